What follows belongs to an exercise in optimizing a design on an open flow for small area and a short achievable clock period; a production flow would make more cautious choices.
At most, simulation tests tie the RTL to the original design; equivalence was not proved.
The runs stand in the order in which they began. Some may have run side by side, so a run need not build on the results above it, and the first need not be the original design.
Not every run is shown, and edits may drop behaviour that the tests do not exercise.
For runs 1 to 3, 7, 8 and 10 to 14, only the layout was checked, not whether the RTL still works.
Power figures rest on the tool's default switching activity, not on a simulated workload.

==> design/flow/design.v <==
package isa_pkg;
	localparam int OPCODE_BITS = 6;
	localparam int REG_BITS = 5;
	localparam int IMM_BITS = 14;
	typedef logic [OPCODE_BITS-1:0] opcode_t;
	typedef logic [2:0] op_class_t;
	localparam op_class_t CLS_ALU = 3'd0;
	localparam op_class_t CLS_ALU0 = 3'd1;
	localparam op_class_t CLS_MULDIV = 3'd2;
	localparam op_class_t CLS_BRANCH = 3'd3;
	localparam op_class_t CLS_MEM = 3'd4;
	localparam opcode_t OP_NOP = 6'h00;
	localparam opcode_t OP_ADD = 6'h01;
	localparam opcode_t OP_SUB = 6'h02;
	localparam opcode_t OP_ADDI = 6'h03;
	localparam opcode_t OP_SHL = 6'h04;
	localparam opcode_t OP_SHLI = 6'h05;
	localparam opcode_t OP_MUL = 6'h08;
	localparam opcode_t OP_DIV = 6'h09;
	localparam opcode_t OP_BEQ = 6'h10;
	localparam opcode_t OP_LD = 6'h18;
	localparam opcode_t OP_ST = 6'h19;
	localparam int OPCODE_LSB = 26;
	function automatic op_class_t op_class_of(input opcode_t op);
		op_class_t cls;
		cls = CLS_ALU;
		case (op)
			OP_NOP, OP_ADD, OP_SUB: cls = CLS_ALU;
			OP_ADDI: cls = CLS_ALU;
			OP_SHL: cls = CLS_ALU0;
			OP_SHLI: cls = CLS_ALU0;
			OP_MUL, OP_DIV: cls = CLS_MULDIV;
			OP_BEQ: cls = CLS_BRANCH;
			OP_LD, OP_ST: cls = CLS_MEM;
			default: cls = CLS_ALU;
		endcase
		op_class_of = cls;
	endfunction
	function automatic logic op_is_imm(input opcode_t op);
		logic is_imm;
		is_imm = 1'b0;
		case (op)
			OP_ADDI, OP_SHLI, OP_BEQ, OP_LD, OP_ST: is_imm = 1'b1;
			default: is_imm = 1'b0;
		endcase
		op_is_imm = is_imm;
	endfunction
endpackage
package dispatch_pkg;
	localparam int SLOT_COUNT = 5;
	localparam int SLOT_ALU0 = 0;
	localparam int SLOT_ALU1 = 1;
	localparam int SLOT_MULDIV = 2;
	localparam int SLOT_BRANCH = 3;
	localparam int SLOT_MEM = 4;
	localparam int PREG_BITS = 7;
	localparam int OPERAND_BITS = 16;
	typedef logic [PREG_BITS-1:0] preg_t;
endpackage
`timescale 1ns/1ps
module dispatch_top #(
	parameter int ROB_ENTRIES = 8,
	parameter int RS_DEPTH = 4,
	localparam int IDX_BITS = $clog2(ROB_ENTRIES),
	localparam int NSLOT = dispatch_pkg::SLOT_COUNT,
	localparam int PW = dispatch_pkg::PREG_BITS,
	localparam int OPW = dispatch_pkg::OPERAND_BITS,
	localparam int OCW = isa_pkg::OPCODE_BITS
) (
	input  logic clk,
	input  logic rst_n,
	input  logic alloc_v,
	input  logic [31:0] alloc_instr,
	input  logic [PW-1:0] alloc_psrc1,
	input  logic [PW-1:0] alloc_psrc2,
	input  logic [PW-1:0] alloc_pdst,
	input  logic [1:0] alloc_src_ready,
	output logic alloc_ready,
	input  logic wakeup_v,
	input  logic [PW-1:0] wakeup_tag,
	input  logic [ROB_ENTRIES-1:0] stomp_mask,
	input  logic commit_v,
	input  logic [NSLOT-1:0] credit_return,
	input  logic cfg_we,
	input  logic [NSLOT-1:0] cfg_wdata,
	output logic [NSLOT-1:0] cfg_rdata,
	output logic [NSLOT-1:0] issue_v,
	output logic [NSLOT*IDX_BITS-1:0] issue_rob_idx,
	output logic [NSLOT*OCW-1:0] issue_opcode,
	output logic [NSLOT*PW-1:0] issue_pdst,
	output logic [NSLOT*PW-1:0] issue_psrc1,
	output logic [NSLOT*OPW-1:0] issue_operand2,
	output logic [NSLOT-1:0] issue_is_imm
);
	localparam int N = ROB_ENTRIES;
	localparam int IMMW = isa_pkg::IMM_BITS;
	logic [N-1:0] valid;
	logic [N-1:0] taken;        
	logic [N-1:0] stomp;
	logic [N-1:0] rdy1;
	logic [N-1:0] rdy2;
	logic [N-1:0][OCW-1:0] op;
	logic [N-1:0][IMMW-1:0] fld;
	logic [N-1:0][PW-1:0] ps1;
	logic [N-1:0][PW-1:0] pd;
	logic [IDX_BITS-1:0] head;
	logic [IDX_BITS-1:0] tail;
	logic full;
	logic wk_v;
	logic [PW-1:0] wk_tag;
	logic [NSLOT-1:0] iv;
	logic [NSLOT-1:0][N-1:0] pick;
	logic [NSLOT-1:0] pst;
	logic [NSLOT-1:0][RS_DEPTH-1:0] crd;
	logic [NSLOT-1:0] en;
	logic [N-1:0] c_alu, c_alu0, c_md, c_br, c_mem, e_imm;
	logic [N-1:0] r1, r2, elig, dm;
	always_comb begin
		for (int i = 0; i < N; i++) begin
			c_md[i] = (op[i][5:1] == 5'b00100);
			c_br[i] = (op[i] == 6'h10);
			c_mem[i] = (op[i][5:1] == 5'b01100);
			c_alu0[i] = (op[i][5:1] == 5'b00010);
			c_alu[i] = !(c_md[i] || c_br[i] || c_mem[i] || c_alu0[i]);
			e_imm[i] = (op[i] == 6'h03) || (op[i] == 6'h05) || c_br[i] || c_mem[i];
			r1[i] = rdy1[i] || (wk_v && ps1[i] == wk_tag);
			r2[i] = rdy2[i] || (wk_v && fld[i][PW-1:0] == wk_tag);
			elig[i] = valid[i] && !taken[i] && (stomp[i] || (r1[i] && (e_imm[i] || r2[i])));
			dm[i] = 1'b0;
			for (int s = 0; s < NSLOT; s++)
				dm[i] = dm[i] || pick[s][i];
		end
	end
	function automatic logic [N-1:0] first_one(input logic [N-1:0] x);
		logic seen;
		seen = 1'b0;
		for (int i = 0; i < N; i++) begin
			first_one[i] = x[i] && !seen;
			seen = seen || x[i];
		end
	endfunction
	logic [NSLOT-1:0] free;
	logic [NSLOT-1:0][N-1:0] sel;
	logic [NSLOT-1:0] sel_v;
	logic [NSLOT-1:0] sel_st;
	logic [N-1:0] sel_mask;
	always_comb begin
		for (int s = 0; s < NSLOT; s++)
			free[s] = en[s] && (iv[s] ? crd[s][1] : crd[s][0]);
		sel[0] = free[0] ? first_one(elig & (c_alu | c_alu0)) : '0;
		sel[1] = free[1] ? first_one(elig & c_alu & ~sel[0]) : '0;
		sel[2] = free[2] ? first_one(elig & c_md) : '0;
		sel[3] = free[3] ? first_one(elig & c_br) : '0;
		sel[4] = free[4] ? first_one(elig & c_mem) : '0;
		sel_mask = '0;
		for (int s = 0; s < NSLOT; s++) begin
			sel_v[s] = |sel[s];
			sel_st[s] = |(sel[s] & stomp);
			sel_mask = sel_mask | sel[s];
		end
	end
	logic do_alloc, do_commit;
	logic [N-1:0] head_oh, tail_oh;
	logic [IDX_BITS-1:0] tail_inc;
	logic [OCW-1:0] a_op;
	logic a_imm;
	logic [IMMW-1:0] a_fld;
	always_comb begin
		for (int i = 0; i < N; i++) begin
			head_oh[i] = (head == IDX_BITS'(i));
			tail_oh[i] = (tail == IDX_BITS'(i));
		end
	end
	assign tail_inc = tail + 1'b1;
	assign alloc_ready = !full;
	assign do_alloc = alloc_v && !full;
	assign do_commit = commit_v && |(head_oh & valid & taken & ~dm);
	assign a_op = alloc_instr[31:isa_pkg::OPCODE_LSB];
	assign a_imm = (a_op == 6'h03) || (a_op == 6'h05) || (a_op == 6'h10) || (a_op[5:1] == 5'b01100);
	assign a_fld = a_imm ? alloc_instr[IMMW-1:0] : {{(IMMW - PW){1'b0}}, alloc_psrc2};
	always_ff @(posedge clk) begin
		if (!rst_n) begin
			head <= '0;
			tail <= '0;
			full <= 1'b0;
			valid <= '0;
		end else begin
			for (int i = 0; i < N; i++) begin
				if (valid[i]) begin
					if (do_commit && head_oh[i])
						valid[i] <= 1'b0;
				end else begin
					if (do_alloc && tail_oh[i])
						valid[i] <= 1'b1;
				end
			end
			if (do_commit)
				head <= head + 1'b1;
			if (do_alloc)
				tail <= tail_inc;
			full <= !do_commit && (full || (do_alloc && tail_inc == head));
		end
	end
	always_ff @(posedge clk) begin
		for (int i = 0; i < N; i++) begin
			if (!valid[i]) begin
				op[i] <= a_op;
				fld[i] <= a_fld;
				ps1[i] <= alloc_psrc1;
				pd[i] <= alloc_pdst;
				rdy1[i] <= alloc_src_ready[0];
				rdy2[i] <= alloc_src_ready[1];
				stomp[i] <= 1'b0;
				taken[i] <= 1'b0;
			end else begin
				rdy1[i] <= r1[i];
				rdy2[i] <= r2[i];
				stomp[i] <= stomp[i] || stomp_mask[i];
				taken[i] <= taken[i] || sel_mask[i];
			end
		end
		wk_v <= wakeup_v;
		wk_tag <= wakeup_tag;
	end
	always_ff @(posedge clk) begin
		if (!rst_n)
			iv <= '0;
		else
			iv <= sel_v;
		pick <= sel;
		pst <= sel_st;
	end
	always_ff @(posedge clk) begin
		for (int s = 0; s < NSLOT; s++) begin
			if (!rst_n)
				crd[s] <= '1;
			else if (iv[s] && !credit_return[s])
				crd[s] <= {1'b0, crd[s][RS_DEPTH-1:1]};
			else if (!iv[s] && credit_return[s])
				crd[s] <= {crd[s][RS_DEPTH-2:0], 1'b1};
		end
		if (!rst_n)
			en <= '1;
		else if (cfg_we)
			en <= cfg_wdata;
	end
	assign cfg_rdata = en;
	assign issue_v = iv;
	logic [NSLOT-1:0][OCW-1:0] x_op;
	logic [NSLOT-1:0][IMMW-1:0] x_fld;
	logic [NSLOT-1:0][PW-1:0] x_ps1;
	logic [NSLOT-1:0][PW-1:0] x_pd;
	logic [NSLOT-1:0][IDX_BITS-1:0] x_idx;
	always_comb begin
		for (int s = 0; s < NSLOT; s++) begin
			x_op[s] = '0;
			x_fld[s] = '0;
			x_ps1[s] = '0;
			x_pd[s] = '0;
			x_idx[s] = '0;
			for (int i = 0; i < N; i++) begin
				if (pick[s][i]) begin
					x_op[s] = x_op[s] | op[i];
					x_fld[s] = x_fld[s] | fld[i];
					x_ps1[s] = x_ps1[s] | ps1[i];
					x_pd[s] = x_pd[s] | pd[i];
					x_idx[s] = x_idx[s] | IDX_BITS'(i);
				end
			end
		end
	end
	always_comb begin
		for (int s = 0; s < NSLOT; s++) begin
			issue_rob_idx[s*IDX_BITS +: IDX_BITS] = x_idx[s];
			issue_pdst[s*PW +: PW] = x_pd[s];
			issue_psrc1[s*PW +: PW] = pst[s] ? '0 : x_ps1[s];
			issue_operand2[s*OPW +: OPW] = pst[s] ? '0 :
				{{(OPW - IMMW){x_fld[s][IMMW-1]}}, x_fld[s]};
		end
		issue_opcode[0 +: OCW] = pst[0] ? '0 : x_op[0];
		issue_is_imm[0] = !pst[0] && (x_op[0] == 6'h03 || x_op[0] == 6'h05);
		issue_opcode[OCW +: OCW] = pst[1] ? '0 : x_op[1];
		issue_is_imm[1] = !pst[1] && (x_op[1] == 6'h03);
		issue_opcode[2*OCW +: OCW] = pst[2] ? '0 : {5'b00100, x_op[2][0]};
		issue_is_imm[2] = 1'b0;
		issue_operand2[2*OPW +: OPW] = pst[2] ? '0 : {{(OPW - PW){1'b0}}, x_fld[2][PW-1:0]};
		issue_opcode[3*OCW +: OCW] = pst[3] ? '0 : 6'h10;
		issue_is_imm[3] = !pst[3];
		issue_opcode[4*OCW +: OCW] = pst[4] ? '0 : {5'b01100, x_op[4][0]};
		issue_is_imm[4] = !pst[4];
	end
endmodule
==> design/flow/run.sh <==
#!/bin/bash
# synth_recipe.tcl (not shown) runs the flow's synth.tcl, then flattens the netlist and writes it again
# the make line also repeats each setting of config.mk as NAME=value (left out here)
make -C /OpenROAD-flow-scripts/flow DESIGN_CONFIG=/design/flow/config.mk WORK_HOME=/design/flow/orfs CLKGATE_MAP_FILE= SYNTH_SCRIPT=/design/flow/synth_recipe.tcl finish
==> design/flow/config.mk <==
export PLATFORM = sky130hd
export DESIGN_NAME = dispatch_top
export DESIGN_NICKNAME = dispatch_top
export VERILOG_FILES = /design/flow/design.v
export SDC_FILE = /design/flow/constraint.sdc
export NUM_CORES = 4
export LEC_CHECK = 0
export CAP_MARGIN = 20
export CORE_MARGIN = 2
export CORE_UTILIZATION = 40
export SLEW_MARGIN = 20
==> design/flow/constraint.sdc <==
create_clock -name core_clock -period 7.5 [get_ports {clk}]
set_input_delay 1.5000 -clock core_clock [delete_from_list [all_inputs] [get_ports {clk}]]
set_output_delay 1.5000 -clock core_clock [all_outputs]
set_load 0.01 [all_outputs]
==> results of run 1 <==
[cell usage in the layout, fill, tap and decap left out, types with 9 or more instances in the layout]
master / count
nand4_1: 73
dfxtp_1: 110
mux2_2: 15
edfxtp_1: 272
inv_1: 33
dfxtp_2: 20
and2_1: 13
xor2_1: 63
conb_1: 22
a22oi_1: 592
nor2b_1: 32
nand3_1: 18
clkdlybuf4s50_1: 262
nand2b_1: 14
xnor2_1: 59
nor2_1: 97
nor3_1: 28
ha_1: 17
and4_1: 10
clkbuf_16: 46
a31oi_1: 9
or4_1: 20
o21ai_0: 21
mux2i_1: 19
nor4_1: 23
buf_4: 56
nor3b_1: 11
a311oi_1: 9
a41oi_1: 108
nand2_1: 57
nand4b_1: 11
a21oi_1: 38
[worst max-delay path, delay by kind of cell, from the launching register on]
family          cells  cell delay (ns)
flops               1             0.90
compound gates      2             0.66
buf+inv             2             1.25
[report_power, final]
group / internal, mW / switching (mW)
Clock: 1.35 / 0.991
Combinational: 0.212 / 0.304
Sequential: 2.52 / 0.262
Total: 4.09 / 1.56
[cells by family (layout without fill, tap and decap cells)]
| logic type | after synthesis | in the layout |
|---|---|---|
| adders and majority gates | 17 | 17 |
| buffers and inverters | 260 | 442 |
| xor gates and xnor gates | 125 | 125 |
| AOI/OAI and AO/OA | 843 | 843 |
| and+or+nand+nor | 465 | 465 |
| muxes | 34 | 34 |
| DFF | 402 | 402 |
| other | 1 | 24 |
[cell type report]
type	count	area, sq um
Timing Repair Buffer	318	3040
Fill cell	5063	29000
Inverter	42	158
Clock buffer	51	1170
Sequential cell	402	10800
Multi-Input combinational cell	1506	11000
Tap cell	756	946
Clock inverter	31	368
Antenna cell	2	5.00
[worst min path at each step]
stage                          from                    to  slack (ns)  cells past startpoint
2_1_floorplan  crd[11]$_SDFFE_PN1P_  crd[11]$_SDFFE_PN1P_        0.44                      2
3_3_place_gp   crd[11]$_SDFFE_PN1P_  crd[11]$_SDFFE_PN1P_        0.44                      2
3_5_place_dp    crd[2]$_SDFFE_PN1P_   crd[2]$_SDFFE_PN1P_        0.46                      2
4_1_cts         crd[2]$_SDFFE_PN1P_   crd[2]$_SDFFE_PN1P_        0.48                      2
5_1_grt         crd[2]$_SDFFE_PN1P_   crd[2]$_SDFFE_PN1P_        0.51                      2
6_report        crd[2]$_SDFFE_PN1P_   crd[2]$_SDFFE_PN1P_        0.47                      2
[routing by layer]
metal,vias to the layer above,track usage (%),share of wire (%)
li1,9069,-,-
met4,4,21.7,7.4
met1,11044,48.8,37
met5,-,0,0.016
met3,706,10.8,14
met2,2363,54.0,42
[state kept, by name, indices dropped and copies added, names as in the netlist]
name    flops
pick       40
full        1
pst         5
en          5
head        3
wk_v        1
crd        20
op         48
stomp       8
fld       112
ps1        56
rdy1        8
taken       8
rdy2        8
iv          5
valid       8
pd         56
wk_tag      7
tail        3
[synthesized netlist by cell type, drive strengths merged (8+ instances only)]
library cell	n
nor4	32
a41oi	110
clkbuf	157
mux2	15
a21oi	38
mux2i	19
and4	11
nand2	57
xnor2	60
nor3	30
inv	41
a211oi	9
and3	8
dfxtp	130
ha	17
a22oi	592
nor3b	11
nand4b	12
o21ai	23
nand2b	15
a31oi	10
buf	61
or4	20
and2	15
a311oi	9
nor2b	33
nand4	73
nor2	98
xor2	65
nand3	19
edfxtp	272
[through the flow]
step | instances | hold slack [ns] | util, %
2_1_floorplan | 2168 | 0.435 | -
3_3_place_gp | 3024 | 0.444 | 45.9
3_5_place_dp | 3024 | 0.462 | 45.9
4_1_cts | 3106 | 0.476 | 48.6
5_1_grt | 3107 | 0.507 | 48.6
6_report | 3108 | 0.472 | 48.6
==> results.cfg, run 1 <==
[outcome]
outcome = complete, no violations

[job]
drv_cap = 0

[detailed_routing]
firstDrtPassIters = 12
ant_nets = 0
drcViolationCount = 0
drtIter0Drc = 4731
wire_per_inst_um = 36.6
wirelength_um = 114000
vias = 23186
viasPerCell = 7.46

[setup_path]
r2r-end = pst[2]$_DFF_P_
cp-startpoint = pick[1]$_DFF_P_
r2r_slack_ns = 3.38
critPathSlowestCell = dfxtp_1
cp.required_ns = 6.00
crit_arrival_ns = 3.45
start_kind = flop
critPathCaptureType = output pin
crit_type = flop to output pin
slowest_delay_ns = 0.90
reg2reg_from = wk_tag[1]$_DFF_P_
r2r_cells = 9
cp_max_fo = 24
endpoint = issue_operand2[1]
path_cells = buf_4 -> a22oi_1 -> a41oi_1 -> clkdlybuf4s50_1

[clock_network]
clk_pin_slew_ns = 0.06
cts-root-buf = clkbuf_16
numCtsBuffers = 45
post-cts-setup-buffer-count = 0
cts_resized = 0
htreeDepth = 2
cts_tree = done
cts_hold_buffers = 0
cts_sinks = 402
insertion_delay_ns = 0.60
clk_path_buf_depth = 3

[timing]
slew_viol_final = 0
hold_viol_final = 0
tightest_slew_ns = 1.23
finalSetupTns_ns = 0
timing.fmax_mhz = 202
finalClockSkew_ns = 0.0319
min_period_ns = 4.95
setup_slack_ns = 2.55
setup_viol = 0
rsz0062_at_grt = no
relSlewSlack_pct = 17.9
fin_crit_sh_pct = 66.0

[min_path]
hold_path.class = flop to flop

[synthesis]
synth_edf_count = 272
syn-instance-count = 2147
post_synth_main_area_contributors = edfxtp_1, a22oi_1, dfxtp_1, a41oi_1, clkbuf_1
ys_ff_latch = 402
yosys.area_share.adder_pct = 0.930
synthArstFlopShare_pct = 0
yosys.area.top_type = edfxtp_1
yosysWarnings = 1
synth_compound_area_share_pct = 28.2
avgSynthCellArea_sq_um = 10.7
synth_flop_cell = edfxtp_1
synthMuxAreaShare_pct = 1.57
ys_seq_area_share_pct = 47.1
synth-simple-area-share_pct = 12.0
synth_cell_types = 95
synth_comb_area_leader = compound AO/OA/AOI/OAI gates
yosysTopAreaCellShare_pct = 35.7
synth_xor_area_share_pct = 4.88
netlist_area_sq_um = 22900

[global_routing]
antenna_found_initial = 4
grt_pass1_wl_um = 161000
gr-total-overflow = 0
grt_max_degree = 39
grt_usage_pct = 37.1
grt_pass1_vias = 22410

[die]
die_x_um = 243
core.rowCount = 87
fp.dieArea_sq_um = 59100
die_h_um = 243
start_util_pct = 40.5
pin_count = 297
coreArea_sq_um = 56500

[power_and_ir_drop]
p_per_area_nw_per_um2 = 205
leakage_nw = 8.87
total_power_mw = 5.64
peakVddDrop_v = 0.000182

[placed_design]
dpl.hpwl_um = 69000
placed_area_sq_um = 25900
port_buffers = 262
gp_congestion = 0.960
pre_cts_slack_ns = 3.30

[finish]
area_delta_synth_final_pct = 20.0
drive_gt1_share_pct = 9.11
finalInstanceArea_sq_um = 27500
finalNetCount = 2418
==> inputs of run 2 (changes only) <==
--- a/design/flow/config.mk
+++ b/design/flow/config.mk
@@ -8,4 +8,6 @@
 export CAP_MARGIN = 20
 export CORE_MARGIN = 2
 export CORE_UTILIZATION = 40
+export CTS_BUF_LIST = sky130_fd_sc_hd__clkbuf_4 sky130_fd_sc_hd__clkbuf_8
+export SETUP_SLACK_MARGIN = 3.0
 export SLEW_MARGIN = 20
==> run 2 against run 1 <==
- sequential share of layout area decreased by 0.063 points
- clock-buffer cell count up 47
- non-clock buffer count did not move
- total power fell by 2.0%
- final cell count increased by 1.6%
- wire length up 0.11%
- clock skew rose by 0.032 ns
- setup slack better by 0.43 ns
- critical path type unchanged
- worst hold slack improved by 0.0015 ns
- die area unchanged
- clock power down 5%
- still clean on timing, DRC and antenna
==> results.cfg, run 2 <==
[timing]
relSlewSlack_pct = 24.4
finalClockSkew_ns = 0.0641
min_period_ns = 4.52
finalSetupTns_ns = 0
rsz0062_at_grt = yes
slew_viol_final = 0
setup_viol = 0
timing.fmax_mhz = 221
tightest_slew_ns = 1.13
hold_viol_final = 0
fin_crit_sh_pct = 60.2

[detailed_routing]
wirelength_um = 114000
firstDrtPassIters = 10
drtIter0Drc = 4397
wire_per_inst_um = 36.0
viasPerCell = 7.38
ant_nets = 0
vias = 23286
drcViolationCount = 0

[finish]
top_register = fld
multi_input_area_sq_um = 11000
drive_gt1_share_pct = 11.5
seqCellArea_sq_um = 10800
final_cell_mix = a22oi_1, edfxtp_1, clkdlybuf4s50_1
final_common_cell = a22oi_1
finalNetCount = 2446
final_cells = 3157
largestRegisters = fld x112, pd x56, ps1 x56
largest_reg_flops = 112
num-fill-cells = 5080
area_delta_synth_final_pct = 20.7

[power_and_ir_drop]
peakVddDrop_v = 0.000135
p_per_area_nw_per_um2 = 200
cell_internal_pwr_mw = 3.97
sequentialPowerShare_pct = 50.3
combPwrFrac_pct = 9.4
switching_share_pct = 28.2
pwr-share-clk_pct = 40.3
power.switching_mw = 1.56
leakage_nw = 8.95

[synthesis]
ys_ff_latch = 402
synth_cell_types = 95
yosysWarnings = 1
synth_flop_cell = edfxtp_1
yosys.area_share.adder_pct = 0.930
synth_xor_area_share_pct = 4.88
synthArstFlopShare_pct = 0
synth_compound_area_share_pct = 28.2
ys_top_cells_by_count = a22oi_1, edfxtp_1, clkbuf_1
netlist_area_sq_um = 22900
post_synth_main_area_contributors = edfxtp_1, a22oi_1, dfxtp_1, a41oi_1, clkbuf_1
synthMuxAreaShare_pct = 1.57
ys_seq_area_share_pct = 47.1
synth.most_common_cell = a22oi_1
avgSynthCellArea_sq_um = 10.7
synth_edf_count = 272
syn-instance-count = 2147
yosysTopAreaCellShare_pct = 35.7
synth_comb_area_leader = compound AO/OA/AOI/OAI gates
synth-simple-area-share_pct = 12.0
yosys.area.top_type = edfxtp_1

[placed_design]
placed_cells_incl_taps = 3024
dpl.hpwl_um = 69000
gp_congestion = 0.960
port_buffers = 262

[die]
coreArea_sq_um = 56500
die_h_um = 243
pin_count = 297
die_x_um = 243
core.rowCount = 87
start_util_pct = 40.5
fp.dieArea_sq_um = 59100

[min_path]
hold-path-cell-count = 2
hold_path.class = flop to flop
hold_path_end = crd[2]$_SDFFE_PN1P_
hold_start = crd[2]$_SDFFE_PN1P_

[setup_path]
r2r_slack_ns = 3.31
cp.required_ns = 6.00
critPathCaptureType = output pin
crit_arrival_ns = 3.02
cp_max_fo = 20
crit_type = flop to output pin
r2r_cells = 9
r2r-end = pst[2]$_DFF_P_
start_kind = flop
reg2reg_from = wk_tag[1]$_DFF_P_

[global_routing]
grt_usage_pct = 37.3
gr-total-overflow = 0
grt_max_degree = 39
antenna_found_initial = 5
grt_pass1_vias = 22590
grt_pass1_wl_um = 161000

[outcome]
outcome = complete, no violations

[clock_network]
clk_pin_slew_ns = 0.06
insertion_delay_ns = 0.71
cts-root-buf = clkbuf_8
numCtsBuffers = 73
cts_tree = done
clk_path_buf_depth = 3
cts_sinks = 402
htreeDepth = 3
post-cts-setup-buffer-count = 0

[job]
drv_cap = 0
-- run 2: per-layer routing --
metal	track usage, %	share of wire (%)	wire length [um]
met3	12.0	15	16600
met1	48.7	37	41600
met5	0	0.019	22
met4	20.3	6.6	7520
met2	54.7	42	48000
-- run 2: timing repair --
| action | in CTS | in global routing |
|---|---|---|
| gates resized for setup | 26 | 21 |
| hold buffers | 0 | 0 |
| setup endpoints to repair | 72 | 19 |
-- run 2: logic make-up after synthesis --
kind of cell / count (synthesis)
flops: 402
mux: 34
simple gates: 465
xor+xnor: 125
fa+ha+maj: 17
other cells: 1
compound gates: 843
buf+inv: 260
-- run 2: cell type report --
class | instances | area share [%]
Multi-Input combinational cell | 1506 | 39.9
Sequential cell | 402 | 39.2
Timing Repair Buffer | 318 | 11.3
Clock buffer | 98 | 4.54
Tap cell | 756 | 3.43
Clock inverter | 32 | 1.02
Inverter | 42 | 0.571
Antenna cell | 3 | 0.0272
-- run 2: how the worst max path moves through the flow --
stage | from | endpoint | slack [ns] | cells after the start
2_1_floorplan | pick[24]$_DFF_P_ | issue_operand2[62] | 4.44 | 5
3_3_place_gp | pick[32]$_DFF_P_ | issue_operand2[79] | 3.30 | 4
3_5_place_dp | pick[32]$_DFF_P_ | issue_operand2[79] | 3.30 | 4
4_1_cts | pick[11]$_DFF_P_ | issue_is_imm[1] | 3.01 | 6
5_1_grt | pick[12]$_DFF_P_ | issue_is_imm[1] | 2.91 | 6
6_report | pick[9]$_DFF_P_ | issue_operand2[31] | 2.98 | 4
-- run 2: power groups by stage --
stage | Clock, mW | Sequential [mW] | Combinational, mW
3_3_place_gp | 0 | 2.81 | 0.497
6_report | 2.23 | 2.78 | 0.518
4_1_cts | 2.25 | 2.77 | 0.507
3_5_place_dp | 0 | 2.81 | 0.503
5_1_grt | 2.35 | 2.79 | 0.544
2_1_floorplan | 0 | 2.71 | 0.308
-- run 2: critical path, stage by stage, from the launching register on --
cell	delay (ns)
dfxtp_4	0.65
buf_4	0.43
a22oi_1	0.15
a41oi_1	0.46
clkdlybuf4s50_1	0.64
-- run 2: per-stage QoR --
| step | setup slack, ns | utilization (%) | area [sq um] | power [mW] | hold WS, ns |
|---|---|---|---|---|---|
| 2_1_floorplan | 4.44 | - | 23000 | 3.01 | 0.435 |
| 3_5_place_dp | 3.30 | 45.9 | 25900 | 3.31 | 0.462 |
| 3_3_place_gp | 3.30 | 45.9 | 25900 | 3.31 | 0.444 |
| 6_report | 2.98 | 48.9 | 27600 | 5.53 | 0.473 |
| 4_1_cts | 3.01 | 48.7 | 27500 | 5.53 | 0.476 |
| 5_1_grt | 2.91 | 48.9 | 27600 | 5.68 | 0.508 |
==> inputs of run 3 (changes only) <==
==> design/flow/flow/run.sh (new file) <==
#!/bin/bash
# Standard ORFS layout, but the port buffers use the smallest plain buffer
# instead of the delay cell buffer_ports picks by default.
set -euo pipefail
export BUFFER_PORTS_ARGS="-buffer_cell sky130_fd_sc_hd__buf_1"
bash standard.sh > orfs_flow.log 2>&1
==> design/flow/standard.sh (new file) <==
#!/bin/bash
# synth_recipe.tcl (not shown) runs the flow's synth.tcl, then flattens the netlist and writes it again
# the make line also repeats each setting of config.mk as NAME=value (left out here)
make -C /OpenROAD-flow-scripts/flow DESIGN_CONFIG=/design/flow/config.mk WORK_HOME=/design/flow/orfs CLKGATE_MAP_FILE= SYNTH_SCRIPT=/design/flow/synth_recipe.tcl "${@:-finish}"
--- a/design/flow/config.mk
+++ b/design/flow/config.mk
@@ -8,6 +8,5 @@
 export CAP_MARGIN = 20
 export CORE_MARGIN = 2
 export CORE_UTILIZATION = 40
-export CTS_BUF_LIST = sky130_fd_sc_hd__clkbuf_4 sky130_fd_sc_hd__clkbuf_8
 export SETUP_SLACK_MARGIN = 3.0
 export SLEW_MARGIN = 20
removed: design/flow/run.sh
==> run 3 against run 2 <==
- first-iteration DRC count is 19% higher
- global-route usage is 0.92 points lower
- highest routed layer unchanged
- clock skew is 0.029 ns lower
- via count is 0.82% lower
- critical path type unchanged
- synthesized area stayed put
- combinational power is 12% lower
- final area is 6.5% lower
- still clean
==> results.cfg, run 3 <==
[detailed_routing]
drcViolationCount = 0
ant_nets = 0
drtIter0Drc = 5250
vias = 23096
viasPerCell = 7.43
firstDrtPassIters = 9
wire_per_inst_um = 36.1
wirelength_um = 112000

[clock_network]
cts-root-buf = clkbuf_16
clk_pin_slew_ns = 0.06
cts_resized = 0
clk_path_buf_depth = 3
numCtsBuffers = 47
cts_hold_buffers = 0
insertion_delay_ns = 0.61
cts_tree = done
post-cts-setup-buffer-count = 0
cts_sinks = 402
htreeDepth = 2

[setup_path]
r2r-end = pst[1]$_DFF_P_
endpoint = issue_operand2[69]
r2r_slack_ns = 3.46
cp_max_fo = 18
cp.required_ns = 6.00
crit_type = flop to output pin
reg2reg_from = wk_tag[4]$_DFF_P_
start_kind = flop
r2r_cells = 9
cp-startpoint = pick[35]$_DFF_P_
crit_arrival_ns = 2.98
critPathCaptureType = output pin

[die]
fp.dieArea_sq_um = 59100
start_util_pct = 40.5
coreArea_sq_um = 56500
die_h_um = 243
die_x_um = 243
pin_count = 297
core.rowCount = 87

[timing]
tightest_slew_ns = 1.27
rsz0062_at_grt = no
hold_slack_ns = 0.478
setup_viol = 0
min_period_ns = 4.48
relSlewSlack_pct = 15.4
slew_viol_final = 0
hold_viol_final = 0
finalSetupTns_ns = 0
timing.fmax_mhz = 223
finalClockSkew_ns = 0.0354
fin_crit_sh_pct = 59.7

[global_routing]
grtUsageMet1_pct = 47.6
grt_pass1_wl_um = 157000
grt_usage_pct = 36.4
use_met3_pct = 12.3
antenna_found_initial = 7
gr-total-overflow = 0
grt_max_degree = 39
grt_pass1_vias = 21991
met2_usage_pct = 52.9
busiest_layer = met2

[min_path]
hold_path.class = flop to flop

[finish]
fin_util_pct = 45.7
finalNetCount = 2415
area_delta_synth_final_pct = 12.9
drive_gt1_share_pct = 8.98
multi_input_area_sq_um = 11000
largest_reg_flops = 112
top_register = fld
final_cell_mix = a22oi_1, edfxtp_1, buf_1
largestRegisters = fld x112, pd x56, ps1 x56
seqCellArea_sq_um = 10800
num-fill-cells = 5166
final_common_cell = a22oi_1

[synthesis]
synth_flop_cell = edfxtp_1
synth.most_common_cell = a22oi_1
synthArstFlopShare_pct = 0
synth_cell_types = 95
avgSynthCellArea_sq_um = 10.7
yosysWarnings = 1
ys_top_cells_by_count = a22oi_1, edfxtp_1, clkbuf_1
post_synth_main_area_contributors = edfxtp_1, a22oi_1, dfxtp_1, a41oi_1, clkbuf_1
yosysTopAreaCellShare_pct = 35.7
ys_ff_latch = 402
netlist_area_sq_um = 22900
syn-instance-count = 2147
ys_seq_area_share_pct = 47.1
yosys.area.top_type = edfxtp_1
synth_edf_count = 272

[outcome]
outcome = complete, no violations

[job]
drv_cap = 0

[placed_design]
gp_congestion = 0.964
port_buffers = 262
dpl.hpwl_um = 65600

[power_and_ir_drop]
p_per_area_nw_per_um2 = 218
peakVddDrop_v = 0.000213
leakage_nw = 8.23
[run 3: cell counts after synthesis]
No cell type changed its count.
[run 3: routing by layer]
layer | wire length [um] | vias up
li1 | - | 9047
met1 | 40800 | 10982
met2 | 46600 | 2411
met3 | 17200 | 654
met4 | 7610 | 2
met5 | 39 | -
[run 3: cells by family (layout without fill, tap and decap cells)]
family	Yosys count	after routing	share of synthesized area, %
other cells	1	25	0.0164
flops	402	402	47.1
simple gates	465	465	12.0
fa+ha+maj	17	17	0.930
mux	34	34	1.57
compound gates	843	843	28.2
buf+inv	260	441	5.32
xor+xnor	125	125	4.88
[run 3: area by class of cell]
type	count	share of cell area, %
flip-flops and latches	402	41.8
well taps	756	3.66
clock buffers	59	5.02
clock inverters	27	1.10
diodes	3	0.0291
multi-input cells	1506	42.5
repair buffers	313	5.29
inverters	42	0.610
[run 3: worst max-delay path, cell delays in order, from the launching register on]
cell     delay, ns
dfxtp_1       1.16
buf_4         0.47
a22oi_1       0.14
a41oi_1       0.41
buf_1         0.19
[run 3: worst min-delay path by stage]
| stage | start | end | slack (ns) | cells past startpoint |
|---|---|---|---|---|
| finish | crd[19]$_SDFFE_PN1P_ | crd[19]$_SDFFE_PN1P_ | 0.48 | 2 |
| global route | crd[19]$_SDFFE_PN1P_ | crd[19]$_SDFFE_PN1P_ | 0.50 | 2 |
| CTS | crd[10]$_SDFFE_PN1P_ | crd[10]$_SDFFE_PN1P_ | 0.48 | 2 |
| detailed placement | crd[10]$_SDFFE_PN1P_ | crd[10]$_SDFFE_PN1P_ | 0.47 | 2 |
| global placement | crd[15]$_SDFFE_PN1P_ | crd[15]$_SDFFE_PN1P_ | 0.45 | 2 |
| floorplan | crd[11]$_SDFFE_PN1P_ | crd[11]$_SDFFE_PN1P_ | 0.44 | 2 |
[run 3: through the flow]
| step | worst slack (ns) | power, mW | area (sq um) | std cells |
|---|---|---|---|---|
| after CTS | 3.11 | 5.61 | 25800 | 3105 |
| after floorplan | 4.44 | 3.01 | 23000 | 2168 |
| after global routing | 3.04 | 5.77 | 25800 | 3107 |
| after detailed placement | 3.61 | 3.25 | 24200 | 3019 |
| final | 3.02 | 5.63 | 25800 | 3108 |
| after global placement | 3.53 | 3.25 | 24200 | 3019 |
[run 3: power by group]
| part | internal [mW] | switching (mW) | total [mW] |
|---|---|---|---|
| combinational | 0.157 | 0.300 | 0.457 |
| clock | 1.40 | 0.988 | 2.39 |
| sequential | 2.53 | 0.261 | 2.79 |
| total | 4.08 | 1.55 | 5.63 |
==> inputs of run 4 (changes only) <==
--- a/design/flow/design.v
+++ b/design/flow/design.v
@@ -99,6 +99,7 @@
 	logic [N-1:0] stomp;
 	logic [N-1:0] rdy1;
 	logic [N-1:0] rdy2;
+	logic [N-1:0] elig_q;       
 	logic [N-1:0][OCW-1:0] op;
 	logic [N-1:0][IMMW-1:0] fld;
 	logic [N-1:0][PW-1:0] ps1;
@@ -106,15 +107,15 @@
 	logic [IDX_BITS-1:0] head;
 	logic [IDX_BITS-1:0] tail;
 	logic full;
-	logic wk_v;
-	logic [PW-1:0] wk_tag;
 	logic [NSLOT-1:0] iv;
 	logic [NSLOT-1:0][N-1:0] pick;
+	logic [NSLOT-1:0][N-1:0] pick_ns;   
 	logic [NSLOT-1:0] pst;
+	logic [1:0] pimm;           
 	logic [NSLOT-1:0][RS_DEPTH-1:0] crd;
 	logic [NSLOT-1:0] en;
-	logic [N-1:0] c_alu, c_alu0, c_md, c_br, c_mem, e_imm;
-	logic [N-1:0] r1, r2, elig, dm;
+	logic [N-1:0] c_alu, c_alu0, c_md, c_br, c_mem, c_imm;
+	logic [N-1:0] elig, dm;
 	always_comb begin
 		for (int i = 0; i < N; i++) begin
 			c_md[i] = (op[i][5:1] == 5'b00100);
@@ -122,10 +123,7 @@
 			c_mem[i] = (op[i][5:1] == 5'b01100);
 			c_alu0[i] = (op[i][5:1] == 5'b00010);
 			c_alu[i] = !(c_md[i] || c_br[i] || c_mem[i] || c_alu0[i]);
-			e_imm[i] = (op[i] == 6'h03) || (op[i] == 6'h05) || c_br[i] || c_mem[i];
-			r1[i] = rdy1[i] || (wk_v && ps1[i] == wk_tag);
-			r2[i] = rdy2[i] || (wk_v && fld[i][PW-1:0] == wk_tag);
-			elig[i] = valid[i] && !taken[i] && (stomp[i] || (r1[i] && (e_imm[i] || r2[i])));
+			c_imm[i] = (op[i] == 6'h03) || (op[i] == 6'h05) || c_br[i] || c_mem[i];
 			dm[i] = 1'b0;
 			for (int s = 0; s < NSLOT; s++)
 				dm[i] = dm[i] || pick[s][i];
@@ -147,6 +145,7 @@
 	always_comb begin
 		for (int s = 0; s < NSLOT; s++)
 			free[s] = en[s] && (iv[s] ? crd[s][1] : crd[s][0]);
+		elig = elig_q;
 		sel[0] = free[0] ? first_one(elig & (c_alu | c_alu0)) : '0;
 		sel[1] = free[1] ? first_one(elig & c_alu & ~sel[0]) : '0;
 		sel[2] = free[2] ? first_one(elig & c_md) : '0;
@@ -201,6 +200,27 @@
 			full <= !do_commit && (full || (do_alloc && tail_inc == head));
 		end
 	end
+	logic a_r1, a_r2;
+	logic [N-1:0] n_r1, n_r2, n_stomp, n_imm, pre_elig;
+	assign a_r1 = alloc_src_ready[0] || (wakeup_v && alloc_psrc1 == wakeup_tag);
+	assign a_r2 = alloc_src_ready[1] || (wakeup_v && alloc_psrc2 == wakeup_tag);
+	always_comb begin
+		for (int i = 0; i < N; i++) begin
+			if (valid[i]) begin
+				n_r1[i] = rdy1[i] || (wakeup_v && ps1[i] == wakeup_tag);
+				n_r2[i] = rdy2[i] || (wakeup_v && fld[i][PW-1:0] == wakeup_tag);
+				n_stomp[i] = stomp[i] || stomp_mask[i];
+				n_imm[i] = c_imm[i];
+				pre_elig[i] = !taken[i] && rst_n;
+			end else begin
+				n_r1[i] = a_r1;
+				n_r2[i] = a_r2;
+				n_stomp[i] = 1'b0;
+				n_imm[i] = a_imm;
+				pre_elig[i] = do_alloc && tail_oh[i] && rst_n;
+			end
+		end
+	end
 	always_ff @(posedge clk) begin
 		for (int i = 0; i < N; i++) begin
 			if (!valid[i]) begin
@@ -208,19 +228,16 @@
 				fld[i] <= a_fld;
 				ps1[i] <= alloc_psrc1;
 				pd[i] <= alloc_pdst;
-				rdy1[i] <= alloc_src_ready[0];
-				rdy2[i] <= alloc_src_ready[1];
-				stomp[i] <= 1'b0;
 				taken[i] <= 1'b0;
 			end else begin
-				rdy1[i] <= r1[i];
-				rdy2[i] <= r2[i];
-				stomp[i] <= stomp[i] || stomp_mask[i];
 				taken[i] <= taken[i] || sel_mask[i];
 			end
+			rdy1[i] <= n_r1[i];
+			rdy2[i] <= n_r2[i];
+			stomp[i] <= n_stomp[i];
+			elig_q[i] <= pre_elig[i] && !sel_mask[i] &&
+				(n_stomp[i] || (n_r1[i] && (n_imm[i] || n_r2[i])));
 		end
-		wk_v <= wakeup_v;
-		wk_tag <= wakeup_tag;
 	end
 	always_ff @(posedge clk) begin
 		if (!rst_n)
@@ -228,6 +245,10 @@
 		else
 			iv <= sel_v;
 		pick <= sel;
+		pimm[0] <= |(sel[0] & ~stomp & c_imm);
+		pimm[1] <= |(sel[1] & ~stomp & c_imm);
+		for (int s = 0; s < NSLOT; s++)
+			pick_ns[s] <= sel[s] & ~stomp;
 		pst <= sel_st;
 	end
 	always_ff @(posedge clk) begin
@@ -260,11 +281,13 @@
 			x_idx[s] = '0;
 			for (int i = 0; i < N; i++) begin
 				if (pick[s][i]) begin
+					x_pd[s] = x_pd[s] | pd[i];
+					x_idx[s] = x_idx[s] | IDX_BITS'(i);
+				end
+				if (pick_ns[s][i]) begin
 					x_op[s] = x_op[s] | op[i];
 					x_fld[s] = x_fld[s] | fld[i];
 					x_ps1[s] = x_ps1[s] | ps1[i];
-					x_pd[s] = x_pd[s] | pd[i];
-					x_idx[s] = x_idx[s] | IDX_BITS'(i);
 				end
 			end
 		end
@@ -273,20 +296,19 @@
 		for (int s = 0; s < NSLOT; s++) begin
 			issue_rob_idx[s*IDX_BITS +: IDX_BITS] = x_idx[s];
 			issue_pdst[s*PW +: PW] = x_pd[s];
-			issue_psrc1[s*PW +: PW] = pst[s] ? '0 : x_ps1[s];
-			issue_operand2[s*OPW +: OPW] = pst[s] ? '0 :
-				{{(OPW - IMMW){x_fld[s][IMMW-1]}}, x_fld[s]};
-		end
-		issue_opcode[0 +: OCW] = pst[0] ? '0 : x_op[0];
-		issue_is_imm[0] = !pst[0] && (x_op[0] == 6'h03 || x_op[0] == 6'h05);
-		issue_opcode[OCW +: OCW] = pst[1] ? '0 : x_op[1];
-		issue_is_imm[1] = !pst[1] && (x_op[1] == 6'h03);
-		issue_opcode[2*OCW +: OCW] = pst[2] ? '0 : {5'b00100, x_op[2][0]};
+			issue_psrc1[s*PW +: PW] = x_ps1[s];
+			issue_operand2[s*OPW +: OPW] = {{(OPW - IMMW){x_fld[s][IMMW-1]}}, x_fld[s]};
+		end
+		issue_opcode[0 +: OCW] = x_op[0];
+		issue_is_imm[0] = pimm[0];
+		issue_opcode[OCW +: OCW] = x_op[1];
+		issue_is_imm[1] = pimm[1];
+		issue_opcode[2*OCW +: OCW] = {2'b00, !pst[2], 2'b00, x_op[2][0]};
 		issue_is_imm[2] = 1'b0;
-		issue_operand2[2*OPW +: OPW] = pst[2] ? '0 : {{(OPW - PW){1'b0}}, x_fld[2][PW-1:0]};
-		issue_opcode[3*OCW +: OCW] = pst[3] ? '0 : 6'h10;
+		issue_operand2[2*OPW +: OPW] = {{(OPW - PW){1'b0}}, x_fld[2][PW-1:0]};
+		issue_opcode[3*OCW +: OCW] = {1'b0, !pst[3], 4'b0000};
 		issue_is_imm[3] = !pst[3];
-		issue_opcode[4*OCW +: OCW] = pst[4] ? '0 : {5'b01100, x_op[4][0]};
+		issue_opcode[4*OCW +: OCW] = {1'b0, !pst[4], !pst[4], 2'b00, x_op[4][0]};
 		issue_is_imm[4] = !pst[4];
 	end
 endmodule
==> run 4 against run 3 <==
- final cell count increased by 3.5%
- clock skew is essentially flat
- combinational power is 8.1% lower
- total power rose by 5.2%
- die area rose by 2.5%
- register-to-register slack improved by 0.47 ns
- wire length shrank 1.2%
- synthesized cell count grew 5.4%
- largest cell class is now flip-flops and latches
- largest power group unchanged
==> results.cfg, run 4 <==
[global_routing]
antenna_found_initial = 4
grt_max_degree = 40
gr-total-overflow = 0
grt_pass1_vias = 22243
grt_usage_pct = 35.6
grt_pass1_wl_um = 156000

[finish]
top_register = fld
finalNetCount = 2513
drive_gt1_share_pct = 7.19
largestRegisters = fld x112, pd x56, ps1 x56
area_delta_synth_final_pct = 12.9
seqCellArea_sq_um = 11600
multi_input_area_sq_um = 10800
final_common_cell = a22oi_1
largest_reg_flops = 112
final_cell_mix = a22oi_1, edfxtp_1, buf_1
num-fill-cells = 5467

[timing]
hold_viol_final = 0
setup_viol = 0
rsz0062_at_grt = no
timing.fmax_mhz = 247
setup_slack_ns = 3.45
relSlewSlack_pct = 17.1
slew_viol_final = 0
finalClockSkew_ns = 0.0357
min_period_ns = 4.05
fin_crit_sh_pct = 54.0
tightest_slew_ns = 1.24
finalSetupTns_ns = 0

[detailed_routing]
drtIter0Drc = 4017
viasPerCell = 7.14
firstDrtPassIters = 9
wire_per_inst_um = 34.5
ant_nets = 0
vias = 22957
wirelength_um = 111000
drcViolationCount = 0

[power_and_ir_drop]
leakage_nw = 9.17
p_per_area_nw_per_um2 = 224
peakVddDrop_v = 0.000168

[synthesis]
netlist_area_sq_um = 23500
synth_flop_cell = edfxtp_1
synth_cell_types = 71
synthArstFlopShare_pct = 0
ys_seq_area_share_pct = 49.3
syn-instance-count = 2263
avgSynthCellArea_sq_um = 10.4
post_synth_main_area_contributors = edfxtp_1, a22oi_1, dfxtp_1, nand4_1, xor2_1
yosysWarnings = 1
yosys.area.top_type = edfxtp_1
synth.most_common_cell = a22oi_1
synth_edf_count = 272
yosysTopAreaCellShare_pct = 34.8
ys_top_cells_by_count = a22oi_1, edfxtp_1, nand4_1
ys_ff_latch = 442

[die]
coreArea_sq_um = 57800
pin_count = 297
die_x_um = 246
core.rowCount = 88
start_util_pct = 40.6
fp.dieArea_sq_um = 60600
die_h_um = 246

[placed_design]
gp_congestion = 0.966
dpl.hpwl_um = 69000
port_buffers = 262
pre_cts_slack_ns = 3.38

[clock_network]
cts_resized = 0
clk_pin_slew_ns = 0.06
insertion_delay_ns = 0.62
cts_tree = done
post-cts-setup-buffer-count = 0
htreeDepth = 2
clk_path_buf_depth = 3
cts-root-buf = clkbuf_16
numCtsBuffers = 49
cts_sinks = 442
cts_hold_buffers = 0

[setup_path]
crit_type = flop to output pin
crit_arrival_ns = 2.55
cp_max_fo = 27
critPathCaptureType = output pin
cp.required_ns = 6.00
start_kind = flop

[outcome]
outcome = complete, no violations

[job]
drv_cap = 0

[min_path]
hold_path.class = flop to flop
[run 4: changes by cell type in the layout (fill, tap and decap cells not counted), sizes merged, moves of 14 or more]
cell	before	now
a41oi	110	10
buf	313	294
nor2	98	114
dfxtp	130	170
nand4	73	179
inv	44	61
nor3	30	44
[run 4: area by class of cell]
| class | instances | share of cell area [%] |
|---|---|---|
| Antenna cell | 2 | 0.0189 |
| Clock buffer | 67 | 5.25 |
| Clock inverter | 23 | 1.13 |
| Inverter | 58 | 0.821 |
| Multi-Input combinational cell | 1565 | 40.8 |
| Sequential cell | 442 | 43.7 |
| Tap cell | 765 | 3.61 |
| Timing Repair Buffer | 294 | 4.62 |
[run 4: worst max-delay path: stages (launching register included)]
cell and delay [ns]:
dfxtp_2 1.13, a22oi_1 0.22, nand4_1 0.30, buf_1 0.25
[run 4: logic make-up after synthesis]
kind of cell | share of synthesized area (%)
AOI/OAI and AO/OA | 23.7
and+or+nand+nor | 14.5
DFF | 49.3
buffers and inverters | 4.99
xor gates and xnor gates | 5.11
muxes | 1.54
adders and majority gates | 0.906
other | 0.0160
[run 4: path summary, 6_finish.rpt]
path	cells past startpoint	end	slack, ns	start
worst min-delay path	2	crd[6]$_SDFFE_PN1P_	0.47	crd[6]$_SDFFE_PN1P_
worst max-delay path	3	issue_psrc1[0]	3.45	pick_ns[1]$_DFF_P_
worst min register to register	2	crd[6]$_SDFFE_PN1P_	0.47	crd[6]$_SDFFE_PN1P_
worst max register to register	8	elig_q[7]$_DFF_P_	3.93	op[12]$_DFFE_PN_
[run 4: layer usage]
layer  track usage [%]  part of all wire (%)  vias up
li1                  -                     -     9280
met1              45.1                    36    10940
met2              54.0                    44     2160
met3              10.2                    14      571
met4              20.5                   6.8        6
met5             0.654                 0.067        -
[run 4: power breakdown]
group | switching (mW) | internal (mW) | total, mW
clock | 1.02 | 1.51 | 2.53
sequential | 0.253 | 2.72 | 2.98
combinational | 0.275 | 0.145 | 0.420
[run 4: stage by stage]
stage | utilization [%] | instance area [sq um] | power [mW] | instances | hold slack [ns]
2_1_floorplan | - | 23500 | 3.18 | 2284 | 0.435
3_3_place_gp | 42.9 | 24800 | 3.41 | 3124 | 0.452
3_5_place_dp | 42.9 | 24800 | 3.42 | 3124 | 0.466
4_1_cts | 45.9 | 26500 | 5.92 | 3214 | 0.482
5_1_grt | 45.9 | 26500 | 6.09 | 3215 | 0.521
6_report | 45.9 | 26500 | 5.93 | 3216 | 0.474
==> inputs of run 5 (changes only) <==
--- a/design/flow/config.mk
+++ b/design/flow/config.mk
@@ -8,5 +8,5 @@
 export CAP_MARGIN = 20
 export CORE_MARGIN = 2
 export CORE_UTILIZATION = 40
-export SETUP_SLACK_MARGIN = 3.0
+export SETUP_SLACK_MARGIN = 4.0
 export SLEW_MARGIN = 20
==> run 5 against run 4 <==
- still clean on timing, DRC and antenna
- clock power about the same
- sequential power about the same
- clock skew decreased by 0.015 ns
- wire length decreased by 0.69%
- setup slack improved by 0.53 ns
- global-route usage decreased by 0.86 points
- final cell count increased by 0.68%
- core utilization increased by 0.74 points
- sequential share of layout area decreased by 0.55 points
- highest routed layer unchanged
==> results.cfg, run 5 <==
[outcome]
outcome = complete, no violations

[synthesis]
yosys.area.top_type = edfxtp_1
synth.most_common_cell = a22oi_1
ys_ff_latch = 442
synthArstFlopShare_pct = 0
yosysWarnings = 1
ys_seq_area_share_pct = 49.3
ys_top_cells_by_count = a22oi_1, edfxtp_1, nand4_1
netlist_area_sq_um = 23500
synth_flop_cell = edfxtp_1
yosysTopAreaCellShare_pct = 34.8
post_synth_main_area_contributors = edfxtp_1, a22oi_1, dfxtp_1, nand4_1, xor2_1
avgSynthCellArea_sq_um = 10.4
synth_cell_types = 71
syn-instance-count = 2263
synth_edf_count = 272

[global_routing]
grt_pass1_vias = 22013
grt_usage_pct = 34.7
grt_max_degree = 40
grt_pass1_wl_um = 153000
antenna_found_initial = 4
gr-total-overflow = 0

[timing]
min_period_ns = 3.52
fin_crit_sh_pct = 46.9
tightest_slew_ns = 1.16
relSlewSlack_pct = 21.9
timing.fmax_mhz = 284
setup_viol = 0
rsz0062_at_grt = yes
finalSetupTns_ns = 0
hold_viol_final = 0
slew_viol_final = 0
hold_slack_ns = 0.478
finalClockSkew_ns = 0.0204

[setup_path]
r2r_slack_ns = 4.21
cp_max_fo = 22
reg2reg_from = op[1]$_DFFE_PN_
critPathCaptureType = output pin
crit_arrival_ns = 2.02
start_kind = flop
crit_type = flop to output pin
cp.required_ns = 6.00
r2r-end = elig_q[7]$_DFF_P_
r2r_cells = 8

[clock_network]
clk_path_buf_depth = 3
htreeDepth = 2
cts_tree = done
numCtsBuffers = 50
clk_pin_slew_ns = 0.06
cts_sinks = 442
insertion_delay_ns = 0.63
cts-root-buf = clkbuf_16
cts_hold_buffers = 0

[die]
start_util_pct = 40.6
die_h_um = 246
fp.dieArea_sq_um = 60600
die_x_um = 246
pin_count = 297
coreArea_sq_um = 57800
core.rowCount = 88

[finish]
final_common_cell = a22oi_1
largest_reg_flops = 112
largestRegisters = fld x112, pd x56, ps1 x56
top_register = fld
finalNetCount = 2535
final_cell_mix = a22oi_1, edfxtp_1, buf_1
area_delta_synth_final_pct = 14.8
drive_gt1_share_pct = 8.29
diodes = 0

[min_path]
hold-path-cell-count = 2
hold_start = crd[18]$_SDFFE_PN1P_
hold_path_end = crd[18]$_SDFFE_PN1P_
hold_path.class = flop to flop

[power_and_ir_drop]
total_power_mw = 5.93
peakVddDrop_v = 0.000171
p_per_area_nw_per_um2 = 220
leakage_nw = 9.35

[detailed_routing]
vias = 23015
wirelength_um = 110000
ant_nets = 0
wire_per_inst_um = 34.0
viasPerCell = 7.11
drcViolationCount = 0
drtIter0Drc = 3967
firstDrtPassIters = 10

[placed_design]
port_buffers = 262
dpl.hpwl_um = 67900
gp_congestion = 0.950

[job]
drv_cap = 0
## run 5: cell counts after synthesis
No cell type changed its count.
## run 5: timing repair
action,in CTS,in global routing
gates cloned,0,0
endpoints found under the setup margin,89,12
hold endpoints to repair,0,0
gates resized for setup,25,7
pin swaps,1,1
setup buffers,4,10
## run 5: how the worst max path moves through the flow
| stage | slack [ns] | endpoint | startpoint | depth (start not counted) |
|---|---|---|---|---|
| 2_1_floorplan | 4.00 | elig_q[7]$_DFF_P_ | wakeup_tag[6] | 9 |
| 3_3_place_gp | 3.49 | elig_q[7]$_DFF_P_ | wakeup_tag[0] | 8 |
| 3_5_place_dp | 3.51 | elig_q[7]$_DFF_P_ | wakeup_tag[0] | 8 |
| 4_1_cts | 4.00 | issue_psrc1[0] | pick_ns[0]$_DFF_P_ | 3 |
| 5_1_grt | 4.00 | issue_opcode[11] | pick_ns[10]$_DFF_P_ | 4 |
| 6_report | 3.98 | issue_psrc1[30] | pick_ns[35]$_DFF_P_ | 4 |
## run 5: kinds of logic after synthesis
family | after synthesis | synth area share [%]
muxes | 34 | 1.54
DFF | 442 | 49.3
and+or+nand+nor | 608 | 14.5
adders and majority gates | 17 | 0.906
other | 1 | 0.0160
AOI/OAI and AO/OA | 747 | 23.7
xor gates and xnor gates | 137 | 5.11
buffers and inverters | 277 | 4.99
## run 5: metal layers
metal | up-vias | wire [um] | track usage (%)
li1 | 9319 | - | -
met1 | 10993 | 40000 | 44.6
met2 | 2129 | 48000 | 53.5
met3 | 572 | 15000 | 9.07
met4 | 2 | 7200 | 18.3
met5 | - | 13 | 0
## run 5: per-stage QoR
stage	setup WS, ns	utilization, %	std cells	instance area, sq um
after floorplan	4.00	-	2284	23600
after global placement	3.49	43.0	3131	24900
after detailed placement	3.51	43.0	3131	24900
after CTS	4.00	46.2	3228	26700
after global routing	4.00	46.6	3238	26900
final	3.98	46.6	3238	26900
## run 5: layout make-up
cell class	count	area (sq um)
clock buffer	68	1450
clock inverter	25	268
fill	5409	30900
inverter	58	218
multi-input combinational	1565	10800
sequential	442	11600
tap	765	957
timing repair buffer	315	1580
## run 5: report_power, final
group	leakage (nW)	switching, mW	internal [mW]
registers	4.34	0.246	2.72
logic	4.18	0.281	0.152
clock network	0.826	1.06	1.47
total	9.35	1.59	4.35
## run 5: critical path, stage by stage (launching register included)
cell     delay [ns]
dfxtp_1        0.31
buf_4          0.40
a22oi_1        0.16
nand4_1        0.30
buf_1          0.21
==> inputs of run 6 (changes only) <==
--- a/design/flow/config.mk
+++ b/design/flow/config.mk
@@ -8,5 +8,5 @@
 export CAP_MARGIN = 20
 export CORE_MARGIN = 2
 export CORE_UTILIZATION = 40
-export SETUP_SLACK_MARGIN = 4.0
+export SETUP_SLACK_MARGIN = 4.4
 export SLEW_MARGIN = 20
==> run 6 against run 5 <==
- highest routed layer unchanged
- via count up 15%
- worst hold slack got worse by 0.0021 ns
- fmax is 1.7% lower
- setup slack worse by 0.060 ns
- non-clock buffer count increased by 385
==> results.cfg, run 6 <==
[outcome]
outcome = complete, no violations

[finish]
num-fill-cells = 4560
drive_gt1_share_pct = 41.8
final_common_cell = a22oi_2
area_delta_synth_final_pct = 44.9
finalNetCount = 2919
finalInstanceArea_sq_um = 34000
seqCellArea_sq_um = 11800
largest_reg_flops = 112
largestRegisters = fld x112, pd x56, ps1 x56
multi_input_area_sq_um = 12800
top_register = fld
final_cell_mix = a22oi_2, edfxtp_1, buf_4

[global_routing]
grt_pass1_vias = 24053
gr-total-overflow = 0
grtUsageMet1_pct = 48.8
grt_max_degree = 40
met2_usage_pct = 57.7
busiest_layer = met2
grt_usage_pct = 39.7
use_met3_pct = 14.1
grt_pass1_wl_um = 173000
antenna_found_initial = 2

[synthesis]
ys_ff_latch = 442
ys_seq_area_share_pct = 49.3
ys_top_cells_by_count = a22oi_1, edfxtp_1, nand4_1
yosys.area.top_type = edfxtp_1
avgSynthCellArea_sq_um = 10.4
post_synth_main_area_contributors = edfxtp_1, a22oi_1, dfxtp_1, nand4_1, xor2_1
synth_edf_count = 272
synth_flop_cell = edfxtp_1
synthArstFlopShare_pct = 0
netlist_area_sq_um = 23500
yosysTopAreaCellShare_pct = 34.8
syn-instance-count = 2263
yosysWarnings = 1
synth.most_common_cell = a22oi_1
synth_cell_types = 71

[detailed_routing]
firstDrtPassIters = 10
ant_nets = 0
viasPerCell = 7.34
drtIter0Drc = 4945
vias = 26582
drcViolationCount = 0
wire_per_inst_um = 36.4
wirelength_um = 132000

[setup_path]
cp.required_ns = 6.00
r2r_cells = 10
critPathCaptureType = output pin
crit_type = flop to output pin
crit_arrival_ns = 2.08
cp_max_fo = 5
start_kind = flop

[die]
fp.dieArea_sq_um = 60600
pin_count = 297
start_util_pct = 40.6
die_h_um = 246
coreArea_sq_um = 57800
die_x_um = 246
core.rowCount = 88

[timing]
rsz0062_at_grt = yes
hold_slack_ns = 0.476
min_period_ns = 3.58
timing.fmax_mhz = 279
fin_crit_sh_pct = 47.7
hold_viol_final = 0
slew_viol_final = 0
relSlewSlack_pct = 40.1
finalSetupTns_ns = 0
setup_viol = 0
tightest_slew_ns = 0.889
finalClockSkew_ns = 0.0419

[clock_network]
cts_sinks = 442
cts-root-buf = clkbuf_16
htreeDepth = 2
insertion_delay_ns = 0.63
clk_pin_slew_ns = 0.06
numCtsBuffers = 49
clk_path_buf_depth = 3
cts_hold_buffers = 0
cts_tree = done

[power_and_ir_drop]
power.switching_mw = 1.73
p_per_area_nw_per_um2 = 181
leakage_nw = 12.7
peakVddDrop_v = 0.000169
cell_internal_pwr_mw = 4.41
sequentialPowerShare_pct = 48.2
pwr-share-clk_pct = 40.9
switching_share_pct = 28.2
total_power_mw = 6.15
combPwrFrac_pct = 10.9

[min_path]
hold-path-cell-count = 2
hold_path.class = flop to flop

[placed_design]
dpl.hpwl_um = 68000
port_buffers = 262
placed_area_sq_um = 24900
gp_congestion = 0.951

[job]
drv_cap = 0
[run 6: cell counts after synthesis]
No cell type changed its count.
[run 6: what timing repair did]
| action | CTS | global route |
|---|---|---|
| gates resized for setup | 502 | 430 |
| setup endpoints to repair | 186 | 185 |
| gates cloned | 23 | 12 |
| setup buffers | 247 | 115 |
| pin swaps | 178 | 218 |
[run 6: final cells by class]
| cell class | count | area share [%] |
|---|---|---|
| Multi-Input combinational cell | 1565 | 37.6 |
| Sequential cell | 442 | 34.8 |
| Timing Repair Buffer | 700 | 19.3 |
| Clock buffer | 59 | 3.93 |
| Tap cell | 765 | 2.81 |
| Clock inverter | 30 | 0.920 |
| Inverter | 58 | 0.640 |
| Antenna cell | 2 | 0.0147 |
[run 6: cell families (layout without fill, tap and decap cells)]
family                     count (synthesis)  count (layout)  share of synthesized area (%)
xor gates and xnor gates                 137             137                           5.11
DFF                                      442             442                           49.3
adders and majority gates                 17              17                          0.906
muxes                                     34              34                           1.54
and+or+nand+nor                          608             608                           14.5
AOI/OAI and AO/OA                        747             747                           23.7
other                                      1              24                         0.0160
buffers and inverters                    277             847                           4.99
[run 6: layer usage]
metal / routed length (um) / vias up
met4: 13200 / 6
li1: - / 10106
met1: 44400 / 12572
met5: 142 / -
met3: 21000 / 1037
met2: 52900 / 2861
[run 6: final timing paths]
path | startpoint | endpoint | slack [ns]
worst min-delay path | crd[10]$_SDFFE_PN1P_ | crd[10]$_SDFFE_PN1P_ | 0.48
worst min register to register | crd[10]$_SDFFE_PN1P_ | crd[10]$_SDFFE_PN1P_ | 0.48
worst max register to register | op[12]$_DFFE_PN_ | elig_q[7]$_DFF_P_ | 4.40
worst max-delay path | pd[45]$_DFFE_PN_ | issue_pdst[3] | 3.92
[run 6: stage by stage]
stage / cells / utilization (%) / setup slack, ns
finish: 3621 / 58.8 / 3.92
global route: 3619 / 58.8 / 3.89
CTS: 3492 / 54.0 / 4.13
detailed placement: 3133 / 43.1 / 3.54
global placement: 3133 / 43.1 / 3.57
floorplan: 2284 / - / 4.31
[run 6: power groups by stage]
| stage | Combinational (mW) | Clock (mW) | Sequential, mW |
|---|---|---|---|
| 2_1_floorplan | 0.293 | 0 | 2.89 |
| 3_3_place_gp | 0.406 | 0 | 3.00 |
| 3_5_place_dp | 0.411 | 0 | 3.00 |
| 4_1_cts | 0.558 | 2.51 | 2.92 |
| 5_1_grt | 0.689 | 2.61 | 2.97 |
| 6_report | 0.668 | 2.52 | 2.96 |
[run 6: critical path, cell delays in order, from the launching register on]
cell,delay [ns]
edfxtp_1,0.55
buf_4,0.21
a22oi_2,0.14
nand4_1,0.30
buf_2,0.26
==> inputs of run 7 (changes only) <==
--- a/design/flow/design.v
+++ b/design/flow/design.v
@@ -95,11 +95,16 @@
 	localparam int N = ROB_ENTRIES;
 	localparam int IMMW = isa_pkg::IMM_BITS;
 	logic [N-1:0] valid;
-	logic [N-1:0] taken;        
+	logic [N-1:0] pnd_alu;      
+	logic [N-1:0] pnd_any0;     
+	logic [N-1:0] pnd_md;
+	logic [N-1:0] pnd_br;
+	logic [N-1:0] pnd_mem;
 	logic [N-1:0] stomp;
 	logic [N-1:0] rdy1;
 	logic [N-1:0] rdy2;
-	logic [N-1:0] elig_q;       
+	logic [N-1:0] m1;
+	logic [N-1:0] m2;
 	logic [N-1:0][OCW-1:0] op;
 	logic [N-1:0][IMMW-1:0] fld;
 	logic [N-1:0][PW-1:0] ps1;
@@ -114,21 +119,6 @@
 	logic [1:0] pimm;           
 	logic [NSLOT-1:0][RS_DEPTH-1:0] crd;
 	logic [NSLOT-1:0] en;
-	logic [N-1:0] c_alu, c_alu0, c_md, c_br, c_mem, c_imm;
-	logic [N-1:0] elig, dm;
-	always_comb begin
-		for (int i = 0; i < N; i++) begin
-			c_md[i] = (op[i][5:1] == 5'b00100);
-			c_br[i] = (op[i] == 6'h10);
-			c_mem[i] = (op[i][5:1] == 5'b01100);
-			c_alu0[i] = (op[i][5:1] == 5'b00010);
-			c_alu[i] = !(c_md[i] || c_br[i] || c_mem[i] || c_alu0[i]);
-			c_imm[i] = (op[i] == 6'h03) || (op[i] == 6'h05) || c_br[i] || c_mem[i];
-			dm[i] = 1'b0;
-			for (int s = 0; s < NSLOT; s++)
-				dm[i] = dm[i] || pick[s][i];
-		end
-	end
 	function automatic logic [N-1:0] first_one(input logic [N-1:0] x);
 		logic seen;
 		seen = 1'b0;
@@ -137,20 +127,27 @@
 			seen = seen || x[i];
 		end
 	endfunction
+	logic [N-1:0] rdy, dm, alu_imm;
 	logic [NSLOT-1:0] free;
 	logic [NSLOT-1:0][N-1:0] sel;
 	logic [NSLOT-1:0] sel_v;
 	logic [NSLOT-1:0] sel_st;
 	logic [N-1:0] sel_mask;
 	always_comb begin
+		for (int i = 0; i < N; i++) begin
+			rdy[i] = stomp[i] || ((rdy1[i] || m1[i]) && (rdy2[i] || m2[i]));
+			alu_imm[i] = (op[i] == 6'h03) || (op[i] == 6'h05);
+			dm[i] = 1'b0;
+			for (int s = 0; s < NSLOT; s++)
+				dm[i] = dm[i] || pick[s][i];
+		end
 		for (int s = 0; s < NSLOT; s++)
 			free[s] = en[s] && (iv[s] ? crd[s][1] : crd[s][0]);
-		elig = elig_q;
-		sel[0] = free[0] ? first_one(elig & (c_alu | c_alu0)) : '0;
-		sel[1] = free[1] ? first_one(elig & c_alu & ~sel[0]) : '0;
-		sel[2] = free[2] ? first_one(elig & c_md) : '0;
-		sel[3] = free[3] ? first_one(elig & c_br) : '0;
-		sel[4] = free[4] ? first_one(elig & c_mem) : '0;
+		sel[0] = free[0] ? first_one(rdy & pnd_any0) : '0;
+		sel[1] = free[1] ? first_one(rdy & pnd_alu & ~sel[0]) : '0;
+		sel[2] = free[2] ? first_one(rdy & pnd_md) : '0;
+		sel[3] = free[3] ? first_one(rdy & pnd_br) : '0;
+		sel[4] = free[4] ? first_one(rdy & pnd_mem) : '0;
 		sel_mask = '0;
 		for (int s = 0; s < NSLOT; s++) begin
 			sel_v[s] = |sel[s];
@@ -159,10 +156,10 @@
 		end
 	end
 	logic do_alloc, do_commit;
-	logic [N-1:0] head_oh, tail_oh;
+	logic [N-1:0] head_oh, tail_oh, pnd;
 	logic [IDX_BITS-1:0] tail_inc;
 	logic [OCW-1:0] a_op;
-	logic a_imm;
+	logic a_imm, a_md, a_br, a_mem, a_alu0, a_m1, a_m2;
 	logic [IMMW-1:0] a_fld;
 	always_comb begin
 		for (int i = 0; i < N; i++) begin
@@ -170,27 +167,48 @@
 			tail_oh[i] = (tail == IDX_BITS'(i));
 		end
 	end
+	assign pnd = pnd_any0 | pnd_md | pnd_br | pnd_mem;
 	assign tail_inc = tail + 1'b1;
 	assign alloc_ready = !full;
 	assign do_alloc = alloc_v && !full;
-	assign do_commit = commit_v && |(head_oh & valid & taken & ~dm);
+	assign do_commit = commit_v && |(head_oh & valid & ~pnd & ~dm);
 	assign a_op = alloc_instr[31:isa_pkg::OPCODE_LSB];
-	assign a_imm = (a_op == 6'h03) || (a_op == 6'h05) || (a_op == 6'h10) || (a_op[5:1] == 5'b01100);
+	assign a_md = (a_op[5:1] == 5'b00100);
+	assign a_br = (a_op == 6'h10);
+	assign a_mem = (a_op[5:1] == 5'b01100);
+	assign a_alu0 = (a_op[5:1] == 5'b00010);
+	assign a_imm = (a_op == 6'h03) || (a_op == 6'h05) || a_br || a_mem;
 	assign a_fld = a_imm ? alloc_instr[IMMW-1:0] : {{(IMMW - PW){1'b0}}, alloc_psrc2};
+	assign a_m1 = wakeup_v && alloc_psrc1 == wakeup_tag;
+	assign a_m2 = wakeup_v && alloc_psrc2 == wakeup_tag;
 	always_ff @(posedge clk) begin
 		if (!rst_n) begin
 			head <= '0;
 			tail <= '0;
 			full <= 1'b0;
 			valid <= '0;
+			pnd_alu <= '0;
+			pnd_any0 <= '0;
+			pnd_md <= '0;
+			pnd_br <= '0;
+			pnd_mem <= '0;
 		end else begin
 			for (int i = 0; i < N; i++) begin
 				if (valid[i]) begin
 					if (do_commit && head_oh[i])
 						valid[i] <= 1'b0;
+					pnd_alu[i] <= pnd_alu[i] && !sel_mask[i];
+					pnd_any0[i] <= pnd_any0[i] && !sel_mask[i];
+					pnd_md[i] <= pnd_md[i] && !sel_mask[i];
+					pnd_br[i] <= pnd_br[i] && !sel_mask[i];
+					pnd_mem[i] <= pnd_mem[i] && !sel_mask[i];
 				end else begin
-					if (do_alloc && tail_oh[i])
-						valid[i] <= 1'b1;
+					valid[i] <= do_alloc && tail_oh[i];
+					pnd_alu[i] <= do_alloc && tail_oh[i] && !(a_md || a_br || a_mem || a_alu0);
+					pnd_any0[i] <= do_alloc && tail_oh[i] && !(a_md || a_br || a_mem);
+					pnd_md[i] <= do_alloc && tail_oh[i] && a_md;
+					pnd_br[i] <= do_alloc && tail_oh[i] && a_br;
+					pnd_mem[i] <= do_alloc && tail_oh[i] && a_mem;
 				end
 			end
 			if (do_commit)
@@ -200,27 +218,6 @@
 			full <= !do_commit && (full || (do_alloc && tail_inc == head));
 		end
 	end
-	logic a_r1, a_r2;
-	logic [N-1:0] n_r1, n_r2, n_stomp, n_imm, pre_elig;
-	assign a_r1 = alloc_src_ready[0] || (wakeup_v && alloc_psrc1 == wakeup_tag);
-	assign a_r2 = alloc_src_ready[1] || (wakeup_v && alloc_psrc2 == wakeup_tag);
-	always_comb begin
-		for (int i = 0; i < N; i++) begin
-			if (valid[i]) begin
-				n_r1[i] = rdy1[i] || (wakeup_v && ps1[i] == wakeup_tag);
-				n_r2[i] = rdy2[i] || (wakeup_v && fld[i][PW-1:0] == wakeup_tag);
-				n_stomp[i] = stomp[i] || stomp_mask[i];
-				n_imm[i] = c_imm[i];
-				pre_elig[i] = !taken[i] && rst_n;
-			end else begin
-				n_r1[i] = a_r1;
-				n_r2[i] = a_r2;
-				n_stomp[i] = 1'b0;
-				n_imm[i] = a_imm;
-				pre_elig[i] = do_alloc && tail_oh[i] && rst_n;
-			end
-		end
-	end
 	always_ff @(posedge clk) begin
 		for (int i = 0; i < N; i++) begin
 			if (!valid[i]) begin
@@ -228,15 +225,18 @@
 				fld[i] <= a_fld;
 				ps1[i] <= alloc_psrc1;
 				pd[i] <= alloc_pdst;
-				taken[i] <= 1'b0;
+				rdy1[i] <= alloc_src_ready[0];
+				rdy2[i] <= alloc_src_ready[1] || a_imm;
+				m1[i] <= a_m1;
+				m2[i] <= a_m2;
+				stomp[i] <= 1'b0;
 			end else begin
-				taken[i] <= taken[i] || sel_mask[i];
+				rdy1[i] <= rdy1[i] || m1[i];
+				rdy2[i] <= rdy2[i] || m2[i];
+				m1[i] <= wakeup_v && ps1[i] == wakeup_tag;
+				m2[i] <= wakeup_v && fld[i][PW-1:0] == wakeup_tag;
+				stomp[i] <= stomp[i] || stomp_mask[i];
 			end
-			rdy1[i] <= n_r1[i];
-			rdy2[i] <= n_r2[i];
-			stomp[i] <= n_stomp[i];
-			elig_q[i] <= pre_elig[i] && !sel_mask[i] &&
-				(n_stomp[i] || (n_r1[i] && (n_imm[i] || n_r2[i])));
 		end
 	end
 	always_ff @(posedge clk) begin
@@ -245,8 +245,8 @@
 		else
 			iv <= sel_v;
 		pick <= sel;
-		pimm[0] <= |(sel[0] & ~stomp & c_imm);
-		pimm[1] <= |(sel[1] & ~stomp & c_imm);
+		pimm[0] <= |(sel[0] & ~stomp & alu_imm);
+		pimm[1] <= |(sel[1] & ~stomp & alu_imm);
 		for (int s = 0; s < NSLOT; s++)
 			pick_ns[s] <= sel[s] & ~stomp;
 		pst <= sel_st;
--- a/design/flow/config.mk
+++ b/design/flow/config.mk
@@ -8,5 +8,7 @@
 export CAP_MARGIN = 20
 export CORE_MARGIN = 2
 export CORE_UTILIZATION = 40
+export CTS_CLUSTER_DIAMETER = 150
+export CTS_CLUSTER_SIZE = 24
 export SETUP_SLACK_MARGIN = 4.4
 export SLEW_MARGIN = 20
==> run 7 against run 6 <==
- sequential power rose by 9.5%
- still clean
- synthesized cell count rose by 1.8%
- setup slack got worse by 0.046 ns
- first-iteration DRC count fell by 4.6%
- sequential share of layout area rose by 3.2 points
==> results.cfg, run 7 <==
[outcome]
outcome = complete, no violations

[timing]
fin_crit_sh_pct = 48.3
slew_viol_final = 0
rsz0062_at_grt = yes
finalClockSkew_ns = 0.0529
timing.fmax_mhz = 276
relSlewSlack_pct = 39.4
min_period_ns = 3.63
setup_viol = 0
tightest_slew_ns = 0.908
hold_viol_final = 0
finalSetupTns_ns = 0

[global_routing]
grt_pass1_vias = 24197
antenna_found_initial = 8
gr-total-overflow = 0
grt_usage_pct = 38.4
grt_max_degree = 38
grt_pass1_wl_um = 176000

[power_and_ir_drop]
combPwrFrac_pct = 13.8
leakage_nw = 12.1
pwr-share-clk_pct = 27.5
sequentialPowerShare_pct = 58.7
p_per_area_nw_per_um2 = 166
total_power_mw = 5.52
peakVddDrop_v = 0.000166
cell_internal_pwr_mw = 3.88
power.switching_mw = 1.64
switching_share_pct = 29.7

[synthesis]
synth_edf_count = 272
synth_cell_types = 83
yosys.area.top_type = edfxtp_1
post_synth_main_area_contributors = edfxtp_1, a22oi_1, dfxtp_1, nand4_1, xnor2_1
netlist_area_sq_um = 24500
synth.most_common_cell = a22oi_1
synthArstFlopShare_pct = 0
syn-instance-count = 2303
ys_ff_latch = 482
yosysTopAreaCellShare_pct = 33.3
yosysWarnings = 1
avgSynthCellArea_sq_um = 10.7
ys_seq_area_share_pct = 50.4
ys_top_cells_by_count = a22oi_1, edfxtp_1, dfxtp_1
synth_flop_cell = edfxtp_1

[clock_network]
insertion_delay_ns = 0.61
cts_sinks = 482
cts_hold_buffers = 0
cts-root-buf = clkbuf_16
htreeDepth = 1
clk_pin_slew_ns = 0.10
cts_tree = done
numCtsBuffers = 24
clk_path_buf_depth = 3

[die]
die_x_um = 252
fp.dieArea_sq_um = 63400
start_util_pct = 40.6
die_h_um = 252
pin_count = 297
coreArea_sq_um = 60500
core.rowCount = 90

[finish]
largest_reg_flops = 112
drive_gt1_share_pct = 37.6
area_delta_synth_final_pct = 35.4
largestRegisters = fld x112, pd x56, ps1 x56
num-fill-cells = 5057
finalNetCount = 2905
final_cell_mix = a22oi_2, a22oi_1, edfxtp_1
final_common_cell = a22oi_2
top_register = fld
finalInstanceArea_sq_um = 33200
fin_util_pct = 54.9

[detailed_routing]
vias = 25996
firstDrtPassIters = 9
viasPerCell = 7.22
ant_nets = 0
drcViolationCount = 0
drtIter0Drc = 4718
wirelength_um = 130000
wire_per_inst_um = 36.2

[setup_path]
crit_arrival_ns = 2.13
cp.required_ns = 6.00
path_cells = buf_12 -> buf_4 -> a22oi_1 -> nand4_1 -> buf_2
r2r_slack_ns = 4.65
slowest_delay_ns = 0.37
cp_max_fo = 5
critPathSlowestCell = dfxtp_4
crit_type = flop to output pin
critPathCaptureType = output pin
start_kind = flop

[min_path]
hold_path.class = flop to flop

[placed_design]
placed_area_sq_um = 26000
port_buffers = 262
dpl.hpwl_um = 73800
gp_congestion = 0.977

[job]
drv_cap = 0
==> run 7: changes by cell type in the layout (fill, tap and decap cells not counted), sizes merged, moves of 14 or more <==
cell | before | now
dfxtp | 170 | 210
nand2 | 69 | 53
buf | 671 | 655
xor2 | 75 | 48
inv | 66 | 42
nor2 | 114 | 137
a22oi | 590 | 609
nand4 | 179 | 194
clkbuf | 85 | 53
nor4 | 33 | 16
nand2b | 15 | 1
o22ai | 0 | 17
a22o | 2 | 21
xnor2 | 62 | 92
==> run 7: path summary, 6_finish.rpt <==
kind,start,endpoint,cells after the start
max,pick_ns[9]$_DFF_P_,issue_operand2[16],5
max reg2reg,iv[0]$_SDFF_PN0_,pnd_md[6]$_SDFF_PN0_,7
min reg2reg,crd[7]$_SDFFE_PN1P_,crd[7]$_SDFFE_PN1P_,2
min,crd[7]$_SDFFE_PN1P_,crd[7]$_SDFFE_PN1P_,2
==> run 7: power by group through the flow <==
stage	combinational, mW	clock [mW]	sequential, mW
after global routing	0.788	1.61	3.24
after CTS	0.643	1.52	3.19
after global placement	0.508	0	3.27
after detailed placement	0.513	0	3.28
after floorplan	0.336	0	3.17
final	0.760	1.52	3.24
==> run 7: stage by stage <==
step	hold slack, ns	worst slack [ns]	cells
final	0.484	3.87	3603
after global placement	0.444	3.54	3196
after global routing	0.506	3.95	3600
after floorplan	0.435	4.41	2324
after detailed placement	0.464	3.57	3196
after CTS	0.484	4.06	3484
==> run 7: final cells by class <==
cell class	instances	area, sq um	share of cell area [%]
multi-input cells	1581	12800	38.5
flip-flops and latches	482	12600	38.0
repair buffers	669	5960	17.9
well taps	782	978	2.95
clock buffers	39	657	1.98
inverters	44	166	0.501
clock inverters	2	46.3	0.139
diodes	4	10.0	0.0301
==> run 7: logic make-up (layout without fill, tap and decap cells) <==
kind of cell    count (synthesis)  after routing  share of synthesized area [%]
fa+ha+maj                      17             17                          0.867
buf+inv                       261            754                           4.53
compound gates                787            787                           24.0
mux                            32             32                           1.39
xor+xnor                      140            140                           5.00
simple gates                  583            583                           13.8
other cells                     1             26                         0.0153
flops                         482            482                           50.4
==> run 7: critical path: cells and delay by family, from the launching register on <==
| family | cells | cell delay, ns |
|---|---|---|
| flip-flops | 1 | 0.37 |
| AND/OR/NAND/NOR | 1 | 0.31 |
| buffers and inverters | 3 | 0.56 |
| AO/OA/AOI/OAI | 1 | 0.26 |
==> run 7: what timing repair did <==
action / CTS / global route
gates cloned: 18 / 4
resized for setup: 524 / 307
pin swaps: 214 / 167
endpoints found under the setup margin: 186 / 230
setup buffers: 229 / 111
==> run 7: metal layers <==
metal / GRT usage (%) / vias to the layer above / wire length (um)
met5: 0.695 / - / 122
met4: 25.6 / 8 / 11600
met3: 11.3 / 827 / 18700
met1: 47.2 / 12383 / 44900
met2: 58.4 / 2605 / 55100
li1: - / 10173 / -
==> inputs of run 8 (changes only) <==
--- a/design/flow/config.mk
+++ b/design/flow/config.mk
@@ -10,5 +10,5 @@
 export CORE_UTILIZATION = 40
 export CTS_CLUSTER_DIAMETER = 150
 export CTS_CLUSTER_SIZE = 24
-export SETUP_SLACK_MARGIN = 4.4
+export SETUP_SLACK_MARGIN = 4.1
 export SLEW_MARGIN = 20
==> run 8 against run 7 <==
- sequential share of layout area increased by 6.7 points
- still clean on timing, DRC and antenna
- critical path depth decreased by 2
- clock power barely moved
- combinational power is 25% lower
- setup slack improved by 0.072 ns
- total power fell by 3.9%
- via count is 8.0% lower
- global-route usage decreased by 4.1 points
==> results.cfg, run 8 <==
[placed_design]
dpl.hpwl_um = 71900
port_buffers = 262
gp_congestion = 1.01

[setup_path]
cp_max_fo = 6
critPathCaptureType = output pin
r2r_slack_ns = 4.60
critPathSlowestCell = edfxtp_1
crit_type = flop to output pin
crit_arrival_ns = 2.05
start_kind = flop
r2r_cells = 6
slowest_delay_ns = 0.52
cp.required_ns = 6.00
path_cells = a22oi_2 -> nand4_1 -> buf_2

[timing]
timing.fmax_mhz = 281
rsz0062_at_grt = yes
hold_viol_final = 0
min_period_ns = 3.55
relSlewSlack_pct = 38.3
fin_crit_sh_pct = 47.4
setup_viol = 0
hold_slack_ns = 0.482
slew_viol_final = 0
finalClockSkew_ns = 0.0260
finalSetupTns_ns = 0
tightest_slew_ns = 0.924

[die]
die_x_um = 252
core.rowCount = 90
fp.dieArea_sq_um = 63400
die_h_um = 252
start_util_pct = 40.6
coreArea_sq_um = 60500
pin_count = 297

[outcome]
outcome = complete, no violations

[synthesis]
syn-instance-count = 2303
ys_top_cells_by_count = a22oi_1, edfxtp_1, dfxtp_1
yosysWarnings = 1
synth_edf_count = 272
post_synth_main_area_contributors = edfxtp_1, a22oi_1, dfxtp_1, nand4_1, xnor2_1
synthArstFlopShare_pct = 0
ys_seq_area_share_pct = 50.4
synth_cell_types = 83
avgSynthCellArea_sq_um = 10.7
ys_ff_latch = 482
yosysTopAreaCellShare_pct = 33.3
netlist_area_sq_um = 24500
synth.most_common_cell = a22oi_1
yosys.area.top_type = edfxtp_1
synth_flop_cell = edfxtp_1

[clock_network]
clk_path_buf_depth = 3
cts-root-buf = clkbuf_16
cts_tree = done
cts_sinks = 482
clk_pin_slew_ns = 0.10
insertion_delay_ns = 0.60
numCtsBuffers = 24
htreeDepth = 1

[global_routing]
grt_pass1_wl_um = 159000
antenna_found_initial = 5
grt_max_degree = 38
grt_pass1_vias = 22500
gr-total-overflow = 0
grt_usage_pct = 34.3

[detailed_routing]
wire_per_inst_um = 34.6
viasPerCell = 7.19
ant_nets = 0
wirelength_um = 115000
drcViolationCount = 0
vias = 23910
drtIter0Drc = 4565
firstDrtPassIters = 10

[finish]
final_cell_mix = a22oi_1, edfxtp_1, buf_1
final_common_cell = a22oi_1
largest_reg_flops = 112
finalNetCount = 2632
top_register = fld
largestRegisters = fld x112, pd x56, ps1 x56
drive_gt1_share_pct = 11.6
area_delta_synth_final_pct = 13.7

[power_and_ir_drop]
pwr-share-clk_pct = 28.5
p_per_area_nw_per_um2 = 190
combPwrFrac_pct = 10.7
switching_share_pct = 28.6
cell_internal_pwr_mw = 3.79
leakage_nw = 9.61
power.switching_mw = 1.51
sequentialPowerShare_pct = 60.8
peakVddDrop_v = 0.000172

[min_path]
hold-path-cell-count = 2
hold_path.class = flop to flop

[job]
drv_cap = 0
==> run 8: cell counts after synthesis <==
Identical to the previous run, type by type.
==> run 8: area by class of cell <==
type / instances / area (sq um)
Fill cell: 5636 / 32600
Sequential cell: 482 / 12500
Multi-Input combinational cell: 1581 / 11200
Timing Repair Buffer: 396 / 2330
Tap cell: 782 / 978
Clock buffer: 39 / 678
Inverter: 44 / 166
Clock inverter: 1 / 30.0
Antenna cell: 1 / 2.50
==> run 8: power by group through the flow <==
stage | registers, mW | logic, mW | clock network (mW)
global route | 3.23 | 0.596 | 1.60
detailed placement | 3.28 | 0.508 | 0
floorplan | 3.17 | 0.335 | 0
finish | 3.22 | 0.567 | 1.51
CTS | 3.21 | 0.525 | 1.52
global placement | 3.27 | 0.502 | 0
==> run 8: worst paths after layout <==
kind	from	end
setup / recovery	ps1[22]$_DFFE_PN_	issue_psrc1[1]
hold / removal	crd[18]$_SDFFE_PN1P_	crd[18]$_SDFFE_PN1P_
setup reg to reg	stomp[1]$_SDFF_PN0_	pnd_alu[4]$_SDFF_PN0_
hold reg to reg	crd[18]$_SDFFE_PN1P_	crd[18]$_SDFFE_PN1P_
==> run 8: per-layer routing <==
layer	share of wire (%)	GRT usage, %
met1	36	43.4
met2	43	53.7
met3	13	8.86
met4	7.0	18.8
met5	0.044	0
==> run 8: timing repair <==
action,4_1_cts,5_1_grt
gates resized for setup,53,64
hold buffers,0,0
setup buffers,18,67
pin swaps,2,19
endpoints found under the setup margin,85,55
cloned,0,2
==> run 8: cells by family after synthesis <==
group	synth area share, %
flip-flops	50.4
AO/OA/AOI/OAI	24.0
adder cells (fa/ha/maj)	0.867
XOR/XNOR	5.00
multiplexers	1.39
AND/OR/NAND/NOR	13.8
other	0.0153
buffers and inverters	4.53
==> run 8: critical path, delay by kind of cell (launching register included) <==
| family | cells | cell delay [ns] |
|---|---|---|
| AOI/OAI and AO/OA | 1 | 0.24 |
| buffers and inverters | 1 | 0.30 |
| DFF | 1 | 0.52 |
| and+or+nand+nor | 1 | 0.40 |
==> run 8: stage by stage <==
stage	cells	worst slack [ns]	total power [mW]	cell area [sq um]	util, %
detailed placement	3198	3.48	3.79	26000	43.0
floorplan	2324	4.24	3.50	24600	-
global placement	3198	3.47	3.77	26000	43.0
finish	3326	3.95	5.30	27900	46.2
global route	3325	3.95	5.43	27900	46.2
CTS	3256	4.07	5.25	27100	44.9
==> inputs of run 9 (changes only) <==
==> design/flow/design.v: back to that of run 4 <==
--- a/design/flow/config.mk
+++ b/design/flow/config.mk
@@ -8,7 +8,7 @@
 export CAP_MARGIN = 20
 export CORE_MARGIN = 2
 export CORE_UTILIZATION = 40
-export CTS_CLUSTER_DIAMETER = 150
-export CTS_CLUSTER_SIZE = 24
-export SETUP_SLACK_MARGIN = 4.1
+export CTS_CLUSTER_DIAMETER = 200
+export CTS_CLUSTER_SIZE = 30
+export SETUP_SLACK_MARGIN = 4.0
 export SLEW_MARGIN = 20
==> run 9 against run 8 <==
- die area decreased by 4.3%
- global-route usage down 0.19 points
- non-clock buffer count shrank 87
- clock power down 18%
- clock-buffer cell count decreased by 10
- critical endpoint is now issue_psrc1[2]
- setup slack better by 0.0090 ns
- combinational power decreased by 26%
- clock skew shrank 0.0080 ns
- still clean on timing, DRC and antenna
- core utilization shrank 1.9 points
- first-iteration DRC count decreased by 15%
- synthesized cell count shrank 1.7%
- fmax is 0.25% higher
==> results.cfg, run 9 <==
[outcome]
outcome = complete, no violations

[detailed_routing]
viasPerCell = 7.16
firstDrtPassIters = 10
wirelength_um = 108000
wire_per_inst_um = 34.1
drcViolationCount = 0
vias = 22703
ant_nets = 0
drtIter0Drc = 3887

[synthesis]
syn-instance-count = 2263
ys_top_cells_by_count = a22oi_1, edfxtp_1, nand4_1
post_synth_main_area_contributors = edfxtp_1, a22oi_1, dfxtp_1, nand4_1, xor2_1
yosysTopAreaCellShare_pct = 34.8
ys_seq_area_share_pct = 49.3
avgSynthCellArea_sq_um = 10.4
synth.most_common_cell = a22oi_1
yosys.area.top_type = edfxtp_1
synthArstFlopShare_pct = 0
yosysWarnings = 1
synth_edf_count = 272
synth_flop_cell = edfxtp_1
synth_cell_types = 71
ys_ff_latch = 442
netlist_area_sq_um = 23500

[clock_network]
cts-root-buf = clkbuf_16
cts_sinks = 442
clk_pin_slew_ns = 0.12
cts_tree = done
htreeDepth = 1
cts_hold_buffers = 0
clk_path_buf_depth = 3
insertion_delay_ns = 0.56
numCtsBuffers = 18

[placed_design]
gp_congestion = 0.950
placed_cells_incl_taps = 3131
dpl.hpwl_um = 67900
port_buffers = 262

[timing]
slew_viol_final = 0
min_period_ns = 3.54
timing.fmax_mhz = 282
rsz0062_at_grt = yes
finalSetupTns_ns = 0
tightest_slew_ns = 1.08
fin_crit_sh_pct = 47.3
hold_viol_final = 0
setup_viol = 0
finalClockSkew_ns = 0.0180
relSlewSlack_pct = 27.2

[setup_path]
reg2reg_from = op[15]$_DFFE_PN_
critPathCaptureType = output pin
critPathSlowestCell = dfxtp_4
slowest_delay_ns = 0.75
cp.required_ns = 6.00
r2r_cells = 8
crit_arrival_ns = 2.04
r2r_slack_ns = 4.18
start_kind = flop
path_delay_family = flip-flops
cp_max_fo = 27
path_cells = a22oi_1 -> nand4_1 -> buf_1
crit_type = flop to output pin
r2r-end = elig_q[5]$_DFF_P_
crit_buf_inv = 1

[finish]
final_cells = 3169
largest_reg_flops = 112
diodes = 0
final_cell_mix = a22oi_1, edfxtp_1, buf_1
finalNetCount = 2497
largestRegisters = fld x112, pd x56, ps1 x56
area_delta_synth_final_pct = 9.05
num-fill-cells = 5530
final_common_cell = a22oi_1
drive_gt1_share_pct = 5.74
fin_util_pct = 44.3
top_register = fld

[power_and_ir_drop]
p_per_area_nw_per_um2 = 181
switching_share_pct = 27.7
power.switching_mw = 1.28
combPwrFrac_pct = 9.1
pwr-share-clk_pct = 26.8
cell_internal_pwr_mw = 3.34
leakage_nw = 8.71
peakVddDrop_v = 0.000178
sequentialPowerShare_pct = 64.1

[min_path]
hold_start = taken[3]$_SDFF_PN0_
hold_path.class = flop to flop
hold_path_end = taken[3]$_SDFF_PN0_
hold-path-cell-count = 1

[die]
core.rowCount = 88
pin_count = 297
die_x_um = 246
start_util_pct = 40.6
coreArea_sq_um = 57800
fp.dieArea_sq_um = 60600
die_h_um = 246

[global_routing]
antenna_found_initial = 2
grt_max_degree = 40
grt_pass1_wl_um = 151000
grtUsageMet1_pct = 44.7
met2_usage_pct = 53.3
gr-total-overflow = 0
use_met3_pct = 8.28
grt_usage_pct = 34.1
grt_pass1_vias = 21511
busiest_layer = met2

[job]
drv_cap = 0
[run 9: changes by cell type after synthesis, moves of 16 or more]
cell and change:
a22o_1 -19, a22oi_1 -19, dfxtp_1 -40, inv_1 +16, nand2_1 +17, nor2_1 -21, nor4_1 +21, o22ai_1 -17
xnor2_1 -30, xor2_1 +27
[run 9: logic make-up (layout without fill, tap and decap cells)]
family	after synthesis	in the layout	synth area share (%)
and+or+nand+nor	608	608	14.5
muxes	34	34	1.54
other	1	22	0.0160
DFF	442	442	49.3
xor gates and xnor gates	137	137	5.11
buffers and inverters	277	397	4.99
adders and majority gates	17	17	0.906
AOI/OAI and AO/OA	747	747	23.7
[run 9: how the worst max path moves through the flow]
stage                        from                end  slack, ns  depth (start not counted)
3_3_place_gp        wakeup_tag[0]  elig_q[7]$_DFF_P_       3.49                          8
6_report       pick_ns[0]$_DFF_P_     issue_psrc1[2]       3.96                          3
2_1_floorplan       wakeup_tag[6]  elig_q[7]$_DFF_P_       4.00                          9
3_5_place_dp        wakeup_tag[0]  elig_q[7]$_DFF_P_       3.51                          8
4_1_cts        pick_ns[1]$_DFF_P_     issue_psrc1[0]       4.01                          3
5_1_grt             wakeup_tag[0]  elig_q[7]$_DFF_P_       3.99                          8
[run 9: what timing repair did]
action | in CTS | in global routing
setup buffers | 2 | 6
resized for setup | 24 | 5
pin swaps | 1 | 0
setup endpoints to repair | 89 | 9
[run 9: through the flow]
step	total power, mW	setup WS [ns]	hold slack [ns]	area [sq um]
detailed placement	3.41	3.51	0.462	24900
finish	4.63	3.96	0.489	25600
global route	4.75	3.99	0.511	25600
CTS	4.61	4.01	0.490	25400
global placement	3.40	3.49	0.452	24900
floorplan	3.18	4.00	0.435	23600
[run 9: area by class of cell]
| cell class | instances | area [sq um] | share of cell area, % |
|---|---|---|---|
| Clock buffer | 29 | 513 | 2.00 |
| Clock inverter | 1 | 8.76 | 0.0342 |
| Inverter | 58 | 218 | 0.851 |
| Multi-Input combinational cell | 1565 | 10800 | 42.3 |
| Sequential cell | 442 | 11600 | 45.5 |
| Tap cell | 765 | 957 | 3.74 |
| Timing Repair Buffer | 309 | 1430 | 5.60 |
[run 9: power groups by stage]
stage               logic [mW]  clock network, mW  registers [mW]
floorplan                0.284                  0            2.89
global placement         0.401                  0            3.00
detailed placement       0.406                  0            3.01
CTS                      0.408               1.25            2.95
global route             0.448               1.32            2.97
finish                   0.422               1.24            2.96
[run 9: worst reg2reg max path, delay by kind of cell (launching register included)]
kind	cells	cell delay, ns
and+or+nand+nor	7	2.54
DFF	1	0.54
AOI/OAI and AO/OA	1	0.08
[run 9: layer usage]
layer / up-vias / wire (um) / share of wire, %
li1: 9207 / - / -
met1: 10866 / 39700 / 37
met2: 2130 / 47300 / 44
met5: - / 0 / 0
met3: 500 / 14600 / 13
met4: 0 / 6530 / 6.0
==> inputs of run 10 (changes only) <==
--- a/design/flow/design.v
+++ b/design/flow/design.v
@@ -95,11 +95,12 @@
 	localparam int N = ROB_ENTRIES;
 	localparam int IMMW = isa_pkg::IMM_BITS;
 	logic [N-1:0] valid;
-	logic [N-1:0] taken;        
+	logic [N-1:0] pnd;          
 	logic [N-1:0] stomp;
 	logic [N-1:0] rdy1;
 	logic [N-1:0] rdy2;
-	logic [N-1:0] elig_q;       
+	logic [N-1:0] m1;
+	logic [N-1:0] m2;
 	logic [N-1:0][OCW-1:0] op;
 	logic [N-1:0][IMMW-1:0] fld;
 	logic [N-1:0][PW-1:0] ps1;
@@ -114,21 +115,6 @@
 	logic [1:0] pimm;           
 	logic [NSLOT-1:0][RS_DEPTH-1:0] crd;
 	logic [NSLOT-1:0] en;
-	logic [N-1:0] c_alu, c_alu0, c_md, c_br, c_mem, c_imm;
-	logic [N-1:0] elig, dm;
-	always_comb begin
-		for (int i = 0; i < N; i++) begin
-			c_md[i] = (op[i][5:1] == 5'b00100);
-			c_br[i] = (op[i] == 6'h10);
-			c_mem[i] = (op[i][5:1] == 5'b01100);
-			c_alu0[i] = (op[i][5:1] == 5'b00010);
-			c_alu[i] = !(c_md[i] || c_br[i] || c_mem[i] || c_alu0[i]);
-			c_imm[i] = (op[i] == 6'h03) || (op[i] == 6'h05) || c_br[i] || c_mem[i];
-			dm[i] = 1'b0;
-			for (int s = 0; s < NSLOT; s++)
-				dm[i] = dm[i] || pick[s][i];
-		end
-	end
 	function automatic logic [N-1:0] first_one(input logic [N-1:0] x);
 		logic seen;
 		seen = 1'b0;
@@ -137,20 +123,33 @@
 			seen = seen || x[i];
 		end
 	endfunction
+	logic [N-1:0] rdy, dm, alu_imm;
+	logic [N-1:0] c_alu, c_alu0, c_md, c_br, c_mem;
 	logic [NSLOT-1:0] free;
 	logic [NSLOT-1:0][N-1:0] sel;
 	logic [NSLOT-1:0] sel_v;
 	logic [NSLOT-1:0] sel_st;
 	logic [N-1:0] sel_mask;
 	always_comb begin
+		for (int i = 0; i < N; i++) begin
+			rdy[i] = stomp[i] || ((rdy1[i] || m1[i]) && (rdy2[i] || m2[i]));
+			alu_imm[i] = (op[i] == 6'h03) || (op[i] == 6'h05);
+			c_md[i] = (op[i][5:1] == 5'b00100);
+			c_br[i] = (op[i] == 6'h10);
+			c_mem[i] = (op[i][5:1] == 5'b01100);
+			c_alu0[i] = (op[i][5:1] == 5'b00010);
+			c_alu[i] = !(c_md[i] || c_br[i] || c_mem[i] || c_alu0[i]);
+			dm[i] = 1'b0;
+			for (int s = 0; s < NSLOT; s++)
+				dm[i] = dm[i] || pick[s][i];
+		end
 		for (int s = 0; s < NSLOT; s++)
 			free[s] = en[s] && (iv[s] ? crd[s][1] : crd[s][0]);
-		elig = elig_q;
-		sel[0] = free[0] ? first_one(elig & (c_alu | c_alu0)) : '0;
-		sel[1] = free[1] ? first_one(elig & c_alu & ~sel[0]) : '0;
-		sel[2] = free[2] ? first_one(elig & c_md) : '0;
-		sel[3] = free[3] ? first_one(elig & c_br) : '0;
-		sel[4] = free[4] ? first_one(elig & c_mem) : '0;
+		sel[0] = free[0] ? first_one(rdy & pnd & (c_alu | c_alu0)) : '0;
+		sel[1] = free[1] ? first_one(rdy & pnd & c_alu & ~sel[0]) : '0;
+		sel[2] = free[2] ? first_one(rdy & pnd & c_md) : '0;
+		sel[3] = free[3] ? first_one(rdy & pnd & c_br) : '0;
+		sel[4] = free[4] ? first_one(rdy & pnd & c_mem) : '0;
 		sel_mask = '0;
 		for (int s = 0; s < NSLOT; s++) begin
 			sel_v[s] = |sel[s];
@@ -162,7 +161,7 @@
 	logic [N-1:0] head_oh, tail_oh;
 	logic [IDX_BITS-1:0] tail_inc;
 	logic [OCW-1:0] a_op;
-	logic a_imm;
+	logic a_imm, a_m1, a_m2;
 	logic [IMMW-1:0] a_fld;
 	always_comb begin
 		for (int i = 0; i < N; i++) begin
@@ -173,24 +172,28 @@
 	assign tail_inc = tail + 1'b1;
 	assign alloc_ready = !full;
 	assign do_alloc = alloc_v && !full;
-	assign do_commit = commit_v && |(head_oh & valid & taken & ~dm);
+	assign do_commit = commit_v && |(head_oh & valid & ~pnd & ~dm);
 	assign a_op = alloc_instr[31:isa_pkg::OPCODE_LSB];
 	assign a_imm = (a_op == 6'h03) || (a_op == 6'h05) || (a_op == 6'h10) || (a_op[5:1] == 5'b01100);
 	assign a_fld = a_imm ? alloc_instr[IMMW-1:0] : {{(IMMW - PW){1'b0}}, alloc_psrc2};
+	assign a_m1 = wakeup_v && alloc_psrc1 == wakeup_tag;
+	assign a_m2 = wakeup_v && alloc_psrc2 == wakeup_tag;
 	always_ff @(posedge clk) begin
 		if (!rst_n) begin
 			head <= '0;
 			tail <= '0;
 			full <= 1'b0;
 			valid <= '0;
+			pnd <= '0;
 		end else begin
 			for (int i = 0; i < N; i++) begin
 				if (valid[i]) begin
 					if (do_commit && head_oh[i])
 						valid[i] <= 1'b0;
+					pnd[i] <= pnd[i] && !sel_mask[i];
 				end else begin
-					if (do_alloc && tail_oh[i])
-						valid[i] <= 1'b1;
+					valid[i] <= do_alloc && tail_oh[i];
+					pnd[i] <= do_alloc && tail_oh[i];
 				end
 			end
 			if (do_commit)
@@ -200,27 +203,6 @@
 			full <= !do_commit && (full || (do_alloc && tail_inc == head));
 		end
 	end
-	logic a_r1, a_r2;
-	logic [N-1:0] n_r1, n_r2, n_stomp, n_imm, pre_elig;
-	assign a_r1 = alloc_src_ready[0] || (wakeup_v && alloc_psrc1 == wakeup_tag);
-	assign a_r2 = alloc_src_ready[1] || (wakeup_v && alloc_psrc2 == wakeup_tag);
-	always_comb begin
-		for (int i = 0; i < N; i++) begin
-			if (valid[i]) begin
-				n_r1[i] = rdy1[i] || (wakeup_v && ps1[i] == wakeup_tag);
-				n_r2[i] = rdy2[i] || (wakeup_v && fld[i][PW-1:0] == wakeup_tag);
-				n_stomp[i] = stomp[i] || stomp_mask[i];
-				n_imm[i] = c_imm[i];
-				pre_elig[i] = !taken[i] && rst_n;
-			end else begin
-				n_r1[i] = a_r1;
-				n_r2[i] = a_r2;
-				n_stomp[i] = 1'b0;
-				n_imm[i] = a_imm;
-				pre_elig[i] = do_alloc && tail_oh[i] && rst_n;
-			end
-		end
-	end
 	always_ff @(posedge clk) begin
 		for (int i = 0; i < N; i++) begin
 			if (!valid[i]) begin
@@ -228,15 +210,18 @@
 				fld[i] <= a_fld;
 				ps1[i] <= alloc_psrc1;
 				pd[i] <= alloc_pdst;
-				taken[i] <= 1'b0;
+				rdy1[i] <= alloc_src_ready[0];
+				rdy2[i] <= alloc_src_ready[1] || a_imm;
+				m1[i] <= a_m1;
+				m2[i] <= a_m2;
+				stomp[i] <= 1'b0;
 			end else begin
-				taken[i] <= taken[i] || sel_mask[i];
+				rdy1[i] <= rdy1[i] || m1[i];
+				rdy2[i] <= rdy2[i] || m2[i];
+				m1[i] <= wakeup_v && ps1[i] == wakeup_tag;
+				m2[i] <= wakeup_v && fld[i][PW-1:0] == wakeup_tag;
+				stomp[i] <= stomp[i] || stomp_mask[i];
 			end
-			rdy1[i] <= n_r1[i];
-			rdy2[i] <= n_r2[i];
-			stomp[i] <= n_stomp[i];
-			elig_q[i] <= pre_elig[i] && !sel_mask[i] &&
-				(n_stomp[i] || (n_r1[i] && (n_imm[i] || n_r2[i])));
 		end
 	end
 	always_ff @(posedge clk) begin
@@ -245,8 +230,8 @@
 		else
 			iv <= sel_v;
 		pick <= sel;
-		pimm[0] <= |(sel[0] & ~stomp & c_imm);
-		pimm[1] <= |(sel[1] & ~stomp & c_imm);
+		pimm[0] <= |(sel[0] & ~stomp & alu_imm);
+		pimm[1] <= |(sel[1] & ~stomp & alu_imm);
 		for (int s = 0; s < NSLOT; s++)
 			pick_ns[s] <= sel[s] & ~stomp;
 		pst <= sel_st;
--- a/design/flow/config.mk
+++ b/design/flow/config.mk
@@ -8,7 +8,7 @@
 export CAP_MARGIN = 20
 export CORE_MARGIN = 2
 export CORE_UTILIZATION = 40
-export CTS_CLUSTER_DIAMETER = 200
-export CTS_CLUSTER_SIZE = 30
+export CTS_CLUSTER_DIAMETER = 150
+export CTS_CLUSTER_SIZE = 24
 export SETUP_SLACK_MARGIN = 4.0
 export SLEW_MARGIN = 20
==> run 10 against run 9 <==
- register-to-register slack gained 0.11 ns
- synthesized area rose by 0.49%
- core utilization is 0.14 points lower
- final area grew 1.2%
- final cell count about the same
- clock skew up 0.0039 ns
- die area rose by 0.48%
- clock-buffer cell count is 7 higher
- sequential share of layout area grew 0.11 points
- global-route usage fell by 0.30 points
- combinational power is 6.6% higher
- critical endpoint unchanged
- largest cell class unchanged
- largest power group unchanged
- highest routed layer is now met5
==> results.cfg, run 10 <==
[die]
start_util_pct = 40.2
die_x_um = 247
fp.dieArea_sq_um = 60900
pin_count = 297
core.rowCount = 89
die_h_um = 247
coreArea_sq_um = 58700

[clock_network]
numCtsBuffers = 22
cts-root-buf = clkbuf_16
clk_path_buf_depth = 3
cts_hold_buffers = 0
cts_sinks = 450
clk_pin_slew_ns = 0.10
insertion_delay_ns = 0.59
cts_tree = done
htreeDepth = 1

[placed_design]
placed_area_sq_um = 25000
port_buffers = 262
gp_congestion = 1.01
pre_cts_slack_ns = 3.92
dpl.hpwl_um = 70900

[detailed_routing]
vias = 22775
drcViolationCount = 0
ant_nets = 0
viasPerCell = 7.18
drtIter0Drc = 4121
wirelength_um = 110000
firstDrtPassIters = 9
wire_per_inst_um = 34.6

[timing]
fin_crit_sh_pct = 47.2
finalSetupTns_ns = 0
setup_viol = 0
relSlewSlack_pct = 43.1
slew_viol_final = 0
timing.fmax_mhz = 283
tightest_slew_ns = 0.853
min_period_ns = 3.54
setup_slack_ns = 3.96
rsz0062_at_grt = yes
finalClockSkew_ns = 0.0219
hold_viol_final = 0

[finish]
num-fill-cells = 5551
final_common_cell = a22oi_1
multi_input_area_sq_um = 10800
drive_gt1_share_pct = 6.01
area_delta_synth_final_pct = 9.81
finalInstanceArea_sq_um = 25900
final_cell_mix = a22oi_1, edfxtp_1, buf_1
largestRegisters = fld x112, pd x56, ps1 x56
largest_reg_flops = 112
top_register = fld
finalNetCount = 2488
seqCellArea_sq_um = 11800

[synthesis]
netlist_area_sq_um = 23600
ys_seq_area_share_pct = 49.7
synth_cell_types = 73
yosysWarnings = 1
synth.most_common_cell = a22oi_1
synth_flop_cell = edfxtp_1
ys_ff_latch = 450
post_synth_main_area_contributors = edfxtp_1, a22oi_1, dfxtp_1, nand4_1, xnor2_1
synthArstFlopShare_pct = 0
yosysTopAreaCellShare_pct = 34.6
synth_edf_count = 272
avgSynthCellArea_sq_um = 10.5
syn-instance-count = 2241
yosys.area.top_type = edfxtp_1
ys_top_cells_by_count = a22oi_1, edfxtp_1, nand4_1

[global_routing]
gr-total-overflow = 0
grt_pass1_vias = 21903
grt_pass1_wl_um = 152000
antenna_found_initial = 5
grt_max_degree = 38
grt_usage_pct = 33.8

[setup_path]
critPathCaptureType = output pin
reg2reg_from = m1[1]$_DFF_P_
cp_max_fo = 27
crit_arrival_ns = 2.04
cp.required_ns = 6.00
crit_type = flop to output pin
start_kind = flop
cp-startpoint = pick_ns[1]$_DFF_P_

[power_and_ir_drop]
peakVddDrop_v = 0.000188
combPwrFrac_pct = 9.1
sequentialPowerShare_pct = 62.7
switching_share_pct = 28.4
power.switching_mw = 1.39
p_per_area_nw_per_um2 = 190
leakage_nw = 8.69
pwr-share-clk_pct = 28.2
cell_internal_pwr_mw = 3.52
total_power_mw = 4.91

[job]
drv_cap = 0

[min_path]
hold_start = crd[18]$_SDFFE_PN1P_
hold_path.class = flop to flop

[outcome]
outcome = complete, no violations
## run 10: cell count changes after synthesis, sizes merged, moves of 9 or more
cell     before  now
a31oi        15    5
inv          58   42
nand2        69   54
nand2b       15    6
o2111ai       0   12
o22ai         0   20
or4          19   31
xnor2        62   76
xor2         75   64
## run 10: cell type report
class                           count  area share (%)
Clock inverter                      1          0.0338
Multi-Input combinational cell   1560            41.9
Tap cell                          773            3.73
Timing Repair Buffer              309            5.78
Antenna cell                        1         0.00966
Sequential cell                   450            45.6
Inverter                           42           0.609
Clock buffer                       36            2.41
## run 10: final timing paths
path,end,slack (ns),cells after the start
setup / recovery,issue_psrc1[2],3.96,3
hold / removal,crd[18]$_SDFFE_PN1P_,0.49,2
setup reg to reg,pick_ns[14]$_DFF_P_,4.29,7
hold reg to reg,crd[18]$_SDFFE_PN1P_,0.49,2
## run 10: logic make-up after synthesis
kind of cell	Yosys count	share of synthesized area, %
AO/OA/AOI/OAI	747	23.5
XOR/XNOR	140	5.20
adder cells (fa/ha/maj)	17	0.902
buffers and inverters	252	4.64
flip-flops	450	49.7
multiplexers	37	1.67
other	1	0.0159
AND/OR/NAND/NOR	597	14.4
## run 10: power by group through the flow
stage	Clock, mW	Sequential (mW)	Combinational (mW)
floorplan	0	3.00	0.292
global placement	0	3.11	0.428
detailed placement	0	3.12	0.433
CTS	1.40	3.06	0.435
global route	1.47	3.09	0.479
finish	1.39	3.08	0.450
## run 10: metal layers
| metal | track usage, % | share of wire, % | vias up |
|---|---|---|---|
| li1 | - | - | 9224 |
| met1 | 42.6 | 37 | 10911 |
| met2 | 52.8 | 43 | 2079 |
| met3 | 9.23 | 13 | 555 |
| met4 | 18.1 | 7.3 | 6 |
| met5 | 0 | 0.032 | - |
## run 10: critical path, cell delays in order, from the launching register on
cell	delay, ns
dfxtp_4	0.70
a22oi_1	0.18
nand4_1	0.28
buf_1	0.26
## run 10: stage by stage
stage / util [%] / std cells / hold WS (ns)
finish: 44.1 / 3172 / 0.494
global route: 44.1 / 3171 / 0.515
CTS: 43.7 / 3162 / 0.493
detailed placement: 42.6 / 3125 / 0.468
global placement: 42.6 / 3125 / 0.450
floorplan: - / 2262 / 0.435
## run 10: timing repair
| action | CTS | global route |
|---|---|---|
| cloned | 0 | 0 |
| setup buffers | 0 | 9 |
| endpoints found under the setup margin | 73 | 10 |
| resized for setup | 23 | 9 |
| pin swaps | 0 | 1 |
==> inputs of run 11 (changes only) <==
--- a/design/flow/design.v
+++ b/design/flow/design.v
@@ -113,6 +113,7 @@
 	logic [NSLOT-1:0][N-1:0] pick_ns;   
 	logic [NSLOT-1:0] pst;
 	logic [1:0] pimm;           
+	logic [1:0][N-1:0] pick_imm;        
 	logic [NSLOT-1:0][RS_DEPTH-1:0] crd;
 	logic [NSLOT-1:0] en;
 	function automatic logic [N-1:0] first_one(input logic [N-1:0] x);
@@ -175,7 +176,7 @@
 	assign do_commit = commit_v && |(head_oh & valid & ~pnd & ~dm);
 	assign a_op = alloc_instr[31:isa_pkg::OPCODE_LSB];
 	assign a_imm = (a_op == 6'h03) || (a_op == 6'h05) || (a_op == 6'h10) || (a_op[5:1] == 5'b01100);
-	assign a_fld = a_imm ? alloc_instr[IMMW-1:0] : {{(IMMW - PW){1'b0}}, alloc_psrc2};
+	assign a_fld = {alloc_instr[IMMW-1:PW], a_imm ? alloc_instr[PW-1:0] : alloc_psrc2};
 	assign a_m1 = wakeup_v && alloc_psrc1 == wakeup_tag;
 	assign a_m2 = wakeup_v && alloc_psrc2 == wakeup_tag;
 	always_ff @(posedge clk) begin
@@ -232,6 +233,8 @@
 		pick <= sel;
 		pimm[0] <= |(sel[0] & ~stomp & alu_imm);
 		pimm[1] <= |(sel[1] & ~stomp & alu_imm);
+		pick_imm[0] <= sel[0] & ~stomp & alu_imm;
+		pick_imm[1] <= sel[1] & ~stomp & alu_imm;
 		for (int s = 0; s < NSLOT; s++)
 			pick_ns[s] <= sel[s] & ~stomp;
 		pst <= sel_st;
@@ -271,8 +274,13 @@
 				end
 				if (pick_ns[s][i]) begin
 					x_op[s] = x_op[s] | op[i];
-					x_fld[s] = x_fld[s] | fld[i];
 					x_ps1[s] = x_ps1[s] | ps1[i];
+					x_fld[s][PW-1:0] = x_fld[s][PW-1:0] | fld[i][PW-1:0];
+					if (s >= 2)
+						x_fld[s][IMMW-1:PW] = x_fld[s][IMMW-1:PW] | fld[i][IMMW-1:PW];
+				end
+				if (s < 2 && pick_imm[s < 2 ? s : 0][i]) begin
+					x_fld[s][IMMW-1:PW] = x_fld[s][IMMW-1:PW] | fld[i][IMMW-1:PW];
 				end
 			end
 		end
==> run 11 against run 10 <==
- still clean
- clock power grew 3%
- final cell count is essentially flat
- setup slack better by 0.0047 ns
- final area grew 0.69%
- total power rose by 2.2%
- clock skew rose by 0.026 ns
- worst hold slack got worse by 0.0075 ns
- first-iteration DRC count rose by 1.5%
- wire length shrank 0.89%
- fmax increased by 0.13%
- core utilization increased by 0.14 points
- synthesized cell count down 0.67%
- critical path type unchanged
- largest cell class unchanged
==> results.cfg, run 11 <==
[clock_network]
cts_tree = done
cts_sinks = 466
cts_hold_buffers = 0
clk_pin_slew_ns = 0.12
post-cts-setup-buffer-count = 0
numCtsBuffers = 23
clk_path_buf_depth = 3
htreeDepth = 1
insertion_delay_ns = 0.60
cts-root-buf = clkbuf_16

[setup_path]
path_cells = a22oi_1 -> nand4_1 -> buf_1
slowest_delay_ns = 0.79
r2r-end = pimm[1]$_DFF_P_
start_kind = flop
critPathSlowestCell = dfxtp_2
reg2reg_from = stomp[1]$_SDFF_PN0_
crit_arrival_ns = 2.03
cp.required_ns = 6.00
r2r_slack_ns = 3.98
r2r_cells = 6
critPathCaptureType = output pin
cp-startpoint = pick_ns[23]$_DFF_P_
crit_buf_inv = 1
cp_max_fo = 15
crit_type = flop to output pin
path_delay_family = flip-flops

[min_path]
hold_start = crd[10]$_SDFFE_PN1P_
hold_path_end = crd[10]$_SDFFE_PN1P_
hold-path-cell-count = 2
hold_path.class = flop to flop

[power_and_ir_drop]
total_power_mw = 5.02
leakage_nw = 8.74
p_per_area_nw_per_um2 = 193
peakVddDrop_v = 0.000157

[timing]
setup_viol = 0
rsz0062_at_grt = no
min_period_ns = 3.53
finalClockSkew_ns = 0.0480
hold_viol_final = 0
finalSetupTns_ns = 0
timing.fmax_mhz = 283
tightest_slew_ns = 1.15
slew_viol_final = 0
relSlewSlack_pct = 23.5
fin_crit_sh_pct = 47.1

[synthesis]
syn-instance-count = 2226
yosysWarnings = 1
post_synth_main_area_contributors = edfxtp_1, a22oi_1, dfxtp_1, nand4_1, xnor2_1
synth.most_common_cell = a22oi_1
yosysTopAreaCellShare_pct = 34.3
synth_cell_types = 71
ys_top_cells_by_count = a22oi_1, edfxtp_1, nand4_1
synthArstFlopShare_pct = 0
ys_ff_latch = 466
avgSynthCellArea_sq_um = 10.7
synth_flop_cell = edfxtp_1
yosys.area.top_type = edfxtp_1
netlist_area_sq_um = 23800
ys_seq_area_share_pct = 50.6
synth_edf_count = 272

[detailed_routing]
viasPerCell = 7.26
drtIter0Drc = 4182
firstDrtPassIters = 8
ant_nets = 0
vias = 23046
drcViolationCount = 0
wire_per_inst_um = 34.3
wirelength_um = 109000

[global_routing]
grt_usage_pct = 34.0
antenna_found_initial = 2
grt_pass1_wl_um = 152000
grt_max_degree = 42
gr-total-overflow = 0
grt_pass1_vias = 21555

[placed_design]
dpl.hpwl_um = 71500
port_buffers = 262
gp_congestion = 0.994

[finish]
finalNetCount = 2489
final_common_cell = a22oi_1
drive_gt1_share_pct = 5.71
largest_reg_flops = 112
final_cell_mix = a22oi_1, edfxtp_1, buf_1
area_delta_synth_final_pct = 9.51
top_register = fld
largestRegisters = fld x112, pd x56, ps1 x56

[job]
drv_cap = 0

[die]
die_h_um = 248
die_x_um = 248
coreArea_sq_um = 58900
core.rowCount = 89
fp.dieArea_sq_um = 61500
start_util_pct = 40.4
pin_count = 297

[outcome]
outcome = complete, no violations
==> run 11: cell families (layout without fill, tap and decap cells) <==
family                   Yosys count  count (layout)  share of synthesized area, %
AO/OA/AOI/OAI                    748             748                          23.4
XOR/XNOR                         140             140                          5.15
adder cells (fa/ha/maj)           17              17                         0.893
buffers and inverters            238             392                          4.28
flip-flops                       466             466                          50.6
multiplexers                      36              36                          1.61
other                              1              23                        0.0157
AND/OR/NAND/NOR                  580             580                          14.0
==> run 11: repair_timing <==
action / CTS / global route
resized for setup: 23 / 10
cloned: 0 / 0
setup endpoints to repair: 84 / 25
==> run 11: metal layers <==
metal | wire [um] | global-route usage (%)
met1 | 39900 | 45.4
met2 | 46700 | 51.6
met3 | 15900 | 9.54
met4 | 6300 | 14.5
met5 | 0 | 0
==> run 11: layout make-up <==
class                      instances  area [sq um]
clock inverter                     2          25.0
sequential                       466         12100
inverter                          44           165
fill                            5546         32800
tap                              773           967
multi-input combinational       1543         10800
clock buffer                      38           632
antenna                            1          2.50
timing repair buffer             308          1350
==> run 11: worst max-delay path by stage <==
stage | endpoint | cells past startpoint
6_report | issue_operand2[32] | 3
3_5_place_dp | rdy2[4]$_DFF_P_ | 7
3_3_place_gp | fld[47]$_DFFE_PN_ | 6
4_1_cts | issue_operand2[0] | 3
5_1_grt | issue_operand2[32] | 3
2_1_floorplan | fld[0]$_DFFE_PN_ | 5
==> run 11: report_power, final <==
part | switching [mW] | internal, mW
sequential | 0.280 | 2.88
clock | 0.844 | 0.589
combinational | 0.287 | 0.148
total | 1.41 | 3.61
==> run 11: metrics by stage <==
| step | setup WS, ns | cell area (sq um) | utilization [%] | cells | hold WS, ns |
|---|---|---|---|---|---|
| floorplan | 4.59 | 23900 | - | 2247 | 0.435 |
| global placement | 3.59 | 25300 | 43.0 | 3134 | 0.450 |
| detailed placement | 3.56 | 25300 | 43.0 | 3134 | 0.460 |
| CTS | 4.01 | 26000 | 44.2 | 3174 | 0.485 |
| global route | 4.00 | 26100 | 44.3 | 3174 | 0.519 |
| finish | 3.97 | 26100 | 44.3 | 3175 | 0.486 |
==> run 11: worst reg2reg max path, cell delays in order (launching register included) <==
cell and delay [ns]:
dfxtp_1 0.78, o21a_1 0.42, a221oi_4 0.16, a221oi_1 0.99
nor2b_1 0.23, and4_1 0.34, or4_1 0.50
==> inputs of run 12 (changes only) <==
--- a/design/flow/design.v
+++ b/design/flow/design.v
@@ -113,7 +113,6 @@
 	logic [NSLOT-1:0][N-1:0] pick_ns;   
 	logic [NSLOT-1:0] pst;
 	logic [1:0] pimm;           
-	logic [1:0][N-1:0] pick_imm;        
 	logic [NSLOT-1:0][RS_DEPTH-1:0] crd;
 	logic [NSLOT-1:0] en;
 	function automatic logic [N-1:0] first_one(input logic [N-1:0] x);
@@ -176,7 +175,7 @@
 	assign do_commit = commit_v && |(head_oh & valid & ~pnd & ~dm);
 	assign a_op = alloc_instr[31:isa_pkg::OPCODE_LSB];
 	assign a_imm = (a_op == 6'h03) || (a_op == 6'h05) || (a_op == 6'h10) || (a_op[5:1] == 5'b01100);
-	assign a_fld = {alloc_instr[IMMW-1:PW], a_imm ? alloc_instr[PW-1:0] : alloc_psrc2};
+	assign a_fld = a_imm ? alloc_instr[IMMW-1:0] : {{(IMMW - PW){1'b0}}, alloc_psrc2};
 	assign a_m1 = wakeup_v && alloc_psrc1 == wakeup_tag;
 	assign a_m2 = wakeup_v && alloc_psrc2 == wakeup_tag;
 	always_ff @(posedge clk) begin
@@ -233,8 +232,6 @@
 		pick <= sel;
 		pimm[0] <= |(sel[0] & ~stomp & alu_imm);
 		pimm[1] <= |(sel[1] & ~stomp & alu_imm);
-		pick_imm[0] <= sel[0] & ~stomp & alu_imm;
-		pick_imm[1] <= sel[1] & ~stomp & alu_imm;
 		for (int s = 0; s < NSLOT; s++)
 			pick_ns[s] <= sel[s] & ~stomp;
 		pst <= sel_st;
@@ -274,13 +271,8 @@
 				end
 				if (pick_ns[s][i]) begin
 					x_op[s] = x_op[s] | op[i];
+					x_fld[s] = x_fld[s] | fld[i];
 					x_ps1[s] = x_ps1[s] | ps1[i];
-					x_fld[s][PW-1:0] = x_fld[s][PW-1:0] | fld[i][PW-1:0];
-					if (s >= 2)
-						x_fld[s][IMMW-1:PW] = x_fld[s][IMMW-1:PW] | fld[i][IMMW-1:PW];
-				end
-				if (s < 2 && pick_imm[s < 2 ? s : 0][i]) begin
-					x_fld[s][IMMW-1:PW] = x_fld[s][IMMW-1:PW] | fld[i][IMMW-1:PW];
 				end
 			end
 		end
--- a/design/flow/config.mk
+++ b/design/flow/config.mk
@@ -7,7 +7,7 @@
 export LEC_CHECK = 0
 export CAP_MARGIN = 20
 export CORE_MARGIN = 2
-export CORE_UTILIZATION = 40
+export CORE_UTILIZATION = 55
 export CTS_CLUSTER_DIAMETER = 150
 export CTS_CLUSTER_SIZE = 24
 export SETUP_SLACK_MARGIN = 4.0
==> run 12 against run 11 <==
- total power decreased by 2.9%
- critical path depth unchanged
- wire length down 4.6%
- combinational power up 1%
- non-clock buffer count fell by 4
- clock power decreased by 5%
- setup slack worse by 0.032 ns
- via count increased by 1.2%
- global-route usage rose by 11 points
- die area shrank 28%
==> results.cfg, run 12 <==
[clock_network]
insertion_delay_ns = 0.60
cts-root-buf = clkbuf_16
numCtsBuffers = 22
cts_sinks = 450
cts_tree = done
clk_path_buf_depth = 3
clk_pin_slew_ns = 0.10
htreeDepth = 1

[timing]
rsz0062_at_grt = yes
relSlewSlack_pct = 38.5
fin_crit_sh_pct = 47.5
hold_viol_final = 0
finalClockSkew_ns = 0.0388
slew_viol_final = 0
finalSetupTns_ns = 0
min_period_ns = 3.56
timing.fmax_mhz = 281
tightest_slew_ns = 0.922
setup_viol = 0

[setup_path]
cp_max_fo = 27
cp-startpoint = pick_ns[14]$_DFF_P_
crit_arrival_ns = 2.06
crit_type = flop to output pin
slowest_delay_ns = 0.74
critPathSlowestCell = dfxtp_4
critPathCaptureType = output pin
path_cells = a22oi_1 -> nand4_1 -> buf_1
cp.required_ns = 6.00
start_kind = flop
reg2reg_from = op[2]$_DFFE_PN_

[finish]
finalNetCount = 2483
final_common_cell = a22oi_1
num-fill-cells = 3528
final_cell_mix = a22oi_1, edfxtp_1, buf_1
seqCellArea_sq_um = 11800
area_delta_synth_final_pct = 8.19
largestRegisters = fld x112, pd x56, ps1 x56
largest_reg_flops = 112
top_register = fld
multi_input_area_sq_um = 10800
drive_gt1_share_pct = 5.60

[min_path]
hold_path.class = flop to flop
hold_start = crd[18]$_SDFFE_PN1P_

[power_and_ir_drop]
leakage_nw = 8.64
peakVddDrop_v = 0.000201
p_per_area_nw_per_um2 = 191
total_power_mw = 4.88

[die]
die_h_um = 211
pin_count = 297
die_x_um = 211
fp.dieArea_sq_um = 44600
core.rowCount = 75
start_util_pct = 56.0
coreArea_sq_um = 42100

[synthesis]
synth_flop_cell = edfxtp_1
synth.most_common_cell = a22oi_1
yosysWarnings = 1
netlist_area_sq_um = 23600
syn-instance-count = 2241
synth_cell_types = 73
ys_ff_latch = 450
ys_seq_area_share_pct = 49.7
yosysTopAreaCellShare_pct = 34.6
synth_edf_count = 272
post_synth_main_area_contributors = edfxtp_1, a22oi_1, dfxtp_1, nand4_1, xnor2_1
ys_top_cells_by_count = a22oi_1, edfxtp_1, nand4_1
yosys.area.top_type = edfxtp_1
synthArstFlopShare_pct = 0
avgSynthCellArea_sq_um = 10.5

[detailed_routing]
wire_per_inst_um = 35.4
wirelength_um = 104000
viasPerCell = 7.94
drtIter0Drc = 4940
drcViolationCount = 0
vias = 23317
wl_met1_um = 35500
met3_length_um = 16300
routed.top_layer = met5
firstDrtPassIters = 11
ant_nets = 0
wl_met2_um = 43700

[global_routing]
antenna_found_initial = 7
grt_usage_pct = 44.7
grt_max_degree = 38
grt_pass1_wl_um = 146000
grt_pass1_vias = 21812
gr-total-overflow = 0

[placed_design]
dpl.hpwl_um = 65500
port_buffers = 262
gp_congestion = 1.05

[job]
drv_cap = 0

[outcome]
outcome = complete, no violations
==> run 12: final cells by class <==
cell class / instances / share of cell area [%]
inverter: 42 / 0.618
multi-input combinational: 1560 / 42.5
sequential: 450 / 46.2
clock buffer: 37 / 2.46
timing repair buffer: 304 / 5.51
antenna: 2 / 0.0196
clock inverter: 1 / 0.0343
tap: 539 / 2.64
==> run 12: per-stage QoR <==
stage	utilization (%)	worst slack, ns	instance area [sq um]	hold WS, ns	instances
6_report	60.6	3.94	25500	0.492	2935
3_3_place_gp	58.6	3.90	24700	0.447	2889
2_1_floorplan	-	4.45	23700	0.435	2262
3_5_place_dp	58.6	3.87	24700	0.472	2889
5_1_grt	60.5	3.98	25500	0.511	2933
4_1_cts	60.2	4.02	25400	0.502	2927
==> run 12: kinds of logic (layout without fill, tap and decap cells) <==
logic type                 after synthesis  count (layout)  synth area share [%]
and+or+nand+nor                        597             597                  14.4
buffers and inverters                  252             384                  4.64
DFF                                    450             450                  49.7
adders and majority gates               17              17                 0.902
other                                    1              24                0.0159
muxes                                   37              37                  1.67
xor gates and xnor gates               140             140                  5.20
AOI/OAI and AO/OA                      747             747                  23.5
==> run 12: critical path: cells and delay by family, from the launching register on <==
kind / cells / cell delay (ns)
compound gates: 1 / 0.14
buf+inv: 1 / 0.29
flops: 1 / 0.74
simple gates: 1 / 0.28
==> run 12: what timing repair did <==
| action | in CTS | in global routing |
|---|---|---|
| hold buffers | 0 | 0 |
| cloned | 0 | 0 |
| resized for setup | 24 | 0 |
| setup endpoints to repair | 73 | 4 |
| setup buffers | 0 | 6 |
==> run 12: power by group <==
part / leakage [nW] / internal, mW / switching (mW)
clock: 0.304 / 0.578 / 0.778
sequential: 4.40 / 2.79 / 0.291
combinational: 3.94 / 0.152 / 0.290
==> run 12: per-layer routing <==
metal	up-vias	track usage, %
li1	9217	-
met1	10949	57.3
met2	2460	67.1
met3	681	14.2
met4	10	25.3
met5	-	0
==> run 12: final timing paths <==
check | cells after the start | slack, ns | end
worst min-delay path | 2 | 0.49 | crd[18]$_SDFFE_PN1P_
worst max-delay path | 3 | 3.94 | issue_psrc1[7]
worst min register to register | 2 | 0.49 | crd[18]$_SDFFE_PN1P_
worst max register to register | 7 | 4.49 | pnd[7]$_SDFF_PN0_
==> inputs of run 13 (changes only) <==
--- a/design/flow/config.mk
+++ b/design/flow/config.mk
@@ -7,8 +7,8 @@
 export LEC_CHECK = 0
 export CAP_MARGIN = 20
 export CORE_MARGIN = 2
-export CORE_UTILIZATION = 55
+export CORE_UTILIZATION = 40
 export CTS_CLUSTER_DIAMETER = 150
 export CTS_CLUSTER_SIZE = 24
-export SETUP_SLACK_MARGIN = 4.0
+export SETUP_SLACK_MARGIN = 4.2
 export SLEW_MARGIN = 20
==> run 13 against run 12 <==
- largest cell class unchanged
- total power increased by 3.2%
- sequential share of layout area fell by 4.9 points
- setup slack better by 0.065 ns
- synthesized cell count did not move
- first-iteration DRC count down 12%
- via count grew 2.9%
- critical path type unchanged
- clock-buffer cell count down 1
==> results.cfg, run 13 <==
[setup_path]
cp-startpoint = ps1[4]$_DFFE_PN_
crit_arrival_ns = 2.00
cp_max_fo = 3
r2r_cells = 7
critPathCaptureType = output pin
r2r-end = pick_ns[14]$_DFF_P_
crit_type = flop to output pin
endpoint = issue_psrc1[18]
start_kind = flop
r2r_slack_ns = 4.35
reg2reg_from = op[7]$_DFFE_PN_
cp.required_ns = 6.00

[global_routing]
grt_pass1_wl_um = 158000
antenna_found_initial = 6
gr-total-overflow = 0
grt_pass1_vias = 22332
grt_usage_pct = 35.4
grt_max_degree = 38

[synthesis]
synth.most_common_cell = a22oi_1
yosysTopAreaCellShare_pct = 34.6
netlist_area_sq_um = 23600
synth_flop_cell = edfxtp_1
synthArstFlopShare_pct = 0
post_synth_main_area_contributors = edfxtp_1, a22oi_1, dfxtp_1, nand4_1, xnor2_1
yosysWarnings = 1
synth_edf_count = 272
syn-instance-count = 2241
ys_seq_area_share_pct = 49.7
synth_cell_types = 73
avgSynthCellArea_sq_um = 10.5
yosys.area.top_type = edfxtp_1
ys_ff_latch = 450
ys_top_cells_by_count = a22oi_1, edfxtp_1, nand4_1

[timing]
relSlewSlack_pct = 40.8
fin_crit_sh_pct = 46.7
setup_viol = 0
rsz0062_at_grt = yes
timing.fmax_mhz = 286
min_period_ns = 3.50
tightest_slew_ns = 0.889
finalClockSkew_ns = 0.0267
slew_viol_final = 0
hold_viol_final = 0
finalSetupTns_ns = 0

[power_and_ir_drop]
cell_internal_pwr_mw = 3.58
leakage_nw = 10.1
sequentialPowerShare_pct = 61.1
pwr-share-clk_pct = 27.8
power.switching_mw = 1.45
switching_share_pct = 28.8
peakVddDrop_v = 0.000196
p_per_area_nw_per_um2 = 175
combPwrFrac_pct = 11.1

[finish]
drive_gt1_share_pct = 21.3
final_common_cell = a22oi_1
finalNetCount = 2653
final_cell_mix = a22oi_1, edfxtp_1, buf_1
largest_reg_flops = 112
multi_input_area_sq_um = 11500
finalInstanceArea_sq_um = 28700
num-fill-cells = 5305
largestRegisters = fld x112, pd x56, ps1 x56
seqCellArea_sq_um = 11900
area_delta_synth_final_pct = 21.8
top_register = fld

[detailed_routing]
drcViolationCount = 0
drtIter0Drc = 4338
viasPerCell = 7.19
vias = 23994
wire_per_inst_um = 35.0
ant_nets = 0
firstDrtPassIters = 10
wirelength_um = 117000

[outcome]
outcome = complete, no violations

[clock_network]
clk_pin_slew_ns = 0.10
cts_hold_buffers = 0
cts-root-buf = clkbuf_16
insertion_delay_ns = 0.60
clk_path_buf_depth = 3
cts_tree = done
numCtsBuffers = 22
htreeDepth = 1
cts_sinks = 450

[placed_design]
placed_area_sq_um = 25000
port_buffers = 262
gp_congestion = 1.01
dpl.hpwl_um = 70900

[min_path]
hold_path.class = flop to flop
hold_start = crd[18]$_SDFFE_PN1P_

[die]
die_h_um = 247
core.rowCount = 89
coreArea_sq_um = 58700
fp.dieArea_sq_um = 60900
pin_count = 297
start_util_pct = 40.2
die_x_um = 247

[job]
drv_cap = 0
## run 13: cell count changes in the layout (fill, tap and decap cells not counted), sizes merged
cell,change
buf,+157
diode,-1
clkbuf,+12
## run 13: worst min path at each step
stage	endpoint	slack, ns	depth (start not counted)
2_1_floorplan	crd[19]$_SDFFE_PN1P_	0.44	2
3_3_place_gp	crd[19]$_SDFFE_PN1P_	0.45	2
3_5_place_dp	crd[18]$_SDFFE_PN1P_	0.47	2
4_1_cts	crd[18]$_SDFFE_PN1P_	0.49	2
5_1_grt	crd[15]$_SDFFE_PN1P_	0.52	1
6_report	crd[18]$_SDFFE_PN1P_	0.49	2
## run 13: layout make-up
type,count,area share [%]
sequential,450,41.3
multi-input combinational,1560,40.1
timing repair buffer,474,12.4
tap,773,3.37
clock buffer,36,2.17
inverter,42,0.549
clock inverter,1,0.0305
antenna,1,0.00871
## run 13: power by group through the flow
stage / logic [mW] / clock network (mW) / registers [mW]
2_1_floorplan: 0.292 / 0 / 3.00
3_3_place_gp: 0.428 / 0 / 3.11
5_1_grt: 0.589 / 1.47 / 3.08
4_1_cts: 0.482 / 1.40 / 3.05
6_report: 0.561 / 1.40 / 3.08
3_5_place_dp: 0.433 / 0 / 3.12
## run 13: metal layers
layer | vias to the layer above | wire [um] | track usage (%)
met5 | - | 31 | 0
met4 | 8 | 9440 | 18.8
met3 | 648 | 16400 | 10.8
met2 | 2388 | 49800 | 54.8
met1 | 11397 | 41200 | 44.4
li1 | 9553 | - | -
## run 13: logic make-up after synthesis
logic type / after synthesis / synth area share, %
fa+ha+maj: 17 / 0.902
other cells: 1 / 0.0159
mux: 37 / 1.67
buf+inv: 252 / 4.64
xor+xnor: 140 / 5.20
compound gates: 747 / 23.5
simple gates: 597 / 14.4
flops: 450 / 49.7
## run 13: repair_timing
action                                  in CTS  in global routing
cloned                                       0                  7
gates resized for setup                     94                316
endpoints found under the setup margin     121                112
pin swaps                                   17                101
setup buffers                               87                 80
## run 13: per-stage QoR
stage,cells,total power [mW],hold slack [ns],util (%),worst slack (ns)
after floorplan,2262,3.29,0.435,-,4.45
after global placement,3125,3.54,0.450,42.6,3.94
after detailed placement,3125,3.55,0.468,42.6,3.92
after CTS,3249,4.92,0.493,45.8,4.12
after global routing,3336,5.14,0.515,48.9,3.98
final,3337,5.03,0.494,48.9,4.00
## run 13: critical path, cell delays in order (launching register included)
cell      delay [ns]
edfxtp_1        0.47
a22oi_1         0.25
nand4_1         0.39
buf_2           0.29
==> inputs of run 14 (changes only) <==
--- a/design/flow/config.mk
+++ b/design/flow/config.mk
@@ -10,5 +10,6 @@
 export CORE_UTILIZATION = 40
 export CTS_CLUSTER_DIAMETER = 150
 export CTS_CLUSTER_SIZE = 24
-export SETUP_SLACK_MARGIN = 4.2
+export SETUP_SLACK_MARGIN = 4.3
 export SLEW_MARGIN = 20
+export TNS_END_PERCENT = 20
==> run 14 against run 13 <==
- combinational power is essentially flat
- die area is the same
- setup slack gained 0.0035 ns
- register-to-register slack lost 0.19 ns
- first-iteration DRC count grew 0.23%
- largest cell class unchanged
- final area shrank 1.5%
- worst hold slack lost 0.00096 ns
- critical path type unchanged
- core utilization shrank 0.72 points
- clock power is essentially flat
- critical endpoint is now issue_psrc1[11]
- final cell count grew 0.39%
==> results.cfg, run 14 <==
[finish]
area_delta_synth_final_pct = 20.0
finalNetCount = 2665
final_cell_mix = a22oi_1, edfxtp_1, buf_1
largestRegisters = fld x112, pd x56, ps1 x56
largest_reg_flops = 112
drive_gt1_share_pct = 17.3
num-fill-cells = 5370
final_common_cell = a22oi_1
top_register = fld

[die]
pin_count = 297
start_util_pct = 40.2
fp.dieArea_sq_um = 60900
die_x_um = 247
die_h_um = 247
core.rowCount = 89
coreArea_sq_um = 58700

[synthesis]
netlist_area_sq_um = 23600
yosys.area.top_type = edfxtp_1
synth_flop_cell = edfxtp_1
synth.most_common_cell = a22oi_1
yosysTopAreaCellShare_pct = 34.6
yosysWarnings = 1
avgSynthCellArea_sq_um = 10.5
ys_ff_latch = 450
synth_edf_count = 272
ys_seq_area_share_pct = 49.7
ys_top_cells_by_count = a22oi_1, edfxtp_1, nand4_1
post_synth_main_area_contributors = edfxtp_1, a22oi_1, dfxtp_1, nand4_1, xnor2_1
synth_cell_types = 73
synthArstFlopShare_pct = 0
syn-instance-count = 2241

[min_path]
hold-path-cell-count = 2
hold_path.class = flop to flop
hold_start = crd[18]$_SDFFE_PN1P_
hold_path_end = crd[18]$_SDFFE_PN1P_

[timing]
slew_viol_final = 0
timing.fmax_mhz = 286
hold_viol_final = 0
relSlewSlack_pct = 41.6
hold_slack_ns = 0.493
fin_crit_sh_pct = 46.6
finalClockSkew_ns = 0.0251
finalSetupTns_ns = 0
setup_viol = 0
min_period_ns = 3.50
rsz0062_at_grt = yes
tightest_slew_ns = 0.874

[setup_path]
crit_arrival_ns = 2.00
crit_buf_inv = 2
cp.required_ns = 6.00
critPathSlowestCell = edfxtp_1
r2r_cells = 7
critPathCaptureType = output pin
path_cells = buf_4 -> a22oi_2 -> nand4_1 -> buf_2
crit_type = flop to output pin
start_kind = flop
slowest_delay_ns = 0.50
r2r_slack_ns = 4.16
r2r-end = pick_ns[14]$_DFF_P_
crit_cells = 4
path_delay_family = flip-flops
reg2reg_from = m1[1]$_DFF_P_
cp_max_fo = 4

[detailed_routing]
vias = 23984
drtIter0Drc = 4348
firstDrtPassIters = 7
drcViolationCount = 0
wirelength_um = 116000
ant_nets = 0
viasPerCell = 7.16
wire_per_inst_um = 34.6

[clock_network]
htreeDepth = 1
cts-root-buf = clkbuf_16
clk_pin_slew_ns = 0.11
cts_tree = done
numCtsBuffers = 22
insertion_delay_ns = 0.60
cts_hold_buffers = 0
clk_path_buf_depth = 3
cts_sinks = 450

[power_and_ir_drop]
leakage_nw = 9.90
peakVddDrop_v = 0.000134
p_per_area_nw_per_um2 = 177
total_power_mw = 5.02

[placed_design]
gp_congestion = 1.01
dpl.hpwl_um = 70900
port_buffers = 262

[global_routing]
grt_max_degree = 38
gr-total-overflow = 0
grt_usage_pct = 36.3
grt_pass1_wl_um = 162000
antenna_found_initial = 6
grt_pass1_vias = 22653

[outcome]
outcome = complete, no violations

[job]
drv_cap = 0
==> run 14: where the power goes <==
| group | internal [mW] | leakage [nW] | total [mW] | switching [mW] |
|---|---|---|---|---|
| clock | 0.577 | 0.303 | 1.40 | 0.822 |
| combinational | 0.218 | 5.18 | 0.558 | 0.341 |
| sequential | 2.78 | 4.42 | 3.06 | 0.277 |
==> run 14: worst reg2reg max path, stage by stage, from the launching register on <==
cell	delay [ns]
dfxtp_1	0.33
o22a_1	0.30
o21ai_0	0.68
o221ai_1	0.35
o21ai_0	0.44
nor4bb_1	0.43
and4_1	0.51
nor2b_1	0.20
==> run 14: layer usage <==
layer / wire, um / vias to the layer above / part of all wire [%] / GRT usage [%]
li1: - / 9580 / - / -
met1: 41000 / 11380 / 35 / 44.9
met2: 49000 / 2359 / 42 / 54.9
met3: 16000 / 657 / 14 / 11.6
met4: 9820 / 8 / 8.5 / 22.7
met5: 66 / - / 0.057 / 0
==> run 14: stage by stage <==
| stage | cell area [sq um] | cells | utilization (%) | setup slack, ns |
|---|---|---|---|---|
| finish | 28300 | 3350 | 48.2 | 4.00 |
| CTS | 27500 | 3311 | 46.9 | 4.12 |
| global placement | 25000 | 3125 | 42.6 | 3.94 |
| detailed placement | 25000 | 3125 | 42.6 | 3.92 |
| floorplan | 23700 | 2262 | - | 4.45 |
| global route | 28300 | 3348 | 48.2 | 4.00 |
==> run 14: repair_timing <==
action                     4_1_cts  5_1_grt
setup buffers                  147       34
hold endpoints to repair         0        0
setup endpoints to repair      168      176
pin swaps                       43       34
resized for setup              120      126
gates cloned                     2        3
==> run 14: cells by family after synthesis <==
family | share of synthesized area, %
buffers and inverters | 4.64
AO/OA/AOI/OAI | 23.5
multiplexers | 1.67
adder cells (fa/ha/maj) | 0.902
AND/OR/NAND/NOR | 14.4
other | 0.0159
XOR/XNOR | 5.20
flip-flops | 49.7
==> run 14: worst max-delay path by stage <==
stage,startpoint,end,slack (ns)
floorplan,alloc_instr[29],fld[102]$_DFFE_PN_,4.45
global placement,alloc_instr[26],fld[0]$_DFFE_PN_,3.94
detailed placement,alloc_instr[26],fld[70]$_DFFE_PN_,3.92
CTS,ps1[36]$_DFFE_PN_,issue_psrc1[1],4.12
global route,ps1[11]$_DFFE_PN_,issue_psrc1[18],4.00
finish,ps1[46]$_DFFE_PN_,issue_psrc1[11],4.00
==> run 14: area by class of cell <==
class | count | area, sq um | share of cell area [%]
sequential | 450 | 11900 | 42.0
multi-input combinational | 1560 | 11200 | 39.6
timing repair buffer | 486 | 3460 | 12.2
tap | 773 | 967 | 3.42
clock buffer | 36 | 624 | 2.21
inverter | 42 | 158 | 0.557
clock inverter | 1 | 8.76 | 0.0310
antenna | 2 | 5.00 | 0.0177
==> inputs of run 15 (changes only) <==
==> design/flow/design.v: back to that of run 4 <==
--- a/design/flow/config.mk
+++ b/design/flow/config.mk
@@ -7,9 +7,8 @@
 export LEC_CHECK = 0
 export CAP_MARGIN = 20
 export CORE_MARGIN = 2
-export CORE_UTILIZATION = 40
+export CORE_UTILIZATION = 55
 export CTS_CLUSTER_DIAMETER = 150
 export CTS_CLUSTER_SIZE = 24
-export SETUP_SLACK_MARGIN = 4.3
+export SETUP_SLACK_MARGIN = 4.0
 export SLEW_MARGIN = 20
-export TNS_END_PERCENT = 20
==> run 15 against run 14 <==
- synthesized area fell by 0.48%
- register-to-register slack improved by 0.09 ns
- flip-flop and latch count fell by 8
- core utilization rose by 12 points
- largest cell class unchanged
- clock power barely moved
- synthesized cell count rose by 0.98%
- combinational power fell by 26%
- clock-buffer cell count rose by 1
- clock skew barely moved
- setup slack got worse by 0.016 ns
==> results.cfg, run 15 <==
[outcome]
outcome = complete, no violations

[power_and_ir_drop]
total_power_mw = 4.76
p_per_area_nw_per_um2 = 188
leakage_nw = 8.71
peakVddDrop_v = 0.000221

[synthesis]
synth_flop_cell = edfxtp_1
ys_top_cells_by_count = a22oi_1, edfxtp_1, nand4_1
yosysWarnings = 1
post_synth_main_area_contributors = edfxtp_1, a22oi_1, dfxtp_1, nand4_1, xor2_1
yosys.area_share.adder_pct = 0.906
synth_edf_count = 272
synthMuxAreaShare_pct = 1.54
synth-simple-area-share_pct = 14.5
synth_comb_area_leader = compound AO/OA/AOI/OAI gates
synth_compound_area_share_pct = 23.7
synthArstFlopShare_pct = 0
syn-instance-count = 2263
avgSynthCellArea_sq_um = 10.4
ys_seq_area_share_pct = 49.3
synth_xor_area_share_pct = 5.11
synth_cell_types = 71
ys_ff_latch = 442
synth.most_common_cell = a22oi_1
yosys.area.top_type = edfxtp_1
yosysTopAreaCellShare_pct = 34.8
netlist_area_sq_um = 23500

[timing]
fin_crit_sh_pct = 46.8
slew_viol_final = 0
hold_viol_final = 0
setup_slack_ns = 3.99
rsz0062_at_grt = no
timing.fmax_mhz = 285
relSlewSlack_pct = 15.4
hold_slack_ns = 0.482
tightest_slew_ns = 1.26
setup_viol = 0
finalClockSkew_ns = 0.0253
min_period_ns = 3.51
finalSetupTns_ns = 0

[detailed_routing]
wire_per_inst_um = 34.6
vias = 23046
wirelength_um = 102000
drcViolationCount = 0
ant_nets = 0
viasPerCell = 7.82
drtIter0Drc = 4989
firstDrtPassIters = 11

[finish]
final_common_cell = a22oi_1
finalNetCount = 2496
finalInstanceArea_sq_um = 25300
drive_gt1_share_pct = 5.73
largest_reg_flops = 112
diodes = 0
top_register = fld
largestRegisters = fld x112, pd x56, ps1 x56
final_cell_mix = a22oi_1, edfxtp_1, buf_1
area_delta_synth_final_pct = 7.88

[die]
pin_count = 297
die_h_um = 211
fp.dieArea_sq_um = 44300
coreArea_sq_um = 42000
core.rowCount = 75
die_x_um = 211
start_util_pct = 55.8

[placed_design]
pre_cts_slack_ns = 3.40
placed_area_sq_um = 24600
port_buffers = 262
dpl.hpwl_um = 63100
gp_congestion = 1.03

[clock_network]
numCtsBuffers = 22
clk_pin_slew_ns = 0.10
cts_tree = done
clk_path_buf_depth = 3
cts-root-buf = clkbuf_16
htreeDepth = 1
cts_sinks = 442
insertion_delay_ns = 0.58

[setup_path]
critPathSlowestCell = dfxtp_4
cp.required_ns = 6.00
crit_arrival_ns = 2.01
slowest_delay_ns = 0.80
crit_type = flop to output pin
critPathCaptureType = output pin
start_kind = flop
cp_max_fo = 27
path_cells = a22oi_1 -> nand4_1 -> buf_1

[global_routing]
grt_max_degree = 39
antenna_found_initial = 1
grt_usage_pct = 44.1
grt_pass1_wl_um = 144000
gr-total-overflow = 0
grt_pass1_vias = 21469

[min_path]
hold_path.class = flop to flop

[job]
drv_cap = 0
-- run 15: cell types whose count changed after synthesis, sizes merged, moves of 10 or more --
cell     change
xor2        +11
o22ai       -20
or4         -12
o2111ai     -12
nand2       +15
xnor2       -14
inv         +16
a31oi       +10
-- run 15: worst max-delay path, delay by kind of cell (launching register included) --
family,cells,cell delay [ns]
flops,1,0.80
simple gates,1,0.26
compound gates,1,0.19
buf+inv,1,0.19
-- run 15: cell type report --
cell class                      count  area (sq um)
Clock buffer                       37           628
Timing Repair Buffer              304          1320
Clock inverter                      1          16.3
Tap cell                          539           674
Multi-Input combinational cell   1565         10800
Fill cell                        3554         16700
Sequential cell                   442         11600
Inverter                           58           218
-- run 15: repair_timing --
action / CTS / global route
gates resized for setup: 21 / 5
cloned: 0 / 0
hold buffers: 0 / 0
endpoints found under the setup margin: 74 / 5
pin swaps: 0 / 1
hold endpoints to repair: 0 / 0
setup buffers: 0 / 3
-- run 15: final timing paths --
kind	cells after the start	slack, ns	end	start
worst max register to register	9	4.25	elig_q[7]$_DFF_P_	op[12]$_DFFE_PN_
worst min-delay path	2	0.48	crd[18]$_SDFFE_PN1P_	crd[18]$_SDFFE_PN1P_
worst max-delay path	3	3.99	issue_psrc1[6]	pick_ns[2]$_DFF_P_
worst min register to register	2	0.48	crd[18]$_SDFFE_PN1P_	crd[18]$_SDFFE_PN1P_
-- run 15: logic make-up after synthesis --
family,Yosys count
DFF,442
muxes,34
and+or+nand+nor,608
xor gates and xnor gates,137
AOI/OAI and AO/OA,747
buffers and inverters,277
other,1
adders and majority gates,17
-- run 15: metal layers --
layer  GRT usage (%)  vias to the layer above  routed length, um
met5           0.556                        -                  0
met4            20.5                        0               6640
met3            13.8                      626              16600
met2            66.3                     2432              43400
met1            58.3                    10786              35400
li1                -                     9202                  -
-- run 15: report_power, final --
part | switching (mW) | total, mW | internal [mW]
clock | 0.797 | 1.38 | 0.583
sequential | 0.248 | 2.96 | 2.72
combinational | 0.267 | 0.413 | 0.146
-- run 15: per-stage QoR --
stage                     instances  utilization, %
after floorplan                2284               -
after global placement         2905            58.4
after detailed placement       2905            58.4
after CTS                      2943            60.1
after global routing           2946            60.2
final                          2946            60.2

afterwards: timing with drivers on the ports:
Ports are ideal in the flow. The routed layouts listed here were re-timed in OpenROAD. Step 1, drivers: a clkbuf_16 drives clk and a buf_2 each remaining input, both assumed. Step 2 adds t to the input delays and takes it off the output delays; t is the mean of the earliest and latest rising clock arrival at the registers after step 1. Input paths then give back, and output paths get back, about the clock's delay inside the block. a / b / c = ideal ports / drivers / drivers and shift; a / b = the first two.
run | shift t [ns] | setup WS [ns] | worst setup path at the end | latest minus earliest clock arrival (ns) | pins driven straight from the clock port
run 1 | 0.640 | 2.553 / 2.498 / 3.138 | register to output | 0.033 / 0.034 | 1
run 2 | 0.733 | 2.983 / 2.929 / 3.312 | register to register | 0.065 / 0.064 | 1
run 3 | 0.647 | 3.019 / 2.961 / 3.460 | register to register | 0.036 / 0.036 | 1
run 4 | 0.663 | 3.448 / 3.391 / 3.252 | input to register | 0.037 / 0.036 | 1
run 5 | 0.681 | 3.980 / 3.917 / 3.411 | input to register | 0.027 / 0.027 | 1
run 6 | 0.666 | 3.920 / 3.862 / 3.747 | input to register | 0.046 / 0.045 | 1
run 7 | 0.658 | 3.875 / 3.807 / 3.825 | input to register | 0.066 / 0.065 | 1
run 8 | 0.648 | 3.946 / 3.884 / 3.562 | input to register | 0.031 / 0.032 | 1
run 9 | 0.617 | 3.955 / 3.896 / 3.445 | input to register | 0.022 / 0.023 | 1
run 10 | 0.639 | 3.962 / 3.903 / 3.910 | input to register | 0.024 / 0.023 | 1
run 11 | 0.645 | 3.967 / 3.901 / 3.520 | input to register | 0.048 / 0.048 | 1
run 12 | 0.637 | 3.935 / 3.877 / 3.784 | input to register | 0.042 / 0.041 | 1
run 13 | 0.644 | 4.000 / 3.941 / 3.889 | input to register | 0.028 / 0.028 | 1
run 14 | 0.649 | 4.003 / 3.943 / 3.895 | input to register | 0.027 / 0.027 | 1
run 15 | 0.631 | 3.987 / 3.926 / 3.434 | input to register | 0.029 / 0.029 | 1
After both steps setup and hold are still met in every run listed. For run 5, which loses most, drivers alone change the setup slack by -0.063 ns; drivers and shift together by -0.569 ns.
